Background: an optimization exercise with open tools, aiming at small area. Do not read the settings as production practice. RTL that was checked went through simulation tests only; none was proved equivalent to the original. Order is by start time. A run may have started before the one above it ended, and the first run may already hold edits. Not every run is shown, and edits may drop behaviour that the tests do not exercise. The RTL of runs 14, 15 and 18 was laid out without a check of its function. The clock cells of runs 11 to 23 come from the design's own scripts or RTL, not from TritonCTS. The clock input has no modelled driver; a real chip could not lean on it and would need a root buffer or a full tree. No activity file was given, so power comes from the tool's default toggle rates.

==> design/flow/design.v <==
`default_nettype none
package boardPkg;
    localparam int BoardSize = 16;
    localparam int BoxSize = 10;
    localparam int BoxCount = BoardSize * BoardSize;
    localparam int PosWidth = 4;
    localparam int PixelWidth = 9;
    localparam int ColourWidth = 3;
    localparam logic [ColourWidth-1:0] ColourNone = 3'b000;
    localparam logic [ColourWidth-1:0] ColourRed = 3'b100;
    localparam logic [ColourWidth-1:0] ColourBlue = 3'b001;
    typedef union packed {
        logic [2*PosWidth-1:0] index;
        struct packed {
            logic [PosWidth-1:0] row;
            logic [PosWidth-1:0] column;
        } field;
    } boxAddress_t;
endpackage
`default_nettype wire
`default_nettype none
`timescale 1ns/100ps
module boardRenderer #(
    parameter int PixelCredits = 4
) (
    input  logic                                 clock,
    input  logic                                 reset,
    input  logic [boardPkg::PosWidth-1:0]        redX,
    input  logic [boardPkg::PosWidth-1:0]        redY,
    input  logic [boardPkg::PosWidth-1:0]        blueX,
    input  logic [boardPkg::PosWidth-1:0]        blueY,
    input  logic                                 pixelCredit,
    output logic                                 pixelValid,
    output logic [boardPkg::PixelWidth-1:0]      pixelX,
    output logic [boardPkg::PixelWidth-1:0]      pixelY,
    output logic [boardPkg::ColourWidth-1:0]     pixelColour,
    output logic                                 endOfFrame
);
    localparam int CreditWidth = $clog2(PixelCredits + 1);
    logic hold;
    logic [CreditWidth-1:0] owed;
    logic [3:0] boxColumn;
    logic [3:0] boxRow;
    logic [3:0] innerColumn;
    logic [3:0] innerRow;
    logic [3:0] rX, rY, bX, bY;
    logic emit;
    logic lastColumn;
    logic lastRow;
    logic redHere;
    logic blueHere;
    assign emit = !hold && (owed != CreditWidth'(PixelCredits));
    assign lastColumn = innerColumn[3] && innerColumn[0];
    assign lastRow = innerRow[3] && innerRow[0];
    always_ff @(posedge clock) begin
        if (reset) begin
            hold <= 1'b1;
        end else begin
            hold <= endOfFrame;
        end
    end
    always_ff @(posedge clock) begin
        if (reset) begin
            owed <= '0;
        end else begin
            owed <= owed + CreditWidth'(emit) - CreditWidth'(pixelCredit);
        end
    end
    always_ff @(posedge clock) begin
        if (reset) begin
            innerColumn <= '0;
            innerRow <= '0;
            boxColumn <= '0;
            boxRow <= '0;
        end else if (emit) begin
            if (lastColumn) begin
                innerColumn <= '0;
                if (lastRow) begin
                    innerRow <= '0;
                    boxColumn <= boxColumn + 1'b1;
                    if (&boxColumn) begin
                        boxRow <= boxRow + 1'b1;
                    end
                end else begin
                    innerRow <= innerRow + 1'b1;
                end
            end else begin
                innerColumn <= innerColumn + 1'b1;
            end
        end
    end
    always_ff @(posedge clock) begin
        if (hold) begin
            rX <= redX;
            rY <= redY;
            bX <= blueX;
            bY <= blueY;
        end
    end
    assign redHere = (boxColumn == rX) && (boxRow == rY);
    assign blueHere = (boxColumn == bX) && (boxRow == bY);
    assign pixelValid = emit;
    assign pixelX = {boxColumn, 3'b000} + {boxColumn, 1'b0} + {5'b0, innerColumn};
    assign pixelY = {boxRow, 3'b000} + {boxRow, 1'b0} + {5'b0, innerRow};
    assign pixelColour = {redHere && !blueHere, 1'b0, blueHere && !redHere};
    assign endOfFrame = emit && lastColumn && lastRow && (&boxColumn) && (&boxRow);
endmodule
`default_nettype wire
==> design/flow/run.sh <==
#!/bin/bash
# synth_recipe.tcl (not shown) runs the flow's synth.tcl, then flattens the netlist and writes it again
# the make line also repeats each setting of config.mk as NAME=value (left out here)
make -C /OpenROAD-flow-scripts/flow DESIGN_CONFIG=/design/flow/config.mk WORK_HOME=/design/flow/orfs CLKGATE_MAP_FILE= SYNTH_SCRIPT=/design/flow/synth_recipe.tcl finish
==> design/flow/config.mk <==
export PLATFORM = sky130hd
export DESIGN_NAME = boardRenderer
export DESIGN_NICKNAME = boardRenderer
export VERILOG_FILES = /design/flow/design.v
export SDC_FILE = /design/flow/constraint.sdc
export NUM_CORES = 4
export LEC_CHECK = 0
export CAP_MARGIN = 20
export CORE_MARGIN = 2
export CORE_UTILIZATION = 40
export SLEW_MARGIN = 20
==> design/flow/constraint.sdc <==
create_clock -name core_clock -period 5.0 [get_ports {clock}]
set_input_delay 1.0000 -clock core_clock [delete_from_list [all_inputs] [get_ports {clock}]]
set_output_delay 1.0000 -clock core_clock [all_outputs]
set_load 0.01 [all_outputs]
==> flow_metrics.env, run 1 <==
export IMPL_outcome="timing/DRC/antenna clean"
export IMPL_initial_core_util_pct=41.4
export IMPL_cp_start_kind="flop"
export IMPL_grt_pass1_vias=1393
export IMPL_h_tree_depth=2
export IMPL_grt_setup_unrepaired="no"
export IMPL_grt_max_degree=21
export IMPL_slew_headroom_pct=47.5
export IMPL_synth_cell_types=36
export IMPL_rows=26
export IMPL_vdd_ir_drop_worst_uv=145
export IMPL_cap_viol_max_count=0
export IMPL_routed_wl_um=3500
export IMPL_worstPathRequired_ns=4.00
export IMPL_dieHeight_um=76.7
export IMPL_setup_viol=0
export IMPL_ios=42
export IMPL_fp_dieArea_um2=5880
export IMPL_worstPathArrival_ns=2.98
export IMPL_synth_area_um2=2110
export IMPL_synth_yosys_seq_area_share_pct=41.7
export IMPL_synth_largest_area_cell="edfxtp_1"
export IMPL_ctsHoldBuffers=0
export IMPL_cts_buffers_inserted=5
export IMPL_layout_common_cells="38 x clkdlybuf4s50_1, 22 x xnor2_1, 20 x ha_1, 20 x dfxtp_1, 19 x inv_1"
export IMPL_grt_pass1_wl_um=6210
export IMPL_ys_ff_latch=36
export IMPL_hpwl_um=2680
export IMPL_layout_min_cycle_time_ns=3.98
export IMPL_reg2reg_slack_ns=2.58
export IMPL_cts_resized_gates=0
export IMPL_p_per_area_nw_per_um2=252
export IMPL_path_max_fanout=7
export IMPL_place_area_um2=2520
export IMPL_hold_path_class="flop to flop"
export IMPL_max_freq_mhz=252
export IMPL_route_detailed_drc=0
export IMPL_drt_iter0_markers=58
export IMPL_grt_antenna_before_repair=0
export IMPL_fin_nets=277
export IMPL_finalCritPeriodShare_pct=79.5
export IMPL_final_setup_tns_ns=0
export IMPL_synthTopCellsByArea="edfxtp_1 23%, dfxtp_1 19%, ha_1 12%"
export IMPL_drive_above_1_share_pct=4.70
export IMPL_async_flop_share_pct=0
export IMPL_syn_instance_count=198
export IMPL_ys_warn_count=1
export IMPL_cts_root_buf="clkbuf_8"
export IMPL_path_clk_slew_ns=0.07
export IMPL_io_buffer_count=38
export IMPL_yosysTopAreaCellShare_pct=22.7
export IMPL_power_leakage_nw=1.12
export IMPL_diodes=0
export IMPL_drtPass1Iterations=4
export IMPL_dr_total_vias=1431
export IMPL_cts_tree="done"
export IMPL_via_per_inst=4.71
export IMPL_skew_ns=0.00511
export IMPL_wl_per_cell_um=11.5
export IMPL_grt_use_total_pct=13.0
export IMPL_synth_edf_count=16
export IMPL_grt_overflow=0
export IMPL_cts_buffer_depth=2
export IMPL_ant_nets=0
export IMPL_placedCellCount=296
export IMPL_area_delta_synth_final_pct=23.5
export IMPL_slew_violations=0
export IMPL_gp_congestion=0.743
export IMPL_finalHoldViolCount=0
export IMPL_worstSetupPathType="flop to output pin"
export IMPL_worst_pin_slew_ns=0.786
export IMPL_core_area_um2=5110
export IMPL_ys_flop_type="dfxtp_1"
export IMPL_layout_cells_non_filler=304
export IMPL_stdcell_area_um2=2610
export IMPL_worstSetupEndpointType="output pin"
export IMPL_final_common_cell="clkdlybuf4s50_1"
export IMPL_clock_latency_ns=0.29
export IMPL_syn_area_per_cell_um2=10.7
export IMPL_cts_sinks=36
export IMPL_postCtsSetupBuffers=0
export IMPL_die_w_um=76.7
## power by group
group,internal (W),switching [W],total [W]
logic,0.0000590,0.0000434,0.000102
clock network,0.0000972,0.000107,0.000204
registers,0.000329,0.0000225,0.000351
total,0.000485,0.000173,0.000658
## layer usage
metal	track usage [%]	vias to the layer above	wire [µm]
met3	3.88	6	167
li1	-	735	-
met2	21.3	31	1630
met5	0	-	0
met4	3.82	0	36
met1	16.7	659	1660
## logic make-up after synthesis
kind of cell / Yosys count / synth area share (%)
compound gates: 26 / 7.76
xor+xnor: 31 / 12.9
fa+ha+maj: 25 / 16.6
simple gates: 46 / 13.5
buf+inv: 31 / 6.46
mux: 2 / 0.948
flops: 36 / 41.7
other cells: 1 / 0.178
## synthesized netlist by cell type (2+ instances only)
master and n:
a21o_1 7, a21oi_1 11, and3_1 2, buf_4 5, clkbuf_1 6, dfxtp_1 20, edfxtp_1 16, fa_1 5
ha_1 20, inv_1 19, mux2i_1 2, nand2_1 7, nand3_1 8, nand4_1 2, nor2_1 10, nor2b_1 2
nor3_1 2, nor4_1 3, nor4b_1 2, o21ai_0 4, xnor2_1 22, xor2_1 9
## worst max-delay path, cell delays in order, from the launching register on
cell	delay [ns]
dfxtp_1	0.50
inv_1	0.14
fa_1	0.51
inv_1	0.06
fa_1	0.45
a21o_1	0.17
a21oi_1	0.17
xnor2_1	0.13
clkdlybuf4s50_1	0.55
## metrics by stage
| stage | hold WS [ns] | util [%] | worst slack (ns) | total power, W |
|---|---|---|---|---|
| final | 0.506 | 51.1 | 1.02 | 0.000658 |
| after global placement | 0.488 | 49.4 | 1.34 | 0.000461 |
| after floorplan | 0.461 | - | 1.80 | 0.000428 |
| after detailed placement | 0.500 | 49.4 | 1.33 | 0.000461 |
| after CTS | 0.511 | 51.1 | 0.995 | 0.000668 |
| after global routing | 0.544 | 51.1 | 0.841 | 0.000698 |
## final cells by class
cell class	instances	area, µm²
flip-flops and latches	36	881
repair buffers	38	380
multi-input cells	133	1100
clock buffers	5	68.8
fillers	522	2500
well taps	70	87.6
inverters	19	71.3
clock inverters	3	17.5
## sequential cells by signal, summed over array words and instances (netlist names)
name and count:
bX 4, bY 4, boxColumn 4, boxRow 4, hold 1, innerColumn 4
innerRow 4, owed 3, rX 4, rY 4
## final timing paths
path,from,endpoint,cells after the start
setup reg to reg,hold,owed[2],8
hold reg to reg,innerColumn[1],innerColumn[1],2
hold / removal,innerColumn[1],innerColumn[1],2
setup / recovery,boxRow[2],pixelY[6],8
==> run 2: changes to the inputs <==
--- a/design/flow/config.mk
+++ b/design/flow/config.mk
@@ -6,4 +6,5 @@
 export NUM_CORES = 4
 export LEC_CHECK = 0
+export ABC_AREA = 1
 export CAP_MARGIN = 20
 export CORE_MARGIN = 2
==> flow_metrics.env, run 2 <==
export IMPL_diodes=0
export IMPL_synth_largest_area_cell="edfxtp_1"
export IMPL_cp_start_kind="flop"
export IMPL_initial_core_util_pct=41.0
export IMPL_final_common_cell="clkdlybuf4s50_1"
export IMPL_cts_tree="done"
export IMPL_power_leakage_nw=1.26
export IMPL_outcome="timing/DRC/antenna clean"
export IMPL_worstPathArrival_ns=2.86
export IMPL_synthTopCellsByArea="edfxtp_1 22%, dfxtp_1 18%, ha_1 11%"
export IMPL_hpwl_um=3010
export IMPL_power_w=0.000704
export IMPL_layout_common_cells="38 x clkdlybuf4s50_1, 32 x inv_1, 32 x nand2_1"
export IMPL_core_area_um2=5440
export IMPL_finalHoldViolCount=0
export IMPL_io_buffer_count=38
export IMPL_layout_min_cycle_time_ns=3.86
export IMPL_cpMostUsedCell="fa_1"
export IMPL_slew_violations=0
export IMPL_skew_ns=0.00404
export IMPL_wl_per_cell_um=10.8
export IMPL_worstSetupEndpointType="output pin"
export IMPL_critical_path_buf_inv_count=2
export IMPL_ios=42
export IMPL_synth_yosys_seq_area_share_pct=39.5
export IMPL_p_per_area_nw_per_um2=257
export IMPL_gp_congestion=0.741
export IMPL_grt_pass1_vias=1577
export IMPL_grt_pass1_wl_um=6780
export IMPL_via_per_inst=4.54
export IMPL_dieHeight_um=78.7
export IMPL_grt_antenna_before_repair=0
export IMPL_h_tree_depth=2
export IMPL_yosysTopAreaCellShare_pct=21.5
export IMPL_final_setup_tns_ns=0
export IMPL_path_max_fanout=7
export IMPL_cts_sinks=36
export IMPL_crit_family="adder cells"
export IMPL_max_freq_mhz=259
export IMPL_whs_ns=0.500
export IMPL_drtPass1Iterations=4
export IMPL_rows=27
export IMPL_cts_buffer_depth=2
export IMPL_async_flop_share_pct=0
export IMPL_hold_path_class="flop to flop"
export IMPL_grt_setup_unrepaired="no"
export IMPL_synth_cell_types=30
export IMPL_vdd_ir_drop_worst_uv=149
export IMPL_ys_warn_count=1
export IMPL_drt_iter0_markers=54
export IMPL_synth_area_um2=2230
export IMPL_drive_above_1_share_pct=7.39
export IMPL_ys_flop_type="dfxtp_1"
export IMPL_route_detailed_drc=0
export IMPL_ys_ff_latch=36
export IMPL_dr_total_vias=1616
export IMPL_slew_headroom_pct=51.1
export IMPL_fin_nets=327
export IMPL_path_cells="inv_1, fa_1, fa_1, o21ai_0, xor2_1, clkdlybuf4s50_1"
export IMPL_setup_viol=0
export IMPL_finalCritPeriodShare_pct=77.2
export IMPL_grt_overflow=0
export IMPL_cts_root_buf="clkbuf_8"
export IMPL_ant_nets=0
export IMPL_ctsHoldBuffers=0
export IMPL_die_w_um=78.7
export IMPL_syn_instance_count=247
export IMPL_fp_dieArea_um2=6190
export IMPL_critPathMaxStageDelay_ns=0.55
export IMPL_path_clk_slew_ns=0.07
export IMPL_worstSetupPathType="flop to output pin"
export IMPL_worstPathRequired_ns=4.00
export IMPL_timing_critical_path_slowest_stage_cell="clkdlybuf4s50_1"
export IMPL_cts_buffers_inserted=5
export IMPL_synth_edf_count=16
export IMPL_area_delta_synth_final_pct=23.0
export IMPL_synthTopCellsByCount="32 x inv_1, 32 x nand2_1, 31 x nor2_1"
export IMPL_grt_use_total_pct=14.1
export IMPL_postCtsSetupBuffers=0
export IMPL_worst_pin_slew_ns=0.733
export IMPL_clock_latency_ns=0.29
export IMPL_cap_viol_max_count=0
export IMPL_cts_resized_gates=0
export IMPL_routed_wl_um=3830
export IMPL_grt_max_degree=18
export IMPL_syn_area_per_cell_um2=9.03
==> run 2: cell families after synthesis <==
kind of cell | count (synthesis) | synth area share [%]
AO/OA/AOI/OAI | 18 | 4.38
XOR/XNOR | 26 | 10.2
adder cells (fa/ha/maj) | 25 | 15.7
buffers and inverters | 46 | 9.37
flip-flops | 36 | 39.5
other | 1 | 0.168
AND/OR/NAND/NOR | 95 | 20.7
==> run 2: power breakdown <==
part	leakage [nW]	switching, W	internal [W]
combinational	0.886	0.0000518	0.0000534
clock	0.0541	0.000105	0.000147
sequential	0.319	0.0000184	0.000329
==> run 2: worst paths after layout <==
path / from / endpoint / slack, ns / depth (start not counted)
worst max register to register: hold / owed[2] / 2.60 / 8
worst max-delay path: boxColumn[0] / pixelX[6] / 1.14 / 6
worst min-delay path: innerColumn[3] / innerColumn[3] / 0.50 / 2
worst min register to register: innerColumn[3] / innerColumn[3] / 0.50 / 2
==> run 2: per-stage QoR <==
step           worst slack [ns]  cell area [µm²]  utilization (%)  std cells
3_3_place_gp               1.48             2630             48.4        348
4_1_cts                    1.08             2740             50.4        356
6_report                   1.14             2740             50.4        356
2_1_floorplan              2.03             2240                -        249
3_5_place_dp               1.43             2630             48.4        348
5_1_grt                   0.949             2740             50.4        356
==> run 2: worst min-delay path, delay by kind of cell (launching register included) <==
| kind | cells | cell delay (ns) |
|---|---|---|
| AOI/OAI and AO/OA | 1 | 0.07 |
| DFF | 1 | 0.31 |
| buffers and inverters | 1 | 0.08 |
==> run 2: cell type report <==
cell class              count  area, µm²
multi-input cells         167       1150
flip-flops and latches     36        881
clock inverters             3       42.5
fillers                   506       2700
clock buffers               5       68.8
repair buffers             38        380
inverters                  35        133
well taps                  72       90.1
==> run 2: per-layer routing <==
layer / share of wire [%] / vias to the layer above / track usage, %
li1: - / 852 / -
met1: 46 / 713 / 17.7
met4: 3.1 / 0 / 7.72
met5: 0 / - / 0
met2: 46 / 43 / 22.5
met3: 4.8 / 8 / 3.10
==> run 3: changes to the inputs <==
--- a/design/flow/config.mk
+++ b/design/flow/config.mk
@@ -10,3 +10,5 @@
 export CORE_MARGIN = 2
 export CORE_UTILIZATION = 40
+export CTS_BUF_LIST = sky130_fd_sc_hd__clkbuf_2 sky130_fd_sc_hd__clkbuf_4
+export CTS_CLUSTER_SIZE = 40
 export SLEW_MARGIN = 20
==> flow_metrics.env, run 3 <==
export IMPL_outcome="timing/DRC/antenna clean"
export IMPL_worstPathRequired_ns=4.00
export IMPL_core_area_um2=5440
export IMPL_worstSetupPathType="flop to output pin"
export IMPL_ys_warn_count=1
export IMPL_timing_critical_path_slowest_stage_cell="clkdlybuf4s50_1"
export IMPL_diodes=0
export IMPL_cp_start_kind="flop"
export IMPL_setup_viol=0
export IMPL_grt_use_total_pct=13.8
export IMPL_fp_dieArea_um2=6190
export IMPL_synthTopCellsByArea="edfxtp_1 22%, dfxtp_1 18%, ha_1 11%"
export IMPL_area_delta_synth_final_pct=21.6
export IMPL_place_area_um2=2630
export IMPL_final_common_cell="clkdlybuf4s50_1"
export IMPL_drive_above_1_share_pct=7.39
export IMPL_finalHoldViolCount=0
export IMPL_dp_worst_setup_slack_ns=1.43
export IMPL_ys_ff_latch=36
export IMPL_cts_buffers_inserted=5
export IMPL_syn_area_per_cell_um2=9.03
export IMPL_dr_total_vias=1611
export IMPL_h_tree_depth=2
export IMPL_cts_resized_gates=0
export IMPL_cts_sinks=36
export IMPL_worstSetupEndpointType="output pin"
export IMPL_cpMostUsedCell="fa_1"
export IMPL_gp_congestion=0.741
export IMPL_grt_antenna_before_repair=0
export IMPL_worstPathArrival_ns=2.92
export IMPL_route_detailed_drc=0
export IMPL_r2r_end="owed[2]"
export IMPL_grt_pass1_vias=1573
export IMPL_fill_cells=502
export IMPL_ctsHoldBuffers=0
export IMPL_die_w_um=78.7
export IMPL_path_cells="inv_1, fa_1, fa_1, o21ai_0, xor2_1, clkdlybuf4s50_1"
export IMPL_initial_core_util_pct=41.0
export IMPL_grt_max_degree=18
export IMPL_synth_cell_types=30
export IMPL_layout_cells_non_filler=356
export IMPL_async_flop_share_pct=0
export IMPL_finalCritPeriodShare_pct=78.4
export IMPL_synth_area_um2=2230
export IMPL_cts_tree="done"
export IMPL_grt_setup_unrepaired="no"
export IMPL_wl_per_cell_um=10.8
export IMPL_rows=27
export IMPL_hold_path_class="flop to flop"
export IMPL_p_per_area_nw_per_um2=243
export IMPL_syn_instance_count=247
export IMPL_whs_endpoint="innerColumn[3]"
export IMPL_reg2regPathDepth=8
export IMPL_worstHoldStart="innerColumn[3]"
export IMPL_vdd_ir_drop_worst_uv=138
export IMPL_power_w=0.000658
export IMPL_slew_headroom_pct=50.8
export IMPL_synthTopCellsByCount="32 x inv_1, 32 x nand2_1, 31 x nor2_1"
export IMPL_path_max_fanout=7
export IMPL_io_buffer_count=38
export IMPL_routed_wl_um=3830
export IMPL_cts_buffer_depth=2
export IMPL_placedCellCount=348
export IMPL_path_clk_slew_ns=0.11
export IMPL_drt_iter0_markers=46
export IMPL_grt_pass1_wl_um=6730
export IMPL_via_per_inst=4.53
export IMPL_skew_ns=0.00827
export IMPL_final_setup_tns_ns=0
export IMPL_layout_common_cells="38 x clkdlybuf4s50_1, 32 x inv_1, 32 x nand2_1"
export IMPL_synth_largest_area_cell="edfxtp_1"
export IMPL_dieHeight_um=78.7
export IMPL_slew_violations=0
export IMPL_cap_viol_max_count=0
export IMPL_hpwl_um=3010
export IMPL_ys_flop_type="dfxtp_1"
export IMPL_whs_path_depth=2
export IMPL_stdcell_area_um2=2710
export IMPL_synth_edf_count=16
export IMPL_postCtsSetupBuffers=0
export IMPL_power_leakage_nw=1.25
export IMPL_max_freq_mhz=255
export IMPL_synth_yosys_seq_area_share_pct=39.5
export IMPL_critPathMaxStageDelay_ns=0.55
export IMPL_cts_root_buf="clkbuf_4"
export IMPL_clock_latency_ns=0.34
export IMPL_reg2reg_from="hold"
export IMPL_yosysTopAreaCellShare_pct=21.5
export IMPL_worst_pin_slew_ns=0.737
export IMPL_grt_overflow=0
export IMPL_fin_nets=327
export IMPL_ios=42
export IMPL_drtPass1Iterations=4
export IMPL_reg2reg_slack_ns=2.58
export IMPL_ant_nets=0
export IMPL_worst_slack_ns=1.08
export IMPL_layout_min_cycle_time_ns=3.92
[run 3: worst max path at each step]
stage                 start   endpoint  cells after the start
2_1_floorplan  boxColumn[0]  pixelX[6]                      5
3_3_place_gp   boxColumn[0]  pixelX[6]                      6
3_5_place_dp   boxColumn[0]  pixelX[6]                      6
4_1_cts        boxColumn[0]  pixelX[6]                      6
5_1_grt           boxRow[0]  pixelY[6]                      8
6_report       boxColumn[0]  pixelX[6]                      6
[run 3: final cells by class]
type,count,area [µm²],area share (%)
clock buffers,5,37.5,1.38
clock inverters,3,42.5,1.57
inverters,35,133,4.89
multi-input cells,167,1150,42.3
flip-flops and latches,36,881,32.5
well taps,72,90.1,3.32
repair buffers,38,380,14.0
[run 3: report_power, final]
part           total [W]  switching (W)  internal, W  leakage [nW]
logic           0.000105      0.0000519    0.0000534         0.886
clock network   0.000205       0.000101     0.000104        0.0412
registers       0.000347      0.0000184     0.000329         0.319
[run 3: stage by stage]
| stage | util (%) | hold slack, ns |
|---|---|---|
| 6_report | 49.9 | 0.505 |
| 5_1_grt | 49.9 | 0.552 |
| 4_1_cts | 49.9 | 0.513 |
| 3_5_place_dp | 48.4 | 0.497 |
| 3_3_place_gp | 48.4 | 0.496 |
| 2_1_floorplan | - | 0.467 |
[run 3: kinds of logic (layout without fill, tap and decap cells)]
group           count (synthesis)  in the layout  synth area share, %
buf+inv                        46             81                 9.37
other cells                     1              3                0.168
compound gates                 18             18                 4.38
simple gates                   95             95                 20.7
flops                          36             36                 39.5
fa+ha+maj                      25             25                 15.7
xor+xnor                       26             26                 10.2
[run 3: worst max-delay path: cells and delay by family, from the launching register on]
family	cells	cell delay (ns)
adder cells (fa/ha/maj)	2	1.00
buffers and inverters	2	0.68
flip-flops	1	0.49
AO/OA/AOI/OAI	1	0.23
XOR/XNOR	1	0.18
[run 3: per-layer routing]
| layer | routed length (µm) | global-route usage (%) |
|---|---|---|
| met5 | 0 | 0 |
| met4 | 89 | 5.61 |
| met3 | 175 | 3.10 |
| met2 | 1740 | 22.5 |
| met1 | 1830 | 17.6 |
==> run 4: changes to the inputs <==
==> design/flow/flow/run.sh (new file) <==
#!/bin/bash
# Standard synthesis, then an area-driven re-mapping of its combinational logic (registers kept as
# they are), then the standard layout with single-strength port buffers.
set -euo pipefail
W=$PWD
RES=$W/orfs/results/$FLOW_PLATFORM/boardRenderer/base
YOSYS=$(command -v yosys || true)
[[ -n "$YOSYS" ]] || YOSYS=$FLOW_HOME/../tools/install/yosys/bin/yosys

bash standard.sh synth > $W/synth.log 2>&1

cp $RES/1_2_yosys.v $W/1_2_yosys.standard.v
IN=$W/1_2_yosys.standard.v OUT=$W/1_2_yosys.remapped.v SCRIPT=$W/flow/remap.abc \
  $YOSYS -c $W/flow/remap.tcl > $W/remap.log 2>&1
cp $W/1_2_yosys.remapped.v $RES/1_2_yosys.v
rm -f $RES/1_synth.odb $RES/1_synth.sdc

bash standard.sh 'BUFFER_PORTS_ARGS=-buffer_cell sky130_fd_sc_hd__buf_1' finish > $W/layout.log 2>&1
==> design/flow/flow/remap.abc (new file) <==
strash
&get -n
&deepsyn -T 20
&put
strash
dch -f
amap -F 20 -A 40
topo
==> design/flow/flow/remap.tcl (new file) <==
# Re-map the combinational cells of the standard synthesis for area; every register keeps its
# instance name and cell.
yosys -import
set lib $::env(FLOW_HOME)/platforms/sky130hd/lib/sky130_fd_sc_hd__tt_025C_1v80.lib
read_liberty -ignore_miss_func $lib
foreach m [list dfxtp_1 dfxtp_2 dfxtp_4 edfxtp_1 edfxbp_1 dfrtp_1 dfrtp_2 dfrtp_4 dfstp_1 dfstp_2 dfstp_4 dfxbp_1 dfxbp_2 dfbbp_1 dfrbp_1 dfrbp_2 dfsbp_1 dfsbp_2 dfbbn_1 dfbbn_2 dfrtn_1 sdfxtp_1 conb_1] {
  catch { setattr -mod -set blackbox 1 sky130_fd_sc_hd__$m }
}
read_verilog $::env(IN)
hierarchy -top boardRenderer
flatten
opt_clean -purge
set du {}
foreach c {probe_p_8 probec_p_8 lpflow_bleeder_1 lpflow_clkbufkapwr_1 lpflow_clkbufkapwr_16 lpflow_clkbufkapwr_2 lpflow_clkbufkapwr_4 lpflow_clkbufkapwr_8 lpflow_clkinvkapwr_1 lpflow_clkinvkapwr_16 lpflow_clkinvkapwr_2 lpflow_clkinvkapwr_4 lpflow_clkinvkapwr_8 lpflow_inputiso0n_1 lpflow_inputiso0p_1 lpflow_inputiso1n_1 lpflow_inputiso1p_1 lpflow_inputisolatch_1 lpflow_isobufsrc_1 lpflow_isobufsrc_16 lpflow_isobufsrc_2 lpflow_isobufsrc_4 lpflow_isobufsrc_8 lpflow_isobufsrckapwr_16 lpflow_lsbuf_lh_isowell_4 lpflow_lsbuf_lh_hl_isowell_tap_1 lpflow_lsbuf_lh_hl_isowell_tap_2 lpflow_lsbuf_lh_hl_isowell_tap_4 lpflow_lsbuf_lh_isowell_tap_1 lpflow_lsbuf_lh_isowell_tap_2 lpflow_lsbuf_lh_isowell_tap_4} {
  lappend du -dont_use sky130_fd_sc_hd__$c
}
abc -liberty $lib {*}$du -script $::env(SCRIPT)
opt_clean -purge
hilomap -singleton -hicell sky130_fd_sc_hd__conb_1 HI -locell sky130_fd_sc_hd__conb_1 LO
splitnets
opt_clean -purge
stat -liberty $lib
write_verilog -noattr -nohex -nodec $::env(OUT)
==> design/flow/standard.sh (new file) <==
#!/bin/bash
# synth_recipe.tcl (not shown) runs the flow's synth.tcl, then flattens the netlist and writes it again
# the make line also repeats each setting of config.mk as NAME=value (left out here)
make -C /OpenROAD-flow-scripts/flow DESIGN_CONFIG=/design/flow/config.mk WORK_HOME=/design/flow/orfs CLKGATE_MAP_FILE= SYNTH_SCRIPT=/design/flow/synth_recipe.tcl "${@:-finish}"
--- a/design/flow/config.mk
+++ b/design/flow/config.mk
@@ -6,5 +6,4 @@
 export NUM_CORES = 4
 export LEC_CHECK = 0
-export ABC_AREA = 1
 export CAP_MARGIN = 20
 export CORE_MARGIN = 2
removed: design/flow/run.sh
==> flow_metrics.env, run 4 <==
export IMPL_worst_pin_slew_ns=0.714
export IMPL_hpwl_um=2520
export IMPL_fp_dieArea_um2=4710
export IMPL_slew_headroom_pct=52.4
export IMPL_outcome="timing/DRC/antenna clean"
export IMPL_max_freq_mhz=242
export IMPL_path_max_fanout=17
export IMPL_syn_area_per_cell_um2=8.36
export IMPL_synth_area_um2=1670
export IMPL_io_buffer_count=38
export IMPL_ios=42
export IMPL_grt_max_degree=18
export IMPL_dieHeight_um=68.6
export IMPL_area_delta_synth_final_pct=16.1
export IMPL_cp_start_kind="flop"
export IMPL_ant_nets=0
export IMPL_setup_viol=0
export IMPL_finalHoldViolCount=0
export IMPL_grt_overflow=0
export IMPL_startpoint="hold"
export IMPL_diodes=0
export IMPL_cap_viol_max_count=0
export IMPL_layout_common_cells="43 x nor2_1, 38 x buf_1, 26 x nand2_1"
export IMPL_rows=23
export IMPL_drive_above_1_share_pct=2.82
export IMPL_final_setup_tns_ns=0
export IMPL_dr_total_vias=1442
export IMPL_grt_pass1_vias=1238
export IMPL_cts_buffers_inserted=5
export IMPL_initial_core_util_pct=41.8
export IMPL_drtPass1Iterations=4
export IMPL_grt_pass1_wl_um=5430
export IMPL_worstSetupPathType="flop to output pin"
export IMPL_worstPathRequired_ns=4.00
export IMPL_worstHoldStart="innerColumn[1]"
export IMPL_route_detailed_drc=0
export IMPL_clock_latency_ns=0.33
export IMPL_cts_buffer_depth=2
export IMPL_grt_setup_unrepaired="no"
export IMPL_vdd_ir_drop_worst_uv=170
export IMPL_cts_sinks=36
export IMPL_slew_violations=0
export IMPL_h_tree_depth=2
export IMPL_p_per_area_nw_per_um2=273
export IMPL_reg2reg_from="hold"
export IMPL_fin_nets=266
export IMPL_core_area_um2=4000
export IMPL_cts_root_buf="clkbuf_4"
export IMPL_finalCritPeriodShare_pct=82.7
export IMPL_hold_path_class="flop to flop"
export IMPL_syn_instance_count=200
export IMPL_power_leakage_nw=0.631
export IMPL_layout_min_cycle_time_ns=4.14
export IMPL_die_w_um=68.6
export IMPL_final_common_cell="nor2_1"
export IMPL_drt_iter0_markers=55
export IMPL_cts_tree="done"
export IMPL_grt_antenna_before_repair=0
export IMPL_routed_wl_um=3280
export IMPL_worstPathArrival_ns=3.14
export IMPL_worstSetupEndpointType="output pin"
export IMPL_place_area_um2=1880
export IMPL_cts_resized_gates=0
export IMPL_grt_use_total_pct=15.8
export IMPL_path_clk_slew_ns=0.11
export IMPL_skew_ns=0.00764
export IMPL_via_per_inst=4.84
export IMPL_ys_warn_count=1
export IMPL_postCtsSetupBuffers=0
export IMPL_stdcell_area_um2=1940
export IMPL_gp_congestion=0.762
export IMPL_wl_per_cell_um=11.0
export IMPL_ctsHoldBuffers=0
## run 4: power by group
group	switching [W]	leakage, nW	internal (W)	total (W)
combinational	0.0000255	0.278	0.0000170	0.0000426
clock	0.0000902	0.0338	0.0000650	0.000155
sequential	0.00000935	0.319	0.000322	0.000332
total	0.000125	0.631	0.000404	0.000529
## run 4: path summary, 6_finish.rpt
| kind | cells after the start | to | slack (ns) |
|---|---|---|---|
| min reg2reg | 2 | innerColumn[1] | 0.48 |
| min | 2 | innerColumn[1] | 0.48 |
| max | 11 | endOfFrame | 0.86 |
| max reg2reg | 12 | boxRow[3] | 2.03 |
## run 4: critical path: stages, from the launching register on
cell and delay [ns]:
dfxtp_1 0.53, a31oi_1 0.45, and3_1 0.27, nand2_1 0.10, nor2_1 0.28, nand2_1 0.14
nor2_1 0.18, clkinv_1 0.10, nor2_1 0.21, nand2_1 0.13, nor3_1 0.23, buf_1 0.18
## run 4: through the flow
| stage | instances | setup slack [ns] | power, W | utilization, % | hold slack [ns] |
|---|---|---|---|---|---|
| after floorplan | 202 | 1.51 | 0.000366 | - | 0.443 |
| after global placement | 290 | 1.27 | 0.000380 | 47.1 | 0.459 |
| after detailed placement | 290 | 1.23 | 0.000381 | 47.1 | 0.465 |
| after CTS | 298 | 0.823 | 0.000534 | 48.5 | 0.481 |
| after global routing | 298 | 0.343 | 0.000555 | 48.5 | 0.518 |
| final | 298 | 0.865 | 0.000529 | 48.5 | 0.476 |
## run 4: layout make-up
type,count,area [µm²]
Timing Repair Buffer,38,143
Clock inverter,1,3.75
Multi-Input combinational cell,149,734
Sequential cell,36,881
Inverter,17,63.8
Tap cell,50,62.6
Clock buffer,7,52.6
Fill cell,401,2060
## run 4: metal layers
layer	GRT usage, %	part of all wire (%)	up-vias
met3	5.03	5.6	4
met1	20.0	46	590
met4	5.50	1.1	0
li1	-	-	810
met5	0	0	-
met2	25.4	47	38
==> run 5: changes to the inputs <==
--- a/design/flow/flow/run.sh
+++ b/design/flow/flow/run.sh
@@ -16,3 +16,3 @@
 rm -f $RES/1_synth.odb $RES/1_synth.sdc
 
-bash standard.sh 'BUFFER_PORTS_ARGS=-buffer_cell sky130_fd_sc_hd__buf_1' finish > $W/layout.log 2>&1
+bash standard.sh 'BUFFER_PORTS_ARGS=-buffer_cell sky130_fd_sc_hd__buf_1' 'CTS_ARGS=-sink_clustering_enable -repair_clock_nets -sink_clustering_size 50 -sink_clustering_max_diameter 500 -buf_list sky130_fd_sc_hd__clkbuf_8 -root_buf sky130_fd_sc_hd__clkbuf_8 -dont_use_dummy_load' finish > $W/layout.log 2>&1
==> flow_metrics.env, run 5 <==
export IMPL_route_detailed_drc=0
export IMPL_cts_root_buf="clkbuf_8"
export IMPL_cts_resized_gates=0
export IMPL_rows=23
export IMPL_multiInputGateArea_um2=734
export IMPL_syn_area_per_cell_um2=8.36
export IMPL_power_leakage_nw=0.633
export IMPL_cap_viol_max_count=0
export IMPL_final_common_cell="nor2_1"
export IMPL_slew_violations=0
export IMPL_layout_min_cycle_time_ns=4.08
export IMPL_grt_max_degree=18
export IMPL_die_w_um=68.6
export IMPL_grt_overflow=0
export IMPL_top_layer_used="met4"
export IMPL_worstPathArrival_ns=3.08
export IMPL_critPathMaxStageDelay_ns=0.52
export IMPL_ys_warn_count=1
export IMPL_core_area_um2=4000
export IMPL_wl_met3_um=165
export IMPL_cts_tree="done"
export IMPL_clock_latency_ns=0.28
export IMPL_wl_met1_um=1520
export IMPL_grt_use_total_pct=15.7
export IMPL_fin_nets=266
export IMPL_worst_pin_slew_ns=0.710
export IMPL_p_per_area_nw_per_um2=283
export IMPL_skew_ns=0.00649
export IMPL_max_freq_mhz=245
export IMPL_path_max_fanout=17
export IMPL_ant_nets=0
export IMPL_grt_pass1_vias=1242
export IMPL_slew_headroom_pct=52.6
export IMPL_worstSetupEndpointType="output pin"
export IMPL_finalHoldViolCount=0
export IMPL_cts_buffer_depth=2
export IMPL_worstPathRequired_ns=4.00
export IMPL_syn_instance_count=200
export IMPL_area_delta_synth_final_pct=16.8
export IMPL_drt_iter0_markers=84
export IMPL_whs_path_depth=2
export IMPL_io_buffer_count=38
export IMPL_power_w=0.000553
export IMPL_vdd_ir_drop_worst_uv=187
export IMPL_r2r_end="boxRow[3]"
export IMPL_h_tree_depth=2
export IMPL_fp_dieArea_um2=4710
export IMPL_path_clk_slew_ns=0.06
export IMPL_regArea_um2=881
export IMPL_outcome="timing/DRC/antenna clean"
export IMPL_timing_critical_path_slowest_stage_cell="dfxtp_1"
export IMPL_layout_common_cells="43 x nor2_1, 38 x buf_1, 26 x nand2_1"
export IMPL_final_setup_tns_ns=0
export IMPL_reg2reg_from="hold"
export IMPL_hold_path_class="flop to flop"
export IMPL_reg2reg_slack_ns=2.02
export IMPL_grt_setup_unrepaired="no"
export IMPL_drtPass1Iterations=4
export IMPL_postCtsSetupBuffers=0
export IMPL_finalCritPeriodShare_pct=81.6
export IMPL_ctsHoldBuffers=0
export IMPL_dr_wl_met2_um=1560
export IMPL_grt_antenna_before_repair=0
export IMPL_reg2regPathDepth=12
export IMPL_via_per_inst=4.91
export IMPL_ios=42
export IMPL_grt_pass1_wl_um=5480
export IMPL_setup_viol=0
export IMPL_cp_start_kind="flop"
export IMPL_fill_cells=397
export IMPL_worstHoldStart="innerColumn[1]"
export IMPL_worstSetupPathType="flop to output pin"
export IMPL_routed_wl_um=3300
export IMPL_diodes=0
export IMPL_dieHeight_um=68.6
export IMPL_wl_per_cell_um=11.2
export IMPL_cts_sinks=36
export IMPL_dr_total_vias=1448
export IMPL_synth_area_um2=1670
export IMPL_initial_core_util_pct=41.8
export IMPL_path_cells="a31oi_1, and3_1, nand2_1, nor2_1, nand2_1, nor2_1, clkinv_1, nor2_1, nand2_1, nor3_1, buf_1"
export IMPL_hpwl_um=2520
export IMPL_whs_ns=0.469
export IMPL_drive_above_1_share_pct=2.04
export IMPL_gp_congestion=0.762
export IMPL_cts_buffers_inserted=5
export IMPL_whs_endpoint="innerColumn[1]"
==> run 5: power breakdown <==
group	internal (W)	leakage [nW]	switching [W]
Clock	0.0000897	0.0359	0.0000892
Sequential	0.000323	0.319	0.00000939
Combinational	0.0000170	0.278	0.0000256
==> run 5: worst max-delay path by stage <==
stage	startpoint	end	depth (start not counted)
after floorplan	hold	endOfFrame	10
after global placement	hold	endOfFrame	11
final	hold	endOfFrame	11
after global routing	hold	endOfFrame	11
after CTS	hold	endOfFrame	11
after detailed placement	hold	endOfFrame	11
==> run 5: critical path: cells and delay by family (launching register included) <==
kind / cells / cell delay [ns]
buffers and inverters: 2 / 0.28
AOI/OAI and AO/OA: 1 / 0.45
and+or+nand+nor: 8 / 1.54
DFF: 1 / 0.52
==> run 5: layout make-up <==
type	count	area share [%]
clock buffers	5	3.52
inverters	17	3.27
multi-input cells	149	37.6
flip-flops and latches	36	45.1
well taps	50	3.20
repair buffers	38	7.30
==> run 5: layer usage <==
layer / track usage [%] / vias to the layer above
met2: 25.4 / 39
met4: 5.50 / 0
met5: 0 / -
li1: - / 808
met1: 20.7 / 594
met3: 3.57 / 7
==> run 5: metrics by stage <==
step | cell area [µm²] | cells | setup WS [ns] | utilization [%]
after global placement | 1880 | 290 | 1.27 | 47.1
after global routing | 1950 | 295 | 0.422 | 48.8
after detailed placement | 1880 | 290 | 1.23 | 47.1
after CTS | 1950 | 295 | 0.897 | 48.8
final | 1950 | 295 | 0.922 | 48.8
after floorplan | 1680 | 202 | 1.51 | -
==> run 6: changes to the inputs <==
--- a/design/flow/flow/run.sh
+++ b/design/flow/flow/run.sh
@@ -16,3 +16,3 @@
 rm -f $RES/1_synth.odb $RES/1_synth.sdc
 
-bash standard.sh 'BUFFER_PORTS_ARGS=-buffer_cell sky130_fd_sc_hd__buf_1' 'CTS_ARGS=-sink_clustering_enable -repair_clock_nets -sink_clustering_size 50 -sink_clustering_max_diameter 500 -buf_list sky130_fd_sc_hd__clkbuf_8 -root_buf sky130_fd_sc_hd__clkbuf_8 -dont_use_dummy_load' finish > $W/layout.log 2>&1
+bash standard.sh 'BUFFER_PORTS_ARGS=-buffer_cell sky130_fd_sc_hd__buf_1' 'CTS_ARGS=-repair_clock_nets -buf_list sky130_fd_sc_hd__clkbuf_8 -root_buf sky130_fd_sc_hd__clkbuf_8 -dont_use_dummy_load' finish > $W/layout.log 2>&1
==> flow_metrics.env, run 6 <==
export IMPL_routed_wl_um=3300
export IMPL_postCtsSetupBuffers=0
export IMPL_cts_resized_gates=0
export IMPL_syn_area_per_cell_um2=8.36
export IMPL_core_area_um2=4000
export IMPL_cts_buffer_depth=2
export IMPL_path_max_fanout=17
export IMPL_cap_viol_max_count=0
export IMPL_cts_sinks=36
export IMPL_via_per_inst=4.91
export IMPL_utilization_pct=48.8
export IMPL_final_common_cell="nor2_1"
export IMPL_initial_core_util_pct=41.8
export IMPL_syn_instance_count=200
export IMPL_finalCritPeriodShare_pct=81.6
export IMPL_power_leakage_nw=0.633
export IMPL_route_detailed_drc=0
export IMPL_grt_pass1_vias=1242
export IMPL_fp_dieArea_um2=4710
export IMPL_worstPathRequired_ns=4.00
export IMPL_path_cells="a31oi_1, and3_1, nand2_1, nor2_1, nand2_1, nor2_1, clkinv_1, nor2_1, nand2_1, nor3_1, buf_1"
export IMPL_slew_headroom_pct=52.6
export IMPL_wl_per_cell_um=11.2
export IMPL_setup_viol=0
export IMPL_grt_pass1_wl_um=5480
export IMPL_critPathMaxStageDelay_ns=0.52
export IMPL_fin_nets=266
export IMPL_drive_above_1_share_pct=2.04
export IMPL_cts_root_buf="clkbuf_8"
export IMPL_hold_path_class="flop to flop"
export IMPL_finalHoldViolCount=0
export IMPL_outcome="timing/DRC/antenna clean"
export IMPL_io_buffer_count=38
export IMPL_gp_congestion=0.762
export IMPL_worstPathArrival_ns=3.08
export IMPL_rows=23
export IMPL_drtPass1Iterations=4
export IMPL_dieHeight_um=68.6
export IMPL_layout_cells_non_filler=295
export IMPL_worstSetupEndpointType="output pin"
export IMPL_ctsHoldBuffers=0
export IMPL_skew_ns=0.00649
export IMPL_diodes=0
export IMPL_cp_start_kind="flop"
export IMPL_worst_pin_slew_ns=0.710
export IMPL_cts_tree="done"
export IMPL_final_setup_tns_ns=0
export IMPL_timing_critical_path_slowest_stage_cell="dfxtp_1"
export IMPL_p_per_area_nw_per_um2=283
export IMPL_layout_common_cells="43 x nor2_1, 38 x buf_1, 26 x nand2_1"
export IMPL_synth_area_um2=1670
export IMPL_die_w_um=68.6
export IMPL_cts_buffers_inserted=5
export IMPL_hpwl_um=2520
export IMPL_fill_cells=397
export IMPL_ant_nets=0
export IMPL_placedCellCount=290
export IMPL_reg2reg_slack_ns=2.02
export IMPL_grt_max_degree=18
export IMPL_grt_setup_unrepaired="no"
export IMPL_area_delta_synth_final_pct=16.8
export IMPL_grt_use_total_pct=15.7
export IMPL_max_freq_mhz=245
export IMPL_grt_antenna_before_repair=0
export IMPL_dr_total_vias=1448
export IMPL_drt_iter0_markers=84
export IMPL_layout_min_cycle_time_ns=4.08
export IMPL_grt_overflow=0
export IMPL_ys_warn_count=1
export IMPL_vdd_ir_drop_worst_uv=187
export IMPL_clock_latency_ns=0.28
export IMPL_slew_violations=0
export IMPL_h_tree_depth=2
export IMPL_path_clk_slew_ns=0.06
export IMPL_worstSetupPathType="flop to output pin"
export IMPL_ios=42
[run 6: power breakdown]
| part | internal, W | switching, W |
|---|---|---|
| clock network | 0.0000897 | 0.0000892 |
| registers | 0.000323 | 0.00000939 |
| logic | 0.0000170 | 0.0000256 |
| total | 0.000429 | 0.000124 |
[run 6: final cells by class]
cell class              count  area (µm²)  share of cell area (%)
clock buffers               5        68.8                    3.52
inverters                  17        63.8                    3.27
multi-input cells         149         734                    37.6
flip-flops and latches     36         881                    45.1
well taps                  50        62.6                    3.20
repair buffers             38         143                    7.30
[run 6: metal layers]
metal	vias to the layer above	track usage, %	part of all wire (%)
li1	808	-	-
met1	594	20.7	46
met2	39	25.4	47
met3	7	3.57	5.0
met4	0	5.50	1.5
met5	-	0	0
[run 6: final timing paths]
kind                                startpoint        endpoint  cells past startpoint
worst max-delay path                      hold      endOfFrame                     11
worst max register to register            hold       boxRow[3]                     12
worst min-delay path            innerColumn[1]  innerColumn[1]                      2
worst min register to register  innerColumn[1]  innerColumn[1]                      2
[run 6: stage by stage]
step / total power (W) / setup slack, ns / cell area [µm²] / hold slack, ns
floorplan: 0.000366 / 1.51 / 1680 / 0.443
global placement: 0.000380 / 1.27 / 1880 / 0.459
detailed placement: 0.000381 / 1.23 / 1880 / 0.465
CTS: 0.000557 / 0.897 / 1950 / 0.476
global route: 0.000579 / 0.422 / 1950 / 0.511
finish: 0.000553 / 0.922 / 1950 / 0.469
[run 6: worst max-delay path: cells and delay by family, from the launching register on]
kind	cells	cell delay, ns
AO/OA/AOI/OAI	1	0.45
buffers and inverters	2	0.28
AND/OR/NAND/NOR	8	1.54
flip-flops	1	0.52
==> run 7: changes to the inputs <==
==> design/flow/flow/run.sh (replaced) <==
#!/bin/bash
# Standard synthesis, then an area-driven re-mapping of its combinational logic (registers kept as
# they are), then the standard layout with single-strength port buffers and a clock tree of one
# buffer. Each tool's output goes to a log of its own in this folder.
set -euo pipefail
W=$PWD
RES=$W/orfs/results/$FLOW_PLATFORM/boardRenderer/base
YOSYS=$(command -v yosys || true)
[[ -n "$YOSYS" ]] || YOSYS=$FLOW_HOME/../tools/install/yosys/bin/yosys
KNOBS=('BUFFER_PORTS_ARGS=-buffer_cell sky130_fd_sc_hd__buf_1')
CLKBUF=${CLKBUF:-sky130_fd_sc_hd__clkbuf_16}

bash standard.sh synth > $W/synth.log 2>&1

cp $RES/1_2_yosys.v $W/1_2_yosys.standard.v
IN=$W/1_2_yosys.standard.v OUT=$W/1_2_yosys.remapped.v SCRIPT=$W/flow/remap.abc \
  $YOSYS -c $W/flow/remap.tcl > $W/remap.log 2>&1
cp $W/1_2_yosys.remapped.v $RES/1_2_yosys.v
rm -f $RES/1_synth.odb $RES/1_synth.sdc

bash standard.sh "${KNOBS[@]}" place > $W/place.log 2>&1
bash standard.sh "${KNOBS[@]}" run RUN_SCRIPT=$W/flow/cts_one.tcl RUN_LOG_NAME_STEM=4_1_cts \
  ONE_CLOCK_BUFFER=$CLKBUF CLOCK_PORT_NAME=clock > $W/cts.log 2>&1
bash standard.sh "${KNOBS[@]}" finish > $W/layout.log 2>&1
==> design/flow/flow/cts_one.tcl (new file) <==
# Clock tree of one buffer: the clock port drives a single clock buffer placed at the centre of
# the registers, which drives every register's clock pin. Then the same repair and legalisation
# as ORFS's cts.tcl.
utl::set_metrics_stage "cts__{}"
source $::env(SCRIPTS_DIR)/load.tcl
erase_non_stage_variables cts
load_design 3_place.odb 3_place.sdc

set_dont_use $::env(DONT_USE_CELLS)

set block [ord::get_db_block]
set clk_net [$block findNet $::env(CLOCK_PORT_NAME)]
set sx 0
set sy 0
set n 0
foreach iterm [$clk_net getITerms] {
  set box [[$iterm getInst] getBBox]
  set sx [expr { $sx + ([$box xMin] + [$box xMax]) / 2 }]
  set sy [expr { $sy + ([$box yMin] + [$box yMax]) / 2 }]
  incr n
}
set dbu [$block getDbUnitsPerMicron]
set cx [expr { double($sx) / $n / $dbu }]
set cy [expr { double($sy) / $n / $dbu }]
puts "clock sinks: $n, centre ($cx, $cy)"
insert_buffer -buffer_cell $::env(ONE_CLOCK_BUFFER) -net $::env(CLOCK_PORT_NAME) \
  -location [list $cx $cy] -buffer_name clkbuf_root -net_name clknet_root
[$block findNet clknet_root] setSigType CLOCK
$clk_net setSigType CLOCK

set_propagated_clock [all_clocks]
log_cmd estimate_parasitics -placement

set_placement_padding -global \
  -left $::env(CELL_PAD_IN_SITES_DETAIL_PLACEMENT) \
  -right $::env(CELL_PAD_IN_SITES_DETAIL_PLACEMENT)
detailed_placement
log_cmd estimate_parasitics -placement

repair_timing_helper
detailed_placement
check_placement -verbose

report_clock_min_period
report_check_types -max_slew -max_capacitance -violators
report_tns
report_worst_slack -min

orfs_write_db $::env(RESULTS_DIR)/4_1_cts.odb
orfs_write_sdc $::env(RESULTS_DIR)/4_cts.sdc
--- a/design/flow/config.mk
+++ b/design/flow/config.mk
@@ -9,5 +9,3 @@
 export CORE_MARGIN = 2
 export CORE_UTILIZATION = 40
-export CTS_BUF_LIST = sky130_fd_sc_hd__clkbuf_2 sky130_fd_sc_hd__clkbuf_4
-export CTS_CLUSTER_SIZE = 40
 export SLEW_MARGIN = 20
==> flow_metrics.env, run 7 <==
export IMPL_outcome="stopped before the end"
export IMPL_stop_stage="4_1_cts"
export IMPL_first_error="Error: cts_one.tcl, 28 invalid command name \"NULL\""
export IMPL_ios=42
export IMPL_hpwl_um=2520
export IMPL_gp_congestion=0.762
export IMPL_dieHeight_um=68.6
export IMPL_ys_warn_count=1
export IMPL_die_w_um=68.6
export IMPL_syn_instance_count=200
export IMPL_initial_core_util_pct=41.8
export IMPL_synth_area_um2=1670
export IMPL_syn_area_per_cell_um2=8.36
export IMPL_placedCellCount=290
export IMPL_io_buffer_count=38
export IMPL_rows=23
run 7: worst max path at each step:
stage / from / endpoint / slack, ns / cells past startpoint
after floorplan: hold / endOfFrame / 1.51 / 10
after global placement: hold / endOfFrame / 1.27 / 11
after detailed placement: hold / endOfFrame / 1.23 / 11
run 7: per-stage QoR:
| stage | total power, W | util, % | setup WS, ns | hold slack, ns | instance area [µm²] |
|---|---|---|---|---|---|
| after floorplan | 0.000366 | - | 1.51 | 0.443 | 1680 |
| after global placement | 0.000380 | 47.1 | 1.27 | 0.459 | 1880 |
| after detailed placement | 0.000381 | 47.1 | 1.23 | 0.465 | 1880 |
run 7: power groups by stage:
stage | sequential (W) | clock (W) | combinational, W
after floorplan | 0.000337 | 0 | 0.0000285
after detailed placement | 0.000339 | 0 | 0.0000425
after global placement | 0.000338 | 0 | 0.0000420
==> run 8: changes to the inputs <==
--- a/design/flow/flow/run.sh
+++ b/design/flow/flow/run.sh
@@ -9,5 +9,5 @@
 [[ -n "$YOSYS" ]] || YOSYS=$FLOW_HOME/../tools/install/yosys/bin/yosys
 KNOBS=('BUFFER_PORTS_ARGS=-buffer_cell sky130_fd_sc_hd__buf_1')
-CLKBUF=${CLKBUF:-sky130_fd_sc_hd__clkbuf_16}
+CLKBUF=${CLKBUF:-sky130_fd_sc_hd__clkbuf_8}
 
 bash standard.sh synth > $W/synth.log 2>&1
==> flow_metrics.env, run 8 <==
export IMPL_outcome="stopped before the end"
export IMPL_stop_stage="4_1_cts"
export IMPL_first_error="Error: cts_one.tcl, 28 invalid command name \"NULL\""
export IMPL_io_buffer_count=38
export IMPL_dp_worst_setup_slack_ns=1.23
export IMPL_initial_core_util_pct=41.8
export IMPL_dieHeight_um=68.6
export IMPL_syn_instance_count=200
export IMPL_ios=42
export IMPL_synth_area_um2=1670
export IMPL_place_area_um2=1880
export IMPL_gp_congestion=0.762
export IMPL_syn_area_per_cell_um2=8.36
export IMPL_hpwl_um=2520
export IMPL_die_w_um=68.6
export IMPL_ys_warn_count=1
export IMPL_rows=23
run 8: per-stage QoR:
step,cells,hold WS (ns)
after global placement,290,0.459
after detailed placement,290,0.465
after floorplan,202,0.443
run 8: worst max-delay path by stage:
stage	depth (start not counted)	slack, ns	end
after floorplan	10	1.51	endOfFrame
after global placement	11	1.27	endOfFrame
after detailed placement	11	1.23	endOfFrame
run 8: power by group through the flow:
| stage | clock network, W | registers, W | logic [W] |
|---|---|---|---|
| after floorplan | 0 | 0.000337 | 0.0000285 |
| after global placement | 0 | 0.000338 | 0.0000420 |
| after detailed placement | 0 | 0.000339 | 0.0000425 |
==> run 9: changes to the inputs <==
--- a/design/flow/flow/cts_one.tcl
+++ b/design/flow/flow/cts_one.tcl
@@ -26,5 +26,16 @@
 insert_buffer -buffer_cell $::env(ONE_CLOCK_BUFFER) -net $::env(CLOCK_PORT_NAME) \
   -location [list $cx $cy] -buffer_name clkbuf_root -net_name clknet_root
-[$block findNet clknet_root] setSigType CLOCK
+set root_iterms [$clk_net getITerms]
+if { [llength $root_iterms] != 1 } {
+  error "the clock port still drives [llength $root_iterms] cell pins"
+}
+set root [[lindex $root_iterms 0] getInst]
+foreach iterm [$root getITerms] {
+  set net [$iterm getNet]
+  if { $net ne "NULL" && [$iterm isOutputSignal] } {
+    $net setSigType CLOCK
+    puts "clock buffer [$root getName] drives [llength [$net getITerms]] pins"
+  }
+}
 $clk_net setSigType CLOCK
 
==> flow_metrics.env, run 9 <==
export IMPL_ys_warn_count=1
export IMPL_outcome="stopped before the end"
export IMPL_placedCellCount=290
export IMPL_first_error="Error: cts_one.tcl, 31 the clock port still drives 37 cell pins"
export IMPL_hpwl_um=2520
export IMPL_gp_congestion=0.762
export IMPL_synth_area_um2=1670
export IMPL_dp_worst_setup_slack_ns=1.23
export IMPL_rows=23
export IMPL_stop_stage="4_1_cts"
export IMPL_die_w_um=68.6
export IMPL_initial_core_util_pct=41.8
export IMPL_dieHeight_um=68.6
export IMPL_io_buffer_count=38
export IMPL_syn_area_per_cell_um2=8.36
export IMPL_ios=42
export IMPL_syn_instance_count=200
run 9: worst max path at each step:
stage	endpoint	cells past startpoint	startpoint
detailed placement	endOfFrame	11	hold
global placement	endOfFrame	11	hold
floorplan	endOfFrame	10	hold
run 9: per-stage QoR:
| stage | hold slack [ns] | instance area [µm²] |
|---|---|---|
| after global placement | 0.459 | 1880 |
| after detailed placement | 0.465 | 1880 |
| after floorplan | 0.443 | 1680 |
run 9: power groups by stage:
stage,combinational [W],clock [W],sequential [W]
2_1_floorplan,0.0000285,0,0.000337
3_3_place_gp,0.0000420,0,0.000338
3_5_place_dp,0.0000425,0,0.000339
==> run 10: changes to the inputs <==
--- a/design/flow/flow/run.sh
+++ b/design/flow/flow/run.sh
@@ -9,5 +9,5 @@
 [[ -n "$YOSYS" ]] || YOSYS=$FLOW_HOME/../tools/install/yosys/bin/yosys
 KNOBS=('BUFFER_PORTS_ARGS=-buffer_cell sky130_fd_sc_hd__buf_1')
-CLKBUF=${CLKBUF:-sky130_fd_sc_hd__clkbuf_8}
+CLKBUF=${CLKBUF:-sky130_fd_sc_hd__clkbuf_16}
 
 bash standard.sh synth > $W/synth.log 2>&1
==> flow_metrics.env, run 10 <==
export IMPL_die_w_um=68.6
export IMPL_syn_area_per_cell_um2=8.36
export IMPL_place_area_um2=1880
export IMPL_stop_stage="4_1_cts"
export IMPL_gp_congestion=0.762
export IMPL_placedCellCount=290
export IMPL_dieHeight_um=68.6
export IMPL_synth_area_um2=1670
export IMPL_outcome="stopped before the end"
export IMPL_hpwl_um=2520
export IMPL_io_buffer_count=38
export IMPL_first_error="Error: cts_one.tcl, 31 the clock port still drives 37 cell pins"
export IMPL_ios=42
export IMPL_dp_worst_setup_slack_ns=1.23
export IMPL_syn_instance_count=200
export IMPL_rows=23
export IMPL_initial_core_util_pct=41.8
export IMPL_ys_warn_count=1
[run 10: how the worst max path moves through the flow]
stage,from,to,slack [ns]
3_3_place_gp,hold,endOfFrame,1.27
2_1_floorplan,hold,endOfFrame,1.51
3_5_place_dp,hold,endOfFrame,1.23
[run 10: power by group through the flow]
stage | logic, W | clock network, W | registers [W]
global placement | 0.0000420 | 0 | 0.000338
floorplan | 0.0000285 | 0 | 0.000337
detailed placement | 0.0000425 | 0 | 0.000339
[run 10: through the flow]
step | total power [W] | utilization, %
2_1_floorplan | 0.000366 | -
3_3_place_gp | 0.000380 | 47.1
3_5_place_dp | 0.000381 | 47.1
==> run 11: changes to the inputs <==
--- a/design/flow/flow/cts_one.tcl
+++ b/design/flow/flow/cts_one.tcl
@@ -26,4 +26,5 @@
 insert_buffer -buffer_cell $::env(ONE_CLOCK_BUFFER) -net $::env(CLOCK_PORT_NAME) \
   -location [list $cx $cy] -buffer_name clkbuf_root -net_name clknet_root
+set clk_net [$block findNet $::env(CLOCK_PORT_NAME)]
 set root_iterms [$clk_net getITerms]
 if { [llength $root_iterms] != 1 } {
==> flow_metrics.env, run 11 <==
export IMPL_outcome="timing/DRC/antenna clean"
export IMPL_grt_pass1_vias=1202
export IMPL_ios=42
export IMPL_drt_iter0_markers=57
export IMPL_reg2regPathDepth=12
export IMPL_whs_path_depth=2
export IMPL_grt_overflow=0
export IMPL_routed_wl_um=3170
export IMPL_initial_core_util_pct=41.8
export IMPL_ctsHoldBuffers=0
export IMPL_slew_headroom_pct=52.8
export IMPL_layout_common_cells="43 x nor2_1, 38 x buf_1, 26 x nand2_1"
export IMPL_p_per_area_nw_per_um2=253
export IMPL_top_layer_used="met4"
export IMPL_io_buffer_count=38
export IMPL_regArea_um2=881
export IMPL_clock_latency_ns=0.18
export IMPL_timing_critical_path_slowest_stage_cell="dfxtp_1"
export IMPL_path_cells="a31oi_1, and3_1, nand2_1, nor2_1, nand2_1, nor2_1, clkinv_1, nor2_1, nand2_1, nor3_1, buf_1"
export IMPL_vdd_ir_drop_worst_uv=185
export IMPL_postCtsSetupBuffers=0
export IMPL_rows=23
export IMPL_worstSetupPathType="flop to output pin"
export IMPL_dp_worst_setup_slack_ns=1.23
export IMPL_worstPathArrival_ns=3.00
export IMPL_wl_per_cell_um=10.9
export IMPL_setup_viol=0
export IMPL_via_per_inst=4.83
export IMPL_finalHoldViolCount=0
export IMPL_fin_nets=262
export IMPL_cp_start_kind="flop"
export IMPL_path_max_fanout=17
export IMPL_max_freq_mhz=250
export IMPL_crit_family="simple AND/OR/NAND/NOR gates"
export IMPL_dieHeight_um=68.6
export IMPL_final_setup_tns_ns=0
export IMPL_route_detailed_drc=0
export IMPL_fp_dieArea_um2=4710
export IMPL_dr_wl_met2_um=1510
export IMPL_placedCellCount=290
export IMPL_hpwl_um=2520
export IMPL_worstSetupEndpointType="output pin"
export IMPL_slew_violations=0
export IMPL_fill_cells=400
export IMPL_wl_met3_um=137
export IMPL_worst_pin_slew_ns=0.708
export IMPL_critical_path_buf_inv_count=2
export IMPL_power_leakage_nw=0.609
export IMPL_critPathMaxStageDelay_ns=0.54
export IMPL_worstPathRequired_ns=4.00
export IMPL_drtPass1Iterations=4
export IMPL_path_clk_slew_ns=0.12
export IMPL_synth_area_um2=1670
export IMPL_diodes=0
export IMPL_grt_use_total_pct=14.4
export IMPL_core_area_um2=4000
export IMPL_ant_nets=0
export IMPL_layout_cells_non_filler=291
export IMPL_wl_met1_um=1490
export IMPL_dr_total_vias=1405
export IMPL_drive_above_1_share_pct=0.415
export IMPL_hold_path_class="flop to flop"
export IMPL_crit_cells=11
export IMPL_gp_congestion=0.762
export IMPL_grt_antenna_before_repair=0
export IMPL_cap_viol_max_count=0
export IMPL_die_w_um=68.6
export IMPL_worst_slack_ns=0.996
export IMPL_area_delta_synth_final_pct=14.2
export IMPL_syn_instance_count=200
export IMPL_syn_area_per_cell_um2=8.36
export IMPL_layout_min_cycle_time_ns=4.00
export IMPL_skew_ns=0.00314
export IMPL_final_common_cell="nor2_1"
export IMPL_grt_pass1_wl_um=5310
export IMPL_grt_max_degree=37
export IMPL_cts_resized_gates=0
export IMPL_multiInputGateArea_um2=734
export IMPL_finalCritPeriodShare_pct=80.1
export IMPL_grt_setup_unrepaired="no"
export IMPL_ys_warn_count=1
[run 11: worst min-delay path, stage by stage, from the launching register on]
cell and delay [ns]:
dfxtp_1 0.32, clkinv_1 0.07, a21oi_1 0.06
[run 11: path summary, 6_finish.rpt]
check | from | endpoint | slack (ns)
setup / recovery | hold | endOfFrame | 1.0
hold / removal | innerColumn[1] | innerColumn[1] | 0.48
setup reg to reg | hold | boxRow[3] | 2.02
hold reg to reg | innerColumn[1] | innerColumn[1] | 0.48
[run 11: area by class of cell]
class	count	area share, %
Sequential cell	36	46.1
Timing Repair Buffer	38	7.47
Tap cell	50	3.28
Multi-Input combinational cell	149	38.5
Inverter	17	3.34
Clock buffer	1	1.31
[run 11: layer usage]
metal	track usage (%)	vias up
li1	-	798
met1	20.4	573
met2	25.1	30
met3	0.812	4
met4	1.50	0
met5	0	-
[run 11: where the power goes]
group | internal [W] | switching, W
Clock | 0.0000376 | 0.0000717
Combinational | 0.0000170 | 0.0000255
Sequential | 0.000322 | 0.00000930
[run 11: metrics by stage]
stage	hold WS [ns]	instance area, µm²	util [%]	total power (W)
3_5_place_dp	0.465	1880	47.1	0.000381
5_1_grt	0.520	1910	47.7	0.000506
3_3_place_gp	0.459	1880	47.1	0.000380
6_report	0.479	1910	47.7	0.000483
2_1_floorplan	0.443	1680	-	0.000366
==> run 12: changes to the inputs <==
--- a/design/flow/flow/run.sh
+++ b/design/flow/flow/run.sh
@@ -8,6 +8,8 @@
 YOSYS=$(command -v yosys || true)
 [[ -n "$YOSYS" ]] || YOSYS=$FLOW_HOME/../tools/install/yosys/bin/yosys
+FLOW_CLOCK=clock
 KNOBS=('BUFFER_PORTS_ARGS=-buffer_cell sky130_fd_sc_hd__buf_1')
-CLKBUF=${CLKBUF:-sky130_fd_sc_hd__clkbuf_16}
+CLKBUF=${CLKBUF:-sky130_fd_sc_hd__clkbuf_8}
+CLKGROUPS=${CLKGROUPS:-2}
 
 bash standard.sh synth > $W/synth.log 2>&1
@@ -21,4 +23,4 @@
 bash standard.sh "${KNOBS[@]}" place > $W/place.log 2>&1
 bash standard.sh "${KNOBS[@]}" run RUN_SCRIPT=$W/flow/cts_one.tcl RUN_LOG_NAME_STEM=4_1_cts \
-  ONE_CLOCK_BUFFER=$CLKBUF CLOCK_PORT_NAME=clock > $W/cts.log 2>&1
+  ONE_CLOCK_BUFFER=$CLKBUF CLOCK_GROUPS=$CLKGROUPS CLOCK_PORT_NAME=$FLOW_CLOCK > $W/cts.log 2>&1
 bash standard.sh "${KNOBS[@]}" finish > $W/layout.log 2>&1
==> design/flow/flow/cts_one.tcl (replaced) <==
# A flat clock tree: the clock port drives CLOCK_GROUPS clock buffers, each placed at the centre
# of its share of the registers (split by x position) and driving their clock pins. Then the same
# repair and legalisation as ORFS's cts.tcl.
utl::set_metrics_stage "cts__{}"
source $::env(SCRIPTS_DIR)/load.tcl
erase_non_stage_variables cts
load_design 3_place.odb 3_place.sdc

set_dont_use $::env(DONT_USE_CELLS)

set block [ord::get_db_block]
set dbu [$block getDbUnitsPerMicron]
set port $::env(CLOCK_PORT_NAME)
set groups $::env(CLOCK_GROUPS)

set sinks {}
foreach iterm [[$block findNet $port] getITerms] {
  set box [[$iterm getInst] getBBox]
  set x [expr { ([$box xMin] + [$box xMax]) / 2.0 / $dbu }]
  set y [expr { ([$box yMin] + [$box yMax]) / 2.0 / $dbu }]
  lappend sinks [list $x $y "[[$iterm getInst] getName]/[[$iterm getMTerm] getName]"]
}
set sinks [lsort -real -index 0 $sinks]
set n [llength $sinks]
puts "clock sinks: $n in $groups groups"
for { set g 0 } { $g < $groups } { incr g } {
  set lo [expr { $g * $n / $groups }]
  set hi [expr { ($g + 1) * $n / $groups - 1 }]
  set sx 0.0
  set sy 0.0
  set pins {}
  foreach s [lrange $sinks $lo $hi] {
    set sx [expr { $sx + [lindex $s 0] }]
    set sy [expr { $sy + [lindex $s 1] }]
    lappend pins [get_pins [lindex $s 2]]
  }
  set k [llength $pins]
  insert_buffer -buffer_cell $::env(ONE_CLOCK_BUFFER) -net $port -load_pins $pins \
    -location [list [expr { $sx / $k }] [expr { $sy / $k }]] \
    -buffer_name clkbuf_root_$g -net_name clknet_root_$g
}

set clk_net [$block findNet $port]
set root_iterms [$clk_net getITerms]
if { [llength $root_iterms] != $groups } {
  error "the clock port drives [llength $root_iterms] cell pins"
}
foreach root_iterm $root_iterms {
  set root [$root_iterm getInst]
  foreach iterm [$root getITerms] {
    set net [$iterm getNet]
    if { $net ne "NULL" && [$iterm isOutputSignal] } {
      $net setSigType CLOCK
      puts "clock buffer [$root getName] drives [llength [$net getITerms]] pins"
    }
  }
}
$clk_net setSigType CLOCK

set_propagated_clock [all_clocks]
log_cmd estimate_parasitics -placement

set_placement_padding -global \
  -left $::env(CELL_PAD_IN_SITES_DETAIL_PLACEMENT) \
  -right $::env(CELL_PAD_IN_SITES_DETAIL_PLACEMENT)
detailed_placement
log_cmd estimate_parasitics -placement

repair_timing_helper
detailed_placement
check_placement -verbose

report_clock_min_period
report_check_types -max_slew -max_capacitance -violators
report_tns
report_worst_slack -min

orfs_write_db $::env(RESULTS_DIR)/4_1_cts.odb
orfs_write_sdc $::env(RESULTS_DIR)/4_cts.sdc
==> flow_metrics.env, run 12 <==
export IMPL_outcome="timing/DRC/antenna clean"
export IMPL_grt_max_degree=19
export IMPL_fp_dieArea_um2=4710
export IMPL_io_buffer_count=38
export IMPL_final_setup_tns_ns=0
export IMPL_hpwl_um=2520
export IMPL_clock_latency_ns=0.16
export IMPL_path_clk_slew_ns=0.11
export IMPL_wl_per_cell_um=11.0
export IMPL_worstPathRequired_ns=4.00
export IMPL_p_per_area_nw_per_um2=252
export IMPL_drtPass1Iterations=4
export IMPL_dr_total_vias=1410
export IMPL_max_freq_mhz=250
export IMPL_fin_nets=263
export IMPL_synth_area_um2=1670
export IMPL_slew_headroom_pct=53.3
export IMPL_initial_core_util_pct=41.8
export IMPL_worstPathArrival_ns=3.00
export IMPL_drt_iter0_markers=47
export IMPL_worstSetupEndpointType="output pin"
export IMPL_power_leakage_nw=0.611
export IMPL_skew_ns=0.00619
export IMPL_slew_violations=0
export IMPL_rows=23
export IMPL_syn_area_per_cell_um2=8.36
export IMPL_vdd_ir_drop_worst_uv=189
export IMPL_syn_instance_count=200
export IMPL_placedCellCount=290
export IMPL_gp_congestion=0.762
export IMPL_ant_nets=0
export IMPL_worst_pin_slew_ns=0.700
export IMPL_drive_above_1_share_pct=0.826
export IMPL_grt_pass1_vias=1212
export IMPL_routed_wl_um=3210
export IMPL_ys_warn_count=1
export IMPL_route_detailed_drc=0
export IMPL_worstSetupPathType="flop to output pin"
export IMPL_grt_setup_unrepaired="no"
export IMPL_hold_path_class="flop to flop"
export IMPL_final_common_cell="nor2_1"
export IMPL_whs_ns=0.476
export IMPL_path_max_fanout=17
export IMPL_layout_cells_non_filler=292
export IMPL_via_per_inst=4.83
export IMPL_grt_overflow=0
export IMPL_finalHoldViolCount=0
export IMPL_setup_viol=0
export IMPL_postCtsSetupBuffers=0
export IMPL_cts_resized_gates=0
export IMPL_core_area_um2=4000
export IMPL_fill_cells=398
export IMPL_die_w_um=68.6
export IMPL_reg2reg_slack_ns=2.00
export IMPL_cp_start_kind="flop"
export IMPL_finalCritPeriodShare_pct=80.0
export IMPL_diodes=0
export IMPL_grt_antenna_before_repair=0
export IMPL_grt_use_total_pct=14.6
export IMPL_grt_pass1_wl_um=5380
export IMPL_area_delta_synth_final_pct=14.4
export IMPL_layout_min_cycle_time_ns=4.00
export IMPL_ios=42
export IMPL_layout_common_cells="43 x nor2_1, 38 x buf_1, 26 x nand2_1"
export IMPL_cap_viol_max_count=0
export IMPL_ctsHoldBuffers=0
export IMPL_dieHeight_um=68.6
## run 12: power by group
part | total [W] | leakage (nW) | switching, W | internal, W
clock | 0.000108 | 0.0144 | 0.0000706 | 0.0000373
sequential | 0.000332 | 0.319 | 0.00000931 | 0.000322
combinational | 0.0000427 | 0.278 | 0.0000256 | 0.0000170
## run 12: final timing paths
check                                     from        endpoint  cells after the start
worst min register to register  innerColumn[1]  innerColumn[1]                      2
worst max-delay path                      hold      endOfFrame                     11
worst min-delay path            innerColumn[1]  innerColumn[1]                      2
worst max register to register            hold       boxRow[3]                     12
## run 12: cell type report
type,instances,area (µm²),area share (%)
Tap cell,50,62.6,3.27
Inverter,17,63.8,3.34
Clock buffer,2,27.5,1.44
Sequential cell,36,881,46.1
Multi-Input combinational cell,149,734,38.4
Timing Repair Buffer,38,143,7.46
## run 12: worst max-delay path, cell delays in order, from the launching register on
cell      delay (ns)
dfxtp_1         0.53
a31oi_1         0.47
and3_1          0.27
nand2_1         0.10
nor2_1          0.28
nand2_1         0.14
nor2_1          0.18
clkinv_1        0.10
nor2_1          0.21
nand2_1         0.13
nor3_1          0.23
buf_1           0.18
## run 12: through the flow
step / area (µm²) / power (W) / utilization (%) / worst slack (ns)
after detailed placement: 1880 / 0.000381 / 47.1 / 1.23
final: 1910 / 0.000482 / 47.8 / 1.00
after global placement: 1880 / 0.000380 / 47.1 / 1.27
after global routing: 1910 / 0.000507 / 47.8 / 0.512
after floorplan: 1680 / 0.000366 / - / 1.51
## run 12: metal layers
| layer | wire length (µm) | global-route usage, % | share of wire [%] |
|---|---|---|---|
| met4 | 37 | 2.00 | 1.2 |
| met1 | 1470 | 20.1 | 46 |
| met3 | 151 | 1.14 | 4.7 |
| met5 | 0 | 0 | 0 |
| met2 | 1550 | 25.5 | 48 |
==> run 13: changes to the inputs <==
--- a/design/flow/flow/run.sh
+++ b/design/flow/flow/run.sh
@@ -9,5 +9,5 @@
 [[ -n "$YOSYS" ]] || YOSYS=$FLOW_HOME/../tools/install/yosys/bin/yosys
 FLOW_CLOCK=clock
-KNOBS=('BUFFER_PORTS_ARGS=-buffer_cell sky130_fd_sc_hd__buf_1')
+KNOBS=('BUFFER_PORTS_ARGS=-buffer_cell sky130_fd_sc_hd__buf_1' 'SKIP_REPAIR_TIE_FANOUT=1')
 CLKBUF=${CLKBUF:-sky130_fd_sc_hd__clkbuf_8}
 CLKGROUPS=${CLKGROUPS:-2}
==> flow_metrics.env, run 13 <==
export IMPL_slew_headroom_pct=52.4
export IMPL_stdcell_area_um2=1900
export IMPL_die_w_um=68.6
export IMPL_outcome="timing/DRC/antenna clean"
export IMPL_finalCritPeriodShare_pct=78.4
export IMPL_grt_antenna_before_repair=0
export IMPL_cts_resized_gates=0
export IMPL_ios=42
export IMPL_finalHoldViolCount=0
export IMPL_area_delta_synth_final_pct=13.9
export IMPL_dr_total_vias=1402
export IMPL_initial_core_util_pct=41.8
export IMPL_grt_setup_unrepaired="no"
export IMPL_drt_iter0_markers=62
export IMPL_worstPathArrival_ns=2.92
export IMPL_cap_viol_max_count=0
export IMPL_p_per_area_nw_per_um2=252
export IMPL_setup_viol=0
export IMPL_io_buffer_count=38
export IMPL_drive_above_1_share_pct=0.833
export IMPL_place_area_um2=1880
export IMPL_worstSetupPathType="flop to output pin"
export IMPL_diodes=0
export IMPL_fp_dieArea_um2=4710
export IMPL_syn_area_per_cell_um2=8.36
export IMPL_vdd_ir_drop_worst_uv=225
export IMPL_reg2regPathDepth=12
export IMPL_rows=23
export IMPL_path_clk_slew_ns=0.11
export IMPL_worstSetupEndpointType="output pin"
export IMPL_fin_nets=261
export IMPL_routed_wl_um=3120
export IMPL_layout_min_cycle_time_ns=3.92
export IMPL_grt_pass1_vias=1244
export IMPL_grt_pass1_wl_um=5400
export IMPL_ctsHoldBuffers=0
export IMPL_route_detailed_drc=0
export IMPL_fill_cells=401
export IMPL_ant_nets=0
export IMPL_drtPass1Iterations=4
export IMPL_reg2reg_slack_ns=2.10
export IMPL_ys_warn_count=1
export IMPL_final_common_cell="nor2_1"
export IMPL_core_area_um2=4000
export IMPL_hpwl_um=2450
export IMPL_wl_per_cell_um=10.8
export IMPL_syn_instance_count=200
export IMPL_postCtsSetupBuffers=0
export IMPL_gp_congestion=0.754
export IMPL_final_setup_tns_ns=0
export IMPL_skew_ns=0.0140
export IMPL_power_leakage_nw=0.605
export IMPL_grt_use_total_pct=14.3
export IMPL_grt_max_degree=19
export IMPL_worst_pin_slew_ns=0.714
export IMPL_slew_violations=0
export IMPL_clock_latency_ns=0.17
export IMPL_whs_path_depth=2
export IMPL_max_freq_mhz=255
export IMPL_worstPathRequired_ns=4.00
export IMPL_via_per_inst=4.83
export IMPL_path_max_fanout=17
export IMPL_dieHeight_um=68.6
export IMPL_layout_common_cells="43 x nor2_1, 38 x buf_1, 26 x nand2_1"
export IMPL_grt_overflow=0
export IMPL_cp_start_kind="flop"
export IMPL_synth_area_um2=1670
export IMPL_hold_path_class="flop to flop"
-- run 13: stage by stage --
step	power [W]	hold slack (ns)	instances	utilization, %	setup WS [ns]
6_report	0.000481	0.480	290	47.6	1.08
5_1_grt	0.000508	0.532	290	47.6	0.609
3_3_place_gp	0.000381	0.462	288	46.9	1.29
3_5_place_dp	0.000381	0.466	288	46.9	1.23
2_1_floorplan	0.000366	0.443	200	-	1.51
-- run 13: final timing paths --
| check | endpoint | from |
|---|---|---|
| max reg2reg | boxRow[3] | hold |
| max | endOfFrame | hold |
| min | innerColumn[1] | innerColumn[1] |
| min reg2reg | innerColumn[1] | innerColumn[1] |
-- run 13: layer usage --
layer	global-route usage, %	routed length, µm	share of wire, %
met1	19.4	1460	47
met2	26.2	1480	48
met4	0.750	16	0.51
met3	0.974	162	5.2
met5	0	0	0
-- run 13: cell type report --
type	instances	area (µm²)	area share, %
Multi-Input combinational cell	147	727	38.2
Tap cell	50	62.6	3.29
Clock buffer	2	27.5	1.45
Inverter	17	63.8	3.35
Timing Repair Buffer	38	143	7.49
Sequential cell	36	881	46.3
-- run 13: critical path, stage by stage, from the launching register on --
cell	delay [ns]
dfxtp_1	0.53
a31oi_1	0.43
and3_1	0.27
nand2_1	0.11
nor2_1	0.27
nand2_1	0.14
nor2_1	0.17
clkinv_1	0.10
nor2_1	0.20
nand2_1	0.13
nor3_1	0.22
buf_1	0.18
-- run 13: where the power goes --
part           internal [W]  switching (W)   total, W
Sequential         0.000322     0.00000940   0.000332
Clock             0.0000373      0.0000697   0.000107
Combinational     0.0000170      0.0000250  0.0000421
Total              0.000377       0.000104   0.000481
==> run 14: changes to the inputs <==
--- a/design/flow/design.v
+++ b/design/flow/design.v
@@ -98,9 +98,26 @@
         end
     end
+    function automatic logic [8:0] pixelCoord(input logic [3:0] box, input logic [3:0] inner);
+        logic t0, t1, t2, t3, t4;
+        logic c1, c2, c3, d3, d4, d5;
+        t0 = box[0] ^ inner[1];
+        c1 = box[0] & inner[1];
+        t1 = box[1] ^ inner[2] ^ c1;
+        c2 = (box[1] & inner[2]) | (c1 & (box[1] | inner[2]));
+        t2 = box[2] ^ (inner[3] | c2);
+        c3 = box[2] & (inner[3] | c2);
+        t3 = box[3] ^ c3;
+        t4 = box[3] & c3;
+        d3 = t2 & box[0];
+        d4 = (t3 & box[1]) | (d3 & (t3 | box[1]));
+        d5 = (t4 & box[2]) | (d4 & (t4 | box[2]));
+        pixelCoord = {1'b0, box[3] & d5, box[3] ^ d5, t4 ^ box[2] ^ d4, t3 ^ box[1] ^ d3,
+                      t2 ^ box[0], t1, t0, inner[0]};
+    endfunction
     assign redHere = (boxColumn == rX) && (boxRow == rY);
     assign blueHere = (boxColumn == bX) && (boxRow == bY);
     assign pixelValid = emit;
-    assign pixelX = {boxColumn, 3'b000} + {boxColumn, 1'b0} + {5'b0, innerColumn};
-    assign pixelY = {boxRow, 3'b000} + {boxRow, 1'b0} + {5'b0, innerRow};
+    assign pixelX = pixelCoord(boxColumn, innerColumn);
+    assign pixelY = pixelCoord(boxRow, innerRow);
     assign pixelColour = {redHere && !blueHere, 1'b0, blueHere && !redHere};
     assign endOfFrame = emit && lastColumn && lastRow && (&boxColumn) && (&boxRow);
==> design/flow/flow/run.sh (replaced) <==
#!/bin/bash
set -euo pipefail
W=$PWD
RES=$W/orfs/results/$FLOW_PLATFORM/boardRenderer/base
YOSYS=$(command -v yosys || true)
[[ -n "$YOSYS" ]] || YOSYS=$FLOW_HOME/../tools/install/yosys/bin/yosys
FLOW_CLOCK=clock
KNOBS=('BUFFER_PORTS_ARGS=-buffer_cell sky130_fd_sc_hd__buf_1' 'SKIP_REPAIR_TIE_FANOUT=1')
CLKBUF=sky130_fd_sc_hd__clkbuf_8
CLKGROUPS=2
SYNTHS=("" "ADDER_MAP_FILE= ABC_AREA=1" "ADDER_MAP_FILE=")
SCRIPTS=(remap_a remap_b remap_c)

flops() { grep -oE '^\s*sky130_fd_sc_hd__(s?e?df|dl)\S*\s+\S+' "$1" | sed 's/^ *//' | sort; }

mkdir -p $W/cand
# standard synthesis last, so orfs/ holds its state
for ((i = ${#SYNTHS[@]} - 1; i >= 0; i--)); do
  rm -rf $W/orfs
  # shellcheck disable=SC2086
  bash standard.sh ${SYNTHS[$i]} synth > $W/synth_$i.log 2>&1 || { echo "synthesis $i failed"; continue; }
  cp $RES/1_2_yosys.v $W/cand/synth_$i.v
done
flops $W/cand/synth_0.v > $W/cand/flops_standard.txt

pids=()
for ((i = 0; i < ${#SYNTHS[@]}; i++)); do
  [[ -f $W/cand/synth_$i.v ]] || continue
  if ! flops $W/cand/synth_$i.v | cmp -s - $W/cand/flops_standard.txt; then
    echo "synthesis $i changes the registers; dropped"
    continue
  fi
  for s in "${SCRIPTS[@]}"; do
    ( IN=$W/cand/synth_$i.v OUT=$W/cand/remap_${i}_$s.v SCRIPT=$W/flow/$s.abc \
        timeout 600 $YOSYS -c $W/flow/remap.tcl > $W/remap_${i}_$s.log 2>&1 || true ) &
    pids+=($!)
    if (( ${#pids[@]} >= ${NUM_CORES:-4} )); then wait "${pids[0]}" || true; pids=("${pids[@]:1}"); fi
  done
done
wait || true

best=$W/cand/synth_0.v
best_area=
for log in $W/remap_*.log; do
  v=$W/cand/$(basename $log .log).v
  [[ -s $v ]] || continue
  flops $v | cmp -s - $W/cand/flops_standard.txt || { echo "$v changes the registers; dropped"; continue; }
  a=$(grep "Chip area for module" $log | tail -1 | awk '{print $NF}')
  [[ -n "$a" ]] || continue
  echo "candidate $(basename $v): $a"
  if [[ -z "$best_area" ]] || awk -v a=$a -v b=$best_area 'BEGIN { exit !(a < b) }'; then
    best=$v
    best_area=$a
  fi
done
echo "chosen: $best ($best_area)"
cp $best $RES/1_2_yosys.v
rm -f $RES/1_synth.odb $RES/1_synth.sdc

bash standard.sh "${KNOBS[@]}" place > $W/place.log 2>&1
bash standard.sh "${KNOBS[@]}" run RUN_SCRIPT=$W/flow/cts_one.tcl RUN_LOG_NAME_STEM=4_1_cts \
  ONE_CLOCK_BUFFER=$CLKBUF CLOCK_GROUPS=$CLKGROUPS CLOCK_PORT_NAME=$FLOW_CLOCK > $W/cts.log 2>&1
bash standard.sh "${KNOBS[@]}" finish > $W/layout.log 2>&1
==> design/flow/flow/remap_a.abc (new file) <==
strash
&get -n
&deepsyn -T 20
&put
strash
dch -f
amap -F 20 -A 40
topo
==> design/flow/flow/remap_b.abc (new file) <==
strash
&get -n
&deepsyn -T 20
&put
strash
dch -f
amap -F 20 -A 40
mfs2 -a
strash
dch -f
amap -F 20 -A 40
topo
==> design/flow/flow/remap_c.abc (new file) <==
strash
collapse
strash
&get -n
&deepsyn -T 20
&put
strash
dch -f
amap -F 20 -A 40
topo
removed: design/flow/flow/remap.abc
==> flow_metrics.env, run 14 <==
export IMPL_outcome="timing/DRC/antenna clean"
export IMPL_via_per_inst=4.80
export IMPL_wl_per_cell_um=10.4
export IMPL_grt_antenna_before_repair=0
export IMPL_io_buffer_count=38
export IMPL_diodes=0
export IMPL_combPwrFrac_pct=6.8
export IMPL_reg2regPathDepth=21
export IMPL_finalCritPeriodShare_pct=87.3
export IMPL_switchingPower_w=0.0000928
export IMPL_whs_path_depth=1
export IMPL_cap_viol_max_count=0
export IMPL_p_clk_share_pct=22.8
export IMPL_setup_viol=0
export IMPL_core_area_um2=3940
export IMPL_path_max_fanout=8
export IMPL_dieHeight_um=67.5
export IMPL_layout_min_cycle_time_ns=4.37
export IMPL_fin_nets=247
export IMPL_seqPwrFrac_pct=70.4
export IMPL_grt_setup_unrepaired="no"
export IMPL_worstHoldStart="innerRow[0]"
export IMPL_reg2reg_from="owed[0]"
export IMPL_initial_core_util_pct=40.9
export IMPL_vdd_ir_drop_worst_uv=213
export IMPL_grt_pass1_wl_um=4770
export IMPL_final_common_cell="buf_1"
export IMPL_p_per_area_nw_per_um2=248
export IMPL_worstSetupEndpointType="output pin"
export IMPL_utilization_pct=47.3
export IMPL_hpwl_um=2330
export IMPL_postCtsSetupBuffers=0
export IMPL_layout_common_cells="38 x buf_1, 26 x nor2_1, 24 x clkinv_1"
export IMPL_worstSetupPathType="flop to output pin"
export IMPL_cp_start_kind="flop"
export IMPL_area_delta_synth_final_pct=15.5
export IMPL_routed_wl_um=2880
export IMPL_path_clk_slew_ns=0.11
export IMPL_syn_instance_count=184
export IMPL_drtPass1Iterations=4
export IMPL_worst_slack_ns=0.633
export IMPL_syn_area_per_cell_um2=8.77
export IMPL_ios=42
export IMPL_slew_headroom_pct=59.6
export IMPL_gp_congestion=0.700
export IMPL_grt_pass1_vias=1087
export IMPL_skew_ns=0.0119
export IMPL_dp_worst_setup_slack_ns=0.776
export IMPL_fp_dieArea_um2=4560
export IMPL_switching_share_pct=20.1
export IMPL_reg2reg_slack_ns=1.64
export IMPL_r2r_end="boxRow[3]"
export IMPL_final_setup_tns_ns=0
export IMPL_worstPathRequired_ns=4.00
export IMPL_fill_cells=392
export IMPL_regArea_um2=881
export IMPL_route_detailed_drc=0
export IMPL_rows=23
export IMPL_finalHoldViolCount=0
export IMPL_drt_iter0_markers=54
export IMPL_die_w_um=67.5
export IMPL_clock_latency_ns=0.16
export IMPL_grt_max_degree=19
export IMPL_startpoint="owed[0]"
export IMPL_grt_overflow=0
export IMPL_hold_path_class="flop to flop"
export IMPL_worstPathArrival_ns=3.37
export IMPL_dr_total_vias=1326
export IMPL_synth_area_um2=1610
export IMPL_placedCellCount=274
export IMPL_whs_endpoint="innerRow[0]"
export IMPL_max_freq_mhz=229
export IMPL_multiInputGateArea_um2=644
export IMPL_slew_violations=0
export IMPL_worst_pin_slew_ns=0.605
export IMPL_layout_cells_non_filler=276
export IMPL_grt_use_total_pct=13.3
export IMPL_ys_warn_count=1
export IMPL_drive_above_1_share_pct=2.21
export IMPL_ant_nets=0
export IMPL_power_internal_w=0.000369
export IMPL_power_leakage_nw=0.596
-- run 14: layout make-up --
class | count | area share, %
Clock buffer | 2 | 1.48
Inverter | 24 | 4.84
Multi-Input combinational cell | 124 | 34.6
Sequential cell | 36 | 47.3
Tap cell | 50 | 3.36
Timing Repair Buffer | 40 | 8.46
-- run 14: how the worst max path moves through the flow --
stage                  to  slack [ns]
2_1_floorplan  endOfFrame        0.79
3_3_place_gp   endOfFrame        0.90
3_5_place_dp   endOfFrame        0.78
5_1_grt        endOfFrame        0.14
6_report       endOfFrame        0.63
-- run 14: worst max-delay path, stage by stage, from the launching register on --
cell	delay, ns
dfxtp_1	0.33
clkinv_1	0.10
a31oi_1	0.20
buf_4	0.17
and3_1	0.26
nand2_1	0.12
nor2_2	0.20
nand2_1	0.10
nor2_1	0.14
clkinv_1	0.10
nor2_1	0.14
clkinv_1	0.10
nor2_1	0.14
clkinv_1	0.10
nor2_1	0.14
clkinv_1	0.10
nor2_1	0.15
clkinv_1	0.10
nor2_1	0.14
clkinv_1	0.11
nor2_1	0.10
buf_1	0.16
-- run 14: timing repair --
item,CTS,global route
hold endpoints to repair,0,0
hold buffers,0,0
resized for setup,0,1
setup endpoints to repair,0,1
-- run 14: power by group through the flow --
| stage | Combinational, W | Clock [W] | Sequential, W |
|---|---|---|---|
| finish | 0.0000315 | 0.000105 | 0.000325 |
| global route | 0.0000369 | 0.000123 | 0.000326 |
| detailed placement | 0.0000320 | 0 | 0.000331 |
| global placement | 0.0000319 | 0 | 0.000331 |
| floorplan | 0.0000170 | 0 | 0.000332 |
-- run 14: metal layers --
layer | wire (µm) | global-route usage, % | vias up
li1 | - | - | 751
met1 | 1380 | 18.1 | 546
met2 | 1360 | 24.1 | 26
met3 | 126 | 1.00 | 3
met4 | 17 | 0.510 | 0
met5 | 0 | 0 | -
-- run 14: metrics by stage --
stage | power (W) | instance area, µm² | hold slack [ns]
global route | 0.000486 | 1860 | 0.509
finish | 0.000461 | 1860 | 0.488
global placement | 0.000363 | 1830 | 0.470
detailed placement | 0.000363 | 1830 | 0.466
floorplan | 0.000349 | 1610 | 0.434
==> run 15: changes to the inputs <==
--- a/design/flow/design.v
+++ b/design/flow/design.v
@@ -37,7 +37,8 @@
     output logic                                 endOfFrame
 );
-    localparam int CreditWidth = $clog2(PixelCredits + 1);
+    localparam logic [2:0] OwedNone = 3'b000;
+    localparam logic [2:0] OwedFull = 3'b101;
     logic hold;
-    logic [CreditWidth-1:0] owed;
+    logic [2:0] owed;
     logic [3:0] boxColumn;
     logic [3:0] boxRow;
@@ -50,5 +51,5 @@
     logic redHere;
     logic blueHere;
-    assign emit = !hold && (owed != CreditWidth'(PixelCredits));
+    assign emit = !hold && (owed != OwedFull);
     assign lastColumn = innerColumn[3] && innerColumn[0];
     assign lastRow = innerRow[3] && innerRow[0];
@@ -60,9 +61,20 @@
         end
     end
+    function automatic logic [2:0] owedNext(input logic [2:0] now, input logic up, input logic down);
+        owedNext = now;
+        case (now)
+            3'b000: if (up) owedNext = 3'b001;
+            3'b001: if (up) owedNext = 3'b011; else if (down) owedNext = 3'b000;
+            3'b011: if (up) owedNext = 3'b111; else if (down) owedNext = 3'b001;
+            3'b111: if (up) owedNext = 3'b101; else if (down) owedNext = 3'b011;
+            3'b101: if (down) owedNext = 3'b111;
+            default: owedNext = OwedNone;
+        endcase
+    endfunction
     always_ff @(posedge clock) begin
         if (reset) begin
-            owed <= '0;
+            owed <= OwedNone;
         end else begin
-            owed <= owed + CreditWidth'(emit) - CreditWidth'(pixelCredit);
+            owed <= owedNext(owed, emit && !pixelCredit, pixelCredit && !emit);
         end
     end
==> flow_metrics.env, run 15 <==
export IMPL_outcome="timing/DRC/antenna clean"
export IMPL_skew_ns=0.00673
export IMPL_path_max_fanout=4
export IMPL_postCtsSetupBuffers=0
export IMPL_wl_met3_um=145
export IMPL_initial_core_util_pct=40.7
export IMPL_io_buffer_count=38
export IMPL_final_setup_tns_ns=0
export IMPL_worstPathRequired_ns=4.00
export IMPL_final_common_cell="buf_1"
export IMPL_hold_path_class="flop to flop"
export IMPL_via_per_inst=5.12
export IMPL_area_delta_synth_final_pct=15.0
export IMPL_fin_nets=241
export IMPL_wl_met1_um=1440
export IMPL_utilization_pct=46.8
export IMPL_cts_resized_gates=0
export IMPL_clock_latency_ns=0.16
export IMPL_worstSetupEndpointType="output pin"
export IMPL_finalHoldViolCount=0
export IMPL_cap_viol_max_count=0
export IMPL_drt_iter0_markers=70
export IMPL_cp_start_kind="flop"
export IMPL_grt_max_degree=22
export IMPL_grt_use_total_pct=14.9
export IMPL_ys_warn_count=1
export IMPL_synth_area_um2=1600
export IMPL_slew_violations=0
export IMPL_slew_headroom_pct=66.4
export IMPL_ant_nets=0
export IMPL_ios=42
export IMPL_route_detailed_drc=0
export IMPL_routed_wl_um=3120
export IMPL_grt_pass1_wl_um=5340
export IMPL_die_w_um=67.3
export IMPL_vdd_ir_drop_worst_uv=218
export IMPL_dr_total_vias=1382
export IMPL_power_leakage_nw=0.585
export IMPL_drtPass1Iterations=4
export IMPL_syn_area_per_cell_um2=8.96
export IMPL_grt_pass1_vias=1203
export IMPL_grt_antenna_before_repair=0
export IMPL_setup_viol=0
export IMPL_worst_pin_slew_ns=0.505
export IMPL_grt_overflow=0
export IMPL_layout_common_cells="38 x buf_1, 30 x nor2_1, 23 x clkinv_1"
export IMPL_dieHeight_um=67.3
export IMPL_gp_congestion=0.710
export IMPL_wl_per_cell_um=11.5
export IMPL_dr_wl_met2_um=1510
export IMPL_fp_dieArea_um2=4530
export IMPL_syn_instance_count=179
export IMPL_worstPathArrival_ns=3.01
export IMPL_rows=23
export IMPL_p_per_area_nw_per_um2=271
export IMPL_core_area_um2=3940
export IMPL_layout_min_cycle_time_ns=4.01
export IMPL_hpwl_um=2500
export IMPL_worstSetupPathType="flop to output pin"
export IMPL_grt_setup_unrepaired="no"
export IMPL_finalCritPeriodShare_pct=80.3
export IMPL_max_freq_mhz=249
export IMPL_path_clk_slew_ns=0.11
export IMPL_top_layer_used="met4"
export IMPL_diodes=0
export IMPL_drive_above_1_share_pct=1.36
export IMPL_ctsHoldBuffers=0
## run 15: cell count changes in the layout (fill, tap and decap cells not counted), moves of 2 or more
cell,change
a211oi_1,-2
nand2_1,-4
o22ai_1,+11
a21o_1,+2
a21oi_1,-5
o21ai_0,-8
nor2_1,+4
a2111oi_0,-4
## run 15: layout make-up
class / instances / area (µm²)
fillers: 410 / 2100
flip-flops and latches: 36 / 881
multi-input cells: 120 / 637
repair buffers: 39 / 150
inverters: 23 / 86.3
well taps: 50 / 62.6
clock buffers: 2 / 27.5
## run 15: layer usage
| metal | vias up | track usage [%] |
|---|---|---|
| met3 | 2 | 1.00 |
| met1 | 605 | 21.0 |
| li1 | 745 | - |
| met5 | - | 0 |
| met4 | 0 | 1.02 |
| met2 | 30 | 26.2 |
## run 15: metrics by stage
step	instances	hold WS, ns	cell area, µm²	power (W)	setup WS (ns)
floorplan	179	0.463	1600	0.000378	1.23
global placement	268	0.488	1820	0.000400	1.26
detailed placement	268	0.493	1820	0.000401	1.16
global route	270	0.537	1840	0.000525	0.397
finish	270	0.499	1840	0.000499	0.986
## run 15: critical path, stage by stage (launching register included)
cell and delay (ns):
dfxtp_1 0.34, clkinv_1 0.11, a31oi_1 0.27, nand2_1 0.12
nor2_1 0.14, nand2_1 0.11, nor2_1 0.16, nand2_1 0.09
nor2_1 0.14, clkinv_1 0.10, nor2_1 0.14, clkinv_1 0.10
nor2_1 0.13, clkinv_1 0.09, nor2_1 0.19, nand2_1 0.10
nor2_1 0.15, clkinv_1 0.12, nor2_1 0.09, buf_1 0.15
## run 15: where the power goes
group          switching, W  internal, W   total, W
clock             0.0000688    0.0000373   0.000106
combinational     0.0000390    0.0000244  0.0000634
sequential       0.00000767     0.000322   0.000330
total              0.000115     0.000384   0.000499
## run 15: final timing paths
kind,startpoint,end,slack (ns),depth (start not counted)
max,owed[1],endOfFrame,0.99,19
min,innerColumn[2],innerColumn[2],0.50,1
max reg2reg,owed[1],boxRow[3],1.83,19
min reg2reg,innerColumn[2],innerColumn[2],0.50,1
==> run 16: changes to the inputs <==
--- a/design/flow/design.v
+++ b/design/flow/design.v
@@ -79,4 +79,10 @@
         end
     end
+    function automatic logic [3:0] stepTen(input logic [3:0] v);
+        stepTen[0] = !v[0];
+        stepTen[1] = v[1] ^ (v[0] && !v[3]);
+        stepTen[2] = v[2] ^ (v[0] && v[1]);
+        stepTen[3] = (v[3] && !v[0]) || (v[0] && v[1] && v[2]);
+    endfunction
     always_ff @(posedge clock) begin
         if (reset) begin
@@ -86,17 +92,13 @@
             boxRow <= '0;
         end else if (emit) begin
+            innerColumn <= stepTen(innerColumn);
             if (lastColumn) begin
-                innerColumn <= '0;
+                innerRow <= stepTen(innerRow);
                 if (lastRow) begin
-                    innerRow <= '0;
                     boxColumn <= boxColumn + 1'b1;
                     if (&boxColumn) begin
                         boxRow <= boxRow + 1'b1;
                     end
-                end else begin
-                    innerRow <= innerRow + 1'b1;
                 end
-            end else begin
-                innerColumn <= innerColumn + 1'b1;
             end
         end
--- a/design/flow/config.mk
+++ b/design/flow/config.mk
@@ -6,6 +6,7 @@
 export NUM_CORES = 4
 export LEC_CHECK = 0
-export CAP_MARGIN = 20
+export CAP_MARGIN = 5
 export CORE_MARGIN = 2
 export CORE_UTILIZATION = 40
-export SLEW_MARGIN = 20
+export GPL_TIMING_DRIVEN = 0
+export SLEW_MARGIN = 5
==> flow_metrics.env, run 16 <==
export IMPL_slew_violations=0
export IMPL_outcome="timing/DRC/antenna clean"
export IMPL_drt_iter0_markers=37
export IMPL_worstPathRequired_ns=4.00
export IMPL_finalCritPeriodShare_pct=84.9
export IMPL_layout_cells_non_filler=274
export IMPL_cpMostUsedCell="clkinv_1"
export IMPL_worstSetupEndpointType="output pin"
export IMPL_routed_wl_um=3090
export IMPL_syn_area_per_cell_um2=8.80
export IMPL_synth_area_um2=1620
export IMPL_worstHoldStart="owed[0]"
export IMPL_regArea_um2=881
export IMPL_max_freq_mhz=236
export IMPL_critical_path_buf_inv_count=5
export IMPL_cp_start_kind="flop"
export IMPL_timing_critical_path_slowest_stage_cell="dfxtp_1"
export IMPL_ant_nets=0
export IMPL_worst_pin_slew_ns=0.799
export IMPL_initial_core_util_pct=41.1
export IMPL_cap_viol_max_count=0
export IMPL_via_per_inst=5.03
export IMPL_grt_pass1_vias=1213
export IMPL_wl_per_cell_um=11.3
export IMPL_rows=23
export IMPL_finalHoldViolCount=0
export IMPL_path_clk_slew_ns=0.11
export IMPL_critPathMaxStageDelay_ns=0.58
export IMPL_grt_antenna_before_repair=0
export IMPL_vdd_ir_drop_worst_uv=199
export IMPL_grt_overflow=0
export IMPL_syn_instance_count=184
export IMPL_fin_nets=245
export IMPL_startpoint="hold"
export IMPL_path_max_fanout=19
export IMPL_core_area_um2=3940
export IMPL_final_setup_tns_ns=0
export IMPL_layout_min_cycle_time_ns=4.24
export IMPL_ios=42
export IMPL_path_cells="a31oi_1, nand2_1, clkinv_1, nand3_1, clkinv_1, and3_1, nand2_1, nor3_1, clkinv_1, nor2_1, nand2_1, nor2_1, clkinv_1, nor2_1, buf_1"
export IMPL_reg2reg_from="hold"
export IMPL_layout_common_cells="38 x buf_1, 33 x nor2_1, 25 x a21oi_1"
export IMPL_grt_use_total_pct=14.2
export IMPL_grt_max_degree=20
export IMPL_route_detailed_drc=0
export IMPL_die_w_um=67.6
export IMPL_p_per_area_nw_per_um2=248
export IMPL_gp_congestion=0.711
export IMPL_ys_warn_count=1
export IMPL_power_w=0.000459
export IMPL_power_leakage_nw=0.611
export IMPL_hpwl_um=2380
export IMPL_dr_total_vias=1379
export IMPL_crit_family="simple AND/OR/NAND/NOR gates"
export IMPL_hold_path_class="flop to flop"
export IMPL_worstSetupPathType="flop to output pin"
export IMPL_area_delta_synth_final_pct=14.4
export IMPL_worstPathArrival_ns=3.24
export IMPL_slew_headroom_pct=46.6
export IMPL_placedCellCount=272
export IMPL_drtPass1Iterations=4
export IMPL_whs_ns=0.475
export IMPL_io_buffer_count=38
export IMPL_dieHeight_um=67.6
export IMPL_fp_dieArea_um2=4570
export IMPL_fill_cells=372
export IMPL_multiInputGateArea_um2=656
export IMPL_clock_latency_ns=0.16
export IMPL_diodes=0
export IMPL_cts_resized_gates=0
export IMPL_setup_viol=0
export IMPL_drive_above_1_share_pct=0.893
export IMPL_utilization_pct=47.0
export IMPL_grt_setup_unrepaired="no"
export IMPL_postCtsSetupBuffers=0
export IMPL_skew_ns=0.00574
export IMPL_final_common_cell="buf_1"
export IMPL_grt_pass1_wl_um=5150
export IMPL_ctsHoldBuffers=0
[run 16: worst register-to-register path, stage by stage (launching register included)]
cell,delay [ns]
dfxtp_1,0.58
a31oi_1,0.38
nand2_1,0.17
clkinv_1,0.12
nand3_1,0.17
clkinv_1,0.13
and3_1,0.22
nand2_1,0.11
nor3_1,0.25
clkinv_1,0.14
nor2_1,0.20
nand2_1,0.10
nor2_1,0.15
clkinv_1,0.11
o21ai_0,0.22
a21oi_1,0.06
[run 16: layout make-up]
class | instances | area share (%)
Timing Repair Buffer | 38 | 7.70
Multi-Input combinational cell | 126 | 35.4
Inverter | 22 | 4.46
Clock buffer | 2 | 1.49
Tap cell | 50 | 3.38
Sequential cell | 36 | 47.6
[run 16: through the flow]
| step | area, µm² | setup WS (ns) |
|---|---|---|
| after floorplan | 1620 | 1.36 |
| after global placement | 1820 | 0.933 |
| after detailed placement | 1820 | 0.904 |
| after global routing | 1850 | 0.181 |
| final | 1850 | 0.755 |
[run 16: path summary, 6_finish.rpt]
| path | to | cells after the start | slack [ns] |
|---|---|---|---|
| max | endOfFrame | 15 | 0.76 |
| min | owed[1] | 2 | 0.47 |
| min reg2reg | owed[1] | 2 | 0.47 |
| max reg2reg | boxRow[3] | 15 | 1.79 |
[run 16: power by group]
group	switching (W)	internal, W	total, W
clock	0.0000719	0.0000373	0.000109
combinational	0.0000147	0.0000102	0.0000250
sequential	0.00000732	0.000318	0.000325
[run 16: per-layer routing]
| layer | GRT usage [%] | wire length (µm) | vias up |
|---|---|---|---|
| met5 | 0 | 0 | - |
| met4 | 1.28 | 23 | 0 |
| met3 | 1.33 | 157 | 4 |
| met2 | 27.0 | 1420 | 37 |
| met1 | 17.8 | 1490 | 590 |
| li1 | - | - | 748 |
==> run 17: changes to the inputs <==
--- a/design/flow/config.mk
+++ b/design/flow/config.mk
@@ -6,7 +6,7 @@
 export NUM_CORES = 4
 export LEC_CHECK = 0
-export CAP_MARGIN = 5
+export CAP_MARGIN = 20
 export CORE_MARGIN = 2
 export CORE_UTILIZATION = 40
 export GPL_TIMING_DRIVEN = 0
-export SLEW_MARGIN = 5
+export SLEW_MARGIN = 20
==> flow_metrics.env, run 17 <==
export IMPL_worstSetupPathType="flop to output pin"
export IMPL_worstPathRequired_ns=4.00
export IMPL_worstSetupEndpointType="output pin"
export IMPL_dr_total_vias=1379
export IMPL_finalHoldViolCount=0
export IMPL_ys_warn_count=1
export IMPL_reg2reg_slack_ns=1.79
export IMPL_ios=42
export IMPL_p_per_area_nw_per_um2=248
export IMPL_power_leakage_nw=0.611
export IMPL_vdd_ir_drop_worst_uv=199
export IMPL_die_w_um=67.6
export IMPL_route_detailed_drc=0
export IMPL_layout_common_cells="38 x buf_1, 33 x nor2_1, 25 x a21oi_1"
export IMPL_whs_endpoint="owed[1]"
export IMPL_path_cells="a31oi_1, nand2_1, clkinv_1, nand3_1, clkinv_1, and3_1, nand2_1, nor3_1, clkinv_1, nor2_1, nand2_1, nor2_1, clkinv_1, nor2_1, buf_1"
export IMPL_skew_ns=0.00574
export IMPL_slew_violations=0
export IMPL_wl_per_cell_um=11.3
export IMPL_rows=23
export IMPL_grt_antenna_before_repair=0
export IMPL_grt_overflow=0
export IMPL_initial_core_util_pct=41.1
export IMPL_max_freq_mhz=236
export IMPL_core_area_um2=3940
export IMPL_final_setup_tns_ns=0
export IMPL_fill_cells=372
export IMPL_grt_pass1_wl_um=5150
export IMPL_drt_iter0_markers=37
export IMPL_hold_path_class="flop to flop"
export IMPL_timing_critical_path_slowest_stage_cell="dfxtp_1"
export IMPL_routed_wl_um=3090
export IMPL_fp_dieArea_um2=4570
export IMPL_io_buffer_count=38
export IMPL_layout_min_cycle_time_ns=4.24
export IMPL_diodes=0
export IMPL_grt_setup_unrepaired="no"
export IMPL_final_common_cell="buf_1"
export IMPL_dieHeight_um=67.6
export IMPL_via_per_inst=5.03
export IMPL_cts_resized_gates=0
export IMPL_cp_start_kind="flop"
export IMPL_grt_pass1_vias=1213
export IMPL_gp_congestion=0.711
export IMPL_path_clk_slew_ns=0.11
export IMPL_clock_latency_ns=0.16
export IMPL_hpwl_um=2380
export IMPL_critPathMaxStageDelay_ns=0.58
export IMPL_synth_area_um2=1620
export IMPL_finalCritPeriodShare_pct=84.9
export IMPL_worstHoldStart="owed[0]"
export IMPL_fin_nets=245
export IMPL_syn_area_per_cell_um2=8.80
export IMPL_path_max_fanout=19
export IMPL_postCtsSetupBuffers=0
export IMPL_drtPass1Iterations=4
export IMPL_cap_viol_max_count=0
export IMPL_slew_headroom_pct=46.6
export IMPL_ant_nets=0
export IMPL_reg2regPathDepth=15
export IMPL_area_delta_synth_final_pct=14.4
export IMPL_drive_above_1_share_pct=0.893
export IMPL_whs_path_depth=2
export IMPL_grt_max_degree=20
export IMPL_reg2reg_from="hold"
export IMPL_worst_pin_slew_ns=0.799
export IMPL_worstPathArrival_ns=3.24
export IMPL_cpMostUsedCell="clkinv_1"
export IMPL_ctsHoldBuffers=0
export IMPL_setup_viol=0
export IMPL_outcome="timing/DRC/antenna clean"
export IMPL_syn_instance_count=184
export IMPL_power_w=0.000459
export IMPL_r2r_end="boxRow[3]"
export IMPL_grt_use_total_pct=14.2
-- run 17: cell counts in the layout (fill, tap and decap cells not counted) --
No cell type changed its count.
-- run 17: area by class of cell --
type / instances / area, µm² / area share (%)
Clock buffer: 2 / 27.5 / 1.49
Sequential cell: 36 / 881 / 47.6
Inverter: 22 / 82.6 / 4.46
Tap cell: 50 / 62.6 / 3.38
Timing Repair Buffer: 38 / 143 / 7.70
Multi-Input combinational cell: 126 / 656 / 35.4
-- run 17: report_power, final --
part	switching (W)	internal, W	total [W]
combinational	0.0000147	0.0000102	0.0000250
sequential	0.00000732	0.000318	0.000325
clock	0.0000719	0.0000373	0.000109
-- run 17: metal layers --
metal  track usage (%)  wire, µm
met5                 0         0
met4              1.28        23
met3              1.33       157
met2              27.0      1420
met1              17.8      1490
-- run 17: worst max path at each step --
stage                     start    endpoint  slack [ns]  depth (start not counted)
after floorplan            hold  endOfFrame        1.36                         14
final                      hold  endOfFrame        0.76                         15
after global placement     hold  endOfFrame        0.93                         15
after global routing       hold  endOfFrame        0.18                         15
after detailed placement   hold  endOfFrame        0.90                         15
-- run 17: worst max-delay path, delay by kind of cell, from the launching register on --
kind,cells,cell delay (ns)
compound gates,1,0.37
buf+inv,5,0.66
flops,1,0.58
simple gates,9,1.46
-- run 17: metrics by stage --
stage,utilization [%],std cells,setup slack [ns],hold WS (ns),cell area [µm²]
2_1_floorplan,-,184,1.36,0.437,1620
3_3_place_gp,46.3,272,0.933,0.469,1820
3_5_place_dp,46.3,272,0.904,0.462,1820
5_1_grt,47.0,274,0.181,0.494,1850
6_report,47.0,274,0.755,0.475,1850
==> run 18: changes to the inputs <==
--- a/design/flow/design.v
+++ b/design/flow/design.v
@@ -79,10 +79,4 @@
         end
     end
-    function automatic logic [3:0] stepTen(input logic [3:0] v);
-        stepTen[0] = !v[0];
-        stepTen[1] = v[1] ^ (v[0] && !v[3]);
-        stepTen[2] = v[2] ^ (v[0] && v[1]);
-        stepTen[3] = (v[3] && !v[0]) || (v[0] && v[1] && v[2]);
-    endfunction
     always_ff @(posedge clock) begin
         if (reset) begin
@@ -92,13 +86,17 @@
             boxRow <= '0;
         end else if (emit) begin
-            innerColumn <= stepTen(innerColumn);
             if (lastColumn) begin
-                innerRow <= stepTen(innerRow);
+                innerColumn <= '0;
                 if (lastRow) begin
+                    innerRow <= '0;
                     boxColumn <= boxColumn + 1'b1;
                     if (&boxColumn) begin
                         boxRow <= boxRow + 1'b1;
                     end
+                end else begin
+                    innerRow <= innerRow + 1'b1;
                 end
+            end else begin
+                innerColumn <= innerColumn + 1'b1;
             end
         end
--- a/design/flow/flow/run.sh
+++ b/design/flow/flow/run.sh
@@ -10,5 +10,5 @@
 CLKGROUPS=2
 SYNTHS=("" "ADDER_MAP_FILE= ABC_AREA=1" "ADDER_MAP_FILE=")
-SCRIPTS=(remap_a remap_b remap_c)
+SCRIPTS=(remap_a remap_b remap_c remap_d remap_e)
 
 flops() { grep -oE '^\s*sky130_fd_sc_hd__(s?e?df|dl)\S*\s+\S+' "$1" | sed 's/^ *//' | sort; }
@@ -16,4 +16,5 @@
 mkdir -p $W/cand
 # standard synthesis last, so orfs/ holds its state
+SYNTH_IDS=()
 for ((i = ${#SYNTHS[@]} - 1; i >= 0; i--)); do
   rm -rf $W/orfs
@@ -21,10 +22,20 @@
   bash standard.sh ${SYNTHS[$i]} synth > $W/synth_$i.log 2>&1 || { echo "synthesis $i failed"; continue; }
   cp $RES/1_2_yosys.v $W/cand/synth_$i.v
+  SYNTH_IDS+=($i)
 done
 flops $W/cand/synth_0.v > $W/cand/flops_standard.txt
 
+# yosys's generic synthesis, its registers renamed as the standard synthesis names them
+if IN=$FLOW_DESIGN OUT=$W/cand/generic.v TOP=$FLOW_TOP $YOSYS -c $W/flow/generic_synth.tcl \
+    > $W/synth_generic.log 2>&1 &&
+  python3 $W/flow/rename_flops.py $W/cand/synth_0.v $W/cand/generic.v $W/cand/synth_g.v \
+    > $W/rename_flops.log 2>&1; then
+  SYNTH_IDS+=(g)
+else
+  echo "generic synthesis dropped"
+fi
+
 pids=()
-for ((i = 0; i < ${#SYNTHS[@]}; i++)); do
-  [[ -f $W/cand/synth_$i.v ]] || continue
+for i in "${SYNTH_IDS[@]}"; do
   if ! flops $W/cand/synth_$i.v | cmp -s - $W/cand/flops_standard.txt; then
     echo "synthesis $i changes the registers; dropped"
==> design/flow/flow/generic_synth.tcl (new file) <==
# Yosys's generic synthesis of the design (no fsm or share passes, as the standard flow's synthesis), with
# registers mapped to the platform's flip-flops; rename_flops.py then gives every register the
# instance name the standard synthesis gives it.
yosys -import
set lib $::env(FLOW_HOME)/platforms/sky130hd/lib/sky130_fd_sc_hd__tt_025C_1v80.lib
read_verilog -sv $::env(IN)
hierarchy -check -top $::env(TOP)
synth -flatten -top $::env(TOP) -nofsm -noshare
dfflibmap -liberty $lib -dont_use *probe* -dont_use *lpflow*
# left out here: clean up, hide names made inside functions
write_verilog -noattr $::env(OUT)
--- a/design/flow/flow/remap.tcl
+++ b/design/flow/flow/remap.tcl
@@ -10,4 +10,6 @@
 hierarchy -top boardRenderer
 flatten
+techmap
+opt -fast
 opt_clean -purge
 set du {}
==> design/flow/flow/remap_d.abc (new file) <==
strash
&get -n
&deepsyn -T 20 -S 3
&put
strash
dch -f
amap -F 20 -A 40
topo
==> design/flow/flow/remap_e.abc (new file) <==
strash
&get -n
&deepsyn -T 20 -S 3
&put
strash
dch -f
amap -F 20 -A 40
mfs2 -a
strash
dch -f
amap -F 20 -A 40
topo
==> design/flow/flow/rename_flops.py (new file) <==
"""rename_flops.py STANDARD GENERIC OUT: give each flip-flop in GENERIC the instance name of the
flip-flop in STANDARD that drives the same register net, if both agree on the cell; exit 1 if any
does not match."""
import re
import sys

CELL = re.compile(r'^(\s*)(sky130_fd_sc_hd__\w*df\w*)\s+(\S+)\s*\((.*?)\);', re.M | re.S)
QPIN = re.compile(r'\.Q\(\s*(\S+?)\s*\)')


def norm(net):
    return net.lstrip('\\').strip()


def flops(text):
    out = {}
    for m in CELL.finditer(text):
        q = QPIN.search(m.group(4))
        if q:
            out[norm(q.group(1))] = (m.group(2), m.group(3))
    return out


ASSIGN = re.compile(r'^\s*assign\s+(\S+)\s*=\s*(\S+?)\s*;', re.M)

std = flops(open(sys.argv[1]).read())
text = open(sys.argv[2]).read()
gen = {}
aliases = {}
for a, b in ASSIGN.findall(text):
    aliases.setdefault(norm(b), []).append(norm(a))
for net, flop in flops(text).items():
    hits = [n for n in [net] + aliases.get(net, []) if n in std]
    if len(hits) != 1:
        sys.exit(f"register net {net}: standard names {hits}")
    gen[hits[0]] = flop
if set(std) != set(gen):
    sys.exit(f"register nets differ: {sorted(set(std) ^ set(gen))[:10]}")
names = {}
for net, (cell, inst) in gen.items():
    if std[net][0] != cell:
        sys.exit(f"{net}: cell {cell}, standard {std[net][0]}")
    names[inst] = std[net][1]


def swap(m):
    new = names.get(m.group(3), m.group(3))
    if new.startswith('\\') and not new.endswith(' '):
        new += ' '
    return f"{m.group(1)}{m.group(2)} {new} ({m.group(4)});"


open(sys.argv[3], 'w').write(CELL.sub(swap, text))
==> flow_metrics.env, run 18 <==
export IMPL_outcome="timing/DRC/antenna clean"
export IMPL_reg2regPathDepth=21
export IMPL_clock_latency_ns=0.17
export IMPL_power_leakage_nw=0.595
export IMPL_routed_wl_um=3000
export IMPL_hold_path_class="flop to flop"
export IMPL_ios=42
export IMPL_finalCritPeriodShare_pct=88.4
export IMPL_p_per_area_nw_per_um2=246
export IMPL_io_buffer_count=38
export IMPL_cp_start_kind="flop"
export IMPL_hpwl_um=2250
export IMPL_setup_viol=0
export IMPL_reg2reg_from="hold"
export IMPL_drt_iter0_markers=64
export IMPL_path_clk_slew_ns=0.11
export IMPL_ys_warn_count=1
export IMPL_gp_congestion=0.783
export IMPL_whs_path_depth=1
export IMPL_final_common_cell="buf_1"
export IMPL_layout_common_cells="38 x buf_1, 36 x nor2_1, 26 x clkinv_1"
export IMPL_grt_pass1_vias=1076
export IMPL_wl_per_cell_um=10.9
export IMPL_fp_dieArea_um2=4560
export IMPL_drtPass1Iterations=4
export IMPL_synth_area_um2=1620
export IMPL_rows=23
export IMPL_area_delta_synth_final_pct=15.0
export IMPL_drive_above_1_share_pct=2.21
export IMPL_finalHoldViolCount=0
export IMPL_cap_viol_max_count=0
export IMPL_final_setup_tns_ns=0
export IMPL_fin_nets=247
export IMPL_path_max_fanout=22
export IMPL_worst_pin_slew_ns=0.692
export IMPL_die_w_um=67.5
export IMPL_grt_overflow=0
export IMPL_dieHeight_um=67.5
export IMPL_slew_violations=0
export IMPL_startpoint="hold"
export IMPL_via_per_inst=4.81
export IMPL_grt_setup_unrepaired="no"
export IMPL_worstSetupEndpointType="output pin"
export IMPL_reg2reg_slack_ns=1.61
export IMPL_worstSetupPathType="flop to output pin"
export IMPL_max_freq_mhz=226
export IMPL_grt_antenna_before_repair=0
export IMPL_worstPathRequired_ns=4.00
export IMPL_ant_nets=0
export IMPL_grt_pass1_wl_um=4880
export IMPL_grt_use_total_pct=13.6
export IMPL_power_w=0.000457
export IMPL_dr_total_vias=1327
export IMPL_layout_min_cycle_time_ns=4.42
export IMPL_initial_core_util_pct=41.0
export IMPL_vdd_ir_drop_worst_uv=211
export IMPL_syn_instance_count=186
export IMPL_worstPathArrival_ns=3.42
export IMPL_ctsHoldBuffers=0
export IMPL_route_detailed_drc=0
export IMPL_grt_max_degree=23
export IMPL_core_area_um2=3940
export IMPL_skew_ns=0.0147
export IMPL_placedCellCount=274
export IMPL_syn_area_per_cell_um2=8.68
export IMPL_diodes=0
export IMPL_worstHoldStart="innerColumn[3]"
export IMPL_layout_cells_non_filler=276
export IMPL_slew_headroom_pct=53.9
## run 18: power breakdown
group / switching, W / internal (W)
Clock: 0.0000711 / 0.0000373
Combinational: 0.0000138 / 0.0000100
Sequential: 0.00000732 / 0.000318
Total: 0.0000921 / 0.000365
## run 18: final cells by class
| cell class | instances | area, µm² |
|---|---|---|
| timing repair buffer | 38 | 143 |
| fill | 381 | 2080 |
| inverter | 26 | 97.6 |
| tap | 50 | 62.6 |
| multi-input combinational | 124 | 646 |
| sequential | 36 | 882 |
| clock buffer | 2 | 27.5 |
## run 18: worst paths after layout
kind | endpoint
max reg2reg | boxRow[3]
min | innerColumn[3]
max | endOfFrame
min reg2reg | innerColumn[3]
## run 18: critical path, cell delays in order, from the launching register on
cell and delay, ns:
dfxtp_2 0.48, a31oi_2 0.27, nand2_1 0.15, nor2b_2 0.20, nand2_1 0.12, clkinv_1 0.09, nand2_1 0.07, nor2_1 0.14
clkinv_1 0.11, nor2_1 0.14, clkinv_1 0.10, nor2_1 0.14, clkinv_1 0.10, nor2_1 0.14, clkinv_1 0.10, nor2_1 0.24
nand2_1 0.11, nor2_1 0.15, clkinv_1 0.10, nor2_1 0.12, buf_1 0.17
## run 18: metrics by stage
stage,hold WS [ns],setup WS (ns),utilization [%],cell area [µm²]
2_1_floorplan,0.439,0.979,-,1620
3_3_place_gp,0.474,0.485,46.2,1820
3_5_place_dp,0.475,0.432,46.2,1820
5_1_grt,0.537,0.0279,47.1,1860
6_report,0.512,0.582,47.1,1860
## run 18: timing repair
action,4_1_cts,5_1_grt
setup buffers,0,0
resized for setup,0,3
endpoints found under the setup margin,0,1
## run 18: metal layers
metal	GRT usage (%)	vias up	routed length [µm]
met3	1.00	2	109
met1	19.3	556	1450
met5	0	-	0
met2	23.5	23	1420
met4	1.02	0	21
li1	-	746	-
==> run 19: changes to the inputs <==
--- a/design/flow/design.v
+++ b/design/flow/design.v
@@ -79,4 +79,10 @@
         end
     end
+    function automatic logic [3:0] stepTen(input logic [3:0] v);
+        stepTen[0] = !v[0];
+        stepTen[1] = v[1] ^ (v[0] && !v[3]);
+        stepTen[2] = v[2] ^ (v[0] && v[1]);
+        stepTen[3] = (v[3] && !v[0]) || (v[0] && v[1] && v[2]);
+    endfunction
     always_ff @(posedge clock) begin
         if (reset) begin
@@ -86,17 +92,13 @@
             boxRow <= '0;
         end else if (emit) begin
+            innerColumn <= stepTen(innerColumn);
             if (lastColumn) begin
-                innerColumn <= '0;
+                innerRow <= stepTen(innerRow);
                 if (lastRow) begin
-                    innerRow <= '0;
                     boxColumn <= boxColumn + 1'b1;
                     if (&boxColumn) begin
                         boxRow <= boxRow + 1'b1;
                     end
-                end else begin
-                    innerRow <= innerRow + 1'b1;
                 end
-            end else begin
-                innerColumn <= innerColumn + 1'b1;
             end
         end
==> flow_metrics.env, run 19 <==
export IMPL_grt_pass1_wl_um=5060
export IMPL_worstSetupPathType="flop to output pin"
export IMPL_reg2regPathDepth=15
export IMPL_grt_antenna_before_repair=0
export IMPL_gp_congestion=0.760
export IMPL_synth_area_um2=1610
export IMPL_worstSetupEndpointType="output pin"
export IMPL_power_w=0.000455
export IMPL_syn_instance_count=180
export IMPL_grt_max_degree=20
export IMPL_layout_min_cycle_time_ns=4.18
export IMPL_fin_nets=241
export IMPL_r2r_end="boxRow[3]"
export IMPL_cap_viol_max_count=0
export IMPL_grt_setup_unrepaired="no"
export IMPL_routed_wl_um=3220
export IMPL_rows=23
export IMPL_vdd_ir_drop_worst_uv=200
export IMPL_setup_viol=0
export IMPL_core_area_um2=3940
export IMPL_die_w_um=67.4
export IMPL_startpoint="hold"
export IMPL_dr_total_vias=1378
export IMPL_fill_cells=389
export IMPL_drtPass1Iterations=4
export IMPL_finalHoldViolCount=0
export IMPL_power_leakage_nw=0.601
export IMPL_fp_dieArea_um2=4550
export IMPL_area_delta_synth_final_pct=14.5
export IMPL_ctsHoldBuffers=0
export IMPL_drive_above_1_share_pct=0.909
export IMPL_ant_nets=0
export IMPL_slew_headroom_pct=47.3
export IMPL_wl_per_cell_um=11.9
export IMPL_clock_latency_ns=0.16
export IMPL_path_max_fanout=19
export IMPL_worst_pin_slew_ns=0.790
export IMPL_syn_area_per_cell_um2=8.94
export IMPL_initial_core_util_pct=40.8
export IMPL_final_setup_tns_ns=0
export IMPL_endpoint="endOfFrame"
export IMPL_layout_cells_non_filler=270
export IMPL_slew_violations=0
export IMPL_via_per_inst=5.10
export IMPL_worstPathArrival_ns=3.18
export IMPL_ys_warn_count=1
export IMPL_path_clk_slew_ns=0.10
export IMPL_multiInputGateArea_um2=653
export IMPL_outcome="timing/DRC/antenna clean"
export IMPL_hold_path_class="flop to flop"
export IMPL_worstPathRequired_ns=4.00
export IMPL_grt_use_total_pct=14.0
export IMPL_dieHeight_um=67.4
export IMPL_diodes=0
export IMPL_cp_start_kind="flop"
export IMPL_io_buffer_count=38
export IMPL_grt_pass1_vias=1159
export IMPL_route_detailed_drc=0
export IMPL_grt_overflow=0
export IMPL_max_freq_mhz=239
export IMPL_finalCritPeriodShare_pct=83.6
export IMPL_ios=42
export IMPL_p_per_area_nw_per_um2=247
export IMPL_reg2reg_slack_ns=1.85
export IMPL_layout_common_cells="38 x buf_1, 24 x nor2_1, 21 x a21oi_1"
export IMPL_final_common_cell="buf_1"
export IMPL_reg2reg_from="hold"
export IMPL_drt_iter0_markers=42
export IMPL_hpwl_um=2470
export IMPL_skew_ns=0.00494
export IMPL_cts_resized_gates=0
export IMPL_worstHoldStart="innerColumn[0]"
export IMPL_placedCellCount=268
export IMPL_postCtsSetupBuffers=0
export IMPL_regArea_um2=881
run 19: critical path, stage by stage (launching register included):
cell and delay (ns):
dfxtp_1 0.58, a31oi_1 0.38, nand2_1 0.18, clkinv_1 0.13, nand3_1 0.16, clkinv_1 0.13, and3_1 0.22, nand2_1 0.09
nor2_1 0.21, nand2_1 0.10, nor2_1 0.21, nand2_1 0.10, nor2_1 0.14, clkinv_1 0.12, nor2_1 0.11, buf_1 0.16
run 19: through the flow:
step / hold slack (ns) / util, % / area [µm²] / setup slack [ns]
floorplan: 0.482 / - / 1610 / 1.43
global placement: 0.515 / 46.0 / 1810 / 0.991
detailed placement: 0.515 / 46.0 / 1810 / 0.998
finish: 0.528 / 46.7 / 1840 / 0.818
global route: 0.549 / 46.7 / 1840 / 0.364
run 19: worst min path at each step:
| stage | end | slack [ns] | depth (start not counted) |
|---|---|---|---|
| global route | innerRow[2] | 0.55 | 2 |
| global placement | innerRow[2] | 0.52 | 2 |
| detailed placement | innerRow[2] | 0.51 | 2 |
| floorplan | boxColumn[1] | 0.48 | 1 |
| finish | innerColumn[0] | 0.53 | 2 |
run 19: metal layers:
layer | global-route usage, % | part of all wire (%)
met1 | 19.3 | 48
met2 | 24.9 | 46
met3 | 1.00 | 5.3
met4 | 1.28 | 0.75
met5 | 0 | 0
run 19: area by class of cell:
| cell class | count | share of cell area (%) |
|---|---|---|
| Clock buffer | 2 | 1.49 |
| Inverter | 20 | 4.08 |
| Multi-Input combinational cell | 124 | 35.5 |
| Sequential cell | 36 | 47.8 |
| Tap cell | 50 | 3.40 |
| Timing Repair Buffer | 38 | 7.74 |
run 19: report_power, final:
part	switching, W	internal [W]	total, W
clock	0.0000683	0.0000372	0.000106
combinational	0.0000141	0.00000998	0.0000241
sequential	0.00000747	0.000318	0.000325
==> run 20: changes to the inputs <==
--- a/design/flow/flow/run.sh
+++ b/design/flow/flow/run.sh
@@ -9,6 +9,7 @@
 CLKBUF=sky130_fd_sc_hd__clkbuf_8
 CLKGROUPS=2
-SYNTHS=("" "ADDER_MAP_FILE= ABC_AREA=1" "ADDER_MAP_FILE=")
-SCRIPTS=(remap_a remap_b remap_c remap_d remap_e)
+SYNTHS=("" "ADDER_MAP_FILE= ABC_AREA=1")
+# ABC scripts (remap_<kind>.abc, with SEED standing for deepsyn's random seed) and seeds to try
+REMAPS=("a 0" "a 3" "a 5" "a 11" "a 17" "a 29" "a 41" "a 53" "b 0" "b 3" "c 0")
 
 flops() { grep -oE '^\s*sky130_fd_sc_hd__(s?e?df|dl)\S*\s+\S+' "$1" | sed 's/^ *//' | sort; }
@@ -42,6 +43,9 @@
     continue
   fi
-  for s in "${SCRIPTS[@]}"; do
-    ( IN=$W/cand/synth_$i.v OUT=$W/cand/remap_${i}_$s.v SCRIPT=$W/flow/$s.abc \
+  for r in "${REMAPS[@]}"; do
+    read -r kind seed <<< "$r"
+    s=${kind}$seed
+    sed "s/SEED/$seed/" $W/flow/remap_$kind.abc > $W/cand/$s.abc
+    ( IN=$W/cand/synth_$i.v OUT=$W/cand/remap_${i}_$s.v SCRIPT=$W/cand/$s.abc \
         timeout 600 $YOSYS -c $W/flow/remap.tcl > $W/remap_${i}_$s.log 2>&1 || true ) &
     pids+=($!)
==> design/flow/flow/remap_a.abc (replaced) <==
strash
&get -n
&deepsyn -T 20 -S SEED
&put
strash
dch -f
amap -F 20 -A 40
topo
==> design/flow/flow/remap_b.abc (replaced) <==
strash
&get -n
&deepsyn -T 20 -S SEED
&put
strash
dch -f
amap -F 20 -A 40
mfs2 -a
strash
dch -f
amap -F 20 -A 40
topo
==> design/flow/flow/remap_c.abc (replaced) <==
strash
collapse
strash
&get -n
&deepsyn -T 20 -S SEED
&put
strash
dch -f
amap -F 20 -A 40
topo
removed: design/flow/flow/remap_d.abc
removed: design/flow/flow/remap_e.abc
==> flow_metrics.env, run 20 <==
export IMPL_skew_ns=0.00548
export IMPL_core_area_um2=3740
export IMPL_die_w_um=67.1
export IMPL_finalCritPeriodShare_pct=83.9
export IMPL_path_clk_slew_ns=0.11
export IMPL_worstSetupPathType="flop to output pin"
export IMPL_route_detailed_drc=0
export IMPL_layout_common_cells="38 x buf_1, 31 x nor2_1, 27 x a21oi_1"
export IMPL_power_w=0.000458
export IMPL_dr_total_vias=1447
export IMPL_ctsHoldBuffers=0
export IMPL_dieHeight_um=67.1
export IMPL_ys_warn_count=1
export IMPL_grt_pass1_vias=1380
export IMPL_setup_viol=0
export IMPL_via_per_inst=5.42
export IMPL_drtPass1Iterations=4
export IMPL_hpwl_um=2650
export IMPL_use_met3_pct=1.18
export IMPL_slew_headroom_pct=47.3
export IMPL_ant_nets=0
export IMPL_final_setup_tns_ns=0
export IMPL_hold_path_class="flop to flop"
export IMPL_slew_violations=0
export IMPL_grt_antenna_before_repair=0
export IMPL_drt_iter0_markers=65
export IMPL_diodes=0
export IMPL_fp_dieArea_um2=4510
export IMPL_syn_area_per_cell_um2=8.91
export IMPL_final_common_cell="buf_1"
export IMPL_max_freq_mhz=238
export IMPL_grt_setup_unrepaired="no"
export IMPL_grt_overflow=0
export IMPL_routed_wl_um=3410
export IMPL_wl_per_cell_um=12.8
export IMPL_worst_pin_slew_ns=0.790
export IMPL_use_met1_pct=19.8
export IMPL_cap_viol_max_count=0
export IMPL_grt_max_degree=21
export IMPL_layout_min_cycle_time_ns=4.19
export IMPL_outcome="timing/DRC/antenna clean"
export IMPL_vdd_ir_drop_worst_uv=194
export IMPL_worstSetupEndpointType="output pin"
export IMPL_clock_latency_ns=0.16
export IMPL_postCtsSetupBuffers=0
export IMPL_grt_use_total_pct=16.0
export IMPL_reg2reg_slack_ns=1.83
export IMPL_fin_nets=240
export IMPL_rows=22
export IMPL_ios=42
export IMPL_cts_resized_gates=0
export IMPL_initial_core_util_pct=42.6
export IMPL_io_buffer_count=38
export IMPL_syn_instance_count=179
export IMPL_use_met2_pct=30.9
export IMPL_gr_max_usage_layer="met2"
export IMPL_worstPathRequired_ns=4.00
export IMPL_drive_above_1_share_pct=0.913
export IMPL_worstPathArrival_ns=3.19
export IMPL_path_max_fanout=20
export IMPL_cp_start_kind="flop"
export IMPL_area_delta_synth_final_pct=14.4
export IMPL_p_per_area_nw_per_um2=251
export IMPL_finalHoldViolCount=0
export IMPL_power_leakage_nw=0.592
export IMPL_gp_congestion=0.758
export IMPL_synth_area_um2=1590
export IMPL_grt_pass1_wl_um=5830
run 20: metal layers:
metal	share of wire (%)	vias up	routed length (µm)
li1	-	741	-
met1	43	676	1470
met2	52	28	1770
met3	4.2	2	143
met4	0.67	0	23
met5	0	-	0
run 20: worst paths after layout:
path | start | end | cells after the start
worst max register to register | hold | boxRow[3] | 15
worst min-delay path | innerColumn[0] | innerColumn[0] | 2
worst max-delay path | hold | endOfFrame | 15
worst min register to register | innerColumn[0] | innerColumn[0] | 2
run 20: area by class of cell:
type                    instances  area, µm²
clock buffers                   2       27.5
fillers                       385       1920
inverters                      20       75.1
multi-input cells             123        638
flip-flops and latches         36        881
well taps                      48       60.1
repair buffers                 38        143
run 20: worst max-delay path, cell delays in order (launching register included):
cell      delay (ns)
dfxtp_1         0.58
a31oi_1         0.39
nand2_1         0.18
clkinv_1        0.12
nand3_1         0.16
clkinv_1        0.14
and3_1          0.23
nand2_1         0.09
nor2_1          0.21
nand2_1         0.11
nor2_1          0.20
nand2_1         0.10
nor2_1          0.14
clkinv_1        0.12
nor2_1          0.10
buf_1           0.16
run 20: metrics by stage:
| step | hold WS (ns) | instances | area [µm²] | worst slack [ns] | utilization [%] |
|---|---|---|---|---|---|
| finish | 0.530 | 267 | 1820 | 0.806 | 48.7 |
| global route | 0.571 | 267 | 1820 | 0.392 | 48.7 |
| detailed placement | 0.516 | 265 | 1800 | 1.02 | 48.0 |
| global placement | 0.500 | 265 | 1800 | 1.09 | 48.0 |
| floorplan | 0.483 | 179 | 1590 | 1.42 | - |
run 20: power by group:
| part | switching, W | total, W | internal (W) | leakage, nW |
|---|---|---|---|---|
| Combinational | 0.0000148 | 0.0000247 | 0.00000987 | 0.259 |
| Clock | 0.0000698 | 0.000107 | 0.0000373 | 0.0144 |
| Sequential | 0.00000834 | 0.000326 | 0.000318 | 0.319 |
==> run 21: changes to the inputs <==
--- a/design/flow/flow/run.sh
+++ b/design/flow/flow/run.sh
@@ -7,9 +7,9 @@
 FLOW_CLOCK=clock
 KNOBS=('BUFFER_PORTS_ARGS=-buffer_cell sky130_fd_sc_hd__buf_1' 'SKIP_REPAIR_TIE_FANOUT=1')
-CLKBUF=sky130_fd_sc_hd__clkbuf_8
-CLKGROUPS=2
+CLKBUF=sky130_fd_sc_hd__clkbuf_16
+CLKGROUPS=1
 SYNTHS=("" "ADDER_MAP_FILE= ABC_AREA=1")
 # ABC scripts (remap_<kind>.abc, with SEED standing for deepsyn's random seed) and seeds to try
-REMAPS=("a 0" "a 3" "a 5" "a 11" "a 17" "a 29" "a 41" "a 53" "b 0" "b 3" "c 0")
+REMAPS=("a 5" "a 38")
 
 flops() { grep -oE '^\s*sky130_fd_sc_hd__(s?e?df|dl)\S*\s+\S+' "$1" | sed 's/^ *//' | sort; }
--- a/design/flow/config.mk
+++ b/design/flow/config.mk
@@ -8,5 +8,5 @@
 export CAP_MARGIN = 20
 export CORE_MARGIN = 2
-export CORE_UTILIZATION = 40
+export CORE_UTILIZATION = 65
 export GPL_TIMING_DRIVEN = 0
 export SLEW_MARGIN = 20
==> flow_metrics.env, run 21 <==
export IMPL_outcome="timing/DRC/antenna clean"
export IMPL_grt_antenna_before_repair=0
export IMPL_syn_area_per_cell_um2=8.91
export IMPL_path_clk_slew_ns=0.12
export IMPL_vdd_ir_drop_worst_uv=300
export IMPL_finalHoldViolCount=0
export IMPL_clock_latency_ns=0.18
export IMPL_grt_use_total_pct=24.7
export IMPL_cts_resized_gates=0
export IMPL_drt_iter0_markers=37
export IMPL_grt_pass1_wl_um=5330
export IMPL_cap_viol_max_count=0
export IMPL_rows=17
export IMPL_diodes=0
export IMPL_ant_nets=0
export IMPL_grt_setup_unrepaired="no"
export IMPL_worstSetupPathType="flop to output pin"
export IMPL_fp_dieArea_um2=2860
export IMPL_p_per_area_nw_per_um2=255
export IMPL_layout_min_cycle_time_ns=4.24
export IMPL_crit_family="simple AND/OR/NAND/NOR gates"
export IMPL_ys_warn_count=1
export IMPL_reg2reg_slack_ns=1.83
export IMPL_synth_area_um2=1590
export IMPL_crit_cells=15
export IMPL_power_w=0.000458
export IMPL_initial_core_util_pct=70.0
export IMPL_drive_above_1_share_pct=0.459
export IMPL_die_w_um=53.5
export IMPL_reg2regPathDepth=15
export IMPL_hold_path_class="flop to flop"
export IMPL_ctsHoldBuffers=0
export IMPL_worstSetupEndpointType="output pin"
export IMPL_worstPathRequired_ns=4.00
export IMPL_layout_common_cells="38 x buf_1, 31 x nor2_1, 27 x a21oi_1"
export IMPL_stdcell_area_um2=1800
export IMPL_endpoint="endOfFrame"
export IMPL_via_per_inst=5.98
export IMPL_syn_instance_count=179
export IMPL_postCtsSetupBuffers=0
export IMPL_r2r_end="boxRow[3]"
export IMPL_timing_critical_path_slowest_stage_cell="dfxtp_1"
export IMPL_area_delta_synth_final_pct=12.7
export IMPL_startpoint="hold"
export IMPL_reg2reg_from="hold"
export IMPL_worst_pin_slew_ns=0.759
export IMPL_cp_start_kind="flop"
export IMPL_ios=42
export IMPL_worst_slack_ns=0.763
export IMPL_slew_violations=0
export IMPL_dieHeight_um=53.5
export IMPL_critPathMaxStageDelay_ns=0.57
export IMPL_place_area_um2=1770
export IMPL_io_buffer_count=38
export IMPL_finalCritPeriodShare_pct=84.7
export IMPL_routed_wl_um=3200
export IMPL_setup_viol=0
export IMPL_power_leakage_nw=0.590
export IMPL_path_max_fanout=20
export IMPL_final_setup_tns_ns=0
export IMPL_max_freq_mhz=236
export IMPL_grt_max_degree=37
export IMPL_grt_overflow=0
export IMPL_fin_nets=239
export IMPL_route_detailed_drc=0
export IMPL_core_area_um2=2280
export IMPL_gp_congestion=0.845
export IMPL_slew_headroom_pct=49.3
export IMPL_skew_ns=0.00256
export IMPL_dp_worst_setup_slack_ns=1.03
export IMPL_drtPass1Iterations=4
export IMPL_critical_path_buf_inv_count=4
export IMPL_final_common_cell="buf_1"
export IMPL_hpwl_um=2500
export IMPL_wl_per_cell_um=13.0
export IMPL_dr_total_vias=1472
export IMPL_grt_pass1_vias=1266
export IMPL_worstPathArrival_ns=3.24
export IMPL_path_cells="a31oi_1, nand2_1, clkinv_1, nand3_1, clkinv_1, and3_1, nand2_1, nor2_1, nand2_1, nor2_1, nand2_1, nor2_1, clkinv_1, nor2_1, buf_1"
## run 21: area by class of cell
| cell class | count | area [µm²] |
|---|---|---|
| Multi-Input combinational cell | 123 | 638 |
| Sequential cell | 36 | 881 |
| Clock buffer | 1 | 25.0 |
| Fill cell | 173 | 479 |
| Inverter | 20 | 75.1 |
| Tap cell | 28 | 35.0 |
| Timing Repair Buffer | 38 | 143 |
## run 21: how the worst min path moves through the flow
stage / from / end / slack (ns) / cells after the start
floorplan: boxRow[1] / boxRow[1] / 0.48 / 1
global placement: innerColumn[0] / innerColumn[0] / 0.50 / 2
detailed placement: innerColumn[0] / innerColumn[0] / 0.51 / 2
global route: innerRow[1] / innerRow[2] / 0.57 / 2
finish: innerColumn[0] / innerColumn[0] / 0.52 / 2
## run 21: metal layers
layer / vias to the layer above / routed length [µm] / GRT usage [%]
met5: - / 0 / 0
met4: 0 / 40 / 3.85
met3: 6 / 183 / 1.41
met2: 51 / 1600 / 45.3
met1: 669 / 1380 / 32.8
li1: 746 / - / -
## run 21: per-stage QoR
step / hold WS (ns) / util [%] / std cells
2_1_floorplan: 0.483 / - / 179
3_3_place_gp: 0.498 / 77.8 / 245
3_5_place_dp: 0.510 / 77.8 / 245
5_1_grt: 0.575 / 78.9 / 246
6_report: 0.524 / 78.9 / 246
## run 21: worst reg2reg max path, stage by stage, from the launching register on
cell and delay, ns:
dfxtp_1 0.57, a31oi_1 0.37, nand2_1 0.18, clkinv_1 0.13, nand3_1 0.17, clkinv_1 0.14
and3_1 0.22, nand2_1 0.09, nor2_1 0.21, nand2_1 0.11, nor2_1 0.21, nand2_1 0.10
nor2_1 0.15, clkinv_1 0.13, o21ai_0 0.21, a21oi_1 0.06
## run 21: where the power goes
group / switching (W) / internal [W]
Combinational: 0.0000156 / 0.00000987
Sequential: 0.00000797 / 0.000318
Clock: 0.0000686 / 0.0000376
Total: 0.0000922 / 0.000366
==> run 22: changes to the inputs <==
--- a/design/flow/config.mk
+++ b/design/flow/config.mk
@@ -8,5 +8,5 @@
 export CAP_MARGIN = 20
 export CORE_MARGIN = 2
-export CORE_UTILIZATION = 65
+export CORE_UTILIZATION = 40
 export GPL_TIMING_DRIVEN = 0
 export SLEW_MARGIN = 20
==> flow_metrics.env, run 22 <==
export IMPL_outcome="timing/DRC/antenna clean"
export IMPL_grt_pass1_wl_um=5770
export IMPL_syn_instance_count=179
export IMPL_via_per_inst=5.42
export IMPL_vdd_ir_drop_worst_uv=157
export IMPL_synth_area_um2=1590
export IMPL_timing_critical_path_slowest_stage_cell="dfxtp_1"
export IMPL_drt_iter0_markers=66
export IMPL_syn_area_per_cell_um2=8.91
export IMPL_drive_above_1_share_pct=0.459
export IMPL_grt_setup_unrepaired="no"
export IMPL_die_w_um=67.1
export IMPL_grt_overflow=0
export IMPL_ctsHoldBuffers=0
export IMPL_slew_headroom_pct=47.0
export IMPL_hold_path_class="flop to flop"
export IMPL_rows=22
export IMPL_slew_violations=0
export IMPL_worstPathRequired_ns=4.00
export IMPL_whs_ns=0.533
export IMPL_gp_congestion=0.758
export IMPL_critical_path_buf_inv_count=4
export IMPL_final_setup_tns_ns=0
export IMPL_critPathMaxStageDelay_ns=0.58
export IMPL_routed_wl_um=3420
export IMPL_worstSetupEndpointType="output pin"
export IMPL_fin_nets=239
export IMPL_wl_per_cell_um=12.8
export IMPL_io_buffer_count=38
export IMPL_drtPass1Iterations=4
export IMPL_dr_total_vias=1441
export IMPL_hpwl_um=2650
export IMPL_cp_start_kind="flop"
export IMPL_route_detailed_drc=0
export IMPL_setup_viol=0
export IMPL_p_per_area_nw_per_um2=252
export IMPL_ant_nets=0
export IMPL_ios=42
export IMPL_final_common_cell="buf_1"
export IMPL_grt_antenna_before_repair=0
export IMPL_finalHoldViolCount=0
export IMPL_cap_viol_max_count=0
export IMPL_initial_core_util_pct=42.6
export IMPL_fp_dieArea_um2=4510
export IMPL_core_area_um2=3740
export IMPL_worstSetupPathType="flop to output pin"
export IMPL_power_leakage_nw=0.590
export IMPL_fill_cells=385
export IMPL_worstPathArrival_ns=3.22
export IMPL_dieHeight_um=67.1
export IMPL_diodes=0
export IMPL_crit_family="simple AND/OR/NAND/NOR gates"
export IMPL_cts_resized_gates=0
export IMPL_finalCritPeriodShare_pct=84.3
export IMPL_area_delta_synth_final_pct=14.3
export IMPL_clock_latency_ns=0.18
export IMPL_grt_max_degree=37
export IMPL_path_cells="a31oi_1, nand2_1, clkinv_1, nand3_1, clkinv_1, and3_1, nand2_1, nor2_1, nand2_1, nor2_1, nand2_1, nor2_1, clkinv_1, nor2_1, buf_1"
export IMPL_worst_pin_slew_ns=0.794
export IMPL_postCtsSetupBuffers=0
export IMPL_path_max_fanout=20
export IMPL_layout_min_cycle_time_ns=4.22
export IMPL_max_freq_mhz=237
export IMPL_grt_pass1_vias=1367
export IMPL_skew_ns=0.00554
export IMPL_path_clk_slew_ns=0.12
export IMPL_layout_common_cells="38 x buf_1, 31 x nor2_1, 27 x a21oi_1"
export IMPL_ys_warn_count=1
export IMPL_grt_use_total_pct=15.8
## run 22: worst paths after layout
kind	start	to	slack, ns	depth (start not counted)
hold / removal	innerColumn[0]	innerColumn[0]	0.53	2
setup / recovery	hold	endOfFrame	0.78	15
setup reg to reg	hold	boxRow[3]	1.83	15
hold reg to reg	innerColumn[0]	innerColumn[0]	0.53	2
## run 22: worst reg2reg max path, cell delays in order (launching register included)
cell and delay, ns:
dfxtp_1 0.58, a31oi_1 0.40, nand2_1 0.18, clkinv_1 0.12
nand3_1 0.17, clkinv_1 0.14, and3_1 0.23, nand2_1 0.09
nor2_1 0.21, nand2_1 0.11, nor2_1 0.20, nand2_1 0.10
nor2_1 0.14, clkinv_1 0.12, o21ai_0 0.22, a21oi_1 0.06
## run 22: cell type report
type,instances,area [µm²],area share [%]
multi-input combinational,123,638,35.0
clock buffer,1,25.0,1.37
inverter,20,75.1,4.12
tap,48,60.1,3.30
timing repair buffer,38,143,7.83
sequential,36,881,48.4
## run 22: through the flow
stage	util (%)	power (W)	instance area (µm²)	setup slack, ns	std cells
after floorplan	-	0.000345	1590	1.42	179
after global placement	48.0	0.000356	1800	1.09	265
after detailed placement	48.0	0.000358	1800	1.02	265
after global routing	48.7	0.000476	1820	0.368	266
final	48.7	0.000459	1820	0.783	266
## run 22: where the power goes
group,switching [W],leakage [nW],internal (W),total [W]
clock,0.0000705,0.0123,0.0000376,0.000108
sequential,0.00000837,0.319,0.000318,0.000326
combinational,0.0000149,0.259,0.00000987,0.0000247
## run 22: metal layers
layer,track usage [%],share of wire (%)
met1,19.9,45
met2,30.4,51
met3,0.845,3.4
met4,1.79,0.67
met5,0,0
==> run 23: changes to the inputs <==
--- a/design/flow/flow/run.sh
+++ b/design/flow/flow/run.sh
@@ -7,9 +7,9 @@
 FLOW_CLOCK=clock
 KNOBS=('BUFFER_PORTS_ARGS=-buffer_cell sky130_fd_sc_hd__buf_1' 'SKIP_REPAIR_TIE_FANOUT=1')
-CLKBUF=sky130_fd_sc_hd__clkbuf_16
-CLKGROUPS=1
+CLKBUF=sky130_fd_sc_hd__clkbuf_8
+CLKGROUPS=2
 SYNTHS=("" "ADDER_MAP_FILE= ABC_AREA=1")
 # ABC scripts (remap_<kind>.abc, with SEED standing for deepsyn's random seed) and seeds to try
-REMAPS=("a 5" "a 38")
+REMAPS=("a 0" "a 3" "a 5" "a 11" "a 20" "a 38" "a 41" "p 0" "p 5" "p 7" "p 17" "b 0" "b 3" "c 0")
 
 flops() { grep -oE '^\s*sky130_fd_sc_hd__(s?e?df|dl)\S*\s+\S+' "$1" | sed 's/^ *//' | sort; }
==> design/flow/flow/remap_p.abc (new file) <==
strash
&get -n
&deepsyn -T 20 -S SEED
&put
strash
dch -f -p
amap -F 20 -A 40
topo
==> flow_metrics.env, run 23 <==
export IMPL_cts_resized_gates=0
export IMPL_whs_path_depth=2
export IMPL_syn_instance_count=175
export IMPL_drive_above_1_share_pct=0.930
export IMPL_wl_per_cell_um=12.7
export IMPL_vdd_ir_drop_worst_uv=165
export IMPL_timing_critical_path_slowest_stage_cell="dfxtp_1"
export IMPL_finalCritPeriodShare_pct=83.9
export IMPL_grt_antenna_before_repair=0
export IMPL_cap_viol_max_count=0
export IMPL_place_area_um2=1800
export IMPL_area_delta_synth_final_pct=14.5
export IMPL_slew_violations=0
export IMPL_startpoint="hold"
export IMPL_clock_latency_ns=0.16
export IMPL_fin_nets=236
export IMPL_p_per_area_nw_per_um2=251
export IMPL_gp_congestion=0.756
export IMPL_fp_dieArea_um2=4500
export IMPL_critPathMaxStageDelay_ns=0.58
export IMPL_via_per_inst=5.41
export IMPL_layout_min_cycle_time_ns=4.19
export IMPL_worstSetupPathType="flop to output pin"
export IMPL_drtPass1Iterations=4
export IMPL_synth_area_um2=1590
export IMPL_outcome="timing/DRC/antenna clean"
export IMPL_diodes=0
export IMPL_worstPathArrival_ns=3.19
export IMPL_finalHoldViolCount=0
export IMPL_postCtsSetupBuffers=0
export IMPL_reg2reg_slack_ns=1.85
export IMPL_grt_pass1_wl_um=5710
export IMPL_grt_setup_unrepaired="no"
export IMPL_gr_max_usage_layer="met2"
export IMPL_ys_warn_count=1
export IMPL_cp_start_kind="flop"
export IMPL_worstSetupEndpointType="output pin"
export IMPL_syn_area_per_cell_um2=9.10
export IMPL_use_met2_pct=31.6
export IMPL_reg2regPathDepth=15
export IMPL_grt_pass1_vias=1372
export IMPL_drt_iter0_markers=56
export IMPL_final_common_cell="buf_1"
export IMPL_grt_overflow=0
export IMPL_core_area_um2=3740
export IMPL_slew_headroom_pct=46.8
export IMPL_routed_wl_um=3330
export IMPL_hpwl_um=2650
export IMPL_path_clk_slew_ns=0.11
export IMPL_die_w_um=67.1
export IMPL_grt_use_total_pct=15.8
export IMPL_ctsHoldBuffers=0
export IMPL_setup_viol=0
export IMPL_skew_ns=0.0115
export IMPL_route_detailed_drc=0
export IMPL_grt_max_degree=21
export IMPL_layout_common_cells="38 x buf_1, 30 x nor2_1, 23 x a21oi_1"
export IMPL_r2r_end="boxRow[3]"
export IMPL_ant_nets=0
export IMPL_power_leakage_nw=0.615
export IMPL_hold_path_class="flop to flop"
export IMPL_final_setup_tns_ns=0
export IMPL_path_max_fanout=20
export IMPL_stdcell_area_um2=1820
export IMPL_use_met3_pct=1.01
export IMPL_worstPathRequired_ns=4.00
export IMPL_use_met1_pct=19.0
export IMPL_dr_total_vias=1423
export IMPL_reg2reg_from="hold"
export IMPL_io_buffer_count=38
export IMPL_whs_endpoint="innerColumn[0]"
export IMPL_path_cells="a31oi_1, nand2_1, clkinv_1, nand3_1, clkinv_1, and3_1, nand2_1, nor2_1, nand2_1, nor2_1, nand2_1, nor2_1, clkinv_1, nor2_1, buf_1"
export IMPL_rows=22
export IMPL_worst_pin_slew_ns=0.796
export IMPL_ios=42
export IMPL_initial_core_util_pct=42.5
export IMPL_max_freq_mhz=238
export IMPL_dieHeight_um=67.1
export IMPL_worstHoldStart="innerColumn[0]"
## run 23: how the worst max path moves through the flow
| stage | end | cells past startpoint |
|---|---|---|
| 2_1_floorplan | endOfFrame | 14 |
| 3_3_place_gp | endOfFrame | 15 |
| 3_5_place_dp | endOfFrame | 15 |
| 5_1_grt | endOfFrame | 15 |
| 6_report | endOfFrame | 15 |
## run 23: metal layers
| metal | up-vias | wire [µm] |
|---|---|---|
| met5 | - | 0 |
| met3 | 2 | 137 |
| met4 | 0 | 21 |
| met2 | 40 | 1720 |
| met1 | 653 | 1450 |
| li1 | 728 | - |
## run 23: power breakdown
group,internal [W],switching (W),total [W]
Combinational,0.00000966,0.0000149,0.0000245
Clock,0.0000373,0.0000689,0.000106
Sequential,0.000318,0.00000807,0.000326
Total,0.000365,0.0000918,0.000457
## run 23: final cells by class
| type | count | area (µm²) |
|---|---|---|
| fillers | 388 | 1920 |
| flip-flops and latches | 36 | 881 |
| multi-input cells | 119 | 637 |
| repair buffers | 38 | 143 |
| inverters | 20 | 75.1 |
| well taps | 48 | 60.1 |
| clock buffers | 2 | 27.5 |
## run 23: worst max-delay path: cells and delay by family (launching register included)
family / cells / cell delay, ns
buffers and inverters: 4 / 0.55
AOI/OAI and AO/OA: 1 / 0.35
DFF: 1 / 0.58
and+or+nand+nor: 10 / 1.54
## run 23: per-stage QoR
step           hold slack (ns)  utilization, %  std cells  worst slack (ns)  power [W]
6_report                 0.519            48.7        263             0.806   0.000457
3_5_place_dp             0.512            48.0        261             0.991   0.000358
5_1_grt                  0.569            48.7        263             0.373   0.000478
3_3_place_gp             0.492            48.0        261              1.13   0.000355
2_1_floorplan            0.492               -        175              1.44   0.000345

[re-timing with driven ports]
The results above use ideal ports. As a check the final layouts listed here were re-extracted and re-timed, cells and wires unchanged. Step 1 assumes that a clkbuf_16 drives the clock port and a buf_2 every other input. Step 2 times the ports against the registers' clock, not the clock port: input delays grow and output delays shrink by t, the midpoint of the rising clock arrivals with the driver on. Three values: ideal, step 1, step 2; two values: the first two.
run | t, ns | setup WS [ns] | worst data-port slew with drivers (ns)
run 1 | 0.308 | 1.025 / 1.000 / 1.309 | 0.03
run 2 | 0.313 | 1.139 / 1.112 / 1.425 | 0.04
run 3 | 0.360 | 1.078 / 1.052 / 1.412 | 0.04
run 4 | 0.349 | 0.865 / 0.842 / 1.191 | 0.03
run 5 | 0.299 | 0.922 / 0.896 / 1.196 | 0.03
run 6 | 0.299 | 0.922 / 0.896 / 1.196 | 0.03
run 11 | 0.209 | 0.996 / 0.967 / 1.176 | 0.03
run 12 | 0.193 | 1.002 / 0.968 / 1.161 | 0.03
run 13 | 0.190 | 1.079 / 1.048 / 1.237 | 0.03
run 14 | 0.189 | 0.633 / 0.601 / 0.790 | 0.03
run 15 | 0.191 | 0.986 / 0.953 / 1.143 | 0.03
run 16 | 0.195 | 0.755 / 0.721 / 0.916 | 0.03
run 17 | 0.195 | 0.755 / 0.721 / 0.916 | 0.03
run 18 | 0.195 | 0.582 / 0.549 / 0.743 | 0.03
run 19 | 0.193 | 0.818 / 0.783 / 0.976 | 0.03
run 20 | 0.193 | 0.806 / 0.771 / 0.964 | 0.03
run 21 | 0.203 | 0.763 / 0.737 / 0.939 | 0.03
run 22 | 0.211 | 0.783 / 0.751 / 0.962 | 0.03
run 23 | 0.192 | 0.806 / 0.772 / 0.964 | 0.03
After both steps setup and hold are still met in every run listed.
